From an optimization exercise on the open Yosys and OpenROAD flow, aimed at small area, a short achievable clock period and few clock cycles per item; shortcuts taken in it are not production practice.
Where RTL was checked, it was by simulation tests only, not by an equivalence proof against the original.
Order is by start time. A run may have started before the one above it ended, and the first run may already hold edits.
The series may have gaps, and a smaller design here may also do less where the tests do not look.
Function not checked in runs 7 to 11 and 14 to 16: the RTL went through the layout flow alone.
No activity file was given, so power comes from the tool's default toggle rates.

===== design.v =====
`timescale 1ns / 1ps
package bds_pkg;
  localparam int unsigned DivW      = 48;
  localparam int unsigned RatioW    = 16;
  localparam logic [15:0] RatioMax  = 16'hFFFF;
  localparam logic [13:0] TolReset  = 14'd200;
  localparam logic [13:0] RatioUnit = 14'd10000;
endpackage
`timescale 1ns / 1ps
module bds_divider (
  input  logic        clk,
  input  logic        rst,
  input  logic        start,
  input  logic [47:0] dividend,
  input  logic [47:0] divisor,
  output logic        done,
  output logic [47:0] quotient
);
  logic [47:0] rem;
  logic [47:0] den;
  logic [5:0]  count;
  logic        busy;
  logic [48:0] trial;
  assign trial = {rem, quotient[47]} - {1'b0, den};
  always_ff @(posedge clk) begin
    if (rst) begin
      busy  <= 1'b0;
      done  <= 1'b0;
      count <= '0;
    end else begin
      done <= 1'b0;
      if (start) begin
        busy     <= 1'b1;
        rem      <= '0;
        den      <= divisor;
        quotient <= dividend;
        count    <= 6'd48;
      end else if (busy) begin
        if (!trial[48]) begin
          rem      <= trial[47:0];
          quotient <= {quotient[46:0], 1'b1};
        end else begin
          rem      <= {rem[46:0], quotient[47]};
          quotient <= {quotient[46:0], 1'b0};
        end
        count <= count - 6'd1;
        if (count == 6'd1) begin
          busy <= 1'b0;
          done <= 1'b1;
        end
      end
    end
  end
endmodule
`timescale 1ns / 1ps
module baud_divisor_search #(
  parameter int unsigned MANTISSA_LIMIT = 4095,
  parameter int unsigned SCALE_STEPS    = 7
) (
  input  logic        clk,
  input  logic        rst,
  input  logic        cfg_we,
  input  logic [13:0] cfg_wdata,
  input  logic        in_valid,
  output logic        in_stall,
  input  logic [24:0] periph_clock,
  input  logic [20:0] wanted_baud,
  output logic        out_valid,
  input  logic        out_stall,
  output logic [11:0] divisor_mantissa,
  output logic signed [3:0] divisor_exponent,
  output logic        double_speed,
  output logic [15:0] deviation,
  output logic        found
);
  typedef enum logic [3:0] {
    S_IDLE, S_PASS, S_TRY, S_MANT, S_REAL, S_RAT, S_CONS, S_END, S_OUT
  } state_t;
  localparam logic [47:0] Limit = 48'(MANTISSA_LIMIT);
  localparam logic [2:0]  Steps = 3'(SCALE_STEPS);
  state_t      state;
  logic [13:0] tolerance;
  logic [24:0] pclk;
  logic [20:0] want;
  logic        dbl;
  logic        neg;
  logic [2:0]  step;
  logic [47:0] mant;
  logic [47:0] real_rate;
  logic        ok;
  logic [15:0] ratio;
  logic [11:0] bmant;
  logic [3:0]  bexp;
  logic        p_ok;
  logic [15:0] p_ratio;
  logic [11:0] p_mant;
  logic [3:0]  p_exp;
  logic        div_start;
  logic [47:0] div_a;
  logic [47:0] div_b;
  logic        div_done;
  logic [47:0] div_q;
  logic [2:0]  base;
  logic [47:0] deno;
  logic [47:0] twice;
  logic [47:0] ndeno;
  logic        try_stop;
  logic [47:0] try_a;
  logic [47:0] try_b;
  logic [47:0] real_a;
  logic [47:0] real_b;
  logic [47:0] rate_small;
  logic [21:0] rate_big;
  logic [47:0] rat_a;
  logic        pass_good;
  bds_divider u_div (
    .clk(clk), .rst(rst), .start(div_start), .dividend(div_a), .divisor(div_b),
    .done(div_done), .quotient(div_q)
  );
  function automatic logic [16:0] RatioUnitSum(input logic [13:0] t);
    RatioUnitSum = {3'd0, bds_pkg::RatioUnit} + {3'd0, t};
  endfunction
  always_comb begin
    base  = dbl ? 3'd3 : 3'd4;
    twice = {22'd0, pclk, 1'b0};
    deno  = {27'd0, want} << ({1'b0, base} + {1'b0, step});
    ndeno = {27'd0, want} << (base - 3'd1);
    if (!neg) begin
      try_stop = twice <= deno;
      try_a    = twice - deno;
      try_b    = deno << 1;
      real_a   = {23'd0, pclk} >> step;
      real_b   = (mant + 48'd1) << base;
    end else begin
      try_stop = {23'd0, pclk} < (ndeno << 1);
      try_a    = (({23'd0, pclk} - (ndeno << 1)) << step) + ndeno;
      try_b    = ndeno << 1;
      real_a   = {23'd0, pclk} << step;
      real_b   = ({36'd0, mant[11:0]} + (48'd1 << step)) << base;
    end
    rate_small = ({27'd0, want} < div_q) ? {27'd0, want} : div_q;
    rate_big   = ({27'd0, want} < div_q) ? div_q[21:0] : {1'b0, want};
    rat_a      = {12'd0, {14'd0, rate_big} * 36'd10000};
    pass_good = ok && ({1'b0, ratio} <= 17'(RatioUnitSum(tolerance)));
  end
  always_ff @(posedge clk) begin
    if (rst) begin
      state     <= S_IDLE;
      tolerance <= bds_pkg::TolReset;
      out_valid <= 1'b0;
      div_start <= 1'b0;
    end else begin
      div_start <= 1'b0;
      if (cfg_we) tolerance <= cfg_wdata;
      case (state)
        S_IDLE: begin
          if (in_valid) begin
            pclk  <= periph_clock;
            want  <= wanted_baud;
            dbl   <= 1'b0;
            state <= S_PASS;
          end
        end
        S_PASS: begin
          ok    <= 1'b0;
          ratio <= bds_pkg::RatioMax;
          bmant <= '0;
          bexp  <= '0;
          neg   <= 1'b0;
          step  <= '0;
          state <= (want == '0) ? S_END : S_TRY;
        end
        S_TRY: begin
          if (try_stop) begin
            if (!neg) begin
              neg  <= 1'b1;
              step <= 3'd1;
            end else begin
              state <= S_END;
            end
          end else begin
            div_a     <= try_a;
            div_b     <= try_b;
            div_start <= 1'b1;
            state     <= S_MANT;
          end
        end
        S_MANT: begin
          if (div_done) begin
            mant <= div_q;
            if (div_q >= Limit) begin
              if (neg) state <= S_END;
              else state <= S_CONS;
              real_rate <= '0;
            end else begin
              state <= S_REAL;
            end
          end
        end
        S_REAL: begin
          div_a     <= real_a;
          div_b     <= real_b;
          div_start <= 1'b1;
          state     <= S_RAT;
          real_rate <= '1;
        end
        S_RAT: begin
          if (div_done) begin
            real_rate <= div_q;
            if (div_q == '0) begin
              state <= S_CONS;
            end else begin
              state <= S_CONS;
              div_start <= 1'b1;
              div_b     <= rate_small;
              div_a     <= rat_a;
              real_rate <= '1;
              mant      <= mant;
            end
          end
        end
        S_CONS: begin
          if (real_rate == '0 || div_done) begin
            if (div_done && (div_q < {32'd0, ratio})) begin
              ratio <= div_q[15:0];
              bmant <= mant[11:0];
              bexp  <= neg ? 4'(-$signed({1'b0, step})) : {1'b0, step};
              ok    <= 1'b1;
            end
            if (step == Steps) begin
              if (!neg) begin
                neg  <= 1'b1;
                step <= 3'd1;
              end else begin
                state <= S_END;
              end
            end else begin
              step <= step + 3'd1;
            end
            if (!(step == Steps && neg)) state <= S_TRY;
          end
        end
        S_END: begin
          if (!dbl) begin
            p_ok    <= ok;
            p_ratio <= ratio;
            p_mant  <= bmant;
            p_exp   <= bexp;
            if (pass_good) begin
              state <= S_OUT;
              out_valid <= 1'b1;
              found <= ok;
              divisor_mantissa <= bmant;
              divisor_exponent <= bexp;
              double_speed <= 1'b0;
              deviation <= ratio - 16'(bds_pkg::RatioUnit);
            end else begin
              dbl   <= 1'b1;
              state <= S_PASS;
            end
          end else begin
            state     <= S_OUT;
            out_valid <= 1'b1;
            if (ok) begin
              found <= 1'b1;
              divisor_mantissa <= bmant;
              divisor_exponent <= bexp;
              double_speed <= 1'b1;
              deviation <= ratio - 16'(bds_pkg::RatioUnit);
            end else if (p_ok) begin
              found <= 1'b1;
              divisor_mantissa <= p_mant;
              divisor_exponent <= p_exp;
              double_speed <= 1'b0;
              deviation <= p_ratio - 16'(bds_pkg::RatioUnit);
            end else begin
              found <= 1'b0;
              divisor_mantissa <= '0;
              divisor_exponent <= '0;
              double_speed <= 1'b0;
              deviation <= '0;
            end
          end
        end
        S_OUT: begin
          if (!out_stall) begin
            out_valid <= 1'b0;
            state     <= S_IDLE;
          end
        end
        default: state <= S_IDLE;
      endcase
    end
  end
  assign in_stall = (state != S_IDLE);
endmodule

===== run.sh =====
#!/bin/bash
# synth_recipe.tcl (not shown) runs the flow's synth.tcl, then flattens the netlist and writes it again
# the make line also repeats each setting of config.mk as NAME=value (left out here)
make -C /OpenROAD-flow-scripts/flow DESIGN_CONFIG=/design/flow/config.mk WORK_HOME=/design/flow/orfs CLKGATE_MAP_FILE= SYNTH_SCRIPT=/design/flow/synth_recipe.tcl finish

===== config.mk =====
export PLATFORM = sky130hd
export DESIGN_NAME = baud_divisor_search
export DESIGN_NICKNAME = baud_divisor_search
export VERILOG_FILES = /design/flow/design.v
export SDC_FILE = /design/flow/constraint.sdc
export NUM_CORES = 4
export LEC_CHECK = 0
export CAP_MARGIN = 20
export CORE_MARGIN = 2
export CORE_UTILIZATION = 40
export SLEW_MARGIN = 20

===== constraint.sdc =====
create_clock -name core_clock -period 10.0 [get_ports {clk}]
set_input_delay 2.0000 -clock core_clock [delete_from_list [all_inputs] [get_ports {clk}]]
set_output_delay 2.0000 -clock core_clock [all_outputs]
set_load 0.01 [all_outputs]

==> results of run 1 <==
## area by class of cell
type	count	area [um2]
multi-input combinational	2942	21300
antenna	3	7.51
fill	8948	52400
sequential	512	15100
clock inverter	45	475
clock buffer	65	1480
tap	1265	1580
inverter	293	1100
timing repair buffer	155	1410
## power breakdown
part / switching [mW] / internal (mW)
clock: 0.923 / 1.27
combinational: 4.13 / 2.60
sequential: 0.176 / 2.73
## sequential cells by signal, indices dropped and copies added, names as in the netlist, 6 cells and up
name,cells
ratio,16
u_div.count,6
want,21
bmant,12
p_ratio,16
div_b,48
pclk,25
tolerance,14
u_div.den,48
u_div.rem,48
p_mant,12
mant,45
u_div.quotient,48
deviation,16
div_a,48
real_rate,48
divisor_mantissa,12
## through the flow
step	total power, mW	hold WS, ns	cell area, um2	util [%]	setup slack [ns]
floorplan	7.76	0.400	38200	-	1.43
global placement	9.48	0.400	40500	42.7	1.53
global route	12.7	0.421	42500	44.8	0.744
CTS	11.8	0.416	42500	44.8	1.40
detailed placement	9.50	0.405	40500	42.7	1.45
finish	11.8	0.416	42500	44.8	1.34
## kinds of logic (layout without fill, tap and decap cells)
| kind of cell | Yosys count | count (layout) | share of synthesized area, % |
|---|---|---|---|
| buf+inv | 489 | 558 | 4.91 |
| compound gates | 1000 | 1000 | 16.9 |
| other cells | 0 | 3 | 0 |
| simple gates | 1143 | 1143 | 14.0 |
| mux | 250 | 250 | 7.74 |
| xor+xnor | 210 | 210 | 4.81 |
| fa+ha+maj | 339 | 339 | 12.1 |
| flops | 512 | 512 | 39.5 |
## routing by layer
layer	part of all wire, %	GRT usage, %	vias up
li1	-	-	14485
met1	46	33.5	14661
met2	43	34.6	1136
met3	8.3	4.47	165
met4	2.5	6.15	2
met5	0.011	0	-
## cell usage after synthesis (60+ instances only)
master / number
sky130_fd_sc_hd__inv_1: 291
sky130_fd_sc_hd__clkbuf_1: 152
sky130_fd_sc_hd__nand3_1: 107
sky130_fd_sc_hd__edfxtp_1: 484
sky130_fd_sc_hd__ha_1: 290
sky130_fd_sc_hd__nand2_1: 322
sky130_fd_sc_hd__xnor2_1: 123
sky130_fd_sc_hd__xor2_1: 87
sky130_fd_sc_hd__mux2_2: 60
sky130_fd_sc_hd__mux2i_1: 159
sky130_fd_sc_hd__o21ai_0: 268
sky130_fd_sc_hd__nor2_1: 338
sky130_fd_sc_hd__a21oi_1: 252
sky130_fd_sc_hd__nor3_1: 69
sky130_fd_sc_hd__a21o_1: 91
## critical path: cells and delay by family (launching register included)
kind	cells	cell delay, ns
fa+ha+maj	7	2.61
xor+xnor	2	0.34
compound gates	18	4.38
flops	1	0.49
buf+inv	4	0.53
## worst max path at each step
stage                           to  cells past startpoint  slack (ns)                    startpoint
4_1_cts        div_a[35]$_DFFE_PP_                     30        1.40  u_div.quotient[44]$_DFFE_PP_
2_1_floorplan   div_a[0]$_DFFE_PP_                     26        1.43             step[1]$_DFFE_PP_
3_5_place_dp   div_a[35]$_DFFE_PP_                     30        1.45  u_div.quotient[45]$_DFFE_PP_
5_1_grt        div_a[34]$_DFFE_PP_                     30        0.74  u_div.quotient[32]$_DFFE_PP_
6_report       div_a[34]$_DFFE_PP_                     31        1.34   u_div.quotient[1]$_DFFE_PP_
3_3_place_gp   div_a[35]$_DFFE_PP_                     29        1.53   u_div.quotient[1]$_DFFE_PP_
## placed cells by master (no fill, tap or decap), types with 35 or more instances in the layout
master / synthesis / layout
sky130_fd_sc_hd__a21o_1: 91 / 91
sky130_fd_sc_hd__nor4_1: 38 / 38
sky130_fd_sc_hd__mux2_2: 60 / 60
sky130_fd_sc_hd__nand2b_1: 51 / 50
sky130_fd_sc_hd__inv_1: 291 / 290
sky130_fd_sc_hd__nand3_1: 107 / 107
sky130_fd_sc_hd__o21ai_0: 268 / 267
sky130_fd_sc_hd__buf_4: 0 / 54
sky130_fd_sc_hd__mux2i_1: 159 / 159
sky130_fd_sc_hd__xnor2_1: 123 / 123
sky130_fd_sc_hd__xor2_1: 87 / 87
sky130_fd_sc_hd__edfxtp_1: 484 / 484
sky130_fd_sc_hd__a21oi_1: 252 / 251
sky130_fd_sc_hd__o22ai_1: 39 / 39
sky130_fd_sc_hd__ha_1: 290 / 290
sky130_fd_sc_hd__nand2_1: 322 / 322
sky130_fd_sc_hd__fa_1: 49 / 49
sky130_fd_sc_hd__nor3_1: 69 / 64
sky130_fd_sc_hd__nor2_1: 338 / 335
sky130_fd_sc_hd__o21a_1: 44 / 44
sky130_fd_sc_hd__clkbuf_16: 0 / 58
sky130_fd_sc_hd__nand4_1: 35 / 35
sky130_fd_sc_hd__clkdlybuf4s50_1: 0 / 99
==> impl_metrics.env, run 1 <==
export IMPL_power_ir_vdd_worst_mv=0.169
export IMPL_crit_path_top_cell_by_count="sky130_fd_sc_hd__a21o_1"
export IMPL_avgViaCountPerCell=5.77
export IMPL_tritoncts_num_sinks=512
export IMPL_min_delay_worst_endpoint="u_div.den[31]$_DFFE_PP_"
export IMPL_flops_latches_synth=512
export IMPL_yosysTopAreaCell="sky130_fd_sc_hd__edfxtp_1"
export IMPL_critical_path_required_ns=10.36
export IMPL_fp_row_count=113
export IMPL_yosysTopAreaCellShare_pct=38.0
export IMPL_proportion_of_layout_cells_with_a_drive_suffix_above_1_pct=7.83
export IMPL_gr_usage_all_layers_pct=22.9
export IMPL_synth_area_per_cell_um2=9.69
export IMPL_hold_buffers=0
export IMPL_grt_pass1_vias=29311
export IMPL_cts_inserted_buffers=58
export IMPL_initial_core_util_pct=40.3
export IMPL_post_layout_nonfiller_instances=5280
export IMPL_final_antenna_net_count=0
export IMPL_synth_flop_cell="sky130_fd_sc_hd__edfxtp_1"
export IMPL_reg2reg_from="u_div.quotient[1]$_DFFE_PP_"
export IMPL_status="timing/DRC/antenna clean"
export IMPL_synth_seq_area_share_pct=39.5
export IMPL_drt_pass1_iter_count=6
export IMPL_hold_depth=0
export IMPL_first_iter_violations=3123
export IMPL_ctsHtreeMaxLevel=2
export IMPL_synth_warnings=2
export IMPL_wl_per_cell_um=21.7
export IMPL_hp_start="div_b[31]$_DFFE_PP_"
export IMPL_path_max_fanout=36
export IMPL_critical_path_max_stage_delay_ns=0.72
export IMPL_route_final_wire_length_um=114000
export IMPL_die_width_um=313
export IMPL_place_inst=5167
export IMPL_syn_inst=3943
export IMPL_finalCriticalPeriod_ns=8.66
export IMPL_worst_slew_margin_rel_pct=30.4
export IMPL_power_density_cell_area_mw_per_mm2=279
export IMPL_cts_resized=0
export IMPL_area_growth_synth_to_final_pct=11.2
export IMPL_max_freq_mhz=115
export IMPL_grt_first_pass_wirelength_um=175000
export IMPL_crit_type="reg2reg"
export IMPL_clk_root_buf="sky130_fd_sc_hd__clkbuf_16"
export IMPL_grt_max_degree=76
export IMPL_cap_viol_max_count=0
export IMPL_synth_cell_types=95
export IMPL_dpl_wire_length_um=86400
export IMPL_critPathCaptureType="flop"
export IMPL_core_region_area_mm2=0.0949
export IMPL_timing_worst_slew_pin_value_ns=1.03
export IMPL_cts_setup_buffers=0
export IMPL_grt_setup_unrepaired="no"
export IMPL_placement_io_buffers=100
export IMPL_num_vias=30449
export IMPL_global_route_overflow_total=0
export IMPL_clock_tree_from_tritoncts="done"
export IMPL_report_final_slew_viol_count=0
export IMPL_grt_antenna_before_repair=2
export IMPL_report_final_hold_viol_count=0
export IMPL_syn_cell_area_mm2=0.0382
export IMPL_setup_violations=0
export IMPL_top_post_synthesis_cells_by_area="sky130_fd_sc_hd__edfxtp_1 38%, sky130_fd_sc_hd__ha_1 9.5%, sky130_fd_sc_hd__mux2i_1 4.2%"
export IMPL_insertion_delay_ns=0.67
export IMPL_chipHeight_um=313
export IMPL_gp_routability_congestion=0.937
export IMPL_postSynth_asyncResetShare_pct=0
export IMPL_post_route_clock_period_utilization_pct=86.6
export IMPL_clockBufferDepth=3
export IMPL_leakage_nw=16.8
export IMPL_reg2reg_depth=31
export IMPL_floorplan_io_pins=101
export IMPL_synth_edff_count=484
export IMPL_worstSetupStartpointType="flop"
export IMPL_worst_path_max_delay_cell="sky130_fd_sc_hd__o21ai_0"
export IMPL_finalSetupTns_ns=0
export IMPL_drc_errors=0
export IMPL_finClkSkew_ns=0.0420
export IMPL_worst_r2r_setup_slack_ns=1.34
export IMPL_worst_hold_path_type="reg2reg"
export IMPL_timing_critical_path_arrival_ns=9.02
export IMPL_clkTransAtPathRegs_ns=0.07
export IMPL_design_final_nets=4366
export IMPL_crit_reg2reg_capture="div_a[34]$_DFFE_PP_"
export IMPL_mappedNetlistNets=4347
export IMPL_fp_dieArea_mm2=0.0980
Testbench counts, summed over its fixed seeds: cycles 461,877, items 288.
==> inputs of run 2 (changes only) <==
==> design.v (replaced) <==
`timescale 1ns / 1ps
package bds_pkg;
  localparam logic [13:0] TolReset = 14'd200;
  localparam logic [15:0] DevNone  = 16'd55535;   
endpackage
`timescale 1ns / 1ps
`timescale 1ns / 1ps
module baud_divisor_search (
  input  logic        clk,
  input  logic        rst,
  input  logic        cfg_we,
  input  logic [13:0] cfg_wdata,
  input  logic        in_valid,
  output logic        in_stall,
  input  logic [24:0] periph_clock,
  input  logic [20:0] wanted_baud,
  output logic        out_valid,
  input  logic        out_stall,
  output logic [11:0] divisor_mantissa,
  output logic signed [3:0] divisor_exponent,
  output logic        double_speed,
  output logic [15:0] deviation,
  output logic        found
);
  typedef enum logic [3:0] {
    S_IDLE, S_QDIV, S_CAND, S_RDIV, S_DIFF, S_MUL, S_RAT, S_UPD, S_FIN, S_OUT
  } state_t;
  state_t      state;
  logic [13:0] tolerance;
  logic [20:0] want;
  logic [28:0] pj;        
  logic [29:0] qs;        
  logic        qz;        
  logic        neg_n;     
  logic        neg_d;     
  logic signed [4:0] j;
  logic        v_n, v_d;  
  logic [20:0] rem;
  logic [31:0] dq;
  logic [20:0] dvs;       
  logic [5:0]  cnt;
  logic        ok_n, ok_d;
  logic [15:0] dev_n, dev_d;
  logic [11:0] mant_n, mant_d;
  logic [3:0]  exp_n, exp_d;
  logic        dbl;
  logic [13:0] k;
  logic        k_hi;
  logic        brk;
  logic        pos_ok;
  logic [13:0] lim_n, lim_d;
  logic        cv_n, cv_d;
  always_comb begin
    k      = {1'b0, qs[13:1]} + {13'd0, qs[0]};
    k_hi   = |qs[29:14];
    brk    = (qs == 30'd0) || (qs == 30'd1 && qz);
    pos_ok = !brk && !k_hi && k <= 14'd4095;
    lim_n  = 14'd4094 + (14'd1 << (3'd4 - j[2:0]));
    lim_d  = 14'd4094 + (14'd1 << (3'd3 - j[2:0]));
    if (j >= 5'sd4) cv_n = pos_ok;
    else if (j >= -5'sd3) cv_n = neg_n && !k_hi && k <= lim_n;
    else cv_n = 1'b0;
    if (j >= 5'sd3) cv_d = pos_ok && (j <= 5'sd10);
    else cv_d = neg_d && !k_hi && k <= lim_d;
  end
  logic        in_bit;
  logic [20:0] dsr;
  logic [22:0] trial;
  logic        qbit;
  always_comb begin
    case (state)
      S_QDIV:  begin in_bit = (cnt != 6'd0) ? pj[28] : 1'b0; dsr = want; end
      S_RDIV:  begin in_bit = pj[28];  dsr = {8'd0, k[12:0]}; end
      default: begin in_bit = dq[31];  dsr = dvs; end
    endcase
    trial = {1'b0, rem, in_bit} - {2'b0, dsr};
    qbit  = !trial[22];
  end
  logic [21:0] r_minus_w;
  logic        r_lt_w;
  always_comb begin
    r_minus_w = dq[21:0] - {1'b0, want};
    r_lt_w    = r_minus_w[21];
  end
  logic [16:0] devc;
  logic        win_n, win_d;
  logic        tol_ok;
  always_comb begin
    devc  = dq[16:0];
    win_n = v_n && !devc[16] &&
            (devc[15:0] < dev_n || (devc[15:0] == dev_n && ok_n && exp_n[3]));
    win_d = v_d && !devc[16] &&
            (devc[15:0] < dev_d || (devc[15:0] == dev_d && ok_d && exp_d[3]));
    tol_ok = ok_n && ({2'b0, dev_n} <= {4'd0, tolerance});
  end
  logic [4:0] jn, jd;
  assign jn = j - 5'sd4;
  assign jd = j - 5'sd3;
  logic adv;   
  always_comb begin
    adv = (state == S_UPD) ||
          (state == S_DIFF && dq[21:0] == '0) ||
          (state == S_CAND && !(j >= 5'sd3 && brk) && !(cv_n || cv_d));
  end
  always_ff @(posedge clk) begin
    if (rst) begin
      state     <= S_IDLE;
      tolerance <= bds_pkg::TolReset;
      out_valid <= 1'b0;
    end else begin
      if (cfg_we) tolerance <= cfg_wdata;
      case (state)
        S_IDLE, S_OUT: begin
          if (state == S_OUT && !out_stall) begin
            out_valid <= 1'b0;
            state     <= S_IDLE;
          end
          if (in_valid && !in_stall) begin
            want   <= wanted_baud;
            pj     <= {periph_clock, 4'd0};
            ok_n   <= 1'b0;  ok_d   <= 1'b0;
            dev_n  <= bds_pkg::DevNone;  dev_d <= bds_pkg::DevNone;
            mant_n <= '0;    mant_d <= '0;
            exp_n  <= '0;    exp_d  <= '0;
            j      <= -5'sd4;
            rem    <= '0;
            cnt    <= 6'd29;
            state  <= (wanted_baud == '0) ? S_FIN : S_QDIV;
          end
        end
        S_QDIV: begin
          rem <= qbit ? trial[20:0] : {rem[19:0], in_bit};
          qs  <= {qs[28:0], qbit};
          if (cnt != 6'd0) pj <= {pj[27:0], pj[28]};
          cnt <= cnt - 6'd1;
          if (cnt == 6'd0) begin
            qz    <= qbit ? (trial[20:0] == '0) : ({rem[19:0], in_bit} == '0);
            neg_n <= |qs[28:8];
            neg_d <= |qs[28:7];
            state <= S_CAND;
          end
        end
        S_CAND: begin
          v_n <= cv_n;
          v_d <= cv_d;
          if (j >= 5'sd3 && brk) begin
            state <= S_FIN;
          end else if (cv_n || cv_d) begin
            rem   <= '0;
            cnt   <= 6'd28;
            state <= S_RDIV;
          end
        end
        S_RDIV: begin
          rem <= qbit ? trial[20:0] : {rem[19:0], in_bit};
          dq  <= {dq[30:0], qbit};
          pj  <= {pj[27:0], pj[28]};
          cnt <= cnt - 6'd1;
          if (cnt == 6'd0) state <= S_DIFF;
        end
        S_DIFF: begin
          if (dq[21:0] != '0) begin
            dq    <= {11'd0, r_lt_w ? (~r_minus_w[20:0] + 21'd1) : r_minus_w[20:0]};
            dvs   <= r_lt_w ? dq[20:0] : want;
            cnt   <= 6'd3;
            state <= S_MUL;
          end
        end
        S_MUL: begin
          if (cnt[5]) begin
            rem   <= {3'd0, dq[30:13]};
            dq    <= {dq[12:0], 4'd0, 15'd0};
            cnt   <= 6'd16;
            state <= S_RAT;
          end else begin
            dq  <= dq + {dq[29:0], 2'b0};
            cnt <= cnt - 6'd1;
          end
        end
        S_RAT: begin
          rem <= qbit ? trial[20:0] : {rem[19:0], in_bit};
          dq  <= {dq[30:0], qbit};
          cnt <= cnt - 6'd1;
          if (cnt == 6'd0) state <= S_UPD;
        end
        S_UPD: begin
          if (win_n) begin
            ok_n   <= 1'b1;
            dev_n  <= devc[15:0];
            exp_n  <= jn[3:0];
            mant_n <= (j >= 5'sd4) ? 12'(k - 14'd1) : 12'(k - (14'd1 << (3'd4 - j[2:0])));
          end
          if (win_d) begin
            ok_d   <= 1'b1;
            dev_d  <= devc[15:0];
            exp_d  <= jd[3:0];
            mant_d <= (j >= 5'sd3) ? 12'(k - 14'd1) : 12'(k - (14'd1 << (3'd3 - j[2:0])));
          end
        end
        S_FIN: begin
          state     <= S_OUT;
          out_valid <= 1'b1;
          dbl       <= 1'b0;
          if (!tol_ok && ok_d) begin
            dbl    <= 1'b1;
            dev_n  <= dev_d;
            mant_n <= mant_d;
            exp_n  <= exp_d;
          end else if (!ok_n) begin
            dev_n  <= '0;
          end
          ok_n <= ok_n || ok_d;
        end
        default: state <= S_IDLE;
      endcase
      if (adv) begin
        qs <= qs >> 1;
        qz <= qz && !qs[0];
        pj <= pj >> 1;
        j  <= j + 5'sd1;
        state <= (j == 5'sd11) ? S_FIN : S_CAND;
      end
    end
  end
  assign in_stall = !(state == S_IDLE || (state == S_OUT && !out_stall));
  assign divisor_mantissa = mant_n;
  assign divisor_exponent = exp_n;
  assign double_speed     = dbl;
  assign deviation        = dev_n;
  assign found            = ok_n;
endmodule
==> run 2 against run 1 <==
- power shrank 52%
- still clean
- clock skew shrank 0.032 ns
- critical path type unchanged
- cell count shrank 48%
- critical path depth shrank 15
- non-clock buffer count shrank 32
- utilization grew 1.6 points
- fmax grew 54%
- largest power group unchanged
==> impl_metrics.env, run 2 <==
export IMPL_status="timing/DRC/antenna clean"
export IMPL_cap_viol_max_count=0
export IMPL_crit_reg2reg_capture="rem[20]$_DFFE_PP_"
export IMPL_clock_tree_from_tritoncts="done"
export IMPL_clkTransAtPathRegs_ns=0.06
export IMPL_grt_setup_unrepaired="no"
export IMPL_grt_antenna_before_repair=0
export IMPL_worstSetupStartpointType="flop"
export IMPL_postSynth_asyncResetShare_pct=0
export IMPL_synth_area_per_cell_um2=9.53
export IMPL_yosysTopAreaCell="sky130_fd_sc_hd__edfxtp_1"
export IMPL_flops_latches_synth=256
export IMPL_max_freq_mhz=178
export IMPL_global_route_overflow_total=0
export IMPL_num_vias=16046
export IMPL_worst_hold_path_type="reg2reg"
export IMPL_first_iter_violations=1238
export IMPL_synth_flop_cell="sky130_fd_sc_hd__edfxtp_1"
export IMPL_layout_cells_most_common="sky130_fd_sc_hd__edfxtp_1"
export IMPL_reg2reg_depth=16
export IMPL_mostFrequentLayoutCells="237 x sky130_fd_sc_hd__edfxtp_1, 195 x sky130_fd_sc_hd__nand2_1, 185 x sky130_fd_sc_hd__ha_1"
export IMPL_design_final_nets=2372
export IMPL_cts_setup_buffers=0
export IMPL_finalCriticalPeriod_ns=5.62
export IMPL_proportion_of_layout_cells_with_a_drive_suffix_above_1_pct=6.50
export IMPL_gp_routability_congestion=0.940
export IMPL_clockBufferDepth=3
export IMPL_synth_seq_area_share_pct=38.7
export IMPL_report_final_hold_viol_count=0
export IMPL_core_region_area_mm2=0.0478
export IMPL_path_max_fanout=28
export IMPL_insertion_delay_ns=0.58
export IMPL_syn_inst=2036
export IMPL_fillerInstances=4521
export IMPL_grt_pass1_vias=15768
export IMPL_area_growth_synth_to_final_pct=14.5
export IMPL_min_delay_worst_endpoint="out_valid$_SDFFE_PP0P_"
export IMPL_synth_warnings=1
export IMPL_drt_pass1_iter_count=5
export IMPL_hp_start="out_valid$_SDFFE_PP0P_"
export IMPL_cts_inserted_buffers=31
export IMPL_leakage_nw=8.74
export IMPL_crit_type="reg2reg"
export IMPL_ctsHtreeMaxLevel=1
export IMPL_hold_buffers=0
export IMPL_mappedNetlistNets=2293
export IMPL_setup_violations=0
export IMPL_clk_root_buf="sky130_fd_sc_hd__clkbuf_16"
export IMPL_report_final_slew_viol_count=0
export IMPL_place_inst=2697
export IMPL_finalCoreUtilization_pct=46.4
export IMPL_hold_ws_ns=0.486
export IMPL_finClkSkew_ns=0.0105
export IMPL_worst_slew_margin_rel_pct=29.2
export IMPL_cts_resized=0
export IMPL_syn_cell_area_mm2=0.0194
export IMPL_timing_worst_slew_pin_value_ns=1.06
export IMPL_synth_edff_count=237
export IMPL_gr_usage_all_layers_pct=22.4
export IMPL_chipHeight_um=224
export IMPL_reg_top3="dq (32), qs (30), pj (29)"
export IMPL_floorplan_io_pins=101
export IMPL_timing_critical_path_arrival_ns=5.96
export IMPL_top_register_by_number_of_flip_flops="dq"
export IMPL_post_layout_nonfiller_instances=2753
export IMPL_wl_per_cell_um=20.6
export IMPL_fp_row_count=80
export IMPL_synth_cell_types=86
export IMPL_critPathCaptureType="flop"
export IMPL_drc_errors=0
export IMPL_worst_r2r_setup_slack_ns=4.38
export IMPL_initial_core_util_pct=40.5
export IMPL_tritoncts_num_sinks=256
export IMPL_fp_dieArea_mm2=0.0503
export IMPL_grt_first_pass_wirelength_um=89100
export IMPL_grt_max_degree=91
export IMPL_avgViaCountPerCell=5.83
export IMPL_die_width_um=224
export IMPL_antenna_cells_inserted=0
export IMPL_top_post_synthesis_cells_by_area="sky130_fd_sc_hd__edfxtp_1 37%, sky130_fd_sc_hd__ha_1 12%, sky130_fd_sc_hd__o21ai_0 4.3%"
export IMPL_power_density_cell_area_mw_per_mm2=257
export IMPL_power_ir_vdd_worst_mv=0.150
export IMPL_critical_path_required_ns=10.34
export IMPL_route_final_wire_length_um=56600
export IMPL_post_route_clock_period_utilization_pct=56.2
export IMPL_yosysTopAreaCellShare_pct=36.7
export IMPL_hold_depth=2
export IMPL_most_frequent_cells_after_synthesis="237 x sky130_fd_sc_hd__edfxtp_1, 196 x sky130_fd_sc_hd__nand2_1, 185 x sky130_fd_sc_hd__ha_1"
export IMPL_synthMostInstantiatedCell="sky130_fd_sc_hd__edfxtp_1"
export IMPL_placement_io_buffers=100
export IMPL_dpl_wire_length_um=42600
export IMPL_finalSetupTns_ns=0
export IMPL_reg2reg_from="state[0]$_SDFFE_PP0P_"
export IMPL_final_antenna_net_count=0
export IMPL_largest_register_ffs=32
==> run 2: cell count changes after synthesis, moves of 99 or more <==
| cell | previous run | this run |
|---|---|---|
| sky130_fd_sc_hd__nand2_1 | 322 | 196 |
| sky130_fd_sc_hd__ha_1 | 290 | 185 |
| sky130_fd_sc_hd__mux2i_1 | 159 | 60 |
| sky130_fd_sc_hd__edfxtp_1 | 484 | 237 |
| sky130_fd_sc_hd__o21ai_0 | 268 | 168 |
| sky130_fd_sc_hd__nor2_1 | 338 | 121 |
| sky130_fd_sc_hd__a21oi_1 | 252 | 122 |
| sky130_fd_sc_hd__inv_1 | 291 | 139 |
==> run 2: final cells by class <==
class,instances,area [um2],area share [%]
clock inverter,24,359,1.62
multi-input combinational,1560,11100,50.0
inverter,143,537,2.42
timing repair buffer,123,1170,5.28
tap,615,769,3.46
clock buffer,32,779,3.51
sequential,256,7500,33.8
==> run 2: per-stage QoR <==
| stage | instance area [um2] | total power [mW] | setup slack, ns |
|---|---|---|---|
| final | 22200 | 5.71 | 4.38 |
| after global routing | 22200 | 6.08 | 4.02 |
| after CTS | 22200 | 5.72 | 4.11 |
| after detailed placement | 21100 | 4.42 | 4.13 |
| after global placement | 21100 | 4.37 | 4.29 |
| after floorplan | 19400 | 3.66 | 2.49 |
==> run 2: where the power goes <==
group | leakage (nW) | total (mW) | internal (mW) | switching [mW]
logic | 5.89 | 2.63 | 1.06 | 1.56
registers | 2.30 | 1.81 | 1.56 | 0.244
clock network | 0.558 | 1.28 | 0.796 | 0.482
==> run 2: cell families (layout without fill, tap and decap cells) <==
family	Yosys count	after routing	share of synthesized area (%)
compound gates	563	563	18.9
buf+inv	220	322	4.62
xor+xnor	122	122	5.51
flops	256	256	38.7
mux	87	87	4.66
simple gates	594	594	14.9
fa+ha+maj	194	194	12.8
==> run 2: worst max-delay path by stage <==
stage	depth (start not counted)	start	endpoint
after floorplan	14	j[2]$_SDFFCE_PN1P_	rem[0]$_DFFE_PP_
after global placement	16	state[0]$_SDFFE_PP0P_	rem[20]$_DFFE_PP_
after detailed placement	16	state[0]$_SDFFE_PP0P_	rem[20]$_DFFE_PP_
after CTS	16	state[0]$_SDFFE_PP0P_	rem[20]$_DFFE_PP_
after global routing	16	state[0]$_SDFFE_PP0P_	rem[20]$_DFFE_PP_
final	16	state[0]$_SDFFE_PP0P_	rem[20]$_DFFE_PP_
==> run 2: critical path, stage by stage, from the launching register on <==
cell and delay (ns):
sky130_fd_sc_hd__dfxtp_1 0.92, sky130_fd_sc_hd__nor2b_1 0.44, sky130_fd_sc_hd__and2_1 0.74, sky130_fd_sc_hd__nand3_1 0.15, sky130_fd_sc_hd__o221a_2 0.19, sky130_fd_sc_hd__ha_1 0.22, sky130_fd_sc_hd__fa_1 0.40, sky130_fd_sc_hd__nand2b_1 0.19
sky130_fd_sc_hd__a21oi_1 0.20, sky130_fd_sc_hd__o2111a_1 0.27, sky130_fd_sc_hd__o21bai_1 0.10, sky130_fd_sc_hd__a21oi_1 0.21, sky130_fd_sc_hd__o31a_1 0.25, sky130_fd_sc_hd__mux2i_1 0.09, sky130_fd_sc_hd__a2111oi_0 0.60, sky130_fd_sc_hd__o21ai_0 0.19
sky130_fd_sc_hd__and2_1 0.20
==> run 2: routing by layer <==
layer	wire length (um)	GRT usage, %	vias up
met4	1770	7.39	0
li1	-	-	7706
met2	26400	37.5	506
met3	2990	2.18	93
met5	0	0	-
met1	25500	30.3	7741
Testbench counts for the RTL of run 2, summed over its fixed seeds: cycles 177,930, items 288.
==> inputs of run 3 (changes only) <==
==> design.v (replaced) <==
`timescale 1ns / 1ps
package bds_pkg;
  localparam logic [13:0] TolReset  = 14'd200;
  localparam logic [15:0] RatioNone = 16'hFFFF;
  localparam logic [15:0] RatioUnit = 16'd10000;
endpackage
`timescale 1ns / 1ps
`timescale 1ns / 1ps
module baud_divisor_search (
  input  logic        clk,
  input  logic        rst,
  input  logic        cfg_we,
  input  logic [13:0] cfg_wdata,
  input  logic        in_valid,
  output logic        in_stall,
  input  logic [24:0] periph_clock,
  input  logic [20:0] wanted_baud,
  output logic        out_valid,
  input  logic        out_stall,
  output logic [11:0] divisor_mantissa,
  output logic signed [3:0] divisor_exponent,
  output logic        double_speed,
  output logic [15:0] deviation,
  output logic        found
);
  typedef enum logic [1:0] {M_IDLE, M_QDIV, M_SCAN, M_OUT} main_t;
  typedef enum logic [1:0] {F_CHK, F_DIV, F_XFER, F_DONE} front_t;
  typedef enum logic [1:0] {B_IDLE, B_MUL, B_DIV, B_UPD} back_t;
  main_t       mst;
  front_t      fst;
  back_t       bst;
  logic [13:0] tolerance;
  logic [24:0] pclk;
  logic [20:0] want;
  logic signed [5:0] ptr;    
  logic [29:0] qs;           
  logic        qz;           
  logic        neg_n;        
  logic        neg_d;        
  logic signed [4:0] j;
  logic [15:0] r_n, r_d;
  logic [12:0] k_n, k_d;
  logic signed [4:0] j_n, j_d;
  logic        dbl, fnd;
  logic [13:0] k;
  logic        k_hi, brk, pos_ok, cv_n, cv_d;
  logic [13:0] lim_n, lim_d;
  always_comb begin
    k      = {1'b0, qs[13:1]} + {13'd0, qs[0]};
    k_hi   = |qs[29:14];
    brk    = (qs == 30'd0) || (qs == 30'd1 && qz);
    pos_ok = !brk && !k_hi && k[13:12] == 2'b00;
    lim_n  = 14'd4094 + (14'd1 << (3'd4 - j[2:0]));
    lim_d  = 14'd4094 + (14'd1 << (3'd3 - j[2:0]));
    if (j >= 5'sd4) cv_n = pos_ok;
    else if (j >= -5'sd3) cv_n = neg_n && !k_hi && k <= lim_n;
    else cv_n = 1'b0;
    if (j >= 5'sd3) cv_d = pos_ok && (j <= 5'sd10);
    else cv_d = neg_d && !k_hi && k <= lim_d;
  end
  logic        pbit;
  logic [12:0] rr;           
  logic [21:0] rq;           
  logic        fv_n, fv_d;
  logic [14:0] trial_f;
  logic        qbit_f;
  always_comb begin
    pbit    = (ptr >= 6'sd0) ? pclk[ptr[4:0]] : 1'b0;
    trial_f = {1'b0, rr, pbit} - {2'b0, k[12:0]};
    qbit_f  = !trial_f[14];
  end
  logic [20:0] rem;
  logic [21:0] dq;
  logic [20:0] dvs;          
  logic [4:0]  cnt;
  logic [12:0] kb;
  logic signed [4:0] jb;
  logic        bv_n, bv_d;
  logic        eq_n, gt_n, eq_d, gt_d;
  logic        in_b;
  logic [22:0] trial_b;
  logic        qbit_b;
  logic [31:0] prod;
  always_comb begin
    in_b    = (mst == M_QDIV) ? pbit : dq[21];
    trial_b = {1'b0, rem, in_b} - {2'b0, dvs};
    qbit_b  = !trial_b[22];
    prod    = {rem[18:0], dq[21:9]} + {rem[16:0], dq[21:9], 2'b00};
  end
  logic bb_n, bb_d, gt_n_nx, gt_d_nx, eq_n_nx, eq_d_nx, lose;
  always_comb begin
    bb_n    = cnt[4] ? 1'b0 : r_n[cnt[3:0]];
    bb_d    = cnt[4] ? 1'b0 : r_d[cnt[3:0]];
    gt_n_nx = gt_n || (eq_n && qbit_b && !bb_n);
    gt_d_nx = gt_d || (eq_d && qbit_b && !bb_d);
    eq_n_nx = eq_n && (qbit_b == bb_n);
    eq_d_nx = eq_d && (qbit_b == bb_d);
    lose    = (!bv_n || gt_n_nx) && (!bv_d || gt_d_nx);
  end
  logic win_n, win_d;
  always_comb begin
    win_n = bv_n && !gt_n && (!eq_n || (r_n != bds_pkg::RatioNone && j_n < 5'sd4));
    win_d = bv_d && !gt_d && (!eq_d || (r_d != bds_pkg::RatioNone && j_d < 5'sd3));
  end
  logic r_lt_w;
  assign r_lt_w = rq < {1'b0, want};
  logic        sel_d, none, tol_ok;
  logic [15:0] r_sel, dev_sel;
  logic [12:0] k_sel, m_sel;
  logic [4:0]  j_sel, e_sel;
  logic [16:0] tol_lim;
  always_comb begin
    tol_lim = {3'd0, tolerance} + 17'(bds_pkg::RatioUnit);
    tol_ok  = {1'b0, r_n} <= tol_lim;
    sel_d   = !tol_ok && r_d != bds_pkg::RatioNone;
    none    = r_n == bds_pkg::RatioNone && r_d == bds_pkg::RatioNone;
    r_sel   = sel_d ? r_d : r_n;
    k_sel   = sel_d ? k_d : k_n;
    j_sel   = sel_d ? j_d : j_n;
    dev_sel = r_sel - bds_pkg::RatioUnit;
    e_sel   = j_sel - (sel_d ? 5'd3 : 5'd4);
    if (!e_sel[4]) m_sel = k_sel - 13'd1;
    else m_sel = k_sel - (13'd1 << (3'd0 - e_sel[2:0]));
  end
  logic front_adv;
  assign front_adv = (fst == F_CHK && !(j >= 5'sd3 && brk) && !(cv_n || cv_d)) ||
                     (fst == F_XFER && (rq == '0 || bst == B_IDLE));
  always_ff @(posedge clk) begin
    if (rst) begin
      mst       <= M_IDLE;
      fst       <= F_DONE;
      bst       <= B_IDLE;
      tolerance <= bds_pkg::TolReset;
      out_valid <= 1'b0;
    end else begin
      if (cfg_we) tolerance <= cfg_wdata;
      case (mst)
        M_IDLE, M_OUT: begin
          if (mst == M_OUT && !out_stall) begin
            out_valid <= 1'b0;
            mst       <= M_IDLE;
          end
          if (in_valid && !in_stall) begin
            pclk  <= periph_clock;
            want  <= wanted_baud;
            dvs   <= wanted_baud;
            rem   <= '0;
            ptr   <= 6'sd24;
            r_n   <= bds_pkg::RatioNone;
            r_d   <= bds_pkg::RatioNone;
            j     <= -5'sd4;
            mst   <= (wanted_baud == '0) ? M_SCAN : M_QDIV;
            fst   <= (wanted_baud == '0) ? F_DONE : F_CHK;
          end
        end
        M_QDIV: begin
          rem <= qbit_b ? trial_b[20:0] : {rem[19:0], in_b};
          qs  <= {qs[28:0], qbit_b};
          ptr <= ptr - 6'sd1;
          if (ptr == -6'sd5) begin
            qz    <= qbit_b ? (trial_b[20:0] == '0) : ({rem[19:0], in_b} == '0);
            neg_n <= |qs[28:8];
            neg_d <= |qs[28:7];
            ptr   <= 6'sd24;
            mst   <= M_SCAN;
          end
        end
        M_SCAN: begin
          if (fst == F_DONE && bst == B_IDLE) begin
            mst       <= M_OUT;
            out_valid <= 1'b1;
            dbl       <= sel_d;
            fnd       <= !none;
            r_n       <= none ? 16'd0 : dev_sel;
            k_n       <= none ? 13'd0 : m_sel;
            j_n       <= none ? 5'd0 : e_sel;
          end
        end
        default: mst <= M_IDLE;
      endcase
      if (mst == M_SCAN) begin
        case (fst)
          F_CHK: begin
            fv_n <= cv_n;
            fv_d <= cv_d;
            rr   <= '0;
            rq   <= '0;
            if (j >= 5'sd3 && brk) fst <= F_DONE;
            else if (cv_n || cv_d) fst <= F_DIV;
          end
          F_DIV: begin
            rr  <= qbit_f ? trial_f[12:0] : {rr[11:0], pbit};
            rq  <= {rq[20:0], qbit_f};
            ptr <= ptr - 6'sd1;
            if (ptr == {j[4], j}) fst <= F_XFER;
          end
          default: ;
        endcase
        if (front_adv) begin
          qs  <= qs >> 1;
          qz  <= qz && !qs[0];
          j   <= j + 5'sd1;
          ptr <= 6'sd24;
          fst <= (j == 5'sd11) ? F_DONE : F_CHK;
        end
      end
      case (bst)
        B_IDLE: begin
          if (fst == F_XFER && rq != '0 && mst == M_SCAN) begin
            if (r_lt_w) begin
              rem <= {12'd0, want[20:13]};
              dq  <= {want[12:0], 9'd0};
              dvs <= rq[20:0];
            end else begin
              rem <= {12'd0, rq[21:13]};
              dq  <= {rq[12:0], 9'd0};
              dvs <= want;
            end
            kb   <= k[12:0];
            jb   <= j;
            bv_n <= fv_n;
            bv_d <= fv_d;
            eq_n <= 1'b1;  gt_n <= 1'b0;
            eq_d <= 1'b1;  gt_d <= 1'b0;
            cnt  <= 5'd3;
            bst  <= B_MUL;
          end
        end
        B_MUL: begin
          rem[18:0] <= prod[31:13];
          dq[21:9]  <= prod[12:0];
          cnt       <= cnt - 5'd1;
          if (cnt == 5'd0) begin
            cnt <= 5'd16;
            bst <= B_DIV;
          end
        end
        B_DIV: begin
          rem  <= qbit_b ? trial_b[20:0] : {rem[19:0], in_b};
          dq   <= {dq[20:0], qbit_b};
          cnt  <= cnt - 5'd1;
          eq_n <= eq_n_nx;  gt_n <= gt_n_nx;
          eq_d <= eq_d_nx;  gt_d <= gt_d_nx;
          if (lose) bst <= B_IDLE;
          else if (cnt == 5'd0) bst <= B_UPD;
        end
        B_UPD: begin
          if (win_n) begin
            r_n <= dq[15:0];
            k_n <= kb;
            j_n <= jb;
          end
          if (win_d) begin
            r_d <= dq[15:0];
            k_d <= kb;
            j_d <= jb;
          end
          bst <= B_IDLE;
        end
        default: bst <= B_IDLE;
      endcase
    end
  end
  assign in_stall         = !(mst == M_IDLE || (mst == M_OUT && !out_stall));
  assign divisor_mantissa = k_n[11:0];
  assign divisor_exponent = j_n[3:0];
  assign double_speed     = dbl;
  assign deviation        = r_n;
  assign found            = fnd;
endmodule
==> run 3 against run 2 <==
- worst setup slack lost 1.8 ns
- critical endpoint is now k_n[11]$_DFFE_PN_
- design area grew 11%
- largest cell class unchanged
- clock-buffer cell count grew 20
- still clean
- fmax shrank 25%
- clock power grew 9%
==> impl_metrics.env, run 3 <==
export IMPL_path_max_fanout=46
export IMPL_drt_pass1_iter_count=5
export IMPL_core_region_area_mm2=0.0537
export IMPL_syn_inst=2265
export IMPL_finalCoreUtilization_pct=45.8
export IMPL_timing_worst_slew_pin_value_ns=1.09
export IMPL_wl_per_cell_um=19.7
export IMPL_clock_tree_from_tritoncts="done"
export IMPL_grt_max_degree=73
export IMPL_mappedNetlistNets=2505
export IMPL_area_growth_synth_to_final_pct=13.4
export IMPL_yosysTopAreaCellShare_pct=39.7
export IMPL_first_iter_violations=1414
export IMPL_reg_top3="qs (30), pclk (25)"
export IMPL_grt_antenna_before_repair=0
export IMPL_yosysTopAreaCell="sky130_fd_sc_hd__edfxtp_1"
export IMPL_critPathCaptureType="flop"
export IMPL_reg2reg_depth=36
export IMPL_detail_route_wirelength_met1_um=28000
export IMPL_status="timing/DRC/antenna clean"
export IMPL_largest_register_ffs=30
export IMPL_fp_dieArea_mm2=0.0561
export IMPL_cts_resized=0
export IMPL_hold_buffers=0
export IMPL_worst_slew_margin_rel_pct=27.4
export IMPL_crit_path_top_cell_by_count="sky130_fd_sc_hd__ha_1"
export IMPL_synth_seq_area_share_pct=41.7
export IMPL_fp_row_count=85
export IMPL_mostFrequentLayoutCells="287 x sky130_fd_sc_hd__edfxtp_1, 278 x sky130_fd_sc_hd__nor2_1, 193 x sky130_fd_sc_hd__a21oi_1"
export IMPL_gr_usage_all_layers_pct=21.0
export IMPL_worst_r2r_setup_slack_ns=2.54
export IMPL_drc_errors=0
export IMPL_postPlaceCellArea_mm2=0.0233
export IMPL_post_layout_nonfiller_instances=3047
export IMPL_report_final_hold_viol_count=0
export IMPL_proportion_of_layout_cells_with_a_drive_suffix_above_1_pct=6.98
export IMPL_post_route_clock_period_utilization_pct=74.6
export IMPL_clk_root_buf="sky130_fd_sc_hd__clkbuf_16"
export IMPL_worstSetupStartpointType="flop"
export IMPL_clockBufferDepth=3
export IMPL_finalSetupTns_ns=0
export IMPL_power_ir_vdd_worst_mv=0.126
export IMPL_synth_area_per_cell_um2=9.57
export IMPL_layout_cells_most_common="sky130_fd_sc_hd__edfxtp_1"
export IMPL_met2RoutedLength_um=26800
export IMPL_post_route_cell_area_mm2=0.0246
export IMPL_fillerInstances=5019
export IMPL_die_width_um=237
export IMPL_crit_type="reg2reg"
export IMPL_avgViaCountPerCell=5.83
export IMPL_critical_path_required_ns=10.38
export IMPL_max_freq_mhz=134
export IMPL_placement_io_buffers=100
export IMPL_antenna_cells_inserted=0
export IMPL_finalCriticalPeriod_ns=7.46
export IMPL_chipHeight_um=237
export IMPL_finClkSkew_ns=0.0155
export IMPL_cap_viol_max_count=0
export IMPL_synth_flop_cell="sky130_fd_sc_hd__edfxtp_1"
export IMPL_timing_critical_path_arrival_ns=7.84
export IMPL_grt_setup_unrepaired="no"
export IMPL_final_antenna_net_count=0
export IMPL_tritoncts_num_sinks=308
export IMPL_grt_pass1_vias=17000
export IMPL_power_density_cell_area_mw_per_mm2=326
export IMPL_worst_path_max_delay_cell="sky130_fd_sc_hd__buf_4"
export IMPL_synthMostInstantiatedCell="sky130_fd_sc_hd__edfxtp_1"
export IMPL_worst_hold_path_type="reg2reg"
export IMPL_synth_cell_types=90
export IMPL_design_final_nets=2562
export IMPL_top_register_by_number_of_flip_flops="qs"
export IMPL_insertion_delay_ns=0.56
export IMPL_route_final_wire_length_um=60000
export IMPL_report_final_slew_viol_count=0
export IMPL_gp_routability_congestion=0.897
export IMPL_leakage_nw=9.45
export IMPL_hold_ws_ns=0.437
export IMPL_most_frequent_cells_after_synthesis="287 x sky130_fd_sc_hd__edfxtp_1, 280 x sky130_fd_sc_hd__nor2_1, 193 x sky130_fd_sc_hd__a21oi_1"
export IMPL_cts_inserted_buffers=38
export IMPL_grt_first_pass_wirelength_um=94700
export IMPL_setup_violations=0
export IMPL_met3_length_um=3810
export IMPL_ctsHtreeMaxLevel=2
export IMPL_num_vias=17762
export IMPL_critical_path_max_stage_delay_ns=0.45
export IMPL_initial_core_util_pct=40.4
export IMPL_flops_latches_synth=308
export IMPL_cts_setup_buffers=0
export IMPL_synth_warnings=1
export IMPL_global_route_overflow_total=0
export IMPL_hold_depth=0
export IMPL_dpl_wire_length_um=43200
export IMPL_synth_edff_count=287
export IMPL_place_inst=2978
export IMPL_top_post_synthesis_cells_by_area="sky130_fd_sc_hd__edfxtp_1 40%, sky130_fd_sc_hd__ha_1 9.9%, sky130_fd_sc_hd__nor2_1 4.8%"
export IMPL_syn_cell_area_mm2=0.0217
export IMPL_clkTransAtPathRegs_ns=0.06
export IMPL_highest_signal_layer="met4"
export IMPL_postSynth_asyncResetShare_pct=0
export IMPL_floorplan_io_pins=101
run 3: changes by cell type after synthesis, sizes merged, moves of 21 or more:
cell    previous run  this run
a21o              54        33
a21oi            122       194
a31oi             10        40
edfxtp           237       287
inv              141       120
nor2             121       280
o21ai            180       127
xnor2             86        60
run 3: per-layer routing:
metal / GRT usage (%) / vias to the layer above
li1: - / 8468
met1: 30.3 / 8621
met2: 33.0 / 588
met3: 2.86 / 85
met4: 6.00 / 0
met5: 0 / -
run 3: logic make-up (layout without fill, tap and decap cells):
| family | after synthesis | after routing | synth area share, % |
|---|---|---|---|
| AO/OA/AOI/OAI | 563 | 563 | 16.4 |
| XOR/XNOR | 109 | 109 | 4.40 |
| adder cells (fa/ha/maj) | 175 | 175 | 10.2 |
| buffers and inverters | 226 | 312 | 4.10 |
| flip-flops | 308 | 308 | 41.7 |
| multiplexers | 126 | 126 | 6.98 |
| AND/OR/NAND/NOR | 758 | 758 | 16.2 |
run 3: worst paths after layout:
path / end / start
max: k_n[11]$_DFFE_PN_ / tolerance[4]$_SDFFE_PP0P_
min: bv_n$_DFFE_PP_ / fv_n$_DFFE_PP_
max reg2reg: k_n[11]$_DFFE_PN_ / tolerance[4]$_SDFFE_PP0P_
min reg2reg: bv_n$_DFFE_PP_ / fv_n$_DFFE_PP_
run 3: worst max-delay path, delay by kind of cell, from the launching register on:
| family | cells | cell delay [ns] |
|---|---|---|
| DFF | 1 | 0.35 |
| AOI/OAI and AO/OA | 8 | 1.55 |
| buffers and inverters | 3 | 0.79 |
| adders and majority gates | 5 | 1.29 |
| xor gates and xnor gates | 2 | 0.20 |
| and+or+nand+nor | 17 | 2.79 |
| muxes | 1 | 0.32 |
run 3: power breakdown:
group	switching [mW]	total, mW	leakage [nW]	internal [mW]
clock	0.578	1.40	0.603	0.822
sequential	0.433	2.30	2.87	1.87
combinational	2.50	4.32	5.98	1.82
total	3.51	8.02	9.45	4.51
run 3: final cells by class:
| cell class | instances | area, um2 | area share, % |
|---|---|---|---|
| Timing Repair Buffer | 123 | 1170 | 4.77 |
| Tap cell | 696 | 871 | 3.54 |
| Inverter | 120 | 455 | 1.85 |
| Clock buffer | 52 | 1050 | 4.29 |
| Multi-Input combinational cell | 1731 | 11800 | 48.0 |
| Clock inverter | 17 | 184 | 0.748 |
| Sequential cell | 308 | 9040 | 36.8 |
run 3: through the flow:
stage,power [mW],setup slack [ns]
2_1_floorplan,5.39,2.76
3_3_place_gp,6.48,2.70
3_5_place_dp,6.58,2.50
4_1_cts,8.01,2.52
5_1_grt,8.62,1.84
6_report,8.02,2.54
Testbench counts for the RTL of run 3, summed over its fixed seeds: cycles 88,320, items 288.
==> inputs of run 4 (changes only) <==
--- a/config.mk
+++ b/config.mk
@@ -8,4 +8,5 @@
 export CAP_MARGIN = 20
 export CORE_MARGIN = 2
 export CORE_UTILIZATION = 40
+export SETUP_SLACK_MARGIN = 5
 export SLEW_MARGIN = 20
==> run 4 against run 3 <==
- clock-buffer cell count decreased by 4
- area after synthesis unchanged
- clock power down 5%
- sequential power about the same
- combinational power rose by 17%
- first-iteration DRC count is 20% higher
- critical path type unchanged
- clock skew increased by 0.0051 ns
- fmax increased by 20%
- utilization grew 2.1 points
==> impl_metrics.env, run 4 <==
export IMPL_floorplan_io_pins=101
export IMPL_fillerInstances=4915
export IMPL_reg2reg_depth=34
export IMPL_worst_r2r_setup_slack_ns=3.77
export IMPL_worst_hold_path_type="reg2reg"
export IMPL_drc_errors=0
export IMPL_place_inst=2979
export IMPL_wl_per_cell_um=20.1
export IMPL_reg_top3="qs (30), pclk (25)"
export IMPL_yosysTopAreaCellShare_pct=39.7
export IMPL_clock_tree_from_tritoncts="done"
export IMPL_initial_core_util_pct=40.4
export IMPL_num_vias=18023
export IMPL_path_max_fanout=4
export IMPL_power_ir_vdd_worst_mv=0.130
export IMPL_multi_input_gate_area_mm2=0.0124
export IMPL_die_width_um=237
export IMPL_avgViaCountPerCell=5.80
export IMPL_critical_path_required_ns=10.36
export IMPL_cts_inserted_buffers=38
export IMPL_route_final_wire_length_um=62400
export IMPL_post_route_clock_period_utilization_pct=62.3
export IMPL_synth_flop_cell="sky130_fd_sc_hd__edfxtp_1"
export IMPL_hold_depth=0
export IMPL_timing_worst_slew_pin_value_ns=1.12
export IMPL_critPathCaptureType="flop"
export IMPL_most_frequent_cells_after_synthesis="287 x sky130_fd_sc_hd__edfxtp_1, 280 x sky130_fd_sc_hd__nor2_1, 193 x sky130_fd_sc_hd__a21oi_1"
export IMPL_grt_setup_unrepaired="yes"
export IMPL_critical_path_max_stage_delay_ns=0.39
export IMPL_synth_area_per_cell_um2=9.57
export IMPL_tritoncts_num_sinks=308
export IMPL_antenna_cells_inserted=0
export IMPL_synth_cell_types=90
export IMPL_finalCriticalPeriod_ns=6.23
export IMPL_grt_first_pass_wirelength_um=97100
export IMPL_global_route_overflow_total=0
export IMPL_post_layout_nonfiller_instances=3110
export IMPL_postSynth_asyncResetShare_pct=0
export IMPL_clk_root_buf="sky130_fd_sc_hd__clkbuf_16"
export IMPL_drt_pass1_iter_count=6
export IMPL_synthMostInstantiatedCell="sky130_fd_sc_hd__edfxtp_1"
export IMPL_crit_reg2reg_capture="k_n[11]$_DFFE_PN_"
export IMPL_mappedNetlistNets=2505
export IMPL_finClkSkew_ns=0.0207
export IMPL_top_register_by_number_of_flip_flops="qs"
export IMPL_setup_violations=0
export IMPL_insertion_delay_ns=0.55
export IMPL_design_final_nets=2626
export IMPL_core_region_area_mm2=0.0537
export IMPL_worst_slew_margin_rel_pct=25.4
export IMPL_leakage_nw=9.90
export IMPL_cap_viol_max_count=0
export IMPL_grt_max_degree=71
export IMPL_clkTransAtPathRegs_ns=0.06
export IMPL_gp_routability_congestion=0.907
export IMPL_synth_seq_area_share_pct=41.7
export IMPL_gr_usage_all_layers_pct=21.6
export IMPL_fp_row_count=85
export IMPL_grt_pass1_vias=17401
export IMPL_worstSetupStartpointType="flop"
export IMPL_status="timing/DRC/antenna clean"
export IMPL_flops_latches_synth=308
export IMPL_area_growth_synth_to_final_pct=18.7
export IMPL_syn_cell_area_mm2=0.0217
export IMPL_hp_start="fv_n$_DFFE_PP_"
export IMPL_finalSetupTns_ns=0
export IMPL_clockBufferDepth=3
export IMPL_ctsHtreeMaxLevel=2
export IMPL_synth_edff_count=287
export IMPL_layout_cells_most_common="sky130_fd_sc_hd__edfxtp_1"
export IMPL_grt_antenna_before_repair=2
export IMPL_finalCoreUtilization_pct=47.9
export IMPL_largest_register_ffs=30
export IMPL_area_sequential_mm2=0.00904
export IMPL_report_final_hold_viol_count=0
export IMPL_top_post_synthesis_cells_by_area="sky130_fd_sc_hd__edfxtp_1 40%, sky130_fd_sc_hd__ha_1 9.9%, sky130_fd_sc_hd__nor2_1 4.8%"
export IMPL_final_antenna_net_count=0
export IMPL_reg2reg_from="tolerance[5]$_SDFFE_PP0P_"
export IMPL_syn_inst=2265
export IMPL_chipHeight_um=237
export IMPL_dpl_wire_length_um=43100
export IMPL_fp_dieArea_mm2=0.0561
export IMPL_max_freq_mhz=161
export IMPL_mostFrequentLayoutCells="287 x sky130_fd_sc_hd__edfxtp_1, 272 x sky130_fd_sc_hd__nor2_1, 189 x sky130_fd_sc_hd__nand2_1"
export IMPL_crit_type="reg2reg"
export IMPL_synth_warnings=1
export IMPL_report_final_slew_viol_count=0
export IMPL_placement_io_buffers=100
export IMPL_postPlaceCellArea_mm2=0.0235
export IMPL_power_density_cell_area_mw_per_mm2=337
export IMPL_worst_path_max_delay_cell="sky130_fd_sc_hd__or3_4"
export IMPL_post_route_cell_area_mm2=0.0257
export IMPL_proportion_of_layout_cells_with_a_drive_suffix_above_1_pct=13.0
export IMPL_yosysTopAreaCell="sky130_fd_sc_hd__edfxtp_1"
export IMPL_timing_critical_path_arrival_ns=6.59
export IMPL_first_iter_violations=1697
export IMPL_min_delay_worst_endpoint="bv_n$_DFFE_PP_"
run 4: worst max path at each step:
| stage | startpoint | endpoint | slack (ns) | cells past startpoint |
|---|---|---|---|---|
| global placement | tolerance[4]$_SDFFE_PP0P_ | k_n[11]$_DFFE_PN_ | 3.20 | 35 |
| finish | tolerance[5]$_SDFFE_PP0P_ | k_n[11]$_DFFE_PN_ | 3.77 | 34 |
| CTS | tolerance[4]$_SDFFE_PP0P_ | k_n[11]$_DFFE_PN_ | 3.69 | 35 |
| global route | tolerance[4]$_SDFFE_PP0P_ | k_n[11]$_DFFE_PN_ | 3.47 | 34 |
| detailed placement | tolerance[4]$_SDFFE_PP0P_ | k_n[11]$_DFFE_PN_ | 3.02 | 35 |
| floorplan | tolerance[4]$_SDFFE_PP0P_ | k_n[11]$_DFFE_PN_ | 3.68 | 37 |
run 4: critical path, delay by kind of cell (launching register included):
family,cells,cell delay [ns]
AOI/OAI and AO/OA,9,1.17
xor gates and xnor gates,1,0.15
adders and majority gates,5,1.04
buffers and inverters,3,0.25
DFF,1,0.38
muxes,2,0.51
and+or+nand+nor,14,2.53
run 4: final cells by class:
cell class              count  area share [%]
clock inverters            20           0.496
flip-flops and latches    308            35.1
multi-input cells        1734            48.0
repair buffers            184            7.07
inverters                 120            1.80
well taps                 696            3.38
clock buffers              48            4.09
run 4: stage by stage:
step                hold slack (ns)  worst slack [ns]  power, mW
floorplan                     0.400              3.68       5.44
global placement              0.420              3.20       6.52
detailed placement            0.421              3.02       6.62
CTS                           0.434              3.69       8.30
global route                  0.442              3.47       9.27
finish                        0.434              3.77       8.67
run 4: report_power, final:
part	total (mW)	switching, mW	internal, mW
Combinational	5.04	2.79	2.25
Clock	1.33	0.558	0.770
Sequential	2.30	0.430	1.87
Total	8.67	3.78	4.89
run 4: timing repair:
item                       CTS  global route
hold buffers                 0             0
pin swaps                   44            34
gates resized for setup     51            72
hold endpoints to repair     0             0
cloned                       4             4
setup endpoints to repair   77            75
setup buffers               32            23
run 4: cell families (layout without fill, tap and decap cells):
family                   Yosys count  count (layout)  synth area share, %
XOR/XNOR                         109             109                 4.40
flip-flops                       308             308                 41.7
multiplexers                     126             126                 6.98
AO/OA/AOI/OAI                    563             566                 16.4
adder cells (fa/ha/maj)          175             175                 10.2
AND/OR/NAND/NOR                  758             758                 16.2
buffers and inverters            226             372                 4.10
run 4: routing by layer:
layer	track usage (%)	part of all wire, %	routed length (um)	vias to the layer above
met5	0	0	0	-
met4	6.83	2.9	1780	0
met3	3.35	6.5	4080	113
met2	34.1	45	28300	589
met1	30.4	45	28300	8734
li1	-	-	-	8587
==> inputs of run 5 (changes only) <==
==> design.v (replaced) <==
`timescale 1ns / 1ps
package bds_pkg;
  localparam logic [14:0] TolLimReset = 15'd10200;   
  localparam logic [15:0] RatioNone   = 16'hFFFF;
  localparam logic [15:0] RatioUnit   = 16'd10000;
endpackage
`timescale 1ns / 1ps
`timescale 1ns / 1ps
module baud_divisor_search (
  input  logic        clk,
  input  logic        rst,
  input  logic        cfg_we,
  input  logic [13:0] cfg_wdata,
  input  logic        in_valid,
  output logic        in_stall,
  input  logic [24:0] periph_clock,
  input  logic [20:0] wanted_baud,
  output logic        out_valid,
  input  logic        out_stall,
  output logic [11:0] divisor_mantissa,
  output logic signed [3:0] divisor_exponent,
  output logic        double_speed,
  output logic [15:0] deviation,
  output logic        found
);
  typedef enum logic [2:0] {M_IDLE, M_QDIV, M_SCAN, M_SEL, M_FMT, M_OUT} main_t;
  typedef enum logic [1:0] {F_CHK, F_DIV, F_XFER, F_DONE} front_t;
  typedef enum logic [1:0] {B_IDLE, B_MUL, B_DIV, B_UPD} back_t;
  main_t       mst;
  front_t      fst;
  back_t       bst;
  logic [14:0] tol_lim;      
  logic [24:0] pclk;
  logic [20:0] want;
  logic signed [5:0] ptr;    
  logic [29:0] qs;           
  logic        qz;           
  logic        neg_n;        
  logic        neg_d;        
  logic signed [4:0] j;
  logic [15:0] r_n, r_d;
  logic [12:0] k_n, k_d;
  logic signed [4:0] j_n, j_d;
  logic        dbl, fnd;
  function automatic logic pbit_at(input logic [24:0] p, input logic signed [5:0] i);
    pbit_at = (i >= 6'sd0 && i <= 6'sd24) ? p[i[4:0]] : 1'b0;
  endfunction
  logic [13:0] k;
  logic        k_hi, brk, pos_ok, cv_n, cv_d;
  logic [13:0] lim_n, lim_d;
  always_comb begin
    k      = {1'b0, qs[13:1]} + {13'd0, qs[0]};
    k_hi   = |qs[29:14];
    brk    = (qs == 30'd0) || (qs == 30'd1 && qz);
    pos_ok = !brk && !k_hi && k[13:12] == 2'b00;
    lim_n  = 14'd4094 + (14'd1 << (3'd4 - j[2:0]));
    lim_d  = 14'd4094 + (14'd1 << (3'd3 - j[2:0]));
    if (j >= 5'sd4) cv_n = pos_ok;
    else if (j >= -5'sd3) cv_n = neg_n && !k_hi && k <= lim_n;
    else cv_n = 1'b0;
    if (j >= 5'sd3) cv_d = pos_ok && (j <= 5'sd10);
    else cv_d = neg_d && !k_hi && k <= lim_d;
  end
  logic        pb1, pb0;
  logic [12:0] kf;           
  logic [12:0] rr;           
  logic [21:0] rq;           
  logic        fv_n, fv_d, fdup;
  logic        pv_n, pv_d;   
  logic        p_even;       
  logic        p_zero;       
  logic [14:0] trial_f1, trial_f0;
  logic [12:0] rr1;
  logic        qf1, qf0;
  always_comb begin
    pb1      = pbit_at(pclk, ptr);
    pb0      = pbit_at(pclk, ptr - 6'sd1);
    trial_f1 = {1'b0, rr, pb1} - {2'b0, kf};
    qf1      = !trial_f1[14];
    rr1      = qf1 ? trial_f1[12:0] : {rr[11:0], pb1};
    trial_f0 = {1'b0, rr1, pb0} - {2'b0, kf};
    qf0      = !trial_f0[14];
  end
  logic dup;
  assign dup = p_even && (!cv_n || pv_n) && (!cv_d || pv_d);
  logic [20:0] rem;
  logic [21:0] dq;
  logic [20:0] dvs;          
  logic [4:0]  cnt;
  logic [12:0] kb;
  logic signed [4:0] jb;
  logic        bv_n, bv_d, bdup;
  logic        eq_n, gt_n, eq_d, gt_d;
  logic        won_n, won_d;  
  logic        in_b;
  logic [22:0] trial_b;
  logic        qbit_b;
  logic [31:0] prod;
  always_comb begin
    in_b    = (mst == M_QDIV) ? pb1 : dq[21];
    trial_b = {1'b0, rem, in_b} - {2'b0, dvs};
    qbit_b  = !trial_b[22];
    prod    = {rem[18:0], dq[21:9]} + {rem[16:0], dq[21:9], 2'b00};
  end
  logic bb_n, bb_d, gt_n_nx, gt_d_nx, eq_n_nx, eq_d_nx, lose;
  always_comb begin
    bb_n    = cnt[4] ? 1'b0 : r_n[cnt[3:0]];
    bb_d    = cnt[4] ? 1'b0 : r_d[cnt[3:0]];
    gt_n_nx = gt_n || (eq_n && qbit_b && !bb_n);
    gt_d_nx = gt_d || (eq_d && qbit_b && !bb_d);
    eq_n_nx = eq_n && (qbit_b == bb_n);
    eq_d_nx = eq_d && (qbit_b == bb_d);
    lose    = (!bv_n || gt_n_nx) && (!bv_d || gt_d_nx);
  end
  logic tie_n, tie_d, win_n, win_d;
  always_comb begin
    tie_n = r_n != bds_pkg::RatioNone && j_n < 5'sd4;
    tie_d = r_d != bds_pkg::RatioNone && j_d < 5'sd3;
    if (bdup) begin
      win_n = bv_n && won_n && tie_n;
      win_d = bv_d && won_d && tie_d;
    end else begin
      win_n = bv_n && !gt_n && (!eq_n || tie_n);
      win_d = bv_d && !gt_d && (!eq_d || tie_d);
    end
  end
  logic r_lt_w;
  assign r_lt_w = rq < {1'b0, want};
  logic        tol_ok, none;
  logic [15:0] dev;
  logic signed [4:0] e_out;
  logic [12:0] m_out;
  always_comb begin
    tol_ok = r_n <= {1'b0, tol_lim};
    none   = r_n == bds_pkg::RatioNone;
    dev    = r_n - bds_pkg::RatioUnit;
    e_out  = j_n - (dbl ? 5'sd3 : 5'sd4);
    if (!e_out[4]) m_out = k_n - 13'd1;
    else m_out = k_n - (13'd1 << (3'd0 - e_out[2:0]));
  end
  logic back_free, xfer, front_adv;
  assign back_free = bst == B_IDLE || bst == B_UPD;
  assign xfer      = mst == M_SCAN && fst == F_XFER && (fdup || rq != '0) && back_free;
  assign front_adv = (fst == F_CHK && !(j >= 5'sd3 && brk) &&
                      (!(cv_n || cv_d) || (dup && p_zero))) ||
                     (fst == F_XFER && ((!fdup && rq == '0) || back_free));
  always_ff @(posedge clk) begin
    if (rst) begin
      mst       <= M_IDLE;
      fst       <= F_DONE;
      bst       <= B_IDLE;
      tol_lim   <= bds_pkg::TolLimReset;
      out_valid <= 1'b0;
    end else begin
      if (cfg_we) tol_lim <= {1'b0, cfg_wdata} + 15'(bds_pkg::RatioUnit);
      case (mst)
        M_IDLE, M_OUT: begin
          if (mst == M_OUT && !out_stall) begin
            out_valid <= 1'b0;
            mst       <= M_IDLE;
          end
          if (in_valid && !in_stall) begin
            pclk   <= periph_clock;
            want   <= wanted_baud;
            dvs    <= wanted_baud;
            rem    <= '0;
            ptr    <= 6'sd24;
            r_n    <= bds_pkg::RatioNone;
            r_d    <= bds_pkg::RatioNone;
            j      <= -5'sd4;
            p_even <= 1'b0;
            mst    <= (wanted_baud == '0) ? M_SCAN : M_QDIV;
            fst    <= (wanted_baud == '0) ? F_DONE : F_CHK;
          end
        end
        M_QDIV: begin
          rem <= qbit_b ? trial_b[20:0] : {rem[19:0], in_b};
          qs  <= {qs[28:0], qbit_b};
          ptr <= ptr - 6'sd1;
          if (ptr == -6'sd5) begin
            qz    <= qbit_b ? (trial_b[20:0] == '0) : ({rem[19:0], in_b} == '0);
            neg_n <= |qs[28:8];
            neg_d <= |qs[28:7];
            mst   <= M_SCAN;
          end
        end
        M_SCAN: begin
          if (fst == F_DONE && bst == B_IDLE) mst <= M_SEL;
        end
        M_SEL: begin
          dbl <= 1'b0;
          if (!tol_ok && r_d != bds_pkg::RatioNone) begin
            dbl <= 1'b1;
            r_n <= r_d;
            k_n <= k_d;
            j_n <= j_d;
          end
          mst <= M_FMT;
        end
        M_FMT: begin
          fnd       <= !none;
          r_n       <= none ? 16'd0 : dev;
          k_n       <= none ? 13'd0 : m_out;
          j_n       <= none ? 5'sd0 : e_out;
          mst       <= M_OUT;
          out_valid <= 1'b1;
        end
        default: mst <= M_IDLE;
      endcase
      if (mst == M_SCAN) begin
        case (fst)
          F_CHK: begin
            fv_n <= cv_n;
            fv_d <= cv_d;
            kf   <= k[12:0];
            fdup <= dup;
            rr   <= '0;
            rq   <= '0;
            ptr  <= j[0] ? 6'sd24 : 6'sd25;
            if (j >= 5'sd3 && brk) fst <= F_DONE;
            else if ((cv_n || cv_d) && !dup) fst <= F_DIV;
            else if (cv_n || cv_d) fst <= F_XFER;
          end
          F_DIV: begin
            rr  <= qf0 ? trial_f0[12:0] : {rr1[11:0], pb0};
            rq  <= {rq[19:0], qf1, qf0};
            ptr <= ptr - 6'sd2;
            if (ptr == {j[4], j} + 6'sd1) fst <= F_XFER;
          end
          default: ;
        endcase
        if (front_adv) begin
          qs  <= qs >> 1;
          qz  <= qz && !qs[0];
          j   <= j + 5'sd1;
          fst <= (j == 5'sd11) ? F_DONE : F_CHK;
          if (fst == F_CHK) begin
            p_even <= dup && (cv_n || cv_d) && !k[0];
            pv_n   <= cv_n;
            pv_d   <= cv_d;
          end else begin
            p_even <= !kf[0];
            p_zero <= !fdup && rq == '0;
            pv_n   <= fv_n;
            pv_d   <= fv_d;
          end
        end
      end
      case (bst)
        B_MUL: begin
          rem[18:0] <= prod[31:13];
          dq[21:9]  <= prod[12:0];
          cnt       <= cnt - 5'd1;
          if (cnt == 5'd0) begin
            cnt <= 5'd16;
            bst <= B_DIV;
          end
        end
        B_DIV: begin
          rem  <= qbit_b ? trial_b[20:0] : {rem[19:0], in_b};
          dq   <= {dq[20:0], qbit_b};
          cnt  <= cnt - 5'd1;
          eq_n <= eq_n_nx;  gt_n <= gt_n_nx;
          eq_d <= eq_d_nx;  gt_d <= gt_d_nx;
          if (lose) begin
            won_n <= 1'b0;
            won_d <= 1'b0;
            bst   <= B_IDLE;
          end else if (cnt == 5'd0) begin
            bst <= B_UPD;
          end
        end
        B_UPD: begin
          won_n <= win_n;
          won_d <= win_d;
          if (win_n) begin
            if (!bdup) r_n <= dq[15:0];
            k_n <= kb;
            j_n <= jb;
          end
          if (win_d) begin
            if (!bdup) r_d <= dq[15:0];
            k_d <= kb;
            j_d <= jb;
          end
          bst <= B_IDLE;
        end
        default: ;
      endcase
      if (xfer) begin
        kb   <= kf;
        jb   <= j;
        bv_n <= fv_n;
        bv_d <= fv_d;
        bdup <= fdup;
        eq_n <= 1'b1;  gt_n <= 1'b0;
        eq_d <= 1'b1;  gt_d <= 1'b0;
        cnt  <= 5'd3;
        if (fdup) begin
          bst <= B_UPD;
        end else begin
          if (r_lt_w) begin
            rem <= {12'd0, want[20:13]};
            dq  <= {want[12:0], 9'd0};
            dvs <= rq[20:0];
          end else begin
            rem <= {12'd0, rq[21:13]};
            dq  <= {rq[12:0], 9'd0};
            dvs <= want;
          end
          bst <= B_MUL;
        end
      end
    end
  end
  assign in_stall         = !(mst == M_IDLE || (mst == M_OUT && !out_stall));
  assign divisor_mantissa = k_n[11:0];
  assign divisor_exponent = j_n[3:0];
  assign double_speed     = dbl;
  assign deviation        = r_n;
  assign found            = fnd;
endmodule
--- a/config.mk
+++ b/config.mk
@@ -8,5 +8,4 @@
 export CAP_MARGIN = 20
 export CORE_MARGIN = 2
 export CORE_UTILIZATION = 40
-export SETUP_SLACK_MARGIN = 5
 export SLEW_MARGIN = 20
==> run 5 against run 4 <==
- area after synthesis grew 10%
- combinational power down 52%
- fmax shrank 18%
- wire length rose by 7.8%
- via count up 7.4%
- utilization down 2.3 points
- first-iteration DRC count is 4.3% lower
- critical endpoint is now rr[9]$_SDFFCE_PN0P_
- clock skew is essentially flat
- die area increased by 10%
- largest cell class unchanged
- register-to-register slack got worse by 1.4 ns
==> impl_metrics.env, run 5 <==
export IMPL_status="timing/DRC/antenna clean"
export IMPL_yosysTopAreaCellShare_pct=38.7
export IMPL_layout_cells_most_common="sky130_fd_sc_hd__edfxtp_1"
export IMPL_floorplan_io_pins=101
export IMPL_postPlaceCellArea_mm2=0.0256
export IMPL_hold_buffers=0
export IMPL_setup_violations=0
export IMPL_critical_path_required_ns=10.29
export IMPL_synthMostInstantiatedCell="sky130_fd_sc_hd__edfxtp_1"
export IMPL_insertion_delay_ns=0.57
export IMPL_proportion_of_layout_cells_with_a_drive_suffix_above_1_pct=7.69
export IMPL_num_vias=19356
export IMPL_crit_type="reg2reg"
export IMPL_reg_top3="qs (30), pclk (25)"
export IMPL_drc_errors=0
export IMPL_cts_resized=0
export IMPL_chipHeight_um=248
export IMPL_global_route_overflow_total=0
export IMPL_area_growth_synth_to_final_pct=12.7
export IMPL_drt_pass1_iter_count=6
export IMPL_syn_inst=2457
export IMPL_synth_cell_types=83
export IMPL_largest_register_ffs=30
export IMPL_worstSetupStartpointType="flop"
export IMPL_cts_setup_buffers=0
export IMPL_clock_tree_from_tritoncts="done"
export IMPL_gr_usage_all_layers_pct=21.7
export IMPL_finClkSkew_ns=0.0210
export IMPL_flops_latches_synth=331
export IMPL_most_frequent_cells_after_synthesis="308 x sky130_fd_sc_hd__edfxtp_1, 241 x sky130_fd_sc_hd__nor2_1, 210 x sky130_fd_sc_hd__nand2_1"
export IMPL_max_freq_mhz=132
export IMPL_place_inst=3236
export IMPL_finalSetupTns_ns=0
export IMPL_worst_slew_margin_rel_pct=29.3
export IMPL_final_antenna_net_count=0
export IMPL_post_layout_nonfiller_instances=3310
export IMPL_report_final_slew_viol_count=0
export IMPL_route_final_wire_length_um=67300
export IMPL_cap_viol_max_count=0
export IMPL_synth_seq_area_share_pct=40.6
export IMPL_mostFrequentLayoutCells="308 x sky130_fd_sc_hd__edfxtp_1, 239 x sky130_fd_sc_hd__nor2_1, 210 x sky130_fd_sc_hd__nand2_1"
export IMPL_power_ir_vdd_worst_mv=0.136
export IMPL_clk_root_buf="sky130_fd_sc_hd__clkbuf_16"
export IMPL_timing_critical_path_arrival_ns=7.90
export IMPL_cts_inserted_buffers=42
export IMPL_worst_hold_path_type="reg2reg"
export IMPL_placement_io_buffers=100
export IMPL_initial_core_util_pct=40.5
export IMPL_grt_setup_unrepaired="no"
export IMPL_top_post_synthesis_cells_by_area="sky130_fd_sc_hd__edfxtp_1 39%, sky130_fd_sc_hd__ha_1 9.7%, sky130_fd_sc_hd__nor2_1 3.8%"
export IMPL_yosysTopAreaCell="sky130_fd_sc_hd__edfxtp_1"
export IMPL_path_max_fanout=23
export IMPL_core_region_area_mm2=0.0590
export IMPL_fp_row_count=89
export IMPL_design_final_nets=2763
export IMPL_clockBufferDepth=3
export IMPL_synth_flop_cell="sky130_fd_sc_hd__edfxtp_1"
export IMPL_post_route_clock_period_utilization_pct=76.0
export IMPL_wl_per_cell_um=20.3
export IMPL_report_final_hold_viol_count=0
export IMPL_worst_r2r_setup_slack_ns=2.40
export IMPL_tritoncts_num_sinks=331
export IMPL_grt_max_degree=81
export IMPL_top_register_by_number_of_flip_flops="qs"
export IMPL_die_width_um=248
export IMPL_mappedNetlistNets=2713
export IMPL_clkTransAtPathRegs_ns=0.06
export IMPL_critPathCaptureType="flop"
export IMPL_ctsHtreeMaxLevel=2
export IMPL_postSynth_asyncResetShare_pct=0
export IMPL_synth_edff_count=308
export IMPL_avgViaCountPerCell=5.85
export IMPL_syn_cell_area_mm2=0.0239
export IMPL_power_density_cell_area_mw_per_mm2=219
export IMPL_synth_warnings=1
export IMPL_finalCoreUtilization_pct=45.6
export IMPL_first_iter_violations=1624
export IMPL_synth_area_per_cell_um2=9.72
export IMPL_dpl_wire_length_um=48700
export IMPL_finalCriticalPeriod_ns=7.60
export IMPL_grt_antenna_before_repair=0
export IMPL_antenna_cells_inserted=0
export IMPL_grt_pass1_vias=19137
export IMPL_fp_dieArea_mm2=0.0617
export IMPL_leakage_nw=10.4
export IMPL_hold_ws_ns=0.449
export IMPL_gp_routability_congestion=0.908
export IMPL_timing_worst_slew_pin_value_ns=1.06
export IMPL_post_route_cell_area_mm2=0.0269
export IMPL_grt_first_pass_wirelength_um=106000
[run 5: report_power, final]
part           total [mW]  internal, mW  switching (mW)  leakage (nW)
Combinational        2.40          1.04            1.36          6.68
Clock                1.50         0.897           0.607         0.652
Sequential           1.98          1.74           0.245          3.08
[run 5: kinds of logic after synthesis]
group	synth area share [%]
and+or+nand+nor	15.6
AOI/OAI and AO/OA	18.4
xor gates and xnor gates	3.67
adders and majority gates	10.2
muxes	7.24
DFF	40.6
buffers and inverters	4.24
[run 5: cell type report]
| cell class | instances | area [um2] |
|---|---|---|
| inverter | 125 | 474 |
| multi-input combinational | 1879 | 13200 |
| timing repair buffer | 128 | 1210 |
| clock inverter | 22 | 221 |
| fill | 5564 | 32100 |
| clock buffer | 52 | 1120 |
| tap | 773 | 967 |
| sequential | 331 | 9710 |
[run 5: routing by layer]
| layer | vias up | track usage [%] | share of wire [%] |
|---|---|---|---|
| li1 | 9327 | - | - |
| met1 | 9360 | 29.5 | 45 |
| met2 | 578 | 36.0 | 47 |
| met3 | 91 | 3.05 | 5.8 |
| met4 | 0 | 6.29 | 2.4 |
| met5 | - | 0 | 0 |
[run 5: worst paths after layout]
path,startpoint,endpoint,cells past startpoint
hold reg to reg,jb[0]$_DFFE_PP_,j_d[0]$_DFFE_PP_,0
setup reg to reg,ptr[0]$_DFFE_PP_,rr[9]$_SDFFCE_PN0P_,26
setup / recovery,ptr[0]$_DFFE_PP_,rr[9]$_SDFFCE_PN0P_,26
hold / removal,jb[0]$_DFFE_PP_,j_d[0]$_DFFE_PP_,0
[run 5: through the flow]
stage | setup slack, ns | total power [mW]
final | 2.40 | 5.88
after global routing | 1.67 | 6.26
after CTS | 2.43 | 5.89
after detailed placement | 2.44 | 4.35
after global placement | 2.56 | 4.30
after floorplan | 2.22 | 3.73
[run 5: critical path, cell delays in order, from the launching register on]
cell and delay [ns]:
sky130_fd_sc_hd__edfxtp_1 0.32, sky130_fd_sc_hd__buf_4 0.32, sky130_fd_sc_hd__mux4_2 0.56, sky130_fd_sc_hd__mux4_2 0.49, sky130_fd_sc_hd__nand2_1 0.09, sky130_fd_sc_hd__a21o_1 0.22, sky130_fd_sc_hd__ha_1 0.21, sky130_fd_sc_hd__inv_1 0.06
sky130_fd_sc_hd__fa_1 0.41, sky130_fd_sc_hd__a21o_1 0.20, sky130_fd_sc_hd__a21oi_1 0.21, sky130_fd_sc_hd__o21ai_0 0.21, sky130_fd_sc_hd__o31ai_1 0.31, sky130_fd_sc_hd__a31oi_1 0.17, sky130_fd_sc_hd__a21boi_1 0.17, sky130_fd_sc_hd__buf_4 0.24
sky130_fd_sc_hd__mux2_2 0.38, sky130_fd_sc_hd__ha_1 0.32, sky130_fd_sc_hd__nand2b_1 0.08, sky130_fd_sc_hd__a21boi_0 0.09, sky130_fd_sc_hd__o21ai_0 0.27, sky130_fd_sc_hd__a31o_2 0.25, sky130_fd_sc_hd__o21ai_0 0.15, sky130_fd_sc_hd__o31ai_1 0.42
sky130_fd_sc_hd__nand3_1 0.71, sky130_fd_sc_hd__mux2i_1 0.39, sky130_fd_sc_hd__nor2_1 0.07
Testbench counts for the RTL of run 5, summed over its fixed seeds: cycles 47,670, items 288.
==> inputs of run 6 (changes only) <==
==> design.v (replaced) <==
`timescale 1ns / 1ps
package bds_pkg;
  localparam logic [14:0] TolLimReset = 15'd10200;   
  localparam logic [15:0] RatioNone   = 16'hFFFF;
  localparam logic [15:0] RatioUnit   = 16'd10000;
endpackage
`timescale 1ns / 1ps
`timescale 1ns / 1ps
module baud_divisor_search (
  input  logic        clk,
  input  logic        rst,
  input  logic        cfg_we,
  input  logic [13:0] cfg_wdata,
  input  logic        in_valid,
  output logic        in_stall,
  input  logic [24:0] periph_clock,
  input  logic [20:0] wanted_baud,
  output logic        out_valid,
  input  logic        out_stall,
  output logic [11:0] divisor_mantissa,
  output logic signed [3:0] divisor_exponent,
  output logic        double_speed,
  output logic [15:0] deviation,
  output logic        found
);
  typedef enum logic [3:0] {
    S_IDLE, S_QDIV, S_CHK, S_RDIV, S_LOAD, S_MUL, S_RAT, S_UPD, S_SEL, S_FMT, S_OUT
  } state_t;
  state_t      st;
  logic [14:0] tol_lim;      
  logic [24:0] pclk;
  logic [20:0] want;
  logic [25:0] pw;           
  logic signed [5:0] ptr;    
  logic [29:0] qs;           
  logic        qz;           
  logic        neg_n;        
  logic        neg_d;        
  logic signed [4:0] j;
  logic [20:0] dv;           
  logic [20:0] rr;           
  logic [21:0] rq;           
  logic [3:0]  cnt;
  logic        v_n, v_d;     
  logic        eq_n, gt_n, eq_d, gt_d;
  logic        won_n, won_d;  
  logic        pv_n, pv_d;   
  logic        p_even;       
  logic        p_zero;       
  logic [15:0] r_n, r_d;
  logic [12:0] k_n, k_d;
  logic signed [4:0] j_n, j_d;
  logic        dbl, fnd;
  logic [13:0] k;
  logic        k_hi, brk, pos_ok, cv_n, cv_d;
  logic [13:0] lim_n, lim_d;
  always_comb begin
    k      = {1'b0, qs[13:1]} + {13'd0, qs[0]};
    k_hi   = |qs[29:14];
    brk    = (qs == 30'd0) || (qs == 30'd1 && qz);
    pos_ok = !brk && !k_hi && k[13:12] == 2'b00;
    lim_n  = 14'd4094 + (14'd1 << (3'd4 - j[2:0]));
    lim_d  = 14'd4094 + (14'd1 << (3'd3 - j[2:0]));
    if (j >= 5'sd4) cv_n = pos_ok;
    else if (j >= -5'sd3) cv_n = neg_n && !k_hi && k <= lim_n;
    else cv_n = 1'b0;
    if (j >= 5'sd3) cv_d = pos_ok && (j <= 5'sd10);
    else cv_d = neg_d && !k_hi && k <= lim_d;
  end
  logic        in1, in0;
  logic [22:0] trial1, trial0;
  logic [20:0] rr1, rr2;
  logic        q1, q0;
  logic [31:0] prod;
  always_comb begin
    in1    = (st == S_RAT) ? rq[21] : pw[25];
    in0    = (st == S_RAT) ? rq[20] : pw[24];
    trial1 = {1'b0, rr, in1} - {2'b0, dv};
    q1     = !trial1[22];
    rr1    = q1 ? trial1[20:0] : {rr[19:0], in1};
    trial0 = {1'b0, rr1, in0} - {2'b0, dv};
    q0     = !trial0[22];
    rr2    = q0 ? trial0[20:0] : {rr1[19:0], in0};
    prod   = {rr[17:0], rq[21:8]} + {rr[15:0], rq[21:8], 2'b00};
  end
  logic [17:0] b18_n, b18_d;
  logic [1:0]  bb_n, bb_d;
  logic        gt_n_nx, gt_d_nx, eq_n_nx, eq_d_nx, lose;
  always_comb begin
    b18_n   = {2'b00, r_n};
    b18_d   = {2'b00, r_d};
    bb_n    = b18_n[{cnt, 1'b0} +: 2];
    bb_d    = b18_d[{cnt, 1'b0} +: 2];
    gt_n_nx = gt_n || (eq_n && {q1, q0} > bb_n);
    gt_d_nx = gt_d || (eq_d && {q1, q0} > bb_d);
    eq_n_nx = eq_n && {q1, q0} == bb_n;
    eq_d_nx = eq_d && {q1, q0} == bb_d;
    lose    = (!v_n || gt_n_nx) && (!v_d || gt_d_nx);
  end
  logic dup, tie_n, tie_d, win_n, win_d;
  always_comb begin
    dup   = p_even && (!cv_n || pv_n) && (!cv_d || pv_d);
    tie_n = r_n != bds_pkg::RatioNone && j_n < 5'sd4;
    tie_d = r_d != bds_pkg::RatioNone && j_d < 5'sd3;
    if (st == S_CHK) begin
      win_n = cv_n && won_n && tie_n;
      win_d = cv_d && won_d && tie_d;
    end else begin
      win_n = v_n && !gt_n && (!eq_n || tie_n);
      win_d = v_d && !gt_d && (!eq_d || tie_d);
    end
  end
  logic r_lt_w;
  assign r_lt_w = rq < {1'b0, want};
  logic        tol_ok, none;
  logic [15:0] dev;
  logic signed [4:0] e_out;
  logic [12:0] m_out;
  always_comb begin
    tol_ok = r_n <= {1'b0, tol_lim};
    none   = r_n == bds_pkg::RatioNone;
    dev    = r_n - bds_pkg::RatioUnit;
    e_out  = j_n - (dbl ? 5'sd3 : 5'sd4);
    if (!e_out[4]) m_out = k_n - 13'd1;
    else m_out = k_n - (13'd1 << (3'd0 - e_out[2:0]));
  end
  logic adv, adv_even, adv_zero;
  always_comb begin
    adv      = 1'b0;
    adv_even = 1'b0;
    adv_zero = p_zero;
    case (st)
      S_CHK: begin
        if (!(j >= 5'sd3 && brk) && (!(cv_n || cv_d) || dup)) begin
          adv      = 1'b1;
          adv_even = dup && (cv_n || cv_d) && !k[0];
        end
      end
      S_LOAD: begin
        if (rq == '0) begin
          adv      = 1'b1;
          adv_even = !dv[0];
          adv_zero = 1'b1;
        end
      end
      S_RAT: begin
        if (lose) begin
          adv      = 1'b1;
          adv_even = !k[0];
          adv_zero = 1'b0;
        end
      end
      S_UPD: begin
        adv      = 1'b1;
        adv_even = !k[0];
        adv_zero = 1'b0;
      end
      default: ;
    endcase
  end
  always_ff @(posedge clk) begin
    if (rst) begin
      st        <= S_IDLE;
      tol_lim   <= bds_pkg::TolLimReset;
      out_valid <= 1'b0;
    end else begin
      if (cfg_we) tol_lim <= {1'b0, cfg_wdata} + 15'(bds_pkg::RatioUnit);
      case (st)
        S_IDLE, S_OUT: begin
          if (st == S_OUT && !out_stall) begin
            out_valid <= 1'b0;
            st        <= S_IDLE;
          end
          if (in_valid && !in_stall) begin
            pclk   <= periph_clock;
            want   <= wanted_baud;
            dv     <= wanted_baud;
            rr     <= '0;
            pw     <= {periph_clock, 1'b0};
            ptr    <= 6'sd24;
            r_n    <= bds_pkg::RatioNone;
            r_d    <= bds_pkg::RatioNone;
            j      <= -5'sd4;
            p_even <= 1'b0;
            st     <= (wanted_baud == '0) ? S_SEL : S_QDIV;
          end
        end
        S_QDIV: begin
          rr  <= rr2;
          qs  <= {qs[27:0], q1, q0};
          pw  <= {pw[23:0], 2'b00};
          ptr <= ptr - 6'sd2;
          if (ptr == -6'sd4) begin
            qz    <= rr2 == '0;
            neg_n <= |qs[27:7];
            neg_d <= |qs[27:6];
            st    <= S_CHK;
          end
        end
        S_CHK: begin
          v_n <= cv_n;
          v_d <= cv_d;
          dv  <= {8'd0, k[12:0]};
          rr  <= '0;
          rq  <= '0;
          pw  <= j[0] ? {pclk, 1'b0} : {1'b0, pclk};
          ptr <= j[0] ? 6'sd24 : 6'sd25;
          if (j >= 5'sd3 && brk) st <= S_SEL;
          else if ((cv_n || cv_d) && !dup) st <= S_RDIV;
          if (!(j >= 5'sd3 && brk) && (cv_n || cv_d) && dup && !p_zero) begin
            won_n <= win_n;
            won_d <= win_d;
            if (win_n) begin
              k_n <= k[12:0];
              j_n <= j;
            end
            if (win_d) begin
              k_d <= k[12:0];
              j_d <= j;
            end
          end
        end
        S_RDIV: begin
          rr  <= rr2;
          rq  <= {rq[19:0], q1, q0};
          pw  <= {pw[23:0], 2'b00};
          ptr <= ptr - 6'sd2;
          if (ptr == {j[4], j} + 6'sd1) st <= S_LOAD;
        end
        S_LOAD: begin
          if (r_lt_w) begin
            rr <= {13'd0, want[20:14]};
            rq <= {want[13:0], 8'd0};
            dv <= rq[20:0];
          end else begin
            rr <= {13'd0, rq[21:14]};
            rq <= {rq[13:0], 8'd0};
            dv <= want;
          end
          eq_n <= 1'b1;  gt_n <= 1'b0;
          eq_d <= 1'b1;  gt_d <= 1'b0;
          cnt  <= 4'd3;
          if (rq != '0) st <= S_MUL;
        end
        S_MUL: begin
          rr[17:0] <= prod[31:14];
          rq[21:8] <= prod[13:0];
          cnt      <= cnt - 4'd1;
          if (cnt == 4'd0) begin
            cnt <= 4'd8;
            st  <= S_RAT;
          end
        end
        S_RAT: begin
          rr   <= rr2;
          rq   <= {rq[19:0], q1, q0};
          cnt  <= cnt - 4'd1;
          eq_n <= eq_n_nx;  gt_n <= gt_n_nx;
          eq_d <= eq_d_nx;  gt_d <= gt_d_nx;
          if (lose) begin
            won_n <= 1'b0;
            won_d <= 1'b0;
          end else if (cnt == 4'd0) begin
            st <= S_UPD;
          end
        end
        S_UPD: begin
          won_n <= win_n;
          won_d <= win_d;
          if (win_n) begin
            r_n <= rq[15:0];
            k_n <= k[12:0];
            j_n <= j;
          end
          if (win_d) begin
            r_d <= rq[15:0];
            k_d <= k[12:0];
            j_d <= j;
          end
        end
        S_SEL: begin
          dbl <= 1'b0;
          if (!tol_ok && r_d != bds_pkg::RatioNone) begin
            dbl <= 1'b1;
            r_n <= r_d;
            k_n <= k_d;
            j_n <= j_d;
          end
          st <= S_FMT;
        end
        S_FMT: begin
          fnd       <= !none;
          r_n       <= none ? 16'd0 : dev;
          k_n       <= none ? 13'd0 : m_out;
          j_n       <= none ? 5'sd0 : e_out;
          st        <= S_OUT;
          out_valid <= 1'b1;
        end
        default: st <= S_IDLE;
      endcase
      if (adv) begin
        qs     <= qs >> 1;
        qz     <= qz && !qs[0];
        j      <= j + 5'sd1;
        st     <= (j == 5'sd11) ? S_SEL : S_CHK;
        p_even <= adv_even;
        p_zero <= adv_zero;
        pv_n   <= (st == S_CHK) ? cv_n : v_n;
        pv_d   <= (st == S_CHK) ? cv_d : v_d;
      end
    end
  end
  assign in_stall         = !(st == S_IDLE || (st == S_OUT && !out_stall));
  assign divisor_mantissa = k_n[11:0];
  assign divisor_exponent = j_n[3:0];
  assign double_speed     = dbl;
  assign deviation        = r_n;
  assign found            = fnd;
endmodule
==> run 6 against run 5 <==
- combinational power is 92% higher
- clock power is 16% lower
- critical path depth is 4 higher
==> impl_metrics.env, run 6 <==
export IMPL_status="timing/DRC/antenna clean"
export IMPL_finalSetupTns_ns=0
export IMPL_synth_cell_types=79
export IMPL_syn_inst=2107
export IMPL_top_register_by_number_of_flip_flops="qs"
export IMPL_max_freq_mhz=115
export IMPL_drt_pass1_iter_count=5
export IMPL_timing_worst_slew_pin_value_ns=1.08
export IMPL_avgViaCountPerCell=5.81
export IMPL_tritoncts_num_sinks=284
export IMPL_clockBufferDepth=3
export IMPL_report_final_slew_viol_count=0
export IMPL_yosysTopAreaCell="sky130_fd_sc_hd__edfxtp_1"
export IMPL_crit_path_top_cell_by_count="sky130_fd_sc_hd__a21oi_1"
export IMPL_grt_max_degree=73
export IMPL_yosysTopAreaCellShare_pct=38.5
export IMPL_synth_xor_xnor_area_share_pct=4.89
export IMPL_finalCoreUtilization_pct=46.1
export IMPL_syn_cell_area_mm2=0.0206
export IMPL_crit_family="compound AO/OA/AOI/OAI gates"
export IMPL_cts_inserted_buffers=36
export IMPL_gp_routability_congestion=0.914
export IMPL_yosys_area_share_adder_pct=11.1
export IMPL_finClkSkew_ns=0.0309
export IMPL_report_final_hold_viol_count=0
export IMPL_synth_simple_gate_area_share_pct=14.2
export IMPL_critical_path_required_ns=10.36
export IMPL_grt_setup_unrepaired="no"
export IMPL_num_vias=16823
export IMPL_grt_pass1_vias=16506
export IMPL_fp_dieArea_mm2=0.0533
export IMPL_crit_type="reg2reg"
export IMPL_leakage_nw=9.05
export IMPL_layout_cells_most_common="sky130_fd_sc_hd__edfxtp_1"
export IMPL_initial_core_util_pct=40.3
export IMPL_synthMostInstantiatedCell="sky130_fd_sc_hd__edfxtp_1"
export IMPL_worst_hold_path_type="reg2reg"
export IMPL_post_route_clock_period_utilization_pct=86.9
export IMPL_floorplan_io_pins=101
export IMPL_first_iter_violations=1581
export IMPL_cts_resized=0
export IMPL_critical_path_max_stage_delay_ns=0.94
export IMPL_mappedNetlistNets=2352
export IMPL_fp_row_count=83
export IMPL_core_region_area_mm2=0.0511
export IMPL_timing_critical_path_arrival_ns=9.04
export IMPL_critPathCaptureType="flop"
export IMPL_clock_tree_from_tritoncts="done"
export IMPL_cp_num_buf_inv=2
export IMPL_path_max_fanout=27
export IMPL_power_density_cell_area_mw_per_mm2=328
export IMPL_cts_setup_buffers=0
export IMPL_grt_antenna_before_repair=2
export IMPL_synth_seq_area_share_pct=40.4
export IMPL_final_antenna_net_count=0
export IMPL_postLayoutSetupSlackWorst_ns=1.31
export IMPL_top_post_synthesis_cells_by_area="sky130_fd_sc_hd__edfxtp_1 39%, sky130_fd_sc_hd__ha_1 11%, sky130_fd_sc_hd__mux2i_1 4.8%"
export IMPL_cp_depth=30
export IMPL_synth_compound_area_share_pct=17.4
export IMPL_placement_io_buffers=100
export IMPL_insertion_delay_ns=0.57
export IMPL_postPlaceCellArea_mm2=0.0224
export IMPL_drc_errors=0
export IMPL_global_route_usage_met3_pct=3.05
export IMPL_post_route_cell_area_mm2=0.0236
export IMPL_synth_flop_cell="sky130_fd_sc_hd__edfxtp_1"
export IMPL_reg2reg_depth=30
export IMPL_chipHeight_um=231
export IMPL_cap_viol_max_count=0
export IMPL_layer_with_the_highest_usage_after_global_routing="met2"
export IMPL_postSynth_asyncResetShare_pct=0
export IMPL_main_combinational_cell_family_by_area_after_synthesis="compound AO/OA/AOI/OAI gates"
export IMPL_gr_usage_met1_pct=31.5
export IMPL_hold_depth=2
export IMPL_worst_path_max_delay_cell="sky130_fd_sc_hd__dfxtp_1"
export IMPL_worstSetupStartpointType="flop"
export IMPL_synthMuxAreaShare_pct=7.86
export IMPL_design_final_nets=2433
export IMPL_route_final_wire_length_um=61800
export IMPL_worst_slew_margin_rel_pct=27.9
export IMPL_ctsHtreeMaxLevel=2
export IMPL_wl_per_cell_um=21.3
export IMPL_mostFrequentLayoutCells="264 x sky130_fd_sc_hd__edfxtp_1, 175 x sky130_fd_sc_hd__ha_1, 170 x sky130_fd_sc_hd__o21ai_0"
export IMPL_dpl_wire_length_um=45900
export IMPL_global_route_overflow_total=0
export IMPL_hold_buffers=0
export IMPL_gr_usage_all_layers_pct=23.1
export IMPL_grt_first_pass_wirelength_um=96400
export IMPL_synth_warnings=1
export IMPL_detailedPlace_worstSlack_ns=1.53
export IMPL_area_growth_synth_to_final_pct=14.5
export IMPL_finalCriticalPeriod_ns=8.69
export IMPL_synth_area_per_cell_um2=9.77
export IMPL_reg_top3="qs (30), pw (26), pclk (25)"
export IMPL_most_frequent_cells_after_synthesis="264 x sky130_fd_sc_hd__edfxtp_1, 175 x sky130_fd_sc_hd__ha_1, 170 x sky130_fd_sc_hd__o21ai_0"
export IMPL_synth_edff_count=264
export IMPL_clk_root_buf="sky130_fd_sc_hd__clkbuf_16"
export IMPL_grt_met2_usage_pct=37.8
export IMPL_flops_latches_synth=284
export IMPL_setup_violations=0
export IMPL_die_width_um=231
export IMPL_clkTransAtPathRegs_ns=0.06
export IMPL_largest_register_ffs=30
export IMPL_power_ir_vdd_worst_mv=0.256
export IMPL_proportion_of_layout_cells_with_a_drive_suffix_above_1_pct=8.58
run 6: logic make-up (layout without fill, tap and decap cells):
kind of cell,Yosys count,count (layout)
other cells,0,1
flops,284,284
simple gates,602,602
xor+xnor,115,115
mux,146,146
compound gates,563,563
fa+ha+maj,180,180
buf+inv,217,325
run 6: cell type report:
cell class                 instances  area, um2
fill                            4800      27500
multi-input combinational       1606      11500
sequential                       284       8330
timing repair buffer             137       1280
clock buffer                      55       1050
tap                              680        851
inverter                         123        462
clock inverter                    10       80.1
antenna                            1       2.50
run 6: path summary, 6_finish.rpt:
path | start | endpoint | slack, ns
setup / recovery | st[3]$_SDFFE_PP0P_ | qz$_DFFE_PP_ | 1.31
hold / removal | tol_lim[10]$_SDFFE_PP1P_ | tol_lim[10]$_SDFFE_PP1P_ | 0.49
setup reg to reg | st[3]$_SDFFE_PP0P_ | qz$_DFFE_PP_ | 1.31
hold reg to reg | tol_lim[10]$_SDFFE_PP1P_ | tol_lim[10]$_SDFFE_PP1P_ | 0.49
run 6: where the power goes:
part	internal, mW	leakage, nW	switching, mW
logic	1.85	6.00	2.75
registers	1.65	2.50	0.214
clock network	0.734	0.555	0.530
total	4.24	9.05	3.49
run 6: metal layers:
layer	vias up	routed length [um]	part of all wire [%]
li1	8036	-	-
met1	8208	27800	45
met2	498	29000	47
met3	79	3220	5.2
met4	2	1780	2.9
met5	-	13	0.021
run 6: tightest hold or removal path: stages (launching register included):
cell	delay, ns
sky130_fd_sc_hd__dfxtp_1	0.29
sky130_fd_sc_hd__inv_1	0.07
sky130_fd_sc_hd__o211ai_1	0.08
run 6: stage by stage:
step	cells	power (mW)	hold WS (ns)
after floorplan	2107	5.19	0.424
after global placement	2829	6.35	0.466
after detailed placement	2829	6.40	0.469
after CTS	2894	7.69	0.490
after global routing	2895	8.28	0.513
final	2896	7.73	0.489
Testbench counts for the RTL of run 6, summed over its fixed seeds: cycles 44,741, items 288.
==> inputs of run 7 (changes only) <==
--- a/design.v
+++ b/design.v
@@ -95,7 +95,7 @@
     gt_d_nx = gt_d || (eq_d && {q1, q0} > bb_d);
     eq_n_nx = eq_n && {q1, q0} == bb_n;
     eq_d_nx = eq_d && {q1, q0} == bb_d;
-    lose    = (!v_n || gt_n_nx) && (!v_d || gt_d_nx);
+    lose    = (!v_n || gt_n) && (!v_d || gt_d);
   end
   logic dup, tie_n, tie_d, win_n, win_d;
   always_comb begin
--- a/config.mk
+++ b/config.mk
@@ -5,6 +5,7 @@
 export SDC_FILE = /design/flow/constraint.sdc
 export NUM_CORES = 4
 export LEC_CHECK = 0
+export ABC_CLOCK_PERIOD_IN_PS = 4000
 export CAP_MARGIN = 20
 export CORE_MARGIN = 2
 export CORE_UTILIZATION = 40
==> run 7 against run 6 <==
- clock power up 6%
- area after synthesis up 0.83%
- die area up 0.82%
- sequential share of layout area down 0.18 points
- critical endpoint is now gt_d$_DFFE_PP_
- register-to-register slack better by 0.23 ns
- combinational power down 2%
- fmax up 2.8%
- critical path depth down 2
- non-clock buffer count down 4
- still clean on timing, DRC and antenna
==> impl_metrics.env, run 7 <==
export IMPL_area_growth_synth_to_final_pct=14.1
export IMPL_clk_root_buf="sky130_fd_sc_hd__clkbuf_16"
export IMPL_status="timing/DRC/antenna clean"
export IMPL_synthMostInstantiatedCell="sky130_fd_sc_hd__edfxtp_1"
export IMPL_grt_antenna_before_repair=3
export IMPL_cts_setup_buffers=0
export IMPL_drc_errors=0
export IMPL_report_final_slew_viol_count=0
export IMPL_grt_max_degree=69
export IMPL_finalSetupTns_ns=0
export IMPL_global_route_usage_met3_pct=3.71
export IMPL_clkTransAtPathRegs_ns=0.06
export IMPL_worst_path_max_delay_cell="sky130_fd_sc_hd__dfxtp_1"
export IMPL_critPathCaptureType="flop"
export IMPL_fp_row_count=83
export IMPL_grt_setup_unrepaired="no"
export IMPL_finClkSkew_ns=0.0353
export IMPL_floorplan_io_pins=101
export IMPL_mostFrequentLayoutCells="264 x sky130_fd_sc_hd__edfxtp_1, 176 x sky130_fd_sc_hd__ha_1, 160 x sky130_fd_sc_hd__nor2_1"
export IMPL_final_antenna_net_count=0
export IMPL_gr_usage_all_layers_pct=23.6
export IMPL_grt_first_pass_wirelength_um=98400
export IMPL_largest_register_ffs=30
export IMPL_route_final_wire_length_um=63800
export IMPL_synth_area_per_cell_um2=9.64
export IMPL_mappedNetlistNets=2400
export IMPL_synth_cell_types=76
export IMPL_synth_flop_cell="sky130_fd_sc_hd__edfxtp_1"
export IMPL_global_route_overflow_total=0
export IMPL_layer_with_the_highest_usage_after_global_routing="met2"
export IMPL_syn_cell_area_mm2=0.0208
export IMPL_critical_path_required_ns=10.29
export IMPL_max_freq_mhz=118
export IMPL_synth_warnings=1
export IMPL_dpl_wire_length_um=47900
export IMPL_num_vias=17345
export IMPL_initial_core_util_pct=40.5
export IMPL_post_layout_nonfiller_instances=2926
export IMPL_post_route_cell_area_mm2=0.0237
export IMPL_clockBufferDepth=3
export IMPL_drt_pass1_iter_count=5
export IMPL_cts_resized=0
export IMPL_hold_buffers=0
export IMPL_yosysTopAreaCellShare_pct=38.2
export IMPL_worst_hold_path_type="reg2reg"
export IMPL_synth_seq_area_share_pct=40.1
export IMPL_power_density_cell_area_mw_per_mm2=327
export IMPL_placement_io_buffers=100
export IMPL_design_final_nets=2467
export IMPL_gr_usage_met1_pct=32.3
export IMPL_power_ir_vdd_worst_mv=0.210
export IMPL_critical_path_max_stage_delay_ns=0.89
export IMPL_post_route_clock_period_utilization_pct=84.5
export IMPL_worstSetupStartpointType="flop"
export IMPL_grt_met2_usage_pct=37.3
export IMPL_avgViaCountPerCell=5.93
export IMPL_tritoncts_num_sinks=284
export IMPL_clock_tree_from_tritoncts="done"
export IMPL_first_iter_violations=1441
export IMPL_proportion_of_layout_cells_with_a_drive_suffix_above_1_pct=7.21
export IMPL_layout_cells_most_common="sky130_fd_sc_hd__edfxtp_1"
export IMPL_finalCoreUtilization_pct=46.2
export IMPL_place_inst=2863
export IMPL_antenna_cells_inserted=0
export IMPL_reg_top3="qs (30), pw (26), pclk (25)"
export IMPL_cap_viol_max_count=0
export IMPL_postSynth_asyncResetShare_pct=0
export IMPL_setup_violations=0
export IMPL_finalCriticalPeriod_ns=8.45
export IMPL_path_max_fanout=23
export IMPL_crit_type="reg2reg"
export IMPL_most_frequent_cells_after_synthesis="264 x sky130_fd_sc_hd__edfxtp_1, 176 x sky130_fd_sc_hd__ha_1, 162 x sky130_fd_sc_hd__nor2_1"
export IMPL_chipHeight_um=232
export IMPL_ctsHtreeMaxLevel=2
export IMPL_top_register_by_number_of_flip_flops="qs"
export IMPL_worst_slew_margin_rel_pct=17.5
export IMPL_cts_inserted_buffers=36
export IMPL_leakage_nw=9.04
export IMPL_gp_routability_congestion=0.922
export IMPL_timing_critical_path_arrival_ns=8.75
export IMPL_synth_edff_count=264
export IMPL_insertion_delay_ns=0.55
export IMPL_wl_per_cell_um=21.8
export IMPL_top_post_synthesis_cells_by_area="sky130_fd_sc_hd__edfxtp_1 38%, sky130_fd_sc_hd__ha_1 11%, sky130_fd_sc_hd__mux2i_1 4.5%"
export IMPL_grt_pass1_vias=16733
export IMPL_flops_latches_synth=284
export IMPL_report_final_hold_viol_count=0
export IMPL_syn_inst=2154
export IMPL_fp_dieArea_mm2=0.0537
export IMPL_die_width_um=232
export IMPL_yosysTopAreaCell="sky130_fd_sc_hd__edfxtp_1"
export IMPL_core_region_area_mm2=0.0513
export IMPL_postPlaceCellArea_mm2=0.0225
export IMPL_timing_worst_slew_pin_value_ns=1.21
==> run 7: stage by stage <==
stage / hold slack (ns) / worst slack (ns) / power [mW]
floorplan: 0.424 / 3.19 / 5.13
global placement: 0.470 / 1.91 / 6.30
detailed placement: 0.480 / 1.75 / 6.34
CTS: 0.490 / 1.71 / 7.70
global route: 0.511 / 0.904 / 8.33
finish: 0.485 / 1.55 / 7.75
==> run 7: area by class of cell <==
| class | instances | area (um2) |
|---|---|---|
| clock buffers | 43 | 948 |
| repair buffers | 133 | 1250 |
| inverters | 128 | 480 |
| fillers | 4845 | 27600 |
| multi-input cells | 1638 | 11600 |
| flip-flops and latches | 284 | 8330 |
| clock inverters | 20 | 234 |
| well taps | 680 | 851 |
==> run 7: final timing paths <==
kind	from	endpoint	slack [ns]	cells after the start
setup / recovery	st[2]$_SDFFE_PP0P_	gt_d$_DFFE_PP_	1.55	28
hold / removal	tol_lim[9]$_SDFFE_PP1P_	tol_lim[9]$_SDFFE_PP1P_	0.49	2
setup reg to reg	st[2]$_SDFFE_PP0P_	gt_d$_DFFE_PP_	1.55	28
hold reg to reg	tol_lim[9]$_SDFFE_PP1P_	tol_lim[9]$_SDFFE_PP1P_	0.49	2
==> run 7: where the power goes <==
group,switching [mW],internal (mW)
registers,0.253,1.66
logic,2.72,1.80
clock network,0.521,0.807
==> run 7: cell families after synthesis <==
kind of cell | after synthesis | synth area share, %
compound gates | 584 | 17.7
xor+xnor | 112 | 4.73
fa+ha+maj | 181 | 11.1
buf+inv | 232 | 4.34
flops | 284 | 40.1
mux | 137 | 7.30
simple gates | 624 | 14.7
==> run 7: worst max-delay path: cells and delay by family (launching register included) <==
kind | cells | cell delay, ns
simple gates | 8 | 2.29
flops | 1 | 0.89
buf+inv | 4 | 1.03
compound gates | 11 | 2.53
mux | 1 | 0.20
fa+ha+maj | 4 | 1.20
==> run 7: metal layers <==
metal  vias to the layer above  wire length, um  share of wire, %
met1                      8417            28500                45
met3                       114             4120               6.5
met5                         -               34             0.053
met4                         6             2240               3.5
li1                       8223                -                 -
met2                       585            28900                45
==> inputs of run 8 (changes only) <==
--- a/design.v
+++ b/design.v
@@ -41,6 +41,8 @@
   logic [20:0] rr;           
   logic [21:0] rq;           
   logic [3:0]  cnt;
+  logic        rat;          
+  logic        cmp;          
   logic        v_n, v_d;     
   logic        eq_n, gt_n, eq_d, gt_d;
   logic        won_n, won_d;  
@@ -73,28 +75,29 @@
   logic        q1, q0;
   logic [31:0] prod;
   always_comb begin
-    in1    = (st == S_RAT) ? rq[21] : pw[25];
-    in0    = (st == S_RAT) ? rq[20] : pw[24];
+    in1    = rat ? rq[21] : pw[25];
+    in0    = rat ? rq[20] : pw[24];
     trial1 = {1'b0, rr, in1} - {2'b0, dv};
     q1     = !trial1[22];
     rr1    = q1 ? trial1[20:0] : {rr[19:0], in1};
     trial0 = {1'b0, rr1, in0} - {2'b0, dv};
     q0     = !trial0[22];
     rr2    = q0 ? trial0[20:0] : {rr1[19:0], in0};
-    prod   = {rr[17:0], rq[21:8]} + {rr[15:0], rq[21:8], 2'b00};
+    prod   = {rr[17:0], rq[21:8]} + {rr[14:0], rq[21:8], 3'b000} +
+             {rr[13:0], rq[21:8], 4'b0000};
   end
-  logic [17:0] b18_n, b18_d;
+  logic [19:0] b20_n, b20_d;
   logic [1:0]  bb_n, bb_d;
   logic        gt_n_nx, gt_d_nx, eq_n_nx, eq_d_nx, lose;
   always_comb begin
-    b18_n   = {2'b00, r_n};
-    b18_d   = {2'b00, r_d};
-    bb_n    = b18_n[{cnt, 1'b0} +: 2];
-    bb_d    = b18_d[{cnt, 1'b0} +: 2];
-    gt_n_nx = gt_n || (eq_n && {q1, q0} > bb_n);
-    gt_d_nx = gt_d || (eq_d && {q1, q0} > bb_d);
-    eq_n_nx = eq_n && {q1, q0} == bb_n;
-    eq_d_nx = eq_d && {q1, q0} == bb_d;
+    b20_n   = {4'b0000, r_n};
+    b20_d   = {4'b0000, r_d};
+    bb_n    = b20_n[{cnt + 4'd1, 1'b0} +: 2];
+    bb_d    = b20_d[{cnt + 4'd1, 1'b0} +: 2];
+    gt_n_nx = gt_n || (cmp && eq_n && rq[1:0] > bb_n);
+    gt_d_nx = gt_d || (cmp && eq_d && rq[1:0] > bb_d);
+    eq_n_nx = eq_n && (!cmp || rq[1:0] == bb_n);
+    eq_d_nx = eq_d && (!cmp || rq[1:0] == bb_d);
     lose    = (!v_n || gt_n) && (!v_d || gt_d);
   end
   logic dup, tie_n, tie_d, win_n, win_d;
@@ -106,8 +109,8 @@
       win_n = cv_n && won_n && tie_n;
       win_d = cv_d && won_d && tie_d;
     end else begin
-      win_n = v_n && !gt_n && (!eq_n || tie_n);
-      win_d = v_d && !gt_d && (!eq_d || tie_d);
+      win_n = v_n && !gt_n_nx && (!eq_n_nx || tie_n);
+      win_d = v_d && !gt_d_nx && (!eq_d_nx || tie_d);
     end
   end
   logic r_lt_w;
@@ -182,6 +185,7 @@
             r_d    <= bds_pkg::RatioNone;
             j      <= -5'sd4;
             p_even <= 1'b0;
+            rat    <= 1'b0;
             st     <= (wanted_baud == '0) ? S_SEL : S_QDIV;
           end
         end
@@ -239,7 +243,8 @@
           end
           eq_n <= 1'b1;  gt_n <= 1'b0;
           eq_d <= 1'b1;  gt_d <= 1'b0;
-          cnt  <= 4'd3;
+          cmp  <= 1'b0;
+          cnt  <= 4'd1;
           if (rq != '0) st <= S_MUL;
         end
         S_MUL: begin
@@ -248,6 +253,7 @@
           cnt      <= cnt - 4'd1;
           if (cnt == 4'd0) begin
             cnt <= 4'd8;
+            rat <= 1'b1;
             st  <= S_RAT;
           end
         end
@@ -255,13 +261,15 @@
           rr   <= rr2;
           rq   <= {rq[19:0], q1, q0};
           cnt  <= cnt - 4'd1;
+          cmp  <= 1'b1;
           eq_n <= eq_n_nx;  gt_n <= gt_n_nx;
           eq_d <= eq_d_nx;  gt_d <= gt_d_nx;
           if (lose) begin
             won_n <= 1'b0;
             won_d <= 1'b0;
           end else if (cnt == 4'd0) begin
-            st <= S_UPD;
+            rat <= 1'b0;
+            st  <= S_UPD;
           end
         end
         S_UPD: begin
@@ -299,6 +307,7 @@
         default: st <= S_IDLE;
       endcase
       if (adv) begin
+        rat    <= 1'b0;
         qs     <= qs >> 1;
         qz     <= qz && !qs[0];
         j      <= j + 5'sd1;
--- a/config.mk
+++ b/config.mk
@@ -5,8 +5,9 @@
 export SDC_FILE = /design/flow/constraint.sdc
 export NUM_CORES = 4
 export LEC_CHECK = 0
-export ABC_CLOCK_PERIOD_IN_PS = 4000
+export ABC_CLOCK_PERIOD_IN_PS = 4500
 export CAP_MARGIN = 20
 export CORE_MARGIN = 2
 export CORE_UTILIZATION = 40
+export SETUP_SLACK_MARGIN = 5
 export SLEW_MARGIN = 20
==> run 8 against run 7 <==
- still clean
- clock skew decreased by 0.013 ns
- global-route usage fell by 0.055 points
- register-to-register slack better by 3.0 ns
- worst setup slack gained 3.0 ns
- flip-flop and latch count grew 2
- design area grew 9.7%
- synthesized cell count up 1.8%
- first-iteration DRC count shrank 17%
- cell count increased by 4.1%
- utilization grew 3.1 points
- critical endpoint is now qz$_DFFE_PP_
- largest cell class unchanged
- highest routed layer is now met4
==> impl_metrics.env, run 8 <==
export IMPL_layout_cells_most_common="sky130_fd_sc_hd__edfxtp_1"
export IMPL_global_route_usage_met3_pct=3.81
export IMPL_flops_latches_synth=286
export IMPL_syn_cell_area_mm2=0.0215
export IMPL_design_final_nets=2610
export IMPL_first_iter_violations=1196
export IMPL_synthMuxAreaShare_pct=6.49
export IMPL_top_register_by_number_of_flip_flops="qs"
export IMPL_crit_family="compound AO/OA/AOI/OAI gates"
export IMPL_worst_path_max_delay_cell="sky130_fd_sc_hd__edfxtp_1"
export IMPL_timing_worst_slew_pin_value_ns=1.26
export IMPL_grt_setup_unrepaired="yes"
export IMPL_postLayoutSetupSlackWorst_ns=4.55
export IMPL_grt_first_pass_wirelength_um=103000
export IMPL_clock_tree_from_tritoncts="done"
export IMPL_cp_num_buf_inv=4
export IMPL_synth_area_per_cell_um2=9.79
export IMPL_reg2reg_depth=24
export IMPL_syn_inst=2192
export IMPL_synth_edff_count=266
export IMPL_main_combinational_cell_family_by_area_after_synthesis="compound AO/OA/AOI/OAI gates"
export IMPL_grt_max_degree=78
export IMPL_wl_per_cell_um=21.8
export IMPL_fp_row_count=84
export IMPL_detailedPlace_worstSlack_ns=3.39
export IMPL_synth_warnings=1
export IMPL_final_antenna_net_count=0
export IMPL_yosysTopAreaCellShare_pct=37.2
export IMPL_synth_flop_cell="sky130_fd_sc_hd__edfxtp_1"
export IMPL_mostFrequentLayoutCells="266 x sky130_fd_sc_hd__edfxtp_1, 169 x sky130_fd_sc_hd__ha_1, 158 x sky130_fd_sc_hd__nand2_1"
export IMPL_worst_hold_path_type="reg2reg"
export IMPL_yosysTopAreaCell="sky130_fd_sc_hd__edfxtp_1"
export IMPL_drc_errors=0
export IMPL_ctsHtreeMaxLevel=2
export IMPL_setup_violations=0
export IMPL_crit_type="reg2reg"
export IMPL_synth_simple_gate_area_share_pct=13.9
export IMPL_post_route_clock_period_utilization_pct=54.5
export IMPL_global_route_overflow_total=0
export IMPL_path_max_fanout=5
export IMPL_initial_core_util_pct=40.7
export IMPL_critical_path_required_ns=10.40
export IMPL_floorplan_io_pins=101
export IMPL_layer_with_the_highest_usage_after_global_routing="met2"
export IMPL_fp_dieArea_mm2=0.0555
export IMPL_max_freq_mhz=183
export IMPL_cts_inserted_buffers=35
export IMPL_status="timing/DRC/antenna clean"
export IMPL_report_final_slew_viol_count=0
export IMPL_finClkSkew_ns=0.0221
export IMPL_synth_compound_area_share_pct=18.0
export IMPL_finalCriticalPeriod_ns=5.45
export IMPL_postSynth_asyncResetShare_pct=0
export IMPL_die_width_um=236
export IMPL_timing_critical_path_arrival_ns=5.85
export IMPL_avgViaCountPerCell=5.89
export IMPL_grt_met2_usage_pct=38.6
export IMPL_core_region_area_mm2=0.0528
export IMPL_worst_r2r_setup_slack_ns=4.55
export IMPL_cap_viol_max_count=0
export IMPL_grt_antenna_before_repair=2
export IMPL_gr_usage_all_layers_pct=23.5
export IMPL_reg_top3="qs (30), pw (26), pclk (25)"
export IMPL_insertion_delay_ns=0.55
export IMPL_gr_usage_met1_pct=30.9
export IMPL_top_post_synthesis_cells_by_area="sky130_fd_sc_hd__edfxtp_1 37%, sky130_fd_sc_hd__ha_1 11%, sky130_fd_sc_hd__mux2i_1 3.9%"
export IMPL_route_final_wire_length_um=66500
export IMPL_clk_root_buf="sky130_fd_sc_hd__clkbuf_16"
export IMPL_grt_pass1_vias=17683
export IMPL_synth_cell_types=83
export IMPL_proportion_of_layout_cells_with_a_drive_suffix_above_1_pct=14.5
export IMPL_clockBufferDepth=3
export IMPL_dpl_wire_length_um=48300
export IMPL_tritoncts_num_sinks=286
export IMPL_chipHeight_um=236
export IMPL_cp_depth=24
export IMPL_worst_slew_margin_rel_pct=15.5
export IMPL_fillerInstances=4892
export IMPL_synthMostInstantiatedCell="sky130_fd_sc_hd__edfxtp_1"
export IMPL_synth_seq_area_share_pct=39.1
export IMPL_hold_depth=2
export IMPL_num_vias=17937
export IMPL_yosys_area_share_adder_pct=13.6
export IMPL_worstSetupStartpointType="flop"
export IMPL_mappedNetlistNets=2471
export IMPL_most_frequent_cells_after_synthesis="266 x sky130_fd_sc_hd__edfxtp_1, 182 x sky130_fd_sc_hd__ha_1, 166 x sky130_fd_sc_hd__nand2_1"
export IMPL_synth_xor_xnor_area_share_pct=4.28
export IMPL_placement_io_buffers=100
export IMPL_critPathCaptureType="flop"
export IMPL_clkTransAtPathRegs_ns=0.06
export IMPL_finalSetupTns_ns=0
export IMPL_report_final_hold_viol_count=0
export IMPL_area_growth_synth_to_final_pct=21.0
export IMPL_drt_pass1_iter_count=8
export IMPL_largest_register_ffs=30
export IMPL_critical_path_max_stage_delay_ns=0.42
export IMPL_gp_routability_congestion=0.920
export IMPL_timing_critical_path_cells="mux2i_4 -> ha_2 -> inv_2 -> fa_2 -> a211oi_4 -> o21ai_2 -> and3_4 -> o21ai_4 -> buf_6 -> nand3_4 -> mux2_4 -> ha_1 -> nand2_1 -> a21oi_2 -> nor2b_1 -> a311o_1 -> o211ai_2 -> buf_4 -> nand3_4 -> buf_6 -> a211o_1 -> a221oi_2 -> nand4_1 -> o21ai_1"
-- run 8: worst register-to-register path, delay by kind of cell (launching register included) --
kind / cells / cell delay [ns]
AOI/OAI and AO/OA: 9 / 2.07
DFF: 1 / 0.42
adders and majority gates: 3 / 0.90
and+or+nand+nor: 6 / 0.74
buffers and inverters: 4 / 0.53
muxes: 2 / 0.64
-- run 8: stage by stage --
stage | instances | util (%) | hold slack, ns | instance area [um2]
global route | 3046 | 49.2 | 0.512 | 26000
finish | 3047 | 49.2 | 0.489 | 26000
CTS | 3037 | 48.6 | 0.489 | 25700
floorplan | 2192 | - | 0.424 | 21600
detailed placement | 2910 | 44.2 | 0.480 | 23300
global placement | 2910 | 44.2 | 0.467 | 23300
-- run 8: metal layers --
metal  routed length [um]  share of wire, %
met1                28900                43
met2                31200                47
met3                 3720               5.6
met4                 2690               4.0
met5                    0                 0
-- run 8: repair_timing --
action / CTS / global route
gates resized for setup: 132 / 53
pin swaps: 29 / 16
endpoints found under the setup margin: 147 / 130
cloned: 6 / 1
setup buffers: 57 / 7
hold buffers: 0 / 0
-- run 8: cell families (layout without fill, tap and decap cells) --
family	Yosys count	in the layout
AOI/OAI and AO/OA	588	588
xor gates and xnor gates	105	105
adders and majority gates	214	214
buffers and inverters	256	417
DFF	286	286
muxes	125	125
other	0	1
and+or+nand+nor	618	623
-- run 8: worst paths after layout --
kind / from / end
worst max-delay path: rat$_SDFFCE_PP0P_ / qz$_DFFE_PP_
worst min register to register: tol_lim[7]$_SDFFE_PP1P_ / tol_lim[7]$_SDFFE_PP1P_
worst min-delay path: tol_lim[7]$_SDFFE_PP1P_ / tol_lim[7]$_SDFFE_PP1P_
worst max register to register: rat$_SDFFCE_PP0P_ / qz$_DFFE_PP_
-- run 8: layout make-up --
cell class                 instances  area, um2  area share, %
antenna                            1       2.50        0.00963
clock buffer                      45        966           3.72
clock inverter                    19        280           1.08
inverter                         158        593           2.28
multi-input combinational       1655      13000           50.0
sequential                       286       8390           32.3
tap                              688        861           3.31
timing repair buffer             195       1890           7.28
Power of run 8 is not shown: the default activity estimate is doubtful for this run.
==> inputs of run 9 (changes only) <==
--- a/config.mk
+++ b/config.mk
@@ -5,7 +5,6 @@
 export SDC_FILE = /design/flow/constraint.sdc
 export NUM_CORES = 4
 export LEC_CHECK = 0
-export ABC_CLOCK_PERIOD_IN_PS = 4500
 export CAP_MARGIN = 20
 export CORE_MARGIN = 2
 export CORE_UTILIZATION = 40
==> run 9 against run 8 <==
- clock-buffer cell count unchanged
- wire length unchanged
- synthesized cell count unchanged
- critical path depth unchanged
- fmax unchanged
- worst hold slack unchanged
- flip-flop and latch count unchanged
- global-route usage unchanged
- highest routed layer unchanged
==> impl_metrics.env, run 9 <==
export IMPL_reg_top3="qs (30), pw (26), pclk (25)"
export IMPL_clkTransAtPathRegs_ns=0.06
export IMPL_finalSetupTns_ns=0
export IMPL_synth_cell_types=83
export IMPL_grt_pass1_vias=17683
export IMPL_design_final_nets=2610
export IMPL_max_freq_mhz=183
export IMPL_first_iter_violations=1196
export IMPL_multi_input_gate_area_mm2=0.0130
export IMPL_grt_setup_unrepaired="yes"
export IMPL_cts_inserted_buffers=35
export IMPL_global_route_overflow_total=0
export IMPL_area_growth_synth_to_final_pct=21.0
export IMPL_finalCriticalPeriod_ns=5.45
export IMPL_status="timing/DRC/antenna clean"
export IMPL_path_max_fanout=5
export IMPL_syn_cell_area_mm2=0.0215
export IMPL_yosysTopAreaCell="sky130_fd_sc_hd__edfxtp_1"
export IMPL_largest_register_ffs=30
export IMPL_most_frequent_cells_after_synthesis="266 x sky130_fd_sc_hd__edfxtp_1, 182 x sky130_fd_sc_hd__ha_1, 166 x sky130_fd_sc_hd__nand2_1"
export IMPL_die_width_um=236
export IMPL_fillerInstances=4892
export IMPL_chipHeight_um=236
export IMPL_setup_violations=0
export IMPL_worstSetupStartpointType="flop"
export IMPL_global_route_usage_met3_pct=3.81
export IMPL_layout_cells_most_common="sky130_fd_sc_hd__edfxtp_1"
export IMPL_gr_usage_all_layers_pct=23.5
export IMPL_cp_startpoint="rat$_SDFFCE_PP0P_"
export IMPL_cap_viol_max_count=0
export IMPL_wl_per_cell_um=21.8
export IMPL_grt_max_degree=78
export IMPL_critPathCaptureType="flop"
export IMPL_proportion_of_layout_cells_with_a_drive_suffix_above_1_pct=14.5
export IMPL_gp_routability_congestion=0.920
export IMPL_synthMostInstantiatedCell="sky130_fd_sc_hd__edfxtp_1"
export IMPL_post_route_clock_period_utilization_pct=54.5
export IMPL_grt_antenna_before_repair=2
export IMPL_report_final_slew_viol_count=0
export IMPL_drc_errors=0
export IMPL_grt_first_pass_wirelength_um=103000
export IMPL_report_final_hold_viol_count=0
export IMPL_top_post_synthesis_cells_by_area="sky130_fd_sc_hd__edfxtp_1 37%, sky130_fd_sc_hd__ha_1 11%, sky130_fd_sc_hd__mux2i_1 3.9%"
export IMPL_yosysTopAreaCellShare_pct=37.2
export IMPL_synth_seq_area_share_pct=39.1
export IMPL_area_sequential_mm2=0.00839
export IMPL_insertion_delay_ns=0.55
export IMPL_gr_usage_met1_pct=30.9
export IMPL_synth_warnings=1
export IMPL_postSynth_asyncResetShare_pct=0
export IMPL_finClkSkew_ns=0.0221
export IMPL_clock_tree_from_tritoncts="done"
export IMPL_avgViaCountPerCell=5.89
export IMPL_fp_dieArea_mm2=0.0555
export IMPL_synth_flop_cell="sky130_fd_sc_hd__edfxtp_1"
export IMPL_core_region_area_mm2=0.0528
export IMPL_cp_endpoint="qz$_DFFE_PP_"
export IMPL_floorplan_io_pins=101
export IMPL_dpl_wire_length_um=48300
export IMPL_final_antenna_net_count=0
export IMPL_clockBufferDepth=3
export IMPL_timing_critical_path_arrival_ns=5.85
export IMPL_placement_io_buffers=100
export IMPL_reg2reg_from="rat$_SDFFCE_PP0P_"
export IMPL_synth_area_per_cell_um2=9.79
export IMPL_critical_path_required_ns=10.40
export IMPL_top_register_by_number_of_flip_flops="qs"
export IMPL_worst_slew_margin_rel_pct=15.5
export IMPL_tritoncts_num_sinks=286
export IMPL_hold_buffers=0
export IMPL_mappedNetlistNets=2471
export IMPL_mostFrequentLayoutCells="266 x sky130_fd_sc_hd__edfxtp_1, 169 x sky130_fd_sc_hd__ha_1, 158 x sky130_fd_sc_hd__nand2_1"
export IMPL_syn_inst=2192
export IMPL_timing_worst_slew_pin_value_ns=1.26
export IMPL_clk_root_buf="sky130_fd_sc_hd__clkbuf_16"
export IMPL_num_vias=17937
export IMPL_fp_row_count=84
export IMPL_ctsHtreeMaxLevel=2
export IMPL_route_final_wire_length_um=66500
export IMPL_initial_core_util_pct=40.7
export IMPL_synth_edff_count=266
export IMPL_crit_reg2reg_capture="qz$_DFFE_PP_"
export IMPL_worst_r2r_setup_slack_ns=4.55
export IMPL_flops_latches_synth=286
export IMPL_layer_with_the_highest_usage_after_global_routing="met2"
export IMPL_worst_hold_path_type="reg2reg"
export IMPL_drt_pass1_iter_count=8
export IMPL_grt_met2_usage_pct=38.6
export IMPL_crit_type="reg2reg"
export IMPL_reg2reg_depth=24
==> run 9: cell counts after synthesis <==
No cell type changed its count.
==> run 9: metrics by stage <==
step | util, % | cells | setup slack (ns) | instance area (um2) | hold slack (ns)
2_1_floorplan | - | 2192 | 4.91 | 21600 | 0.424
3_3_place_gp | 44.2 | 2910 | 3.42 | 23300 | 0.467
3_5_place_dp | 44.2 | 2910 | 3.39 | 23300 | 0.480
4_1_cts | 48.6 | 3037 | 4.59 | 25700 | 0.489
5_1_grt | 49.2 | 3046 | 4.34 | 26000 | 0.512
6_report | 49.2 | 3047 | 4.55 | 26000 | 0.489
==> run 9: worst min path at each step <==
stage	start	cells past startpoint	slack [ns]	to
2_1_floorplan	j[4]$_SDFFCE_PN1P_	0	0.42	j_d[4]$_DFFE_PP_
3_3_place_gp	tol_lim[4]$_SDFFE_PP1P_	2	0.47	tol_lim[4]$_SDFFE_PP1P_
3_5_place_dp	tol_lim[7]$_SDFFE_PP1P_	2	0.48	tol_lim[7]$_SDFFE_PP1P_
4_1_cts	tol_lim[7]$_SDFFE_PP1P_	2	0.49	tol_lim[7]$_SDFFE_PP1P_
5_1_grt	tol_lim[7]$_SDFFE_PP1P_	2	0.51	tol_lim[7]$_SDFFE_PP1P_
6_report	tol_lim[7]$_SDFFE_PP1P_	2	0.49	tol_lim[7]$_SDFFE_PP1P_
==> run 9: cell families (layout without fill, tap and decap cells) <==
kind of cell | Yosys count | count (layout) | share of synthesized area [%]
AO/OA/AOI/OAI | 588 | 588 | 18.0
buffers and inverters | 256 | 417 | 4.65
flip-flops | 286 | 286 | 39.1
AND/OR/NAND/NOR | 618 | 623 | 13.9
other | 0 | 1 | 0
XOR/XNOR | 105 | 105 | 4.28
adder cells (fa/ha/maj) | 214 | 214 | 13.6
multiplexers | 125 | 125 | 6.49
==> run 9: area by class of cell <==
class                   count  area share, %
repair buffers            195           7.28
well taps                 688           3.31
inverters                 158           2.28
clock inverters            19           1.08
flip-flops and latches    286           32.3
diodes                      1        0.00963
multi-input cells        1655           50.0
clock buffers              45           3.72
==> run 9: routing by layer <==
layer / wire (um) / part of all wire (%)
met5: 0 / 0
met4: 2690 / 4.0
met3: 3720 / 5.6
met2: 31200 / 47
met1: 28900 / 43
==> run 9: what timing repair did <==
item / 4_1_cts / 5_1_grt
gates cloned: 6 / 1
setup buffers: 57 / 7
gates resized for setup: 132 / 53
pin swaps: 29 / 16
endpoints found under the setup margin: 147 / 130
==> run 9: critical path, stage by stage, from the launching register on <==
cell and delay [ns]:
sky130_fd_sc_hd__edfxtp_1 0.42, sky130_fd_sc_hd__mux2i_4 0.26, sky130_fd_sc_hd__ha_2 0.21, sky130_fd_sc_hd__inv_2 0.04, sky130_fd_sc_hd__fa_2 0.37, sky130_fd_sc_hd__a211oi_4 0.27
sky130_fd_sc_hd__o21ai_2 0.10, sky130_fd_sc_hd__and3_4 0.18, sky130_fd_sc_hd__o21ai_4 0.24, sky130_fd_sc_hd__buf_6 0.16, sky130_fd_sc_hd__nand3_4 0.12, sky130_fd_sc_hd__mux2_4 0.38
sky130_fd_sc_hd__ha_1 0.32, sky130_fd_sc_hd__nand2_1 0.13, sky130_fd_sc_hd__a21oi_2 0.17, sky130_fd_sc_hd__nor2b_1 0.06, sky130_fd_sc_hd__a311o_1 0.39, sky130_fd_sc_hd__o211ai_2 0.20
sky130_fd_sc_hd__buf_4 0.15, sky130_fd_sc_hd__nand3_4 0.14, sky130_fd_sc_hd__buf_6 0.18, sky130_fd_sc_hd__a211o_1 0.31, sky130_fd_sc_hd__a221oi_2 0.25, sky130_fd_sc_hd__nand4_1 0.11
sky130_fd_sc_hd__o21ai_1 0.13
Power of run 9 is not shown: the default activity estimate is doubtful for this run.
==> inputs of run 10 (changes only) <==
--- a/design.v
+++ b/design.v
@@ -41,7 +41,6 @@
   logic [20:0] rr;           
   logic [21:0] rq;           
   logic [3:0]  cnt;
-  logic        rat;          
   logic        cmp;          
   logic        v_n, v_d;     
   logic        eq_n, gt_n, eq_d, gt_d;
@@ -54,12 +53,14 @@
   logic signed [4:0] j_n, j_d;
   logic        dbl, fnd;
   logic [13:0] k;
+  logic        qz_c;         
   logic        k_hi, brk, pos_ok, cv_n, cv_d;
   logic [13:0] lim_n, lim_d;
   always_comb begin
+    qz_c   = (st == S_CHK && j == -5'sd4) ? (rr == '0) : qz;
     k      = {1'b0, qs[13:1]} + {13'd0, qs[0]};
     k_hi   = |qs[29:14];
-    brk    = (qs == 30'd0) || (qs == 30'd1 && qz);
+    brk    = (qs == 30'd0) || (qs == 30'd1 && qz_c);
     pos_ok = !brk && !k_hi && k[13:12] == 2'b00;
     lim_n  = 14'd4094 + (14'd1 << (3'd4 - j[2:0]));
     lim_d  = 14'd4094 + (14'd1 << (3'd3 - j[2:0]));
@@ -75,16 +76,16 @@
   logic        q1, q0;
   logic [31:0] prod;
   always_comb begin
-    in1    = rat ? rq[21] : pw[25];
-    in0    = rat ? rq[20] : pw[24];
+    in1    = pw[25];
+    in0    = pw[24];
     trial1 = {1'b0, rr, in1} - {2'b0, dv};
     q1     = !trial1[22];
     rr1    = q1 ? trial1[20:0] : {rr[19:0], in1};
     trial0 = {1'b0, rr1, in0} - {2'b0, dv};
     q0     = !trial0[22];
     rr2    = q0 ? trial0[20:0] : {rr1[19:0], in0};
-    prod   = {rr[17:0], rq[21:8]} + {rr[14:0], rq[21:8], 3'b000} +
-             {rr[13:0], rq[21:8], 4'b0000};
+    prod   = {rr[17:0], pw[25:12]} + {rr[14:0], pw[25:12], 3'b000} +
+             {rr[13:0], pw[25:12], 4'b0000};
   end
   logic [19:0] b20_n, b20_d;
   logic [1:0]  bb_n, bb_d;
@@ -98,7 +99,7 @@
     gt_d_nx = gt_d || (cmp && eq_d && rq[1:0] > bb_d);
     eq_n_nx = eq_n && (!cmp || rq[1:0] == bb_n);
     eq_d_nx = eq_d && (!cmp || rq[1:0] == bb_d);
-    lose    = (!v_n || gt_n) && (!v_d || gt_d);
+    lose    = (!v_n || gt_n_nx) && (!v_d || gt_d_nx);
   end
   logic dup, tie_n, tie_d, win_n, win_d;
   always_comb begin
@@ -185,7 +186,6 @@
             r_d    <= bds_pkg::RatioNone;
             j      <= -5'sd4;
             p_even <= 1'b0;
-            rat    <= 1'b0;
             st     <= (wanted_baud == '0) ? S_SEL : S_QDIV;
           end
         end
@@ -195,13 +195,13 @@
           pw  <= {pw[23:0], 2'b00};
           ptr <= ptr - 6'sd2;
           if (ptr == -6'sd4) begin
-            qz    <= rr2 == '0;
             neg_n <= |qs[27:7];
             neg_d <= |qs[27:6];
             st    <= S_CHK;
           end
         end
         S_CHK: begin
+          qz  <= qz_c;
           v_n <= cv_n;
           v_d <= cv_d;
           dv  <= {8'd0, k[12:0]};
@@ -234,11 +234,11 @@
         S_LOAD: begin
           if (r_lt_w) begin
             rr <= {13'd0, want[20:14]};
-            rq <= {want[13:0], 8'd0};
+            pw <= {want[13:0], 12'd0};
             dv <= rq[20:0];
           end else begin
             rr <= {13'd0, rq[21:14]};
-            rq <= {rq[13:0], 8'd0};
+            pw <= {rq[13:0], 12'd0};
             dv <= want;
           end
           eq_n <= 1'b1;  gt_n <= 1'b0;
@@ -248,18 +248,18 @@
           if (rq != '0) st <= S_MUL;
         end
         S_MUL: begin
-          rr[17:0] <= prod[31:14];
-          rq[21:8] <= prod[13:0];
+          rr[17:0]  <= prod[31:14];
+          pw[25:12] <= prod[13:0];
           cnt      <= cnt - 4'd1;
           if (cnt == 4'd0) begin
             cnt <= 4'd8;
-            rat <= 1'b1;
             st  <= S_RAT;
           end
         end
         S_RAT: begin
           rr   <= rr2;
           rq   <= {rq[19:0], q1, q0};
+          pw   <= {pw[23:0], 2'b00};
           cnt  <= cnt - 4'd1;
           cmp  <= 1'b1;
           eq_n <= eq_n_nx;  gt_n <= gt_n_nx;
@@ -268,7 +268,6 @@
             won_n <= 1'b0;
             won_d <= 1'b0;
           end else if (cnt == 4'd0) begin
-            rat <= 1'b0;
             st  <= S_UPD;
           end
         end
@@ -307,9 +306,8 @@
         default: st <= S_IDLE;
       endcase
       if (adv) begin
-        rat    <= 1'b0;
         qs     <= qs >> 1;
-        qz     <= qz && !qs[0];
+        qz     <= qz_c && !qs[0];
         j      <= j + 5'sd1;
         st     <= (j == 5'sd11) ? S_SEL : S_CHK;
         p_even <= adv_even;
--- a/config.mk
+++ b/config.mk
@@ -8,5 +8,5 @@
 export CAP_MARGIN = 20
 export CORE_MARGIN = 2
 export CORE_UTILIZATION = 40
-export SETUP_SLACK_MARGIN = 5
+export SETUP_SLACK_MARGIN = 4
 export SLEW_MARGIN = 20
==> run 10 against run 9 <==
- critical path depth down 1
- synthesized cell count down 5.4%
- worst setup slack worse by 0.29 ns
- worst hold slack better by 0.0028 ns
- flip-flop and latch count down 1
- clock-buffer cell count down 3
- design area down 7.4%
- non-clock buffer count down 61
- still clean on timing, DRC and antenna
- cell count down 5.7%
- first-iteration DRC count up 26%
- via count down 6.3%
- global-route usage down 1.2 points
==> impl_metrics.env, run 10 <==
export IMPL_status="timing/DRC/antenna clean"
export IMPL_crit_path_top_cell_by_count="sky130_fd_sc_hd__inv_1"
export IMPL_final_antenna_net_count=0
export IMPL_clock_tree_from_tritoncts="done"
export IMPL_grt_first_pass_wirelength_um=94300
export IMPL_area_growth_synth_to_final_pct=14.4
export IMPL_post_layout_nonfiller_instances=2872
export IMPL_grt_antenna_before_repair=2
export IMPL_mappedNetlistNets=2344
export IMPL_synth_warnings=1
export IMPL_wl_per_cell_um=21.5
export IMPL_grt_pass1_vias=16369
export IMPL_worst_hold_path_type="reg2reg"
export IMPL_syn_cell_area_mm2=0.0210
export IMPL_synthMostInstantiatedCell="sky130_fd_sc_hd__edfxtp_1"
export IMPL_post_route_clock_period_utilization_pct=57.4
export IMPL_hold_buffers=0
export IMPL_tritoncts_num_sinks=285
export IMPL_fillerInstances=4834
export IMPL_timing_worst_slew_pin_value_ns=1.02
export IMPL_syn_inst=2073
export IMPL_global_route_overflow_total=0
export IMPL_report_final_slew_viol_count=0
export IMPL_proportion_of_layout_cells_with_a_drive_suffix_above_1_pct=8.75
export IMPL_postPlaceCellArea_mm2=0.0227
export IMPL_clk_root_buf="sky130_fd_sc_hd__clkbuf_16"
export IMPL_postSynth_asyncResetShare_pct=0
export IMPL_crit_family="compound AO/OA/AOI/OAI gates"
export IMPL_grt_max_degree=58
export IMPL_worst_r2r_setup_slack_ns=4.26
export IMPL_clkTransAtPathRegs_ns=0.06
export IMPL_grt_setup_unrepaired="yes"
export IMPL_finalCriticalPeriod_ns=5.74
export IMPL_first_iter_violations=1509
export IMPL_worst_slew_margin_rel_pct=31.7
export IMPL_critPathCaptureType="flop"
export IMPL_most_frequent_cells_after_synthesis="265 x sky130_fd_sc_hd__edfxtp_1, 174 x sky130_fd_sc_hd__ha_1, 146 x sky130_fd_sc_hd__nand2_1"
export IMPL_worstSetupStartpointType="flop"
export IMPL_chipHeight_um=233
export IMPL_yosysTopAreaCellShare_pct=37.9
export IMPL_area_sequential_mm2=0.00836
export IMPL_die_width_um=233
export IMPL_insertion_delay_ns=0.57
export IMPL_design_final_nets=2431
export IMPL_clockBufferDepth=3
export IMPL_path_max_fanout=18
export IMPL_timing_critical_path_arrival_ns=6.05
export IMPL_synth_area_per_cell_um2=10.1
export IMPL_finClkSkew_ns=0.0253
export IMPL_ctsHtreeMaxLevel=2
export IMPL_max_freq_mhz=174
export IMPL_cts_inserted_buffers=34
export IMPL_crit_type="reg2reg"
export IMPL_post_route_cell_area_mm2=0.0241
export IMPL_critical_path_required_ns=10.31
export IMPL_gr_usage_all_layers_pct=22.3
export IMPL_drc_errors=0
export IMPL_report_final_hold_viol_count=0
export IMPL_dpl_wire_length_um=45200
export IMPL_antenna_cells_inserted=0
export IMPL_layout_cells_most_common="sky130_fd_sc_hd__edfxtp_1"
export IMPL_timing_critical_path_cells="inv_1 -> ha_1 -> inv_1 -> fa_1 -> a21oi_2 -> o2111ai_1 -> a2111oi_4 -> buf_4 -> o32ai_2 -> a31o_4 -> o21ai_0 -> inv_1 -> ha_1 -> nor2b_1 -> o31ai_2 -> a221oi_2 -> o21ai_1 -> o21ai_0 -> o211ai_1 -> o21bai_1 -> a21oi_1 -> xnor2_1 -> a31o_2"
export IMPL_fp_dieArea_mm2=0.0544
export IMPL_route_final_wire_length_um=61800
export IMPL_flops_latches_synth=285
export IMPL_multi_input_gate_area_mm2=0.0119
export IMPL_reg_top3="qs (30), pw (26), pclk (25)"
export IMPL_hold_ws_ns=0.491
export IMPL_initial_core_util_pct=40.2
export IMPL_avgViaCountPerCell=5.85
export IMPL_cap_viol_max_count=0
export IMPL_place_inst=2800
export IMPL_synth_cell_types=89
export IMPL_drt_pass1_iter_count=6
export IMPL_core_region_area_mm2=0.0522
export IMPL_placement_io_buffers=100
export IMPL_yosysTopAreaCell="sky130_fd_sc_hd__edfxtp_1"
export IMPL_critical_path_max_stage_delay_ns=0.50
export IMPL_top_post_synthesis_cells_by_area="sky130_fd_sc_hd__edfxtp_1 38%, sky130_fd_sc_hd__ha_1 10%, sky130_fd_sc_hd__mux2i_1 3.4%"
export IMPL_finalSetupTns_ns=0
export IMPL_floorplan_io_pins=101
export IMPL_cp_num_buf_inv=4
export IMPL_largest_register_ffs=30
export IMPL_setup_violations=0
export IMPL_synth_flop_cell="sky130_fd_sc_hd__edfxtp_1"
export IMPL_fp_row_count=84
export IMPL_worst_path_max_delay_cell="sky130_fd_sc_hd__edfxtp_1"
export IMPL_synth_edff_count=265
export IMPL_top_register_by_number_of_flip_flops="qs"
export IMPL_num_vias=16808
export IMPL_synth_seq_area_share_pct=39.8
export IMPL_gp_routability_congestion=0.931
export IMPL_mostFrequentLayoutCells="265 x sky130_fd_sc_hd__edfxtp_1, 174 x sky130_fd_sc_hd__ha_1, 146 x sky130_fd_sc_hd__nand2_1"
==> run 10: worst register-to-register path: cells and delay by family, from the launching register on <==
| family | cells | cell delay, ns |
|---|---|---|
| compound gates | 14 | 3.34 |
| buf+inv | 4 | 0.48 |
| flops | 1 | 0.50 |
| fa+ha+maj | 3 | 0.86 |
| xor+xnor | 1 | 0.13 |
| simple gates | 1 | 0.19 |
==> run 10: worst paths after layout <==
kind                                                 end                     start  cells past startpoint
worst max-delay path                rr[19]$_SDFFCE_PP0P_          pw[25]$_DFFE_PP_                     23
worst max register to register      rr[19]$_SDFFCE_PP0P_          pw[25]$_DFFE_PP_                     23
worst min-delay path            tol_lim[11]$_SDFFE_PP0P_  tol_lim[11]$_SDFFE_PP0P_                      2
worst min register to register  tol_lim[11]$_SDFFE_PP0P_  tol_lim[11]$_SDFFE_PP0P_                      2
==> run 10: logic make-up (layout without fill, tap and decap cells) <==
logic type / after synthesis / in the layout / synth area share [%]
fa+ha+maj: 206 / 206 / 13.4
compound gates: 531 / 533 / 17.0
simple gates: 588 / 590 / 14.0
xor+xnor: 116 / 116 / 4.83
buf+inv: 232 / 339 / 4.58
flops: 285 / 285 / 39.8
mux: 115 / 115 / 6.34
==> run 10: metrics by stage <==
step	setup slack, ns	util (%)
after CTS	4.01	45.8
after detailed placement	3.56	43.5
final	4.26	46.1
after floorplan	4.02	-
after global placement	3.70	43.5
after global routing	3.94	46.1
==> run 10: routing by layer <==
layer  vias up  GRT usage, %  wire length, um
met3       103          3.17             3400
met2       520          36.5            28800
met5         -             0                0
li1       7911             -                -
met1      8274          30.6            28000
met4         0          6.39             1640
==> run 10: layout make-up <==
cell class / count / share of cell area, %
Clock buffer: 42 / 3.74
Clock inverter: 18 / 0.988
Inverter: 145 / 2.26
Multi-Input combinational cell: 1560 / 49.4
Sequential cell: 285 / 34.7
Tap cell: 688 / 3.58
Timing Repair Buffer: 134 / 5.32
==> run 10: repair_timing <==
action                                  CTS  global route
cloned                                    1             3
gates resized for setup                   7            10
pin swaps                                 0             4
endpoints found under the setup margin   22           123
setup buffers                             0             7
Power of run 10 is not shown: the default activity estimate is doubtful for this run.
==> inputs of run 11 (changes only) <==
--- a/config.mk
+++ b/config.mk
@@ -8,5 +8,5 @@
 export CAP_MARGIN = 20
 export CORE_MARGIN = 2
 export CORE_UTILIZATION = 40
-export SETUP_SLACK_MARGIN = 4
+export SETUP_SLACK_MARGIN = 5
 export SLEW_MARGIN = 20
==> run 11 against run 10 <==
- worst setup slack better by 0.52 ns
- critical path depth is 6 lower
- global-route usage up 1.1 points
- non-clock buffer count up 45
- critical path type unchanged
- first-iteration DRC count grew 5.2%
- design area increased by 3.8%
- highest routed layer is now met5
- via count grew 2.4%
- die area stayed put
- wire length grew 4.5%
- clock-buffer cell count grew 10
- clock skew decreased by 0.0042 ns
- synthesized cell count unchanged
==> impl_metrics.env, run 11 <==
export IMPL_mappedNetlistNets=2344
export IMPL_synth_cell_types=89
export IMPL_grt_setup_unrepaired="yes"
export IMPL_top_post_synthesis_cells_by_area="sky130_fd_sc_hd__edfxtp_1 38%, sky130_fd_sc_hd__ha_1 10%, sky130_fd_sc_hd__mux2i_1 3.4%"
export IMPL_critical_path_max_stage_delay_ns=0.59
export IMPL_grt_first_pass_wirelength_um=98200
export IMPL_chipHeight_um=233
export IMPL_yosys_area_share_adder_pct=13.4
export IMPL_gr_usage_met1_pct=32.0
export IMPL_report_final_slew_viol_count=0
export IMPL_clockBufferDepth=3
export IMPL_finalCoreUtilization_pct=47.8
export IMPL_synth_seq_area_share_pct=39.8
export IMPL_design_final_nets=2482
export IMPL_worstSetupStartpointType="flop"
export IMPL_finalCriticalPeriod_ns=5.22
export IMPL_layer_with_the_highest_usage_after_global_routing="met2"
export IMPL_timing_critical_path_arrival_ns=5.47
export IMPL_critPathCaptureType="flop"
export IMPL_synth_xor_xnor_area_share_pct=4.83
export IMPL_num_vias=17214
export IMPL_grt_max_degree=54
export IMPL_core_region_area_mm2=0.0522
export IMPL_cap_viol_max_count=0
export IMPL_reg_top3="qs (30), pw (26), pclk (25)"
export IMPL_initial_core_util_pct=40.2
export IMPL_synth_flop_cell="sky130_fd_sc_hd__edfxtp_1"
export IMPL_proportion_of_layout_cells_with_a_drive_suffix_above_1_pct=13.1
export IMPL_cts_inserted_buffers=35
export IMPL_die_width_um=233
export IMPL_synth_warnings=1
export IMPL_crit_type="reg2reg"
export IMPL_global_route_usage_met3_pct=4.00
export IMPL_syn_cell_area_mm2=0.0210
export IMPL_area_growth_synth_to_final_pct=18.7
export IMPL_post_route_clock_period_utilization_pct=52.2
export IMPL_flops_latches_synth=285
export IMPL_first_iter_violations=1588
export IMPL_dpl_wire_length_um=46000
export IMPL_worst_slew_margin_rel_pct=30.2
export IMPL_finalSetupTns_ns=0
export IMPL_largest_register_ffs=30
export IMPL_fillerInstances=4721
export IMPL_fp_dieArea_mm2=0.0544
export IMPL_worst_hold_path_type="reg2reg"
export IMPL_finClkSkew_ns=0.0210
export IMPL_mostFrequentLayoutCells="265 x sky130_fd_sc_hd__edfxtp_1, 162 x sky130_fd_sc_hd__ha_1, 143 x sky130_fd_sc_hd__nand2_1"
export IMPL_insertion_delay_ns=0.57
export IMPL_fp_row_count=84
export IMPL_hold_ws_ns=0.490
export IMPL_critical_path_required_ns=10.26
export IMPL_syn_inst=2073
export IMPL_grt_pass1_vias=16714
export IMPL_floorplan_io_pins=101
export IMPL_area_sequential_mm2=0.00836
export IMPL_avgViaCountPerCell=5.88
export IMPL_final_antenna_net_count=0
export IMPL_status="timing/DRC/antenna clean"
export IMPL_clkTransAtPathRegs_ns=0.06
export IMPL_clock_tree_from_tritoncts="done"
export IMPL_worst_path_max_delay_cell="sky130_fd_sc_hd__or4_1"
export IMPL_global_route_overflow_total=0
export IMPL_grt_antenna_before_repair=1
export IMPL_max_freq_mhz=192
export IMPL_top_register_by_number_of_flip_flops="qs"
export IMPL_synth_compound_area_share_pct=17.0
export IMPL_gp_routability_congestion=0.874
export IMPL_timing_critical_path_cells="ha_2 -> nand4_1 -> or4_1 -> o32ai_4 -> a31o_4 -> mux2_4 -> ha_4 -> a21o_1 -> a211oi_2 -> o31ai_2 -> or3_1 -> o2111a_2 -> o21ai_4 -> buf_6 -> nand2b_4 -> a31oi_1 -> o221ai_1"
export IMPL_tritoncts_num_sinks=285
export IMPL_placement_io_buffers=100
export IMPL_wl_per_cell_um=22.1
export IMPL_multi_input_gate_area_mm2=0.0123
export IMPL_postSynth_asyncResetShare_pct=0
export IMPL_synth_simple_gate_area_share_pct=14.0
export IMPL_layout_cells_most_common="sky130_fd_sc_hd__edfxtp_1"
export IMPL_main_combinational_cell_family_by_area_after_synthesis="compound AO/OA/AOI/OAI gates"
export IMPL_timing_worst_slew_pin_value_ns=1.05
export IMPL_setup_violations=0
export IMPL_synth_area_per_cell_um2=10.1
export IMPL_most_frequent_cells_after_synthesis="265 x sky130_fd_sc_hd__edfxtp_1, 174 x sky130_fd_sc_hd__ha_1, 146 x sky130_fd_sc_hd__nand2_1"
export IMPL_yosysTopAreaCell="sky130_fd_sc_hd__edfxtp_1"
export IMPL_report_final_hold_viol_count=0
export IMPL_path_max_fanout=7
export IMPL_drt_pass1_iter_count=6
export IMPL_gr_usage_all_layers_pct=23.3
export IMPL_drc_errors=0
export IMPL_synthMuxAreaShare_pct=6.34
export IMPL_grt_met2_usage_pct=37.3
export IMPL_synth_edff_count=265
export IMPL_ctsHtreeMaxLevel=2
export IMPL_route_final_wire_length_um=64600
export IMPL_synthMostInstantiatedCell="sky130_fd_sc_hd__edfxtp_1"
export IMPL_yosysTopAreaCellShare_pct=37.9
export IMPL_clk_root_buf="sky130_fd_sc_hd__clkbuf_16"
==> run 11: layout make-up <==
class                           count  share of cell area (%)
Timing Repair Buffer              179                    6.78
Sequential cell                   285                    33.5
Inverter                          145                    2.19
Clock buffer                       52                    3.93
Antenna cell                        1                  0.0100
Multi-Input combinational cell   1565                    49.3
Clock inverter                     12                   0.847
Tap cell                          688                    3.45
==> run 11: what timing repair did <==
action                                  4_1_cts  5_1_grt
pin swaps                                    21       21
hold buffers                                  0        0
endpoints found under the setup margin      147      141
gates resized for setup                      76       25
gates cloned                                  7        2
endpoints found under the hold margin         0        0
setup buffers                                30       17
==> run 11: logic make-up (layout without fill, tap and decap cells) <==
group / Yosys count / count (layout)
other: 0 / 1
AO/OA/AOI/OAI: 531 / 535
multiplexers: 115 / 115
XOR/XNOR: 116 / 116
adder cells (fa/ha/maj): 206 / 206
buffers and inverters: 232 / 388
AND/OR/NAND/NOR: 588 / 593
flip-flops: 285 / 285
==> run 11: worst paths after layout <==
check	startpoint	endpoint	slack [ns]	cells past startpoint
setup / recovery	rr[12]$_DFFE_PP_	rr[3]$_DFFE_PP_	4.78	17
hold / removal	tol_lim[13]$_SDFFE_PP1P_	tol_lim[13]$_SDFFE_PP1P_	0.49	2
setup reg to reg	rr[12]$_DFFE_PP_	rr[3]$_DFFE_PP_	4.78	17
hold reg to reg	tol_lim[13]$_SDFFE_PP1P_	tol_lim[13]$_SDFFE_PP1P_	0.49	2
==> run 11: through the flow <==
step	std cells	cell area, um2	worst slack (ns)
finish	2927	25000	4.78
global route	2926	25000	4.61
CTS	2907	24700	4.87
detailed placement	2806	22800	3.99
global placement	2806	22800	4.06
floorplan	2073	21100	4.97
==> run 11: per-layer routing <==
metal | part of all wire, % | up-vias
met5 | 0.020 | -
met4 | 3.0 | 2
met3 | 6.7 | 122
met2 | 46 | 616
met1 | 44 | 8447
li1 | - | 8027
==> run 11: critical path, delay by kind of cell, from the launching register on <==
kind / cells / cell delay (ns)
AO/OA/AOI/OAI: 9 / 2.14
adder cells (fa/ha/maj): 2 / 0.60
buffers and inverters: 1 / 0.16
flip-flops: 1 / 0.42
multiplexers: 1 / 0.35
AND/OR/NAND/NOR: 4 / 1.24
Power of run 11 is not shown: the default activity estimate is doubtful for this run.
==> inputs of run 12 (changes only) <==
--- a/design.v
+++ b/design.v
@@ -30,8 +30,10 @@
   logic [14:0] tol_lim;      
   logic [24:0] pclk;
   logic [20:0] want;
-  logic [25:0] pw;           
-  logic signed [5:0] ptr;    
+  logic signed [6:0] ptr;    
+  logic        pb1, pb0;     
+  logic [26:0] ph;           
+  logic [4:0]  cnt;
   logic [29:0] qs;           
   logic        qz;           
   logic        neg_n;        
@@ -40,7 +42,7 @@
   logic [20:0] dv;           
   logic [20:0] rr;           
   logic [21:0] rq;           
-  logic [3:0]  cnt;
+  logic        rat;          
   logic        cmp;          
   logic        v_n, v_d;     
   logic        eq_n, gt_n, eq_d, gt_d;
@@ -52,6 +54,22 @@
   logic [12:0] k_n, k_d;
   logic signed [4:0] j_n, j_d;
   logic        dbl, fnd;
+  function automatic logic [4:0] bitlen(input logic [20:0] w);
+    bitlen = 5'd0;
+    for (int i = 0; i < 21; i++) if (w[i]) bitlen = 5'(i + 1);
+  endfunction
+  function automatic logic pbit(input logic [24:0] p, input logic signed [6:0] i);
+    pbit = (i >= 7'sd0 && i <= 7'sd24) ? p[i[4:0]] : 1'b0;
+  endfunction
+  logic [4:0]  lw, lin, e;
+  logic signed [6:0] ptr_st, ptr_nx;
+  always_comb begin
+    lw     = bitlen(want);
+    lin    = bitlen(wanted_baud);
+    e      = (lw + 5'd2) & 5'b11110;
+    ptr_st = 7'(j) + 7'(e) - 7'sd1;
+    ptr_nx = (st == S_CHK) ? ptr_st : ptr - 7'sd2;
+  end
   logic [13:0] k;
   logic        qz_c;         
   logic        k_hi, brk, pos_ok, cv_n, cv_d;
@@ -76,16 +94,16 @@
   logic        q1, q0;
   logic [31:0] prod;
   always_comb begin
-    in1    = pw[25];
-    in0    = pw[24];
+    in1    = rat ? rq[21] : pb1;
+    in0    = rat ? rq[20] : pb0;
     trial1 = {1'b0, rr, in1} - {2'b0, dv};
     q1     = !trial1[22];
     rr1    = q1 ? trial1[20:0] : {rr[19:0], in1};
     trial0 = {1'b0, rr1, in0} - {2'b0, dv};
     q0     = !trial0[22];
     rr2    = q0 ? trial0[20:0] : {rr1[19:0], in0};
-    prod   = {rr[17:0], pw[25:12]} + {rr[14:0], pw[25:12], 3'b000} +
-             {rr[13:0], pw[25:12], 4'b0000};
+    prod   = {rr[17:0], rq[21:8]} + {rr[14:0], rq[21:8], 3'b000} +
+             {rr[13:0], rq[21:8], 4'b0000};
   end
   logic [19:0] b20_n, b20_d;
   logic [1:0]  bb_n, bb_d;
@@ -93,8 +111,8 @@
   always_comb begin
     b20_n   = {4'b0000, r_n};
     b20_d   = {4'b0000, r_d};
-    bb_n    = b20_n[{cnt + 4'd1, 1'b0} +: 2];
-    bb_d    = b20_d[{cnt + 4'd1, 1'b0} +: 2];
+    bb_n    = b20_n[{cnt[3:0] + 4'd1, 1'b0} +: 2];
+    bb_d    = b20_d[{cnt[3:0] + 4'd1, 1'b0} +: 2];
     gt_n_nx = gt_n || (cmp && eq_n && rq[1:0] > bb_n);
     gt_d_nx = gt_d || (cmp && eq_d && rq[1:0] > bb_d);
     eq_n_nx = eq_n && (!cmp || rq[1:0] == bb_n);
@@ -179,22 +197,47 @@
             pclk   <= periph_clock;
             want   <= wanted_baud;
             dv     <= wanted_baud;
-            rr     <= '0;
-            pw     <= {periph_clock, 1'b0};
-            ptr    <= 6'sd24;
+            qs     <= '0;
+            ph     <= {periph_clock, 2'b00};
+            cnt    <= '0;
+            if (lin >= 5'd17) begin
+              rr  <= {5'd0, periph_clock[24:9]};
+              ptr <= 7'sd8;
+              pb1 <= periph_clock[8];
+              pb0 <= periph_clock[7];
+            end else if (lin >= 5'd9) begin
+              rr  <= {13'd0, periph_clock[24:17]};
+              ptr <= 7'sd16;
+              pb1 <= periph_clock[16];
+              pb0 <= periph_clock[15];
+            end else begin
+              rr  <= '0;
+              ptr <= 7'sd24;
+              pb1 <= periph_clock[24];
+              pb0 <= periph_clock[23];
+            end
             r_n    <= bds_pkg::RatioNone;
             r_d    <= bds_pkg::RatioNone;
             j      <= -5'sd4;
             p_even <= 1'b0;
+            rat    <= 1'b0;
             st     <= (wanted_baud == '0) ? S_SEL : S_QDIV;
           end
         end
         S_QDIV: begin
           rr  <= rr2;
           qs  <= {qs[27:0], q1, q0};
-          pw  <= {pw[23:0], 2'b00};
-          ptr <= ptr - 6'sd2;
-          if (ptr == -6'sd4) begin
+          ptr <= ptr_nx;
+          pb1 <= pbit(pclk, ptr_nx);
+          pb0 <= pbit(pclk, ptr_nx - 7'sd1);
+          if (5'(e - 5'd2) - cnt >= 5'd4) begin
+            ph  <= ph >> 4;
+            cnt <= cnt + 5'd4;
+          end else if (5'(e - 5'd2) - cnt >= 5'd2) begin
+            ph  <= ph >> 2;
+            cnt <= cnt + 5'd2;
+          end
+          if (ptr == -7'sd4) begin
             neg_n <= |qs[27:7];
             neg_d <= |qs[27:6];
             st    <= S_CHK;
@@ -205,10 +248,11 @@
           v_n <= cv_n;
           v_d <= cv_d;
           dv  <= {8'd0, k[12:0]};
-          rr  <= '0;
+          rr  <= ph[20:0];
           rq  <= '0;
-          pw  <= j[0] ? {pclk, 1'b0} : {1'b0, pclk};
-          ptr <= j[0] ? 6'sd24 : 6'sd25;
+          ptr <= ptr_nx;
+          pb1 <= pbit(pclk, ptr_nx);
+          pb0 <= pbit(pclk, ptr_nx - 7'sd1);
           if (j >= 5'sd3 && brk) st <= S_SEL;
           else if ((cv_n || cv_d) && !dup) st <= S_RDIV;
           if (!(j >= 5'sd3 && brk) && (cv_n || cv_d) && dup && !p_zero) begin
@@ -227,47 +271,49 @@
         S_RDIV: begin
           rr  <= rr2;
           rq  <= {rq[19:0], q1, q0};
-          pw  <= {pw[23:0], 2'b00};
-          ptr <= ptr - 6'sd2;
-          if (ptr == {j[4], j} + 6'sd1) st <= S_LOAD;
+          ptr <= ptr_nx;
+          pb1 <= pbit(pclk, ptr_nx);
+          pb0 <= pbit(pclk, ptr_nx - 7'sd1);
+          if (ptr == 7'(j) + 7'sd1) st <= S_LOAD;
         end
         S_LOAD: begin
           if (r_lt_w) begin
             rr <= {13'd0, want[20:14]};
-            pw <= {want[13:0], 12'd0};
+            rq <= {want[13:0], 8'd0};
             dv <= rq[20:0];
           end else begin
             rr <= {13'd0, rq[21:14]};
-            pw <= {rq[13:0], 12'd0};
+            rq <= {rq[13:0], 8'd0};
             dv <= want;
           end
           eq_n <= 1'b1;  gt_n <= 1'b0;
           eq_d <= 1'b1;  gt_d <= 1'b0;
           cmp  <= 1'b0;
-          cnt  <= 4'd1;
+          cnt  <= 5'd1;
           if (rq != '0) st <= S_MUL;
         end
         S_MUL: begin
-          rr[17:0]  <= prod[31:14];
-          pw[25:12] <= prod[13:0];
-          cnt      <= cnt - 4'd1;
-          if (cnt == 4'd0) begin
-            cnt <= 4'd8;
+          rr[17:0] <= prod[31:14];
+          rq[21:8] <= prod[13:0];
+          cnt      <= cnt - 5'd1;
+          if (cnt == 5'd0) begin
+            cnt <= 5'd8;
+            rat <= 1'b1;
             st  <= S_RAT;
           end
         end
         S_RAT: begin
           rr   <= rr2;
           rq   <= {rq[19:0], q1, q0};
-          pw   <= {pw[23:0], 2'b00};
-          cnt  <= cnt - 4'd1;
+          cnt  <= cnt - 5'd1;
           cmp  <= 1'b1;
           eq_n <= eq_n_nx;  gt_n <= gt_n_nx;
           eq_d <= eq_d_nx;  gt_d <= gt_d_nx;
           if (lose) begin
             won_n <= 1'b0;
             won_d <= 1'b0;
-          end else if (cnt == 4'd0) begin
+          end else if (cnt == 5'd0) begin
+            rat <= 1'b0;
             st  <= S_UPD;
           end
         end
@@ -306,7 +352,9 @@
         default: st <= S_IDLE;
       endcase
       if (adv) begin
+        rat    <= 1'b0;
         qs     <= qs >> 1;
+        ph     <= ph >> 1;
         qz     <= qz_c && !qs[0];
         j      <= j + 5'sd1;
         st     <= (j == 5'sd11) ? S_SEL : S_CHK;
==> run 12 against run 11 <==
- fmax is 1.7% lower
- first-iteration DRC count rose by 7.0%
- die area up 9.8%
- worst hold slack is essentially flat
- utilization up 0.47 points
- register-to-register slack worse by 0.09 ns
- worst setup slack worse by 0.091 ns
- clock skew rose by 0.0014 ns
- global-route usage up 1.8 points
- largest cell class unchanged
- highest routed layer is now met4
==> impl_metrics.env, run 12 <==
export IMPL_status="timing/DRC/antenna clean"
export IMPL_wl_per_cell_um=22.9
export IMPL_cp_num_buf_inv=1
export IMPL_cts_inserted_buffers=37
export IMPL_grt_max_degree=53
export IMPL_synth_area_per_cell_um2=9.54
export IMPL_timing_critical_path_arrival_ns=5.70
export IMPL_floorplan_io_pins=101
export IMPL_gp_routability_congestion=0.953
export IMPL_max_freq_mhz=188
export IMPL_design_final_nets=2867
export IMPL_clkTransAtPathRegs_ns=0.07
export IMPL_crit_path_top_cell_by_count="sky130_fd_sc_hd__a21oi_4"
export IMPL_finalCriticalPeriod_ns=5.31
export IMPL_reg2reg_from="rq[21]$_DFFE_PP_"
export IMPL_most_frequent_cells_after_synthesis="271 x sky130_fd_sc_hd__edfxtp_1, 216 x sky130_fd_sc_hd__nor2_1, 199 x sky130_fd_sc_hd__ha_1"
export IMPL_ctsHtreeMaxLevel=2
export IMPL_worst_r2r_setup_slack_ns=4.69
export IMPL_tritoncts_num_sinks=291
export IMPL_cap_viol_max_count=0
export IMPL_synth_flop_cell="sky130_fd_sc_hd__edfxtp_1"
export IMPL_top_post_synthesis_cells_by_area="sky130_fd_sc_hd__edfxtp_1 35%, sky130_fd_sc_hd__ha_1 11%, sky130_fd_sc_hd__nor2_1 3.5%"
export IMPL_critical_path_max_stage_delay_ns=0.48
export IMPL_post_route_clock_period_utilization_pct=53.1
export IMPL_finalSetupTns_ns=0
export IMPL_chipHeight_um=244
export IMPL_drt_pass1_iter_count=6
export IMPL_worst_slew_margin_rel_pct=35.5
export IMPL_worst_path_max_delay_cell="sky130_fd_sc_hd__edfxtp_1"
export IMPL_fillerInstances=5320
export IMPL_crit_type="reg2reg"
export IMPL_syn_inst=2423
export IMPL_global_route_overflow_total=0
export IMPL_worstSetupStartpointType="flop"
export IMPL_synthMostInstantiatedCell="sky130_fd_sc_hd__edfxtp_1"
export IMPL_min_delay_worst_endpoint="tol_lim[9]$_SDFFE_PP1P_"
export IMPL_cp_startpoint="rq[21]$_DFFE_PP_"
export IMPL_mappedNetlistNets=2722
export IMPL_synth_edff_count=271
export IMPL_multi_input_gate_area_mm2=0.0143
export IMPL_route_final_wire_length_um=76800
export IMPL_avgViaCountPerCell=6.01
export IMPL_clockBufferDepth=3
export IMPL_gr_usage_all_layers_pct=25.1
export IMPL_initial_core_util_pct=40.2
export IMPL_fp_row_count=88
export IMPL_syn_cell_area_mm2=0.0231
export IMPL_area_growth_synth_to_final_pct=19.9
export IMPL_finClkSkew_ns=0.0225
export IMPL_yosysTopAreaCell="sky130_fd_sc_hd__edfxtp_1"
export IMPL_placement_io_buffers=100
export IMPL_post_layout_nonfiller_instances=3361
export IMPL_synth_warnings=1
export IMPL_timing_worst_slew_pin_value_ns=0.965
export IMPL_num_vias=20199
export IMPL_reg2reg_depth=21
export IMPL_mostFrequentLayoutCells="271 x sky130_fd_sc_hd__edfxtp_1, 209 x sky130_fd_sc_hd__nor2_1, 193 x sky130_fd_sc_hd__nand2_1"
export IMPL_reg_top3="qs (30), ph (27), pclk (25)"
export IMPL_first_iter_violations=1699
export IMPL_crit_reg2reg_capture="rr[19]$_DFFE_PP_"
export IMPL_drc_errors=0
export IMPL_layout_cells_most_common="sky130_fd_sc_hd__edfxtp_1"
export IMPL_grt_pass1_vias=19534
export IMPL_core_region_area_mm2=0.0575
export IMPL_hold_depth=2
export IMPL_synth_seq_area_share_pct=36.9
export IMPL_top_register_by_number_of_flip_flops="qs"
export IMPL_fp_dieArea_mm2=0.0597
export IMPL_hold_buffers=0
export IMPL_largest_register_ffs=30
export IMPL_area_sequential_mm2=0.00854
export IMPL_grt_setup_unrepaired="yes"
export IMPL_timing_critical_path_cells="mux2i_2 -> ha_2 -> inv_2 -> fa_2 -> a21oi_4 -> o2111ai_2 -> a21boi_2 -> a21oi_4 -> o31a_4 -> mux2i_4 -> ha_1 -> nor2b_1 -> o211ai_1 -> nand3b_1 -> o211a_4 -> nor3_4 -> o22ai_1 -> o21a_1 -> or4_1 -> and4_1 -> o31ai_1"
export IMPL_proportion_of_layout_cells_with_a_drive_suffix_above_1_pct=12.9
export IMPL_crit_family="compound AO/OA/AOI/OAI gates"
export IMPL_antenna_cells_inserted=0
export IMPL_path_max_fanout=5
export IMPL_place_inst=3210
export IMPL_final_antenna_net_count=0
export IMPL_dpl_wire_length_um=55700
export IMPL_die_width_um=244
export IMPL_clock_tree_from_tritoncts="done"
export IMPL_yosysTopAreaCellShare_pct=35.2
export IMPL_report_final_hold_viol_count=0
export IMPL_hp_start="tol_lim[9]$_SDFFE_PP1P_"
export IMPL_setup_violations=0
export IMPL_clk_root_buf="sky130_fd_sc_hd__clkbuf_16"
export IMPL_insertion_delay_ns=0.57
export IMPL_postSynth_asyncResetShare_pct=0
export IMPL_critPathCaptureType="flop"
export IMPL_report_final_slew_viol_count=0
export IMPL_synth_cell_types=80
export IMPL_grt_antenna_before_repair=2
export IMPL_critical_path_required_ns=10.39
export IMPL_worst_hold_path_type="reg2reg"
export IMPL_grt_first_pass_wirelength_um=117000
export IMPL_flops_latches_synth=291
==> run 12: worst reg2reg max path, cell delays in order, from the launching register on <==
cell and delay [ns]:
sky130_fd_sc_hd__edfxtp_1 0.48, sky130_fd_sc_hd__mux2i_2 0.23, sky130_fd_sc_hd__ha_2 0.22, sky130_fd_sc_hd__inv_2 0.04, sky130_fd_sc_hd__fa_2 0.36, sky130_fd_sc_hd__a21oi_4 0.18
sky130_fd_sc_hd__o2111ai_2 0.13, sky130_fd_sc_hd__a21boi_2 0.23, sky130_fd_sc_hd__a21oi_4 0.10, sky130_fd_sc_hd__o31a_4 0.35, sky130_fd_sc_hd__mux2i_4 0.24, sky130_fd_sc_hd__ha_1 0.28
sky130_fd_sc_hd__nor2b_1 0.15, sky130_fd_sc_hd__o211ai_1 0.21, sky130_fd_sc_hd__nand3b_1 0.18, sky130_fd_sc_hd__o211a_4 0.30, sky130_fd_sc_hd__nor3_4 0.19, sky130_fd_sc_hd__o22ai_1 0.18
sky130_fd_sc_hd__o21a_1 0.21, sky130_fd_sc_hd__or4_1 0.45, sky130_fd_sc_hd__and4_1 0.21, sky130_fd_sc_hd__o31ai_1 0.20
==> run 12: area by class of cell <==
class	instances	share of cell area (%)
Clock buffer	49	3.61
Clock inverter	18	0.591
Inverter	172	2.36
Multi-Input combinational cell	1850	51.6
Sequential cell	291	30.8
Tap cell	765	3.45
Timing Repair Buffer	216	7.61
==> run 12: logic make-up (layout without fill, tap and decap cells) <==
group	count (synthesis)	in the layout	share of synthesized area, %
and+or+nand+nor	716	718	14.8
AOI/OAI and AO/OA	672	674	19.6
DFF	291	291	36.9
buffers and inverters	286	455	4.77
adders and majority gates	234	234	13.8
xor gates and xnor gates	120	120	4.55
muxes	104	104	5.58
==> run 12: layer usage <==
layer	up-vias	global-route usage [%]	part of all wire, %
met5	-	0	0
met2	810	40.4	46
met1	9853	33.3	43
met4	0	12.5	5.2
li1	9364	-	-
met3	172	3.39	6.5
==> run 12: metrics by stage <==
| stage | hold slack, ns | setup WS, ns | area [um2] | util [%] |
|---|---|---|---|---|
| floorplan | 0.444 | 4.73 | 23400 | - |
| finish | 0.490 | 4.69 | 27700 | 48.3 |
| CTS | 0.492 | 4.73 | 27200 | 47.3 |
| detailed placement | 0.475 | 3.58 | 25200 | 43.8 |
| global route | 0.510 | 4.48 | 27700 | 48.3 |
| global placement | 0.470 | 3.76 | 25200 | 43.8 |
==> run 12: what timing repair did <==
item | in CTS | in global routing
resized for setup | 95 | 43
pin swaps | 28 | 21
setup endpoints to repair | 157 | 148
cloned | 7 | 4
setup buffers | 45 | 28
==> run 12: worst max-delay path by stage <==
stage / endpoint / slack, ns / depth (start not counted)
after floorplan: rr[13]$_DFFE_PP_ / 4.73 / 23
after global routing: rr[19]$_DFFE_PP_ / 4.48 / 21
after CTS: rr[2]$_DFFE_PP_ / 4.73 / 22
after detailed placement: rr[13]$_DFFE_PP_ / 3.58 / 22
final: rr[19]$_DFFE_PP_ / 4.69 / 21
after global placement: rr[13]$_DFFE_PP_ / 3.76 / 23
Testbench counts for the RTL of run 12, summed over its fixed seeds: cycles 36,717, items 288.
Power of run 12 is not shown: the default activity estimate is doubtful for this run.
==> inputs of run 13 (changes only) <==
--- a/config.mk
+++ b/config.mk
@@ -7,6 +7,6 @@
 export LEC_CHECK = 0
 export CAP_MARGIN = 20
 export CORE_MARGIN = 2
-export CORE_UTILIZATION = 40
+export CORE_UTILIZATION = 60
 export SETUP_SLACK_MARGIN = 5
 export SLEW_MARGIN = 20
==> run 13 against run 12 <==
- still clean on timing, DRC and antenna
- clock-buffer cell count fell by 3
- first-iteration DRC count rose by 40%
- non-clock buffer count rose by 3
- synthesized cell count did not move
==> impl_metrics.env, run 13 <==
export IMPL_ctsHtreeMaxLevel=2
export IMPL_min_delay_worst_endpoint="tol_lim[4]$_SDFFE_PP1P_"
export IMPL_timing_worst_slew_pin_value_ns=0.982
export IMPL_avgViaCountPerCell=6.72
export IMPL_mappedNetlistNets=2722
export IMPL_final_antenna_net_count=0
export IMPL_synth_seq_area_share_pct=36.9
export IMPL_place_inst=2948
export IMPL_area_growth_synth_to_final_pct=19.1
export IMPL_clock_tree_from_tritoncts="done"
export IMPL_crit_family="compound AO/OA/AOI/OAI gates"
export IMPL_timing_critical_path_arrival_ns=5.72
export IMPL_grt_max_degree=53
export IMPL_clk_root_buf="sky130_fd_sc_hd__clkbuf_16"
export IMPL_flops_latches_synth=291
export IMPL_worst_r2r_setup_slack_ns=4.58
export IMPL_postSynth_asyncResetShare_pct=0
export IMPL_top_post_synthesis_cells_by_area="sky130_fd_sc_hd__edfxtp_1 35%, sky130_fd_sc_hd__ha_1 11%, sky130_fd_sc_hd__nor2_1 3.5%"
export IMPL_post_route_clock_period_utilization_pct=54.2
export IMPL_postPlaceCellArea_mm2=0.0248
export IMPL_setup_violations=0
export IMPL_wl_per_cell_um=24.8
export IMPL_cp_num_buf_inv=4
export IMPL_grt_first_pass_wirelength_um=116000
export IMPL_critPathCaptureType="flop"
export IMPL_crit_type="reg2reg"
export IMPL_finalCriticalPeriod_ns=5.42
export IMPL_finalSetupTns_ns=0
export IMPL_worst_path_max_delay_cell="sky130_fd_sc_hd__edfxtp_1"
export IMPL_synthMostInstantiatedCell="sky130_fd_sc_hd__edfxtp_1"
export IMPL_fp_dieArea_mm2=0.0401
export IMPL_floorplan_io_pins=101
export IMPL_initial_core_util_pct=61.1
export IMPL_route_final_wire_length_um=77100
export IMPL_yosysTopAreaCell="sky130_fd_sc_hd__edfxtp_1"
export IMPL_status="timing/DRC/antenna clean"
export IMPL_grt_antenna_before_repair=6
export IMPL_max_freq_mhz=185
export IMPL_area_sequential_mm2=0.00854
export IMPL_finClkSkew_ns=0.0181
export IMPL_clkTransAtPathRegs_ns=0.06
export IMPL_die_width_um=200
export IMPL_clockBufferDepth=3
export IMPL_crit_reg2reg_capture="rr[2]$_DFFE_PP_"
export IMPL_first_iter_violations=2374
export IMPL_synth_edff_count=271
export IMPL_grt_pass1_vias=19540
export IMPL_gp_routability_congestion=0.997
export IMPL_grt_setup_unrepaired="yes"
export IMPL_reg2reg_depth=23
export IMPL_core_region_area_mm2=0.0378
export IMPL_mostFrequentLayoutCells="271 x sky130_fd_sc_hd__edfxtp_1, 208 x sky130_fd_sc_hd__nor2_1, 190 x sky130_fd_sc_hd__nand2_1"
export IMPL_worst_hold_path_type="reg2reg"
export IMPL_finalCoreUtilization_pct=72.7
export IMPL_proportion_of_layout_cells_with_a_drive_suffix_above_1_pct=13.3
export IMPL_cap_viol_max_count=0
export IMPL_drt_pass1_iter_count=11
export IMPL_multi_input_gate_area_mm2=0.0144
export IMPL_layout_cells_most_common="sky130_fd_sc_hd__edfxtp_1"
export IMPL_post_layout_nonfiller_instances=3105
export IMPL_post_route_cell_area_mm2=0.0275
export IMPL_cts_inserted_buffers=35
export IMPL_most_frequent_cells_after_synthesis="271 x sky130_fd_sc_hd__edfxtp_1, 216 x sky130_fd_sc_hd__nor2_1, 199 x sky130_fd_sc_hd__ha_1"
export IMPL_reg_top3="qs (30), ph (27), pclk (25)"
export IMPL_critical_path_required_ns=10.31
export IMPL_yosysTopAreaCellShare_pct=35.2
export IMPL_worstSetupStartpointType="flop"
export IMPL_worst_slew_margin_rel_pct=34.4
export IMPL_synth_warnings=1
export IMPL_dpl_wire_length_um=55000
export IMPL_hp_start="tol_lim[4]$_SDFFE_PP1P_"
export IMPL_synth_area_per_cell_um2=9.54
export IMPL_insertion_delay_ns=0.56
export IMPL_crit_path_top_cell_by_count="sky130_fd_sc_hd__o31ai_4"
export IMPL_placement_io_buffers=100
export IMPL_design_final_nets=2867
export IMPL_synth_flop_cell="sky130_fd_sc_hd__edfxtp_1"
export IMPL_top_register_by_number_of_flip_flops="qs"
export IMPL_gr_usage_all_layers_pct=37.2
export IMPL_num_vias=20867
export IMPL_drc_errors=0
export IMPL_fp_row_count=71
export IMPL_report_final_slew_viol_count=0
export IMPL_report_final_hold_viol_count=0
export IMPL_largest_register_ffs=30
export IMPL_syn_cell_area_mm2=0.0231
export IMPL_global_route_overflow_total=0
export IMPL_synth_cell_types=80
export IMPL_critical_path_max_stage_delay_ns=0.48
export IMPL_cp_startpoint="rq[21]$_DFFE_PP_"
export IMPL_fillerInstances=2767
export IMPL_reg2reg_from="rq[21]$_DFFE_PP_"
export IMPL_syn_inst=2423
export IMPL_hold_depth=2
export IMPL_chipHeight_um=200
export IMPL_path_max_fanout=8
export IMPL_timing_critical_path_cells="mux2i_2 -> ha_2 -> inv_2 -> fa_2 -> a21oi_4 -> o2111ai_2 -> a21boi_2 -> a21oi_2 -> o31a_1 -> buf_6 -> buf_16 -> a31o_4 -> ha_4 -> or3_4 -> o311a_4 -> o31ai_4 -> o22ai_2 -> o31ai_4 -> nand2_4 -> buf_12 -> mux2i_1 -> nor2_1 -> o41a_1"
export IMPL_hold_buffers=0
export IMPL_tritoncts_num_sinks=291
-- run 13: changes by cell type in the layout (fill, tap and decap cells not counted), sizes merged --
| cell | change |
|---|---|
| clkbuf | -4 |
| bufbuf | +2 |
| bufinv | -2 |
| clkinv | +2 |
| inv | -2 |
| buf | +1 |
| diode | +1 |
| dlygate4sd2 | +1 |
| o31a | -1 |
-- run 13: final cells by class --
type                            instances  share of cell area (%)
Clock inverter                         16                   0.332
Multi-Input combinational cell       1849                    52.2
Clock buffer                           46                    3.52
Sequential cell                       291                    31.0
Inverter                              172                    2.38
Timing Repair Buffer                  219                    8.22
Antenna cell                            1                 0.00909
Tap cell                              511                    2.32
-- run 13: metal layers --
layer / GRT usage (%) / vias up / wire length [um]
met1: 51.8 / 10001 / 30900
met2: 55.9 / 1293 / 33900
met5: 0 / - / 43
met3: 7.66 / 208 / 8410
li1: - / 9359 / -
met4: 17.3 / 6 / 3820
-- run 13: repair_timing --
item,CTS,global route
cloned,10,4
pin swaps,28,44
resized for setup,73,92
endpoints found under the setup margin,171,160
setup buffers,44,36
-- run 13: tightest hold or removal path: stages, from the launching register on --
cell	delay, ns
sky130_fd_sc_hd__dfxtp_1	0.32
sky130_fd_sc_hd__o21ai_0	0.07
sky130_fd_sc_hd__nand2_1	0.06
-- run 13: how the worst max path moves through the flow --
stage	slack [ns]	end	cells past startpoint
finish	4.58	rr[2]$_DFFE_PP_	23
global route	4.34	rr[2]$_DFFE_PP_	24
floorplan	4.73	rr[13]$_DFFE_PP_	23
CTS	4.62	rr[5]$_DFFE_PP_	24
detailed placement	3.87	rr[13]$_DFFE_PP_	23
global placement	3.99	rr[2]$_DFFE_PP_	23
-- run 13: kinds of logic (layout without fill, tap and decap cells) --
| group | Yosys count | after routing | share of synthesized area, % |
|---|---|---|---|
| other | 0 | 1 | 0 |
| DFF | 291 | 291 | 36.9 |
| AOI/OAI and AO/OA | 672 | 673 | 19.6 |
| xor gates and xnor gates | 120 | 120 | 4.55 |
| and+or+nand+nor | 716 | 718 | 14.8 |
| buffers and inverters | 286 | 453 | 4.77 |
| muxes | 104 | 104 | 5.58 |
| adders and majority gates | 234 | 234 | 13.8 |
-- run 13: through the flow --
step                setup slack [ns]  hold slack (ns)
floorplan                       4.73            0.444
detailed placement              3.87            0.465
finish                          4.58            0.479
global placement                3.99            0.466
CTS                             4.62            0.481
global route                    4.34            0.502
Power of run 13 is not shown: the default activity estimate is doubtful for this run.
==> inputs of run 14 (changes only) <==
--- a/design.v
+++ b/design.v
@@ -40,6 +40,7 @@
   logic        neg_d;        
   logic signed [4:0] j;
   logic [20:0] dv;           
+  logic [22:0] d3;           
   logic [20:0] rr;           
   logic [21:0] rq;           
   logic        rat;          
@@ -61,58 +62,84 @@
   function automatic logic pbit(input logic [24:0] p, input logic signed [6:0] i);
     pbit = (i >= 7'sd0 && i <= 7'sd24) ? p[i[4:0]] : 1'b0;
   endfunction
-  logic [4:0]  lw, lin, e;
+  logic [4:0]  lin, e_in;
+  logic [4:0]  e;            
   logic signed [6:0] ptr_st, ptr_nx;
+  logic        pb1_nx, pb0_nx;
   always_comb begin
-    lw     = bitlen(want);
     lin    = bitlen(wanted_baud);
-    e      = (lw + 5'd2) & 5'b11110;
+    e_in   = (lin + 5'd2) & 5'b11110;
     ptr_st = 7'(j) + 7'(e) - 7'sd1;
     ptr_nx = (st == S_CHK) ? ptr_st : ptr - 7'sd2;
+    pb1_nx = pbit(pclk, ptr_nx);
+    pb0_nx = pbit(pclk, ptr_nx - 7'sd1);
   end
+  logic [6:0]  tm;           
   logic [13:0] k;
   logic        qz_c;         
-  logic        k_hi, brk, pos_ok, cv_n, cv_d;
-  logic [13:0] lim_n, lim_d;
+  logic        k_hi, brk, pos_ok, cv_n, cv_d, le_n, le_d;
+  logic [6:0]  tm_n;
   always_comb begin
     qz_c   = (st == S_CHK && j == -5'sd4) ? (rr == '0) : qz;
     k      = {1'b0, qs[13:1]} + {13'd0, qs[0]};
     k_hi   = |qs[29:14];
     brk    = (qs == 30'd0) || (qs == 30'd1 && qz_c);
     pos_ok = !brk && !k_hi && k[13:12] == 2'b00;
-    lim_n  = 14'd4094 + (14'd1 << (3'd4 - j[2:0]));
-    lim_d  = 14'd4094 + (14'd1 << (3'd3 - j[2:0]));
+    tm_n   = {tm[5:0], 1'b1};
+    le_n   = k[13:12] == 2'b00 ||
+             (k[13:12] == 2'b01 && k[11:7] == 5'd0 && k[6:0] < tm_n);
+    le_d   = k[13:12] == 2'b00 ||
+             (k[13:12] == 2'b01 && k[11:7] == 5'd0 && k[6:0] < tm);
     if (j >= 5'sd4) cv_n = pos_ok;
-    else if (j >= -5'sd3) cv_n = neg_n && !k_hi && k <= lim_n;
+    else if (j >= -5'sd3) cv_n = neg_n && !k_hi && le_n;
     else cv_n = 1'b0;
     if (j >= 5'sd3) cv_d = pos_ok && (j <= 5'sd10);
-    else cv_d = neg_d && !k_hi && k <= lim_d;
+    else cv_d = neg_d && !k_hi && le_d;
   end
   logic        in1, in0;
-  logic [22:0] trial1, trial0;
-  logic [20:0] rr1, rr2;
+  logic [22:0] xq;
+  logic [23:0] t1, t2, t3;
+  logic [20:0] rr2;
   logic        q1, q0;
   logic [31:0] prod;
   always_comb begin
-    in1    = rat ? rq[21] : pb1;
-    in0    = rat ? rq[20] : pb0;
-    trial1 = {1'b0, rr, in1} - {2'b0, dv};
-    q1     = !trial1[22];
-    rr1    = q1 ? trial1[20:0] : {rr[19:0], in1};
-    trial0 = {1'b0, rr1, in0} - {2'b0, dv};
-    q0     = !trial0[22];
-    rr2    = q0 ? trial0[20:0] : {rr1[19:0], in0};
+    in1 = rat ? rq[21] : pb1;
+    in0 = rat ? rq[20] : pb0;
+    xq  = {rr, in1, in0};
+    t1  = {1'b0, xq} - {3'b0, dv};
+    t2  = {1'b0, xq} - {2'b0, dv, 1'b0};
+    t3  = {1'b0, xq} - {1'b0, d3};
+    if (!t3[23]) begin
+      {q1, q0} = 2'd3;  rr2 = t3[20:0];
+    end else if (!t2[23]) begin
+      {q1, q0} = 2'd2;  rr2 = t2[20:0];
+    end else if (!t1[23]) begin
+      {q1, q0} = 2'd1;  rr2 = t1[20:0];
+    end else begin
+      {q1, q0} = 2'd0;  rr2 = xq[20:0];
+    end
     prod   = {rr[17:0], rq[21:8]} + {rr[14:0], rq[21:8], 3'b000} +
              {rr[13:0], rq[21:8], 4'b0000};
   end
-  logic [19:0] b20_n, b20_d;
+  function automatic logic [1:0] best_pair(input logic [15:0] r, input logic [3:0] c);
+    case (c)
+      4'd7:    best_pair = 2'b00;
+      4'd6:    best_pair = r[15:14];
+      4'd5:    best_pair = r[13:12];
+      4'd4:    best_pair = r[11:10];
+      4'd3:    best_pair = r[9:8];
+      4'd2:    best_pair = r[7:6];
+      4'd1:    best_pair = r[5:4];
+      4'd0:    best_pair = r[3:2];
+      4'd15:   best_pair = r[1:0];
+      default: best_pair = 2'b00;
+    endcase
+  endfunction
   logic [1:0]  bb_n, bb_d;
   logic        gt_n_nx, gt_d_nx, eq_n_nx, eq_d_nx, lose;
   always_comb begin
-    b20_n   = {4'b0000, r_n};
-    b20_d   = {4'b0000, r_d};
-    bb_n    = b20_n[{cnt[3:0] + 4'd1, 1'b0} +: 2];
-    bb_d    = b20_d[{cnt[3:0] + 4'd1, 1'b0} +: 2];
+    bb_n    = best_pair(r_n, cnt[3:0]);
+    bb_d    = best_pair(r_d, cnt[3:0]);
     gt_n_nx = gt_n || (cmp && eq_n && rq[1:0] > bb_n);
     gt_d_nx = gt_d || (cmp && eq_d && rq[1:0] > bb_d);
     eq_n_nx = eq_n && (!cmp || rq[1:0] == bb_n);
@@ -134,6 +161,14 @@
   end
   logic r_lt_w;
   assign r_lt_w = rq < {1'b0, want};
+  logic [20:0] dv_nx;
+  logic [22:0] d3_nx;
+  always_comb begin
+    if (st == S_CHK) dv_nx = {8'd0, k[12:0]};
+    else if (st == S_MUL) dv_nx = dv;
+    else dv_nx = wanted_baud;
+    d3_nx = {2'b00, dv_nx} + {1'b0, dv_nx, 1'b0};
+  end
   logic        tol_ok, none;
   logic [15:0] dev;
   logic signed [4:0] e_out;
@@ -197,9 +232,11 @@
             pclk   <= periph_clock;
             want   <= wanted_baud;
             dv     <= wanted_baud;
+            d3     <= d3_nx;
             qs     <= '0;
             ph     <= {periph_clock, 2'b00};
-            cnt    <= '0;
+            e      <= e_in;
+            cnt    <= e_in - 5'd2;   
             if (lin >= 5'd17) begin
               rr  <= {5'd0, periph_clock[24:9]};
               ptr <= 7'sd8;
@@ -219,6 +256,7 @@
             r_n    <= bds_pkg::RatioNone;
             r_d    <= bds_pkg::RatioNone;
             j      <= -5'sd4;
+            tm     <= 7'h7f;
             p_even <= 1'b0;
             rat    <= 1'b0;
             st     <= (wanted_baud == '0) ? S_SEL : S_QDIV;
@@ -228,14 +266,14 @@
           rr  <= rr2;
           qs  <= {qs[27:0], q1, q0};
           ptr <= ptr_nx;
-          pb1 <= pbit(pclk, ptr_nx);
-          pb0 <= pbit(pclk, ptr_nx - 7'sd1);
-          if (5'(e - 5'd2) - cnt >= 5'd4) begin
+          pb1 <= pb1_nx;
+          pb0 <= pb0_nx;
+          if (cnt[4:2] != 3'd0) begin
             ph  <= ph >> 4;
-            cnt <= cnt + 5'd4;
-          end else if (5'(e - 5'd2) - cnt >= 5'd2) begin
+            cnt <= cnt - 5'd4;
+          end else if (cnt[1]) begin
             ph  <= ph >> 2;
-            cnt <= cnt + 5'd2;
+            cnt <= cnt - 5'd2;
           end
           if (ptr == -7'sd4) begin
             neg_n <= |qs[27:7];
@@ -248,11 +286,12 @@
           v_n <= cv_n;
           v_d <= cv_d;
           dv  <= {8'd0, k[12:0]};
+          d3  <= d3_nx;
           rr  <= ph[20:0];
           rq  <= '0;
           ptr <= ptr_nx;
-          pb1 <= pbit(pclk, ptr_nx);
-          pb0 <= pbit(pclk, ptr_nx - 7'sd1);
+          pb1 <= pb1_nx;
+          pb0 <= pb0_nx;
           if (j >= 5'sd3 && brk) st <= S_SEL;
           else if ((cv_n || cv_d) && !dup) st <= S_RDIV;
           if (!(j >= 5'sd3 && brk) && (cv_n || cv_d) && dup && !p_zero) begin
@@ -272,8 +311,8 @@
           rr  <= rr2;
           rq  <= {rq[19:0], q1, q0};
           ptr <= ptr_nx;
-          pb1 <= pbit(pclk, ptr_nx);
-          pb0 <= pbit(pclk, ptr_nx - 7'sd1);
+          pb1 <= pb1_nx;
+          pb0 <= pb0_nx;
           if (ptr == 7'(j) + 7'sd1) st <= S_LOAD;
         end
         S_LOAD: begin
@@ -293,6 +332,7 @@
           if (rq != '0) st <= S_MUL;
         end
         S_MUL: begin
+          d3       <= d3_nx;
           rr[17:0] <= prod[31:14];
           rq[21:8] <= prod[13:0];
           cnt      <= cnt - 5'd1;
@@ -355,6 +395,7 @@
         rat    <= 1'b0;
         qs     <= qs >> 1;
         ph     <= ph >> 1;
+        tm     <= tm >> 1;
         qz     <= qz_c && !qs[0];
         j      <= j + 5'sd1;
         st     <= (j == 5'sd11) ? S_SEL : S_CHK;
@@ -365,7 +406,7 @@
       end
     end
   end
-  assign in_stall         = !(st == S_IDLE || (st == S_OUT && !out_stall));
+  assign in_stall         = st != S_IDLE;
   assign divisor_mantissa = k_n[11:0];
   assign divisor_exponent = j_n[3:0];
   assign double_speed     = dbl;
--- a/config.mk
+++ b/config.mk
@@ -7,6 +7,6 @@
 export LEC_CHECK = 0
 export CAP_MARGIN = 20
 export CORE_MARGIN = 2
-export CORE_UTILIZATION = 60
+export CORE_UTILIZATION = 40
 export SETUP_SLACK_MARGIN = 5
 export SLEW_MARGIN = 20
==> run 14 against run 13 <==
- still clean on timing, DRC and antenna
- critical path depth is 16 lower
- wire length is 7.8% higher
- worst hold slack better by 0.0038 ns
- synthesized cell count grew 12%
- via count up 4.6%
- highest routed layer unchanged
==> impl_metrics.env, run 14 <==
export IMPL_detailedPlace_worstSlack_ns=3.88
export IMPL_floorplan_io_pins=101
export IMPL_chipHeight_um=257
export IMPL_power_density_cell_area_mw_per_mm2=329
export IMPL_mostFrequentLayoutCells="305 x sky130_fd_sc_hd__edfxtp_1, 268 x sky130_fd_sc_hd__nand2_1, 220 x sky130_fd_sc_hd__ha_1"
export IMPL_yosysTopAreaCell="sky130_fd_sc_hd__edfxtp_1"
export IMPL_grt_first_pass_wirelength_um=128000
export IMPL_placement_io_buffers=100
export IMPL_critPathCaptureType="flop"
export IMPL_wl_per_cell_um=22.8
export IMPL_grt_setup_unrepaired="no"
export IMPL_crit_reg2reg_capture="rr[6]$_DFFE_PP_"
export IMPL_crit_path_top_cell_by_count="sky130_fd_sc_hd__buf_4"
export IMPL_critical_path_required_ns=10.20
export IMPL_cts_inserted_buffers=40
export IMPL_timing_critical_path_cells="clkdlybuf4s50_1 -> buf_4 -> inv_1 -> nand2_1 -> a2111oi_4 -> buf_4 -> o21bai_1"
export IMPL_postLayoutSetupSlackWorst_ns=5.10
export IMPL_switching_share_pct=46.9
export IMPL_finalCriticalPeriod_ns=4.90
export IMPL_status="timing/DRC/antenna clean"
export IMPL_global_route_overflow_total=0
export IMPL_gp_routability_congestion=0.937
export IMPL_mappedNetlistNets=3041
export IMPL_timing_worst_slew_pin_value_ns=1.11
export IMPL_cp_endpoint="rr[20]$_DFFE_PP_"
export IMPL_p_switching_mw=4.47
export IMPL_cp_startpoint="rst"
export IMPL_grt_pass1_vias=21486
export IMPL_syn_inst=2719
export IMPL_area_growth_synth_to_final_pct=13.2
export IMPL_combinationalPowerShare_pct=59.1
export IMPL_finClkSkew_ns=0.0297
export IMPL_report_final_slew_viol_count=0
export IMPL_worst_path_max_delay_cell="sky130_fd_sc_hd__nand2_1"
export IMPL_layout_cells_most_common="sky130_fd_sc_hd__edfxtp_1"
export IMPL_timing_critical_path_arrival_ns=5.10
export IMPL_synth_cell_types=92
export IMPL_clockBufferDepth=3
export IMPL_proportion_of_layout_cells_with_a_drive_suffix_above_1_pct=6.10
export IMPL_worstSetupStartpointType="input pin"
export IMPL_cap_viol_max_count=0
export IMPL_max_freq_mhz=204
export IMPL_worst_hold_path_type="reg2reg"
export IMPL_crit_family="buffers and inverters"
export IMPL_synthMostInstantiatedCell="sky130_fd_sc_hd__edfxtp_1"
export IMPL_drt_pass1_iter_count=9
export IMPL_power_ir_vdd_worst_mv=0.264
export IMPL_yosysTopAreaCellShare_pct=35.8
export IMPL_synth_warnings=1
export IMPL_flops_latches_synth=325
export IMPL_top_post_synthesis_cells_by_area="sky130_fd_sc_hd__edfxtp_1 36%, sky130_fd_sc_hd__ha_1 11%, sky130_fd_sc_hd__nand2_1 3.9%"
export IMPL_syn_cell_area_mm2=0.0256
export IMPL_hold_buffers=0
export IMPL_drc_errors=0
export IMPL_leakage_nw=11.2
export IMPL_initial_core_util_pct=40.5
export IMPL_clkTransAtPathRegs_ns=0.06
export IMPL_reg_top3="qs (30), ph (27), pclk (25)"
export IMPL_fp_row_count=92
export IMPL_design_final_nets=3097
export IMPL_critical_path_max_stage_delay_ns=0.62
export IMPL_synth_edff_count=305
export IMPL_worst_slew_margin_rel_pct=24.8
export IMPL_route_final_wire_length_um=83100
export IMPL_clock_tree_from_tritoncts="done"
export IMPL_path_max_fanout=25
export IMPL_core_region_area_mm2=0.0632
export IMPL_reg2reg_from="rq[12]$_DFFE_PP_"
export IMPL_insertion_delay_ns=0.59
export IMPL_synth_flop_cell="sky130_fd_sc_hd__edfxtp_1"
export IMPL_gr_usage_all_layers_pct=24.8
export IMPL_setup_violations=0
export IMPL_first_iter_violations=2045
export IMPL_postPlaceCellArea_mm2=0.0275
export IMPL_num_vias=21817
export IMPL_worst_r2r_setup_slack_ns=5.32
export IMPL_cp_num_buf_inv=4
export IMPL_crit_type="in2reg"
export IMPL_tritoncts_num_sinks=325
export IMPL_die_width_um=257
export IMPL_grt_max_degree=89
export IMPL_report_final_hold_viol_count=0
export IMPL_synth_seq_area_share_pct=37.3
export IMPL_synth_area_per_cell_um2=9.42
export IMPL_ctsHtreeMaxLevel=2
export IMPL_cp_depth=7
export IMPL_most_frequent_cells_after_synthesis="305 x sky130_fd_sc_hd__edfxtp_1, 269 x sky130_fd_sc_hd__nand2_1, 221 x sky130_fd_sc_hd__ha_1"
export IMPL_internal_power_mw=5.07
export IMPL_clk_root_buf="sky130_fd_sc_hd__clkbuf_16"
export IMPL_postSynth_asyncResetShare_pct=0
export IMPL_finalSetupTns_ns=0
export IMPL_largest_register_ffs=30
export IMPL_grt_antenna_before_repair=8
export IMPL_sequential_share_of_power_pct=25.7
export IMPL_dpl_wire_length_um=62800
export IMPL_clock_power_share_pct=15.1
export IMPL_top_register_by_number_of_flip_flops="qs"
export IMPL_reg2reg_depth=13
export IMPL_avgViaCountPerCell=5.97
export IMPL_final_antenna_net_count=0
export IMPL_post_route_cell_area_mm2=0.0290
export IMPL_post_route_clock_period_utilization_pct=49.0
export IMPL_fp_dieArea_mm2=0.0660
run 14: layer usage:
metal | wire [um] | track usage [%] | vias to the layer above
met5 | 13 | 0 | -
met4 | 3490 | 9.88 | 2
met3 | 4840 | 3.25 | 175
met2 | 40500 | 42.8 | 817
met1 | 34300 | 31.5 | 10615
li1 | - | - | 10208
run 14: worst min-delay path by stage:
stage	startpoint	endpoint	slack (ns)	cells past startpoint
floorplan	j[2]$_SDFFCE_PN1P_	j_d[2]$_DFFE_PP_	0.42	0
global placement	tol_lim[4]$_SDFFE_PP1P_	tol_lim[4]$_SDFFE_PP1P_	0.47	2
detailed placement	tol_lim[9]$_SDFFE_PP1P_	tol_lim[9]$_SDFFE_PP1P_	0.47	2
CTS	tol_lim[9]$_SDFFE_PP1P_	tol_lim[9]$_SDFFE_PP1P_	0.49	2
global route	tol_lim[10]$_SDFFE_PP1P_	tol_lim[10]$_SDFFE_PP1P_	0.52	2
finish	tol_lim[4]$_SDFFE_PP1P_	tol_lim[4]$_SDFFE_PP1P_	0.48	2
run 14: logic make-up after synthesis:
family                     synth area share (%)
AOI/OAI and AO/OA                          20.0
adders and majority gates                  13.6
xor gates and xnor gates                   5.03
buffers and inverters                      4.97
muxes                                      4.02
DFF                                        37.3
and+or+nand+nor                            15.0
run 14: timing repair:
item | 4_1_cts | 5_1_grt
resized for setup | 20 | 25
setup endpoints to repair | 94 | 95
setup buffers | 1 | 6
pin swaps | 0 | 9
run 14: power by group through the flow:
stage	Combinational [mW]	Sequential, mW	Clock, mW
floorplan	4.14	2.27	0
global placement	5.37	2.47	0
detailed placement	5.49	2.47	0
CTS	5.54	2.45	1.46
global route	6.23	2.49	1.50
finish	5.64	2.46	1.44
run 14: per-stage QoR:
stage               std cells  hold WS, ns  total power, mW  util (%)
floorplan                2719        0.424             6.41         -
global placement         3571        0.473             7.84      43.4
detailed placement       3571        0.467             7.96      43.4
CTS                      3643        0.485             9.45      45.6
global route             3650        0.523             10.2      45.8
finish                   3652        0.483             9.54      45.9
run 14: tightest hold or removal path, stage by stage, from the launching register on:
cell,delay (ns)
sky130_fd_sc_hd__dfxtp_1,0.32
sky130_fd_sc_hd__o21ai_0,0.07
sky130_fd_sc_hd__nand2_1,0.06
run 14: area by class of cell:
cell class,count,area (um2)
fillers,5947,34200
multi-input cells,2077,15100
well taps,846,1060
flip-flops and latches,325,9560
repair buffers,137,1310
clock inverters,21,190
inverters,194,731
diodes,2,5.00
clock buffers,50,1060
==> inputs of run 15 (changes only) <==
--- a/design.v
+++ b/design.v
@@ -24,8 +24,11 @@
   output logic        found
 );
   typedef enum logic [3:0] {
-    S_IDLE, S_QDIV, S_CHK, S_RDIV, S_LOAD, S_MUL, S_RAT, S_UPD, S_SEL, S_FMT, S_OUT
+    S_IDLE, S_PREP, S_QDIV, S_WAIT, S_CHK, S_RDIV, S_LOAD, S_MUL, S_RAT, S_UPD
   } state_t;
+  typedef enum logic [1:0] {O_IDLE, O_SEL, O_FMT, O_OUT} ostate_t;
+  ostate_t     ost;
+  logic        wz;           
   state_t      st;
   logic [14:0] tol_lim;      
   logic [24:0] pclk;
@@ -67,7 +70,7 @@
   logic signed [6:0] ptr_st, ptr_nx;
   logic        pb1_nx, pb0_nx;
   always_comb begin
-    lin    = bitlen(wanted_baud);
+    lin    = bitlen(want);
     e_in   = (lin + 5'd2) & 5'b11110;
     ptr_st = 7'(j) + 7'(e) - 7'sd1;
     ptr_nx = (st == S_CHK) ? ptr_st : ptr - 7'sd2;
@@ -166,7 +169,7 @@
   always_comb begin
     if (st == S_CHK) dv_nx = {8'd0, k[12:0]};
     else if (st == S_MUL) dv_nx = dv;
-    else dv_nx = wanted_baud;
+    else dv_nx = dv;
     d3_nx = {2'b00, dv_nx} + {1'b0, dv_nx, 1'b0};
   end
   logic        tol_ok, none;
@@ -218,50 +221,49 @@
   always_ff @(posedge clk) begin
     if (rst) begin
       st        <= S_IDLE;
+      ost       <= O_IDLE;
       tol_lim   <= bds_pkg::TolLimReset;
       out_valid <= 1'b0;
     end else begin
       if (cfg_we) tol_lim <= {1'b0, cfg_wdata} + 15'(bds_pkg::RatioUnit);
       case (st)
-        S_IDLE, S_OUT: begin
-          if (st == S_OUT && !out_stall) begin
-            out_valid <= 1'b0;
-            st        <= S_IDLE;
-          end
-          if (in_valid && !in_stall) begin
+        S_IDLE: begin
+          if (in_valid) begin
             pclk   <= periph_clock;
             want   <= wanted_baud;
             dv     <= wanted_baud;
-            d3     <= d3_nx;
-            qs     <= '0;
-            ph     <= {periph_clock, 2'b00};
-            e      <= e_in;
-            cnt    <= e_in - 5'd2;   
-            if (lin >= 5'd17) begin
-              rr  <= {5'd0, periph_clock[24:9]};
-              ptr <= 7'sd8;
-              pb1 <= periph_clock[8];
-              pb0 <= periph_clock[7];
-            end else if (lin >= 5'd9) begin
-              rr  <= {13'd0, periph_clock[24:17]};
-              ptr <= 7'sd16;
-              pb1 <= periph_clock[16];
-              pb0 <= periph_clock[15];
-            end else begin
-              rr  <= '0;
-              ptr <= 7'sd24;
-              pb1 <= periph_clock[24];
-              pb0 <= periph_clock[23];
-            end
-            r_n    <= bds_pkg::RatioNone;
-            r_d    <= bds_pkg::RatioNone;
-            j      <= -5'sd4;
-            tm     <= 7'h7f;
-            p_even <= 1'b0;
-            rat    <= 1'b0;
-            st     <= (wanted_baud == '0) ? S_SEL : S_QDIV;
+            wz     <= wanted_baud == '0;
+            st     <= (wanted_baud == '0) ? S_WAIT : S_PREP;
           end
         end
+        S_PREP: begin
+          d3     <= d3_nx;
+          qs     <= '0;
+          ph     <= {pclk, 2'b00};
+          e      <= e_in;
+          cnt    <= e_in - 5'd2;   
+          if (lin >= 5'd17) begin
+            rr  <= {5'd0, pclk[24:9]};
+            ptr <= 7'sd8;
+            pb1 <= pclk[8];
+            pb0 <= pclk[7];
+          end else if (lin >= 5'd9) begin
+            rr  <= {13'd0, pclk[24:17]};
+            ptr <= 7'sd16;
+            pb1 <= pclk[16];
+            pb0 <= pclk[15];
+          end else begin
+            rr  <= '0;
+            ptr <= 7'sd24;
+            pb1 <= pclk[24];
+            pb0 <= pclk[23];
+          end
+          j      <= -5'sd4;
+          tm     <= 7'h7f;
+          p_even <= 1'b0;
+          rat    <= 1'b0;
+          st     <= S_QDIV;
+        end
         S_QDIV: begin
           rr  <= rr2;
           qs  <= {qs[27:0], q1, q0};
@@ -278,7 +280,15 @@
           if (ptr == -7'sd4) begin
             neg_n <= |qs[27:7];
             neg_d <= |qs[27:6];
-            st    <= S_CHK;
+            st    <= S_WAIT;
+          end
+        end
+        S_WAIT: begin
+          if (ost == O_IDLE || (ost == O_OUT && !out_stall && !wz)) begin
+            r_n <= bds_pkg::RatioNone;
+            r_d <= bds_pkg::RatioNone;
+            st  <= wz ? S_IDLE : S_CHK;
+            if (wz) ost <= O_SEL;
           end
         end
         S_CHK: begin
@@ -292,7 +302,10 @@
           ptr <= ptr_nx;
           pb1 <= pb1_nx;
           pb0 <= pb0_nx;
-          if (j >= 5'sd3 && brk) st <= S_SEL;
+          if (j >= 5'sd3 && brk) begin
+            st  <= S_IDLE;
+            ost <= O_SEL;
+          end
           else if ((cv_n || cv_d) && !dup) st <= S_RDIV;
           if (!(j >= 5'sd3 && brk) && (cv_n || cv_d) && dup && !p_zero) begin
             won_n <= win_n;
@@ -371,7 +384,24 @@
             j_d <= j;
           end
         end
-        S_SEL: begin
+        default: st <= S_IDLE;
+      endcase
+      if (adv) begin
+        rat    <= 1'b0;
+        qs     <= qs >> 1;
+        ph     <= ph >> 1;
+        tm     <= tm >> 1;
+        qz     <= qz_c && !qs[0];
+        j      <= j + 5'sd1;
+        st     <= (j == 5'sd11) ? S_IDLE : S_CHK;
+        if (j == 5'sd11) ost <= O_SEL;
+        p_even <= adv_even;
+        p_zero <= adv_zero;
+        pv_n   <= (st == S_CHK) ? cv_n : v_n;
+        pv_d   <= (st == S_CHK) ? cv_d : v_d;
+      end
+      case (ost)
+        O_SEL: begin
           dbl <= 1'b0;
           if (!tol_ok && r_d != bds_pkg::RatioNone) begin
             dbl <= 1'b1;
@@ -379,31 +409,24 @@
             k_n <= k_d;
             j_n <= j_d;
           end
-          st <= S_FMT;
+          ost <= O_FMT;
         end
-        S_FMT: begin
+        O_FMT: begin
           fnd       <= !none;
           r_n       <= none ? 16'd0 : dev;
           k_n       <= none ? 13'd0 : m_out;
           j_n       <= none ? 5'sd0 : e_out;
-          st        <= S_OUT;
+          ost       <= O_OUT;
           out_valid <= 1'b1;
         end
-        default: st <= S_IDLE;
+        O_OUT: begin
+          if (!out_stall) begin
+            out_valid <= 1'b0;
+            ost       <= O_IDLE;
+          end
+        end
+        default: ;
       endcase
-      if (adv) begin
-        rat    <= 1'b0;
-        qs     <= qs >> 1;
-        ph     <= ph >> 1;
-        tm     <= tm >> 1;
-        qz     <= qz_c && !qs[0];
-        j      <= j + 5'sd1;
-        st     <= (j == 5'sd11) ? S_SEL : S_CHK;
-        p_even <= adv_even;
-        p_zero <= adv_zero;
-        pv_n   <= (st == S_CHK) ? cv_n : v_n;
-        pv_d   <= (st == S_CHK) ? cv_d : v_d;
-      end
     end
   end
   assign in_stall         = st != S_IDLE;
==> run 15 against run 14 <==
- area after synthesis is 1.9% higher
- die area rose by 1.9%
- highest routed layer is now met4
- sequential share of layout area decreased by 0.35 points
- worst setup slack better by 0.11 ns
- clock-buffer cell count down 1
- worst hold slack worse by 0.0011 ns
- clock power rose by about 10%
- critical path depth grew 7
- critical path type is now reg2reg
- largest power group unchanged
- power increased by 7.6%
- register-to-register slack got worse by 0.11 ns
- non-clock buffer count is 5 higher
- critical endpoint is now rr[18]$_DFFE_PP_
==> impl_metrics.env, run 15 <==
export IMPL_timing_worst_slew_pin_value_ns=1.06
export IMPL_gr_usage_all_layers_pct=25.7
export IMPL_grt_first_pass_wirelength_um=133000
export IMPL_most_frequent_cells_after_synthesis="306 x sky130_fd_sc_hd__edfxtp_1, 299 x sky130_fd_sc_hd__nand2_1, 224 x sky130_fd_sc_hd__ha_1"
export IMPL_timing_critical_path_arrival_ns=5.22
export IMPL_report_final_hold_viol_count=0
export IMPL_path_max_fanout=8
export IMPL_gr_usage_met1_pct=34.6
export IMPL_syn_cell_area_mm2=0.0261
export IMPL_ctsHtreeMaxLevel=2
export IMPL_worst_slew_margin_rel_pct=29.1
export IMPL_leakage_nw=11.7
export IMPL_postSynth_asyncResetShare_pct=0
export IMPL_critPathCaptureType="flop"
export IMPL_cts_inserted_buffers=40
export IMPL_max_freq_mhz=209
export IMPL_global_route_overflow_total=0
export IMPL_synth_warnings=1
export IMPL_synth_edff_count=306
export IMPL_placement_io_buffers=100
export IMPL_grt_met2_usage_pct=41.5
export IMPL_fp_row_count=93
export IMPL_fillerInstances=6233
export IMPL_area_sequential_mm2=0.00963
export IMPL_crit_type="reg2reg"
export IMPL_largest_register_ffs=30
export IMPL_synth_cell_types=91
export IMPL_mappedNetlistNets=3122
export IMPL_first_iter_violations=2468
export IMPL_synth_seq_area_share_pct=36.9
export IMPL_floorplan_io_pins=101
export IMPL_layer_with_the_highest_usage_after_global_routing="met2"
export IMPL_worst_hold_path_type="reg2reg"
export IMPL_flops_latches_synth=328
export IMPL_clkTransAtPathRegs_ns=0.06
export IMPL_finalCriticalPeriod_ns=4.79
export IMPL_gp_routability_congestion=0.952
export IMPL_synth_area_per_cell_um2=9.33
export IMPL_design_final_nets=3189
export IMPL_tritoncts_num_sinks=328
export IMPL_proportion_of_layout_cells_with_a_drive_suffix_above_1_pct=5.84
export IMPL_synth_flop_cell="sky130_fd_sc_hd__edfxtp_1"
export IMPL_wl_per_cell_um=23.7
export IMPL_power_density_cell_area_mw_per_mm2=348
export IMPL_mostFrequentLayoutCells="306 x sky130_fd_sc_hd__edfxtp_1, 299 x sky130_fd_sc_hd__nand2_1, 224 x sky130_fd_sc_hd__ha_1"
export IMPL_layout_cells_most_common="sky130_fd_sc_hd__edfxtp_1"
export IMPL_status="timing/DRC/antenna clean"
export IMPL_finalSetupTns_ns=0
export IMPL_setup_violations=0
export IMPL_route_final_wire_length_um=88900
export IMPL_drc_errors=0
export IMPL_grt_setup_unrepaired="no"
export IMPL_core_region_area_mm2=0.0645
export IMPL_clk_root_buf="sky130_fd_sc_hd__clkbuf_16"
export IMPL_initial_core_util_pct=40.5
export IMPL_area_growth_synth_to_final_pct=13.1
export IMPL_avgViaCountPerCell=6.06
export IMPL_antenna_cells_inserted=0
export IMPL_report_final_slew_viol_count=0
export IMPL_cap_viol_max_count=0
export IMPL_yosysTopAreaCell="sky130_fd_sc_hd__edfxtp_1"
export IMPL_critical_path_required_ns=10.43
export IMPL_num_vias=22719
export IMPL_postPlaceCellArea_mm2=0.0280
export IMPL_insertion_delay_ns=0.58
export IMPL_final_antenna_net_count=0
export IMPL_clockBufferDepth=3
export IMPL_dpl_wire_length_um=66000
export IMPL_post_route_cell_area_mm2=0.0295
export IMPL_finClkSkew_ns=0.0184
export IMPL_die_width_um=259
export IMPL_post_route_clock_period_utilization_pct=47.9
export IMPL_reg_top3="qs (30), ph (27), pclk (25)"
export IMPL_synthMostInstantiatedCell="sky130_fd_sc_hd__edfxtp_1"
export IMPL_syn_inst=2797
export IMPL_drt_pass1_iter_count=7
export IMPL_grt_antenna_before_repair=1
export IMPL_multi_input_gate_area_mm2=0.0153
export IMPL_chipHeight_um=259
export IMPL_grt_max_degree=91
export IMPL_worstSetupStartpointType="flop"
export IMPL_grt_pass1_vias=21660
export IMPL_yosysTopAreaCellShare_pct=35.2
export IMPL_clock_tree_from_tritoncts="done"
export IMPL_top_post_synthesis_cells_by_area="sky130_fd_sc_hd__edfxtp_1 35%, sky130_fd_sc_hd__ha_1 11%, sky130_fd_sc_hd__nand2_1 4.3%"
export IMPL_top_register_by_number_of_flip_flops="qs"
export IMPL_cts_setup_buffers=0
export IMPL_power_ir_vdd_worst_mv=0.249
export IMPL_global_route_usage_met3_pct=3.12
export IMPL_fp_dieArea_mm2=0.0673
run 15: worst max-delay path: stages (launching register included):
cell                       delay, ns
sky130_fd_sc_hd__edfxtp_1       0.56
sky130_fd_sc_hd__mux2i_1        0.59
sky130_fd_sc_hd__inv_1          0.18
sky130_fd_sc_hd__ha_1           0.31
sky130_fd_sc_hd__nor2b_1        0.14
sky130_fd_sc_hd__o31a_1         0.30
sky130_fd_sc_hd__o211a_1        0.26
sky130_fd_sc_hd__nor3_1         0.33
sky130_fd_sc_hd__o21ai_1        0.19
sky130_fd_sc_hd__o221a_2        0.28
sky130_fd_sc_hd__o21ai_1        0.25
sky130_fd_sc_hd__nor3b_2        0.60
sky130_fd_sc_hd__nand2_1        0.20
sky130_fd_sc_hd__o31ai_1        0.30
sky130_fd_sc_hd__a221o_1        0.15
run 15: cell families after synthesis:
group	after synthesis	share of synthesized area [%]
AO/OA/AOI/OAI	790	19.9
XOR/XNOR	152	5.10
adder cells (fa/ha/maj)	260	13.5
buffers and inverters	311	4.67
flip-flops	328	36.9
multiplexers	109	4.54
AND/OR/NAND/NOR	847	15.4
run 15: repair_timing:
action | CTS | global route
endpoints found under the setup margin | 14 | 79
pin swaps | 0 | 1
cloned | 0 | 1
hold buffers | 0 | 0
resized for setup | 1 | 8
run 15: worst paths after layout:
kind	startpoint	endpoint	slack (ns)	depth (start not counted)
max	rq[21]$_DFFE_PP_	rr[18]$_DFFE_PP_	5.21	14
min	tol_lim[4]$_SDFFE_PP1P_	tol_lim[4]$_SDFFE_PP1P_	0.48	2
max reg2reg	rq[21]$_DFFE_PP_	rr[18]$_DFFE_PP_	5.21	14
min reg2reg	tol_lim[4]$_SDFFE_PP1P_	tol_lim[4]$_SDFFE_PP1P_	0.48	2
run 15: cell type report:
class | count | area share, %
Multi-Input combinational cell | 2159 | 52.0
Sequential cell | 328 | 32.6
Timing Repair Buffer | 142 | 4.46
Clock buffer | 49 | 3.65
Tap cell | 855 | 3.63
Inverter | 193 | 2.47
Clock inverter | 23 | 1.09
run 15: power by group:
group	switching [mW]	internal [mW]	leakage [nW]	total (mW)
Clock	0.620	0.972	0.677	1.59
Sequential	0.525	2.03	2.98	2.56
Combinational	3.66	2.46	8.06	6.12
run 15: layer usage:
layer	wire length (um)	part of all wire, %	vias to the layer above
met2	40700	46	1029
li1	-	-	10451
met5	0	0	-
met4	4130	4.6	0
met1	37700	42	11038
met3	6410	7.2	201
run 15: metrics by stage:
step | total power [mW] | cells | hold slack [ns] | util [%] | worst slack (ns)
2_1_floorplan | 6.73 | 2797 | 0.421 | - | 5.24
3_3_place_gp | 8.47 | 3676 | 0.470 | 43.5 | 5.11
3_5_place_dp | 8.53 | 3676 | 0.470 | 43.5 | 4.94
4_1_cts | 10.2 | 3748 | 0.487 | 45.7 | 5.12
5_1_grt | 11.0 | 3749 | 0.499 | 45.8 | 5.01
6_report | 10.3 | 3749 | 0.482 | 45.8 | 5.21
==> inputs of run 16 (changes only) <==
--- a/design.v
+++ b/design.v
@@ -24,7 +24,7 @@
   output logic        found
 );
   typedef enum logic [3:0] {
-    S_IDLE, S_PREP, S_QDIV, S_WAIT, S_CHK, S_RDIV, S_LOAD, S_MUL, S_RAT, S_UPD
+    S_IDLE, S_QDIV, S_WAIT, S_CHK, S_RDIV, S_LOAD, S_MUL, S_RAT, S_UPD
   } state_t;
   typedef enum logic [1:0] {O_IDLE, O_SEL, O_FMT, O_OUT} ostate_t;
   ostate_t     ost;
@@ -70,7 +70,7 @@
   logic signed [6:0] ptr_st, ptr_nx;
   logic        pb1_nx, pb0_nx;
   always_comb begin
-    lin    = bitlen(want);
+    lin    = bitlen(wanted_baud);
     e_in   = (lin + 5'd2) & 5'b11110;
     ptr_st = 7'(j) + 7'(e) - 7'sd1;
     ptr_nx = (st == S_CHK) ? ptr_st : ptr - 7'sd2;
@@ -169,7 +169,7 @@
   always_comb begin
     if (st == S_CHK) dv_nx = {8'd0, k[12:0]};
     else if (st == S_MUL) dv_nx = dv;
-    else dv_nx = dv;
+    else dv_nx = wanted_baud;
     d3_nx = {2'b00, dv_nx} + {1'b0, dv_nx, 1'b0};
   end
   logic        tol_ok, none;
@@ -232,38 +232,35 @@
             pclk   <= periph_clock;
             want   <= wanted_baud;
             dv     <= wanted_baud;
+            d3     <= d3_nx;
+            qs     <= '0;
+            ph     <= {periph_clock, 2'b00};
+            e      <= e_in;
+            cnt    <= e_in - 5'd2;   
+            if (lin >= 5'd17) begin
+              rr  <= {5'd0, periph_clock[24:9]};
+              ptr <= 7'sd8;
+              pb1 <= periph_clock[8];
+              pb0 <= periph_clock[7];
+            end else if (lin >= 5'd9) begin
+              rr  <= {13'd0, periph_clock[24:17]};
+              ptr <= 7'sd16;
+              pb1 <= periph_clock[16];
+              pb0 <= periph_clock[15];
+            end else begin
+              rr  <= '0;
+              ptr <= 7'sd24;
+              pb1 <= periph_clock[24];
+              pb0 <= periph_clock[23];
+            end
+            j      <= -5'sd4;
+            tm     <= 7'h7f;
+            p_even <= 1'b0;
+            rat    <= 1'b0;
             wz     <= wanted_baud == '0;
-            st     <= (wanted_baud == '0) ? S_WAIT : S_PREP;
+            st     <= (wanted_baud == '0) ? S_WAIT : S_QDIV;
           end
         end
-        S_PREP: begin
-          d3     <= d3_nx;
-          qs     <= '0;
-          ph     <= {pclk, 2'b00};
-          e      <= e_in;
-          cnt    <= e_in - 5'd2;   
-          if (lin >= 5'd17) begin
-            rr  <= {5'd0, pclk[24:9]};
-            ptr <= 7'sd8;
-            pb1 <= pclk[8];
-            pb0 <= pclk[7];
-          end else if (lin >= 5'd9) begin
-            rr  <= {13'd0, pclk[24:17]};
-            ptr <= 7'sd16;
-            pb1 <= pclk[16];
-            pb0 <= pclk[15];
-          end else begin
-            rr  <= '0;
-            ptr <= 7'sd24;
-            pb1 <= pclk[24];
-            pb0 <= pclk[23];
-          end
-          j      <= -5'sd4;
-          tm     <= 7'h7f;
-          p_even <= 1'b0;
-          rat    <= 1'b0;
-          st     <= S_QDIV;
-        end
         S_QDIV: begin
           rr  <= rr2;
           qs  <= {qs[27:0], q1, q0};
==> run 16 against run 15 <==
- fmax decreased by 2.8%
- clock skew is 0.012 ns higher
- wire length shrank 1.4%
- flip-flop and latch count stayed put
- utilization is 0.35 points higher
- synthesized cell count rose by 2.2%
- largest cell class unchanged
==> impl_metrics.env, run 16 <==
export IMPL_placement_io_buffers=100
export IMPL_grt_first_pass_wirelength_um=133000
export IMPL_grt_antenna_before_repair=2
export IMPL_wl_per_cell_um=22.8
export IMPL_synthMostInstantiatedCell="sky130_fd_sc_hd__nand2_1"
export IMPL_critical_path_required_ns=10.32
export IMPL_timing_critical_path_arrival_ns=5.25
export IMPL_clockBufferDepth=3
export IMPL_mostFrequentLayoutCells="341 x sky130_fd_sc_hd__nand2_1, 306 x sky130_fd_sc_hd__edfxtp_1, 223 x sky130_fd_sc_hd__ha_1"
export IMPL_floorplan_io_pins=101
export IMPL_synth_flop_cell="sky130_fd_sc_hd__edfxtp_1"
export IMPL_mappedNetlistNets=3184
export IMPL_syn_cell_area_mm2=0.0263
export IMPL_postLayoutSetupSlackWorst_ns=5.07
export IMPL_fp_row_count=94
export IMPL_cp_startpoint="wanted_baud[18]"
export IMPL_multi_input_gate_area_mm2=0.0158
export IMPL_global_route_overflow_total=0
export IMPL_crit_type="in2reg"
export IMPL_yosysTopAreaCellShare_pct=34.9
export IMPL_setup_violations=0
export IMPL_drt_pass1_iter_count=5
export IMPL_path_max_fanout=7
export IMPL_clock_tree_from_tritoncts="done"
export IMPL_reg2reg_from="qs[0]$_DFFE_PP_"
export IMPL_leakage_nw=11.8
export IMPL_worstSetupStartpointType="input pin"
export IMPL_cap_viol_max_count=0
export IMPL_finalSetupTns_ns=0
export IMPL_gr_usage_all_layers_pct=25.4
export IMPL_layout_cells_most_common="sky130_fd_sc_hd__nand2_1"
export IMPL_report_final_hold_viol_count=0
export IMPL_synth_cell_types=95
export IMPL_power_ir_vdd_worst_mv=0.165
export IMPL_chipHeight_um=261
export IMPL_finClkSkew_ns=0.0307
export IMPL_area_growth_synth_to_final_pct=14.7
export IMPL_ctsHtreeMaxLevel=2
export IMPL_postPlaceCellArea_mm2=0.0283
export IMPL_dpl_wire_length_um=66300
export IMPL_area_sequential_mm2=0.00964
export IMPL_final_antenna_net_count=0
export IMPL_num_vias=23101
export IMPL_synth_warnings=1
export IMPL_design_final_nets=3281
export IMPL_reg_top3="qs (30), ph (27), pclk (25)"
export IMPL_flops_latches_synth=328
export IMPL_most_frequent_cells_after_synthesis="342 x sky130_fd_sc_hd__nand2_1, 306 x sky130_fd_sc_hd__edfxtp_1, 224 x sky130_fd_sc_hd__ha_1"
export IMPL_finalCriticalPeriod_ns=4.93
export IMPL_proportion_of_layout_cells_with_a_drive_suffix_above_1_pct=8.00
export IMPL_post_route_clock_period_utilization_pct=49.3
export IMPL_postSynth_asyncResetShare_pct=0
export IMPL_power_density_cell_area_mw_per_mm2=305
export IMPL_drc_errors=0
export IMPL_core_region_area_mm2=0.0655
export IMPL_first_iter_violations=2558
export IMPL_post_route_cell_area_mm2=0.0302
export IMPL_grt_max_degree=66
export IMPL_max_freq_mhz=203
export IMPL_status="timing/DRC/antenna clean"
export IMPL_gp_routability_congestion=0.957
export IMPL_syn_inst=2859
export IMPL_synth_area_per_cell_um2=9.21
export IMPL_fillerInstances=6161
export IMPL_largest_register_ffs=30
export IMPL_synth_edff_count=306
export IMPL_top_register_by_number_of_flip_flops="qs"
export IMPL_top_post_synthesis_cells_by_area="sky130_fd_sc_hd__edfxtp_1 35%, sky130_fd_sc_hd__ha_1 11%, sky130_fd_sc_hd__nand2_1 4.9%"
export IMPL_worst_slew_margin_rel_pct=31.2
export IMPL_initial_core_util_pct=40.2
export IMPL_hp_start="tol_lim[4]$_SDFFE_PP1P_"
export IMPL_detailedPlace_worstSlack_ns=3.22
export IMPL_grt_pass1_vias=21751
export IMPL_hold_buffers=0
export IMPL_report_final_slew_viol_count=0
export IMPL_clkTransAtPathRegs_ns=0.06
export IMPL_synth_seq_area_share_pct=36.6
export IMPL_clk_root_buf="sky130_fd_sc_hd__clkbuf_16"
export IMPL_insertion_delay_ns=0.59
export IMPL_avgViaCountPerCell=6.00
export IMPL_yosysTopAreaCell="sky130_fd_sc_hd__edfxtp_1"
export IMPL_timing_worst_slew_pin_value_ns=1.03
export IMPL_die_width_um=261
export IMPL_tritoncts_num_sinks=328
export IMPL_route_final_wire_length_um=87700
export IMPL_critPathCaptureType="flop"
export IMPL_worst_hold_path_type="reg2reg"
export IMPL_fp_dieArea_mm2=0.0679
export IMPL_cts_inserted_buffers=41
export IMPL_grt_setup_unrepaired="yes"
[run 16: final cells by class]
type                    count  share of cell area, %
diodes                      1                0.00829
flip-flops and latches    328                   31.9
inverters                 194                   2.42
multi-input cells        2214                   52.2
well taps                 864                   3.58
clock buffers              49                   3.57
clock inverters            26                  0.754
repair buffers            177                   5.51
[run 16: power by group]
part | switching (mW) | internal, mW | total [mW]
clock | 0.617 | 0.849 | 1.47
sequential | 0.449 | 1.97 | 2.42
combinational | 3.18 | 2.15 | 5.33
total | 4.25 | 4.97 | 9.21
[run 16: critical path, stage by stage]
cell and delay, ns:
sky130_fd_sc_hd__clkdlybuf4s50_1 0.62, sky130_fd_sc_hd__or4_1 0.53, sky130_fd_sc_hd__o21ai_1 0.24, sky130_fd_sc_hd__inv_1 0.08
sky130_fd_sc_hd__ha_2 0.21, sky130_fd_sc_hd__nand2b_4 0.08, sky130_fd_sc_hd__nor3_2 0.04, sky130_fd_sc_hd__o21ai_2 0.12
sky130_fd_sc_hd__nor2_2 0.12, sky130_fd_sc_hd__nor2_4 0.24, sky130_fd_sc_hd__nor2_4 0.06, sky130_fd_sc_hd__a22o_1 0.19
sky130_fd_sc_hd__a222oi_1 0.32, sky130_fd_sc_hd__o21ai_1 0.12, sky130_fd_sc_hd__a221o_1 0.27
[run 16: metrics by stage]
step                cells  util (%)  hold slack (ns)  power, mW
detailed placement   3734      43.1            0.463       7.56
CTS                  3836      45.5            0.480       9.08
global route         3852      46.1            0.500       9.85
finish               3853      46.1            0.479       9.21
floorplan            2859         -            0.421       6.09
global placement     3734      43.1            0.465       7.44
[run 16: logic make-up after synthesis]
family          count (synthesis)  share of synthesized area [%]
fa+ha+maj                     260                           13.4
compound gates                851                           21.4
mux                            80                           3.36
simple gates                  864                           15.2
xor+xnor                      158                           5.26
flops                         328                           36.6
buf+inv                       318                           4.80
[run 16: per-layer routing]
| metal | global-route usage, % | routed length [um] | share of wire (%) | up-vias |
|---|---|---|---|---|
| met2 | 40.0 | 39400 | 45 | 1036 |
| met5 | 0 | 0 | 0 | - |
| met3 | 3.50 | 6920 | 7.9 | 149 |
| met1 | 35.7 | 38300 | 44 | 11149 |
| met4 | 9.03 | 3030 | 3.5 | 0 |
| li1 | - | - | - | 10767 |
[run 16: final timing paths]
path	to	slack, ns	cells after the start
worst max-delay path	rr[5]$_DFFE_PP_	5.07	15
worst min-delay path	tol_lim[4]$_SDFFE_PP1P_	0.48	2
worst max register to register	k_d[11]$_DFFE_PP_	5.22	15
worst min register to register	tol_lim[4]$_SDFFE_PP1P_	0.48	2
[run 16: repair_timing]
action	in CTS	in global routing
endpoints found under the setup margin	107	106
cloned	1	1
hold endpoints to repair	0	0
gates resized for setup	34	63
setup buffers	26	14
pin swaps	15	20
==> inputs of run 17 (changes only) <==
--- a/design.v
+++ b/design.v
@@ -1,6 +1,6 @@
 `timescale 1ns / 1ps
 package bds_pkg;
-  localparam logic [14:0] TolLimReset = 15'd10200;   
+  localparam logic [13:0] TolReset    = 14'd200;
   localparam logic [15:0] RatioNone   = 16'hFFFF;
   localparam logic [15:0] RatioUnit   = 16'd10000;
 endpackage
@@ -24,13 +24,10 @@
   output logic        found
 );
   typedef enum logic [3:0] {
-    S_IDLE, S_QDIV, S_WAIT, S_CHK, S_RDIV, S_LOAD, S_MUL, S_RAT, S_UPD
+    S_IDLE, S_PREP, S_QDIV, S_CHK, S_RDIV, S_LOAD, S_MUL, S_RAT, S_UPD, S_SEL, S_FMT, S_OUT
   } state_t;
-  typedef enum logic [1:0] {O_IDLE, O_SEL, O_FMT, O_OUT} ostate_t;
-  ostate_t     ost;
-  logic        wz;           
   state_t      st;
-  logic [14:0] tol_lim;      
+  logic [13:0] tolerance;
   logic [24:0] pclk;
   logic [20:0] want;
   logic signed [6:0] ptr;    
@@ -70,7 +67,7 @@
   logic signed [6:0] ptr_st, ptr_nx;
   logic        pb1_nx, pb0_nx;
   always_comb begin
-    lin    = bitlen(wanted_baud);
+    lin    = bitlen(want);
     e_in   = (lin + 5'd2) & 5'b11110;
     ptr_st = 7'(j) + 7'(e) - 7'sd1;
     ptr_nx = (st == S_CHK) ? ptr_st : ptr - 7'sd2;
@@ -169,7 +166,7 @@
   always_comb begin
     if (st == S_CHK) dv_nx = {8'd0, k[12:0]};
     else if (st == S_MUL) dv_nx = dv;
-    else dv_nx = wanted_baud;
+    else dv_nx = dv;
     d3_nx = {2'b00, dv_nx} + {1'b0, dv_nx, 1'b0};
   end
   logic        tol_ok, none;
@@ -177,9 +174,9 @@
   logic signed [4:0] e_out;
   logic [12:0] m_out;
   always_comb begin
-    tol_ok = r_n <= {1'b0, tol_lim};
     none   = r_n == bds_pkg::RatioNone;
     dev    = r_n - bds_pkg::RatioUnit;
+    tol_ok = dev <= {2'b00, tolerance};
     e_out  = j_n - (dbl ? 5'sd3 : 5'sd4);
     if (!e_out[4]) m_out = k_n - 13'd1;
     else m_out = k_n - (13'd1 << (3'd0 - e_out[2:0]));
@@ -221,45 +218,52 @@
   always_ff @(posedge clk) begin
     if (rst) begin
       st        <= S_IDLE;
-      ost       <= O_IDLE;
-      tol_lim   <= bds_pkg::TolLimReset;
+      tolerance <= bds_pkg::TolReset;
       out_valid <= 1'b0;
     end else begin
-      if (cfg_we) tol_lim <= {1'b0, cfg_wdata} + 15'(bds_pkg::RatioUnit);
+      if (cfg_we) tolerance <= cfg_wdata;
       case (st)
-        S_IDLE: begin
-          if (in_valid) begin
+        S_IDLE, S_OUT: begin
+          if (st == S_OUT && !out_stall) begin
+            out_valid <= 1'b0;
+            st        <= S_IDLE;
+          end
+          if (in_valid && !in_stall) begin
             pclk   <= periph_clock;
             want   <= wanted_baud;
             dv     <= wanted_baud;
-            d3     <= d3_nx;
-            qs     <= '0;
-            ph     <= {periph_clock, 2'b00};
-            e      <= e_in;
-            cnt    <= e_in - 5'd2;   
-            if (lin >= 5'd17) begin
-              rr  <= {5'd0, periph_clock[24:9]};
-              ptr <= 7'sd8;
-              pb1 <= periph_clock[8];
-              pb0 <= periph_clock[7];
-            end else if (lin >= 5'd9) begin
-              rr  <= {13'd0, periph_clock[24:17]};
-              ptr <= 7'sd16;
-              pb1 <= periph_clock[16];
-              pb0 <= periph_clock[15];
-            end else begin
-              rr  <= '0;
-              ptr <= 7'sd24;
-              pb1 <= periph_clock[24];
-              pb0 <= periph_clock[23];
-            end
-            j      <= -5'sd4;
-            tm     <= 7'h7f;
-            p_even <= 1'b0;
-            rat    <= 1'b0;
-            wz     <= wanted_baud == '0;
-            st     <= (wanted_baud == '0) ? S_WAIT : S_QDIV;
-          end
+            r_n    <= bds_pkg::RatioNone;
+            r_d    <= bds_pkg::RatioNone;
+            st     <= (wanted_baud == '0) ? S_SEL : S_PREP;
+          end
+        end
+        S_PREP: begin
+          d3     <= d3_nx;
+          qs     <= '0;
+          ph     <= {pclk, 2'b00};
+          e      <= e_in;
+          cnt    <= e_in - 5'd2;   
+          if (lin >= 5'd17) begin
+            rr  <= {5'd0, pclk[24:9]};
+            ptr <= 7'sd8;
+            pb1 <= pclk[8];
+            pb0 <= pclk[7];
+          end else if (lin >= 5'd9) begin
+            rr  <= {13'd0, pclk[24:17]};
+            ptr <= 7'sd16;
+            pb1 <= pclk[16];
+            pb0 <= pclk[15];
+          end else begin
+            rr  <= '0;
+            ptr <= 7'sd24;
+            pb1 <= pclk[24];
+            pb0 <= pclk[23];
+          end
+          j      <= -5'sd4;
+          tm     <= 7'h7f;
+          p_even <= 1'b0;
+          rat    <= 1'b0;
+          st     <= S_QDIV;
         end
         S_QDIV: begin
           rr  <= rr2;
@@ -277,15 +281,7 @@
           if (ptr == -7'sd4) begin
             neg_n <= |qs[27:7];
             neg_d <= |qs[27:6];
-            st    <= S_WAIT;
-          end
-        end
-        S_WAIT: begin
-          if (ost == O_IDLE || (ost == O_OUT && !out_stall && !wz)) begin
-            r_n <= bds_pkg::RatioNone;
-            r_d <= bds_pkg::RatioNone;
-            st  <= wz ? S_IDLE : S_CHK;
-            if (wz) ost <= O_SEL;
+            st    <= S_CHK;
           end
         end
         S_CHK: begin
@@ -299,10 +295,7 @@
           ptr <= ptr_nx;
           pb1 <= pb1_nx;
           pb0 <= pb0_nx;
-          if (j >= 5'sd3 && brk) begin
-            st  <= S_IDLE;
-            ost <= O_SEL;
-          end
+          if (j >= 5'sd3 && brk) st <= S_SEL;
           else if ((cv_n || cv_d) && !dup) st <= S_RDIV;
           if (!(j >= 5'sd3 && brk) && (cv_n || cv_d) && dup && !p_zero) begin
             won_n <= win_n;
@@ -381,24 +374,7 @@
             j_d <= j;
           end
         end
-        default: st <= S_IDLE;
-      endcase
-      if (adv) begin
-        rat    <= 1'b0;
-        qs     <= qs >> 1;
-        ph     <= ph >> 1;
-        tm     <= tm >> 1;
-        qz     <= qz_c && !qs[0];
-        j      <= j + 5'sd1;
-        st     <= (j == 5'sd11) ? S_IDLE : S_CHK;
-        if (j == 5'sd11) ost <= O_SEL;
-        p_even <= adv_even;
-        p_zero <= adv_zero;
-        pv_n   <= (st == S_CHK) ? cv_n : v_n;
-        pv_d   <= (st == S_CHK) ? cv_d : v_d;
-      end
-      case (ost)
-        O_SEL: begin
+        S_SEL: begin
           dbl <= 1'b0;
           if (!tol_ok && r_d != bds_pkg::RatioNone) begin
             dbl <= 1'b1;
@@ -406,24 +382,31 @@
             k_n <= k_d;
             j_n <= j_d;
           end
-          ost <= O_FMT;
+          st <= S_FMT;
         end
-        O_FMT: begin
+        S_FMT: begin
           fnd       <= !none;
           r_n       <= none ? 16'd0 : dev;
           k_n       <= none ? 13'd0 : m_out;
           j_n       <= none ? 5'sd0 : e_out;
-          ost       <= O_OUT;
+          st        <= S_OUT;
           out_valid <= 1'b1;
         end
-        O_OUT: begin
-          if (!out_stall) begin
-            out_valid <= 1'b0;
-            ost       <= O_IDLE;
-          end
-        end
-        default: ;
+        default: st <= S_IDLE;
       endcase
+      if (adv) begin
+        rat    <= 1'b0;
+        qs     <= qs >> 1;
+        ph     <= ph >> 1;
+        tm     <= tm >> 1;
+        qz     <= qz_c && !qs[0];
+        j      <= j + 5'sd1;
+        st     <= (j == 5'sd11) ? S_SEL : S_CHK;
+        p_even <= adv_even;
+        p_zero <= adv_zero;
+        pv_n   <= (st == S_CHK) ? cv_n : v_n;
+        pv_d   <= (st == S_CHK) ? cv_d : v_d;
+      end
     end
   end
   assign in_stall         = st != S_IDLE;
--- a/config.mk
+++ b/config.mk
@@ -7,6 +7,7 @@
 export LEC_CHECK = 0
 export CAP_MARGIN = 20
 export CORE_MARGIN = 2
-export CORE_UTILIZATION = 40
+export CORE_UTILIZATION = 55
+export CTS_BUF_LIST = sky130_fd_sc_hd__clkbuf_4 sky130_fd_sc_hd__clkbuf_8
 export SETUP_SLACK_MARGIN = 5
 export SLEW_MARGIN = 20
==> run 17 against run 16 <==
- power shrank 21%
- critical path depth is 2 higher
- non-clock buffer count down 44
- still clean on timing, DRC and antenna
- synthesized cell count shrank 4.8%
- design area down 6.4%
- sequential power shrank 11%
==> impl_metrics.env, run 17 <==
export IMPL_status="timing/DRC/antenna clean"
export IMPL_placement_io_buffers=100
export IMPL_worst_slew_margin_rel_pct=22.8
export IMPL_post_route_clock_period_utilization_pct=47.3
export IMPL_cp_startpoint="qs[0]$_DFFE_PP_"
export IMPL_hold_buffers=0
export IMPL_syn_cell_area_mm2=0.0253
export IMPL_max_freq_mhz=212
export IMPL_final_antenna_net_count=0
export IMPL_finClkSkew_ns=0.0356
export IMPL_synth_seq_area_share_pct=37.7
export IMPL_worst_hold_path_type="reg2reg"
export IMPL_postLayoutSetupSlackWorst_ns=5.27
export IMPL_synth_compound_area_share_pct=20.4
export IMPL_top_post_synthesis_cells_by_area="sky130_fd_sc_hd__edfxtp_1 36%, sky130_fd_sc_hd__ha_1 11%, sky130_fd_sc_hd__o21ai_0 4.4%"
export IMPL_antenna_cells_inserted=0
export IMPL_cap_viol_max_count=0
export IMPL_die_width_um=219
export IMPL_setup_violations=0
export IMPL_syn_inst=2723
export IMPL_most_frequent_cells_after_synthesis="305 x sky130_fd_sc_hd__edfxtp_1, 292 x sky130_fd_sc_hd__nand2_1, 224 x sky130_fd_sc_hd__o21ai_0"
export IMPL_synthMuxAreaShare_pct=3.52
export IMPL_ctsHtreeMaxLevel=2
export IMPL_mappedNetlistNets=3042
export IMPL_power_ir_vdd_worst_mv=0.145
export IMPL_post_route_cell_area_mm2=0.0283
export IMPL_synth_simple_gate_area_share_pct=15.0
export IMPL_synthMostInstantiatedCell="sky130_fd_sc_hd__edfxtp_1"
export IMPL_synth_xor_xnor_area_share_pct=4.95
export IMPL_yosys_area_share_adder_pct=13.6
export IMPL_power_density_cell_area_mw_per_mm2=257
export IMPL_fp_dieArea_mm2=0.0478
export IMPL_clk_root_buf="sky130_fd_sc_hd__clkbuf_8"
export IMPL_yosysTopAreaCell="sky130_fd_sc_hd__edfxtp_1"
export IMPL_place_inst=3343
export IMPL_crit_type="reg2reg"
export IMPL_wl_per_cell_um=24.6
export IMPL_mostFrequentLayoutCells="305 x sky130_fd_sc_hd__edfxtp_1, 292 x sky130_fd_sc_hd__nand2_1, 223 x sky130_fd_sc_hd__o21ai_0"
export IMPL_yosysTopAreaCellShare_pct=36.2
export IMPL_clockBufferDepth=3
export IMPL_critPathCaptureType="flop"
export IMPL_synth_warnings=1
export IMPL_proportion_of_layout_cells_with_a_drive_suffix_above_1_pct=6.80
export IMPL_postSynth_asyncResetShare_pct=0
export IMPL_reg2reg_from="qs[0]$_DFFE_PP_"
export IMPL_detailedPlace_worstSlack_ns=4.72
export IMPL_synth_edff_count=305
export IMPL_synth_cell_types=89
export IMPL_cts_inserted_buffers=59
export IMPL_global_route_overflow_total=0
export IMPL_timing_worst_slew_pin_value_ns=1.15
export IMPL_synth_area_per_cell_um2=9.30
export IMPL_leakage_nw=11.1
export IMPL_fp_row_count=78
export IMPL_top_register_by_number_of_flip_flops="qs"
export IMPL_fillerInstances=3886
export IMPL_post_layout_nonfiller_instances=3451
export IMPL_multi_input_gate_area_mm2=0.0147
export IMPL_grt_setup_unrepaired="yes"
export IMPL_drc_errors=0
export IMPL_grt_pass1_vias=21188
export IMPL_initial_core_util_pct=55.8
export IMPL_insertion_delay_ns=0.68
export IMPL_finalSetupTns_ns=0
export IMPL_worstSetupStartpointType="flop"
export IMPL_path_max_fanout=17
export IMPL_gr_usage_all_layers_pct=35.6
export IMPL_grt_first_pass_wirelength_um=129000
export IMPL_flops_latches_synth=324
export IMPL_area_sequential_mm2=0.00954
export IMPL_main_combinational_cell_family_by_area_after_synthesis="compound AO/OA/AOI/OAI gates"
export IMPL_core_region_area_mm2=0.0454
export IMPL_critical_path_required_ns=10.35
export IMPL_hp_start="tolerance[10]$_SDFFE_PP0P_"
export IMPL_tritoncts_num_sinks=324
export IMPL_route_final_wire_length_um=85000
export IMPL_drt_pass1_iter_count=6
export IMPL_reg_top3="qs (30), ph (27), pclk (25)"
export IMPL_layout_cells_most_common="sky130_fd_sc_hd__edfxtp_1"
export IMPL_design_final_nets=3123
export IMPL_area_growth_synth_to_final_pct=11.6
export IMPL_grt_max_degree=93
export IMPL_clock_tree_from_tritoncts="done"
export IMPL_synth_flop_cell="sky130_fd_sc_hd__edfxtp_1"
export IMPL_dpl_wire_length_um=64400
export IMPL_clkTransAtPathRegs_ns=0.06
export IMPL_gp_routability_congestion=1.01
export IMPL_avgViaCountPerCell=6.51
export IMPL_report_final_hold_viol_count=0
export IMPL_grt_antenna_before_repair=0
export IMPL_timing_critical_path_arrival_ns=5.08
export IMPL_floorplan_io_pins=101
export IMPL_finalCriticalPeriod_ns=4.73
export IMPL_num_vias=22473
export IMPL_first_iter_violations=2570
export IMPL_postPlaceCellArea_mm2=0.0270
export IMPL_report_final_slew_viol_count=0
export IMPL_chipHeight_um=219
export IMPL_largest_register_ffs=30
[run 17: cell types whose count changed in the layout (fill, tap and decap cells not counted), sizes merged, moves of 16 or more]
cell    delta
buf       -43
o221ai    +16
o211ai    -39
a222oi    -17
clkbuf    +21
a21oi     -21
nand2     -50
[run 17: area by class of cell]
| type | count | share of cell area [%] |
|---|---|---|
| clock inverters | 31 | 0.996 |
| clock buffers | 77 | 3.42 |
| repair buffers | 133 | 4.47 |
| inverters | 202 | 2.68 |
| flip-flops and latches | 324 | 33.7 |
| well taps | 600 | 2.66 |
| multi-input cells | 2084 | 52.0 |
[run 17: routing by layer]
metal  up-vias  global-route usage, %  part of all wire, %
met5         -                      0                    0
met2      1142                   52.7                   43
met1     10929                   52.8                   44
met4         0                   10.9                  2.9
li1      10237                      -                    -
met3       165                   6.67                   10
[run 17: critical path: stages, from the launching register on]
cell and delay (ns):
sky130_fd_sc_hd__edfxtp_1 0.44, sky130_fd_sc_hd__ha_1 0.28, sky130_fd_sc_hd__ha_1 0.25, sky130_fd_sc_hd__and4_1 0.24, sky130_fd_sc_hd__nand2_1 0.11, sky130_fd_sc_hd__xor2_2 0.32, sky130_fd_sc_hd__inv_1 0.14, sky130_fd_sc_hd__ha_1 0.22
sky130_fd_sc_hd__or3_1 0.34, sky130_fd_sc_hd__a221oi_1 0.22, sky130_fd_sc_hd__a21o_1 0.12, sky130_fd_sc_hd__a31oi_1 0.15, sky130_fd_sc_hd__nor3_1 0.34, sky130_fd_sc_hd__a21oi_1 0.12, sky130_fd_sc_hd__nor4b_2 0.40, sky130_fd_sc_hd__nor2_1 0.12
sky130_fd_sc_hd__nor3_2 0.26, sky130_fd_sc_hd__buf_4 0.31
[run 17: worst paths after layout]
path / to / slack, ns / cells after the start
setup / recovery: k_n[10]$_DFFE_PP_ / 5.27 / 17
hold / removal: tolerance[10]$_SDFFE_PP0P_ / 0.50 / 2
setup reg to reg: k_n[10]$_DFFE_PP_ / 5.27 / 17
hold reg to reg: tolerance[10]$_SDFFE_PP0P_ / 0.50 / 2
[run 17: report_power, final]
part / total, mW / switching [mW] / leakage [nW] / internal, mW
combinational: 3.73 / 2.29 / 7.66 / 1.44
sequential: 2.16 / 0.310 / 2.82 / 1.85
clock: 1.37 / 0.612 / 0.657 / 0.760
total: 7.27 / 3.21 / 11.1 / 4.06
[run 17: what timing repair did]
| action | in CTS | in global routing |
|---|---|---|
| setup endpoints to repair | 60 | 98 |
| setup buffers | 0 | 0 |
| gates resized for setup | 5 | 8 |
[run 17: logic make-up after synthesis]
family,Yosys count
buffers and inverters,315
and+or+nand+nor,814
xor gates and xnor gates,143
adders and majority gates,254
muxes,80
AOI/OAI and AO/OA,793
DFF,324
[run 17: per-stage QoR]
| stage | util [%] | hold WS (ns) | total power [mW] |
|---|---|---|---|
| 2_1_floorplan | - | 0.424 | 4.72 |
| 3_3_place_gp | 59.4 | 0.477 | 5.73 |
| 3_5_place_dp | 59.4 | 0.489 | 5.79 |
| 4_1_cts | 62.2 | 0.501 | 7.18 |
| 5_1_grt | 62.3 | 0.526 | 7.72 |
| 6_report | 62.3 | 0.497 | 7.27 |
Testbench counts for the RTL of run 17, summed over its fixed seeds: cycles 37,287, items 288.
==> inputs of run 18 (changes only) <==
--- a/config.mk
+++ b/config.mk
@@ -7,7 +7,6 @@
 export LEC_CHECK = 0
 export CAP_MARGIN = 20
 export CORE_MARGIN = 2
-export CORE_UTILIZATION = 55
-export CTS_BUF_LIST = sky130_fd_sc_hd__clkbuf_4 sky130_fd_sc_hd__clkbuf_8
+export CORE_UTILIZATION = 40
 export SETUP_SLACK_MARGIN = 5
 export SLEW_MARGIN = 20
==> run 18 against run 17 <==
- still clean on timing, DRC and antenna
- synthesized cell count did not move
- critical path depth rose by 1
- fmax is essentially flat
- first-iteration DRC count rose by 12%
- critical path type unchanged
- largest cell class unchanged
==> impl_metrics.env, run 18 <==
export IMPL_timing_worst_slew_pin_value_ns=1.06
export IMPL_placement_io_buffers=100
export IMPL_clockBufferDepth=3
export IMPL_yosysTopAreaCellShare_pct=36.2
export IMPL_global_route_overflow_total=0
export IMPL_fp_row_count=92
export IMPL_core_region_area_mm2=0.0629
export IMPL_grt_max_degree=88
export IMPL_grt_first_pass_wirelength_um=130000
export IMPL_layout_cells_most_common="sky130_fd_sc_hd__edfxtp_1"
export IMPL_grt_antenna_before_repair=0
export IMPL_report_final_slew_viol_count=0
export IMPL_leakage_nw=11.2
export IMPL_drt_pass1_iter_count=7
export IMPL_internal_power_mw=4.20
export IMPL_finClkSkew_ns=0.0210
export IMPL_syn_cell_area_mm2=0.0253
export IMPL_clk_root_buf="sky130_fd_sc_hd__clkbuf_16"
export IMPL_combinationalPowerShare_pct=50.4
export IMPL_worstSetupStartpointType="flop"
export IMPL_setup_violations=0
export IMPL_switching_share_pct=43.3
export IMPL_mappedNetlistNets=3042
export IMPL_grt_setup_unrepaired="no"
export IMPL_met3_length_um=7600
export IMPL_synth_edff_count=305
export IMPL_chipHeight_um=256
export IMPL_finalCoreUtilization_pct=45.7
export IMPL_clock_tree_from_tritoncts="done"
export IMPL_clkTransAtPathRegs_ns=0.06
export IMPL_area_growth_synth_to_final_pct=13.5
export IMPL_tritoncts_num_sinks=324
export IMPL_ctsHtreeMaxLevel=2
export IMPL_power_density_cell_area_mw_per_mm2=258
export IMPL_postLayoutSetupSlackWorst_ns=5.28
export IMPL_status="timing/DRC/antenna clean"
export IMPL_report_final_hold_viol_count=0
export IMPL_route_final_wire_length_um=86200
export IMPL_dpl_wire_length_um=64900
export IMPL_synth_seq_area_share_pct=37.7
export IMPL_synth_warnings=1
export IMPL_most_frequent_cells_after_synthesis="305 x sky130_fd_sc_hd__edfxtp_1, 292 x sky130_fd_sc_hd__nand2_1, 224 x sky130_fd_sc_hd__o21ai_0"
export IMPL_gr_usage_all_layers_pct=25.5
export IMPL_finalCriticalPeriod_ns=4.72
export IMPL_finalSetupTns_ns=0
export IMPL_synth_cell_types=89
export IMPL_grt_pass1_vias=21130
export IMPL_proportion_of_layout_cells_with_a_drive_suffix_above_1_pct=6.01
export IMPL_num_vias=22237
export IMPL_die_width_um=256
export IMPL_critPathCaptureType="flop"
export IMPL_worst_slew_margin_rel_pct=29.1
export IMPL_gp_routability_congestion=0.964
export IMPL_path_max_fanout=44
export IMPL_detail_route_wirelength_met1_um=38100
export IMPL_yosysTopAreaCell="sky130_fd_sc_hd__edfxtp_1"
export IMPL_synth_area_per_cell_um2=9.30
export IMPL_crit_type="reg2reg"
export IMPL_synth_flop_cell="sky130_fd_sc_hd__edfxtp_1"
export IMPL_avgViaCountPerCell=6.05
export IMPL_antenna_cells_inserted=0
export IMPL_first_iter_violations=2872
export IMPL_flops_latches_synth=324
export IMPL_floorplan_io_pins=101
export IMPL_postSynth_asyncResetShare_pct=0
export IMPL_fillerInstances=6074
export IMPL_wl_per_cell_um=23.5
export IMPL_synthMostInstantiatedCell="sky130_fd_sc_hd__edfxtp_1"
export IMPL_timing_critical_path_arrival_ns=5.03
export IMPL_fp_dieArea_mm2=0.0653
export IMPL_clock_power_share_pct=20.4
export IMPL_insertion_delay_ns=0.58
export IMPL_reg_top3="qs (30), ph (27), pclk (25)"
export IMPL_design_final_nets=3115
export IMPL_drc_errors=0
export IMPL_largest_register_ffs=30
export IMPL_top_post_synthesis_cells_by_area="sky130_fd_sc_hd__edfxtp_1 36%, sky130_fd_sc_hd__ha_1 11%, sky130_fd_sc_hd__o21ai_0 4.4%"
export IMPL_sequential_share_of_power_pct=29.2
export IMPL_syn_inst=2723
export IMPL_detailedPlace_worstSlack_ns=4.67
export IMPL_power_ir_vdd_worst_mv=0.127
export IMPL_met2RoutedLength_um=37700
export IMPL_cts_inserted_buffers=40
export IMPL_post_route_clock_period_utilization_pct=47.2
export IMPL_top_register_by_number_of_flip_flops="qs"
export IMPL_highest_signal_layer="met4"
export IMPL_mostFrequentLayoutCells="305 x sky130_fd_sc_hd__edfxtp_1, 292 x sky130_fd_sc_hd__nand2_1, 224 x sky130_fd_sc_hd__o21ai_0"
export IMPL_worst_hold_path_type="reg2reg"
export IMPL_p_switching_mw=3.21
export IMPL_cap_viol_max_count=0
export IMPL_final_antenna_net_count=0
export IMPL_max_freq_mhz=212
export IMPL_initial_core_util_pct=40.3
export IMPL_critical_path_required_ns=10.30
run 18: power by group through the flow:
stage | clock (mW) | sequential [mW] | combinational, mW
5_1_grt | 1.59 | 2.19 | 4.11
6_report | 1.51 | 2.16 | 3.73
2_1_floorplan | 0 | 2.03 | 2.70
3_5_place_dp | 0 | 2.17 | 3.62
3_3_place_gp | 0 | 2.17 | 3.56
4_1_cts | 1.54 | 2.15 | 3.65
run 18: final timing paths:
path	start	endpoint	slack [ns]	depth (start not counted)
setup reg to reg	qs[0]$_DFFE_PP_	qs[9]$_DFFE_PP_	5.28	18
hold reg to reg	out_valid$_SDFFE_PP0P_	out_valid$_SDFFE_PP0P_	0.48	2
hold / removal	out_valid$_SDFFE_PP0P_	out_valid$_SDFFE_PP0P_	0.48	2
setup / recovery	qs[0]$_DFFE_PP_	qs[9]$_DFFE_PP_	5.28	18
run 18: cell families (layout without fill, tap and decap cells):
logic type               count (synthesis)  count (layout)  synth area share [%]
XOR/XNOR                               143             143                  4.95
multiplexers                            80              80                  3.52
AO/OA/AOI/OAI                          793             793                  20.4
buffers and inverters                  315             420                  4.91
adder cells (fa/ha/maj)                254             254                  13.6
AND/OR/NAND/NOR                        814             814                  15.0
flip-flops                             324             324                  37.7
run 18: metrics by stage:
step | power [mW] | cell area, um2 | hold WS, ns | cells
after detailed placement | 5.80 | 27300 | 0.475 | 3596
after global routing | 7.89 | 28700 | 0.515 | 3674
after floorplan | 4.72 | 25300 | 0.424 | 2723
after global placement | 5.72 | 27300 | 0.467 | 3596
final | 7.41 | 28700 | 0.479 | 3674
after CTS | 7.35 | 28700 | 0.483 | 3670
run 18: final cells by class:
| class | count | area, um2 | share of cell area (%) |
|---|---|---|---|
| flip-flops and latches | 324 | 9540 | 33.2 |
| clock inverters | 22 | 231 | 0.805 |
| multi-input cells | 2084 | 14700 | 51.1 |
| inverters | 202 | 758 | 2.64 |
| clock buffers | 52 | 1120 | 3.89 |
| repair buffers | 144 | 1360 | 4.73 |
| well taps | 846 | 1060 | 3.68 |
run 18: timing repair:
action | in CTS | in global routing
setup buffers | 0 | 3
hold buffers | 0 | 0
endpoints found under the hold margin | 0 | 0
resized for setup | 4 | 9
cloned | 0 | 1
setup endpoints to repair | 72 | 82
pin swaps | 0 | 2
run 18: critical path, stage by stage (launching register included):
cell and delay, ns:
sky130_fd_sc_hd__edfxtp_1 0.44, sky130_fd_sc_hd__ha_1 0.28, sky130_fd_sc_hd__ha_1 0.24, sky130_fd_sc_hd__and4_1 0.24, sky130_fd_sc_hd__nand2_1 0.08, sky130_fd_sc_hd__xor2_1 0.37, sky130_fd_sc_hd__inv_1 0.16, sky130_fd_sc_hd__ha_1 0.22
sky130_fd_sc_hd__or3_1 0.34, sky130_fd_sc_hd__a221oi_1 0.22, sky130_fd_sc_hd__a21o_1 0.13, sky130_fd_sc_hd__a31oi_1 0.17, sky130_fd_sc_hd__or3_1 0.45, sky130_fd_sc_hd__a21oi_2 0.19, sky130_fd_sc_hd__o21ai_4 0.09, sky130_fd_sc_hd__clkbuf_16 0.23
sky130_fd_sc_hd__nor2_2 0.22, sky130_fd_sc_hd__a21oi_2 0.09, sky130_fd_sc_hd__buf_6 0.24
run 18: routing by layer:
metal | vias to the layer above | GRT usage, %
li1 | 10223 | -
met1 | 10834 | 37.1
met2 | 1036 | 39.0
met3 | 144 | 3.92
met4 | 0 | 7.98
met5 | - | 0
==> inputs of run 19 (changes only) <==
--- a/design.v
+++ b/design.v
@@ -40,7 +40,6 @@
   logic        neg_d;        
   logic signed [4:0] j;
   logic [20:0] dv;           
-  logic [22:0] d3;           
   logic [20:0] rr;           
   logic [21:0] rq;           
   logic        rat;          
@@ -97,27 +96,19 @@
     else cv_d = neg_d && !k_hi && le_d;
   end
   logic        in1, in0;
-  logic [22:0] xq;
-  logic [23:0] t1, t2, t3;
-  logic [20:0] rr2;
+  logic [22:0] trial1, trial0;
+  logic [20:0] rr1, rr2;
   logic        q1, q0;
   logic [31:0] prod;
   always_comb begin
-    in1 = rat ? rq[21] : pb1;
-    in0 = rat ? rq[20] : pb0;
-    xq  = {rr, in1, in0};
-    t1  = {1'b0, xq} - {3'b0, dv};
-    t2  = {1'b0, xq} - {2'b0, dv, 1'b0};
-    t3  = {1'b0, xq} - {1'b0, d3};
-    if (!t3[23]) begin
-      {q1, q0} = 2'd3;  rr2 = t3[20:0];
-    end else if (!t2[23]) begin
-      {q1, q0} = 2'd2;  rr2 = t2[20:0];
-    end else if (!t1[23]) begin
-      {q1, q0} = 2'd1;  rr2 = t1[20:0];
-    end else begin
-      {q1, q0} = 2'd0;  rr2 = xq[20:0];
-    end
+    in1    = rat ? rq[21] : pb1;
+    in0    = rat ? rq[20] : pb0;
+    trial1 = {1'b0, rr, in1} - {2'b0, dv};
+    q1     = !trial1[22];
+    rr1    = q1 ? trial1[20:0] : {rr[19:0], in1};
+    trial0 = {1'b0, rr1, in0} - {2'b0, dv};
+    q0     = !trial0[22];
+    rr2    = q0 ? trial0[20:0] : {rr1[19:0], in0};
     prod   = {rr[17:0], rq[21:8]} + {rr[14:0], rq[21:8], 3'b000} +
              {rr[13:0], rq[21:8], 4'b0000};
   end
@@ -161,14 +152,6 @@
   end
   logic r_lt_w;
   assign r_lt_w = rq < {1'b0, want};
-  logic [20:0] dv_nx;
-  logic [22:0] d3_nx;
-  always_comb begin
-    if (st == S_CHK) dv_nx = {8'd0, k[12:0]};
-    else if (st == S_MUL) dv_nx = dv;
-    else dv_nx = dv;
-    d3_nx = {2'b00, dv_nx} + {1'b0, dv_nx, 1'b0};
-  end
   logic        tol_ok, none;
   logic [15:0] dev;
   logic signed [4:0] e_out;
@@ -238,7 +221,6 @@
           end
         end
         S_PREP: begin
-          d3     <= d3_nx;
           qs     <= '0;
           ph     <= {pclk, 2'b00};
           e      <= e_in;
@@ -289,7 +271,6 @@
           v_n <= cv_n;
           v_d <= cv_d;
           dv  <= {8'd0, k[12:0]};
-          d3  <= d3_nx;
           rr  <= ph[20:0];
           rq  <= '0;
           ptr <= ptr_nx;
@@ -335,7 +316,6 @@
           if (rq != '0) st <= S_MUL;
         end
         S_MUL: begin
-          d3       <= d3_nx;
           rr[17:0] <= prod[31:14];
           rq[21:8] <= prod[13:0];
           cnt      <= cnt - 5'd1;
==> run 19 against run 18 <==
- clock skew increased by 0.012 ns
- global-route usage decreased by 0.41 points
- still clean on timing, DRC and antenna
- register-to-register slack got worse by 0.38 ns
- largest cell class unchanged
- area after synthesis decreased by 11%
- clock power decreased by 7%
- via count decreased by 14%
- highest routed layer unchanged
- wire length decreased by 15%
- largest power group unchanged
- critical endpoint is now rr[0]$_DFFE_PP_
- worst hold slack improved by 0.013 ns
- sequential power decreased by 5%
- utilization increased by 2.0 points
- fmax decreased by 7.4%
- sequential share of layout area increased by 0.34 points
==> impl_metrics.env, run 19 <==
export IMPL_timing_worst_slew_pin_value_ns=1.07
export IMPL_wl_per_cell_um=23.1
export IMPL_first_iter_violations=2038
export IMPL_top_register_by_number_of_flip_flops="qs"
export IMPL_postSynth_asyncResetShare_pct=0
export IMPL_grt_setup_unrepaired="yes"
export IMPL_crit_family="compound AO/OA/AOI/OAI gates"
export IMPL_sequential_share_of_power_pct=25.6
export IMPL_cts_inserted_buffers=38
export IMPL_grt_first_pass_wirelength_um=112000
export IMPL_hold_buffers=0
export IMPL_top_post_synthesis_cells_by_area="sky130_fd_sc_hd__edfxtp_1 38%, sky130_fd_sc_hd__ha_1 9.7%, sky130_fd_sc_hd__mux2i_1 3.9%"
export IMPL_synth_area_per_cell_um2=9.81
export IMPL_antenna_cells_inserted=0
export IMPL_worst_path_max_delay_cell="sky130_fd_sc_hd__edfxtp_1"
export IMPL_max_freq_mhz=196
export IMPL_p_switching_mw=3.53
export IMPL_reg_top3="qs (30), ph (27), pclk (25)"
export IMPL_chipHeight_um=241
export IMPL_clock_power_share_pct=17.6
export IMPL_clk_root_buf="sky130_fd_sc_hd__clkbuf_16"
export IMPL_dpl_wire_length_um=54300
export IMPL_leakage_nw=10.1
export IMPL_ctsHtreeMaxLevel=2
export IMPL_cap_viol_max_count=0
export IMPL_cp_num_buf_inv=4
export IMPL_finClkSkew_ns=0.0332
export IMPL_post_route_clock_period_utilization_pct=51.0
export IMPL_syn_inst=2286
export IMPL_avgViaCountPerCell=6.03
export IMPL_cp_startpoint="rat$_SDFFCE_PP0P_"
export IMPL_synth_warnings=1
export IMPL_mostFrequentLayoutCells="282 x sky130_fd_sc_hd__edfxtp_1, 190 x sky130_fd_sc_hd__nand2_1, 172 x sky130_fd_sc_hd__inv_1"
export IMPL_critical_path_max_stage_delay_ns=0.41
export IMPL_area_growth_synth_to_final_pct=17.7
export IMPL_die_width_um=241
export IMPL_most_frequent_cells_after_synthesis="282 x sky130_fd_sc_hd__edfxtp_1, 193 x sky130_fd_sc_hd__nand2_1, 174 x sky130_fd_sc_hd__ha_1"
export IMPL_num_vias=19147
export IMPL_power_ir_vdd_worst_mv=0.145
export IMPL_synth_edff_count=282
export IMPL_floorplan_io_pins=101
export IMPL_finalSetupTns_ns=0
export IMPL_finalCriticalPeriod_ns=5.10
export IMPL_worstSetupStartpointType="flop"
export IMPL_layout_cells_most_common="sky130_fd_sc_hd__edfxtp_1"
export IMPL_drt_pass1_iter_count=6
export IMPL_crit_type="reg2reg"
export IMPL_syn_cell_area_mm2=0.0224
export IMPL_critPathCaptureType="flop"
export IMPL_clockBufferDepth=3
export IMPL_synthMostInstantiatedCell="sky130_fd_sc_hd__edfxtp_1"
export IMPL_grt_pass1_vias=18538
export IMPL_hp_start="tolerance[7]$_SDFFE_PP1P_"
export IMPL_synth_cell_types=84
export IMPL_global_route_overflow_total=0
export IMPL_power_density_cell_area_mw_per_mm2=303
export IMPL_proportion_of_layout_cells_with_a_drive_suffix_above_1_pct=10.6
export IMPL_initial_core_util_pct=40.5
export IMPL_insertion_delay_ns=0.60
export IMPL_status="timing/DRC/antenna clean"
export IMPL_area_sequential_mm2=0.00885
export IMPL_core_region_area_mm2=0.0553
export IMPL_synth_seq_area_share_pct=39.5
export IMPL_worst_r2r_setup_slack_ns=4.90
export IMPL_yosysTopAreaCell="sky130_fd_sc_hd__edfxtp_1"
export IMPL_largest_register_ffs=30
export IMPL_worst_hold_path_type="reg2reg"
export IMPL_fillerInstances=5162
export IMPL_flops_latches_synth=301
export IMPL_gp_routability_congestion=0.932
export IMPL_postLayoutSetupSlackWorst_ns=4.90
export IMPL_multi_input_gate_area_mm2=0.0130
export IMPL_fp_dieArea_mm2=0.0580
export IMPL_path_max_fanout=7
export IMPL_clock_tree_from_tritoncts="done"
export IMPL_reg2reg_from="rat$_SDFFCE_PP0P_"
export IMPL_report_final_slew_viol_count=0
export IMPL_placement_io_buffers=100
export IMPL_gr_usage_all_layers_pct=25.1
export IMPL_synth_flop_cell="sky130_fd_sc_hd__edfxtp_1"
export IMPL_report_final_hold_viol_count=0
export IMPL_drc_errors=0
export IMPL_worst_slew_margin_rel_pct=28.7
export IMPL_fp_row_count=86
export IMPL_grt_max_degree=49
export IMPL_yosysTopAreaCellShare_pct=37.8
export IMPL_critical_path_required_ns=10.34
export IMPL_timing_critical_path_arrival_ns=5.43
export IMPL_mappedNetlistNets=2559
export IMPL_switching_share_pct=44.2
export IMPL_route_final_wire_length_um=73400
export IMPL_clkTransAtPathRegs_ns=0.06
export IMPL_detailedPlace_worstSlack_ns=3.50
export IMPL_timing_critical_path_cells="mux2i_1 -> ha_2 -> fa_2 -> nand2b_4 -> a21o_1 -> a2111oi_4 -> o211ai_1 -> nand2_2 -> buf_12 -> nand2_1 -> o21ai_0 -> ha_1 -> o211ai_1 -> a21oi_4 -> nor4b_4 -> buf_4 -> o31ai_4 -> o211a_4 -> o311ai_4 -> buf_6 -> nand2_8 -> buf_12 -> mux2i_1 -> a22o_1"
export IMPL_combinationalPowerShare_pct=56.7
export IMPL_tritoncts_num_sinks=301
export IMPL_setup_violations=0
export IMPL_design_final_nets=2671
export IMPL_grt_antenna_before_repair=0
export IMPL_internal_power_mw=4.46
export IMPL_final_antenna_net_count=0
-- run 19: cell types whose count changed in the layout (fill, tap and decap cells not counted), moves of 12 or more --
cell and change:
sky130_fd_sc_hd__edfxtp_1 -23, sky130_fd_sc_hd__a211oi_1 -12, sky130_fd_sc_hd__ha_1 -48, sky130_fd_sc_hd__o21ai_0 -72, sky130_fd_sc_hd__xor2_1 -12, sky130_fd_sc_hd__a21o_1 -40
sky130_fd_sc_hd__nand2_1 -102, sky130_fd_sc_hd__a21oi_1 -46, sky130_fd_sc_hd__buf_4 +23, sky130_fd_sc_hd__mux2_2 +21, sky130_fd_sc_hd__inv_1 -24, sky130_fd_sc_hd__xnor2_1 -30
sky130_fd_sc_hd__mux2i_1 +14, sky130_fd_sc_hd__nor2_1 -46
-- run 19: layout make-up --
class                   count  area share [%]
repair buffers            173            6.24
clock inverters            26            1.12
clock buffers              42            3.66
well taps                 748            3.55
flip-flops and latches    301            33.5
multi-input cells        1708            49.3
inverters                 176            2.60
-- run 19: worst register-to-register path, cell delays in order (launching register included) --
cell and delay (ns):
sky130_fd_sc_hd__edfxtp_1 0.41, sky130_fd_sc_hd__mux2i_1 0.16, sky130_fd_sc_hd__ha_2 0.20, sky130_fd_sc_hd__fa_2 0.34, sky130_fd_sc_hd__nand2b_4 0.15, sky130_fd_sc_hd__a21o_1 0.20, sky130_fd_sc_hd__a2111oi_4 0.34, sky130_fd_sc_hd__o211ai_1 0.19
sky130_fd_sc_hd__nand2_2 0.21, sky130_fd_sc_hd__buf_12 0.17, sky130_fd_sc_hd__nand2_1 0.06, sky130_fd_sc_hd__o21ai_0 0.11, sky130_fd_sc_hd__ha_1 0.33, sky130_fd_sc_hd__o211ai_1 0.17, sky130_fd_sc_hd__a21oi_4 0.07, sky130_fd_sc_hd__nor4b_4 0.21
sky130_fd_sc_hd__buf_4 0.17, sky130_fd_sc_hd__o31ai_4 0.07, sky130_fd_sc_hd__o211a_4 0.27, sky130_fd_sc_hd__o311ai_4 0.24, sky130_fd_sc_hd__buf_6 0.17, sky130_fd_sc_hd__nand2_8 0.08, sky130_fd_sc_hd__buf_12 0.21, sky130_fd_sc_hd__mux2i_1 0.12
sky130_fd_sc_hd__a22o_1 0.22
-- run 19: metal layers --
layer	global-route usage [%]	vias up	wire length, um
met5	0	-	0
li1	-	8787	-
met1	35.2	9382	31900
met3	3.65	147	5730
met2	40.1	831	33400
met4	7.99	0	2340
-- run 19: path summary, 6_finish.rpt --
path,endpoint,cells past startpoint
max reg2reg,rr[0]$_DFFE_PP_,24
min reg2reg,tolerance[7]$_SDFFE_PP1P_,2
max,rr[0]$_DFFE_PP_,24
min,tolerance[7]$_SDFFE_PP1P_,2
-- run 19: power by group through the flow --
stage / clock, mW / combinational [mW] / sequential, mW
after global routing: 1.47 / 4.95 / 2.07
final: 1.41 / 4.54 / 2.05
after global placement: 0 / 3.83 / 2.07
after CTS: 1.43 / 4.26 / 2.04
after floorplan: 0 / 2.95 / 1.94
after detailed placement: 0 / 3.88 / 2.08
-- run 19: cell families after synthesis --
family | synth area share (%)
buffers and inverters | 4.89
AOI/OAI and AO/OA | 18.9
and+or+nand+nor | 13.4
muxes | 6.49
DFF | 39.5
adders and majority gates | 12.7
xor gates and xnor gates | 4.10
-- run 19: timing repair --
| item | in CTS | in global routing |
|---|---|---|
| setup buffers | 30 | 13 |
| resized for setup | 47 | 45 |
| pin swaps | 20 | 18 |
| endpoints found under the setup margin | 159 | 149 |
| gates cloned | 4 | 1 |
-- run 19: metrics by stage --
step	hold slack (ns)	cell area, um2	utilization [%]	power (mW)	instances
floorplan	0.421	22500	-	4.89	2286
global placement	0.480	24300	43.8	5.90	3058
detailed placement	0.483	24300	43.8	5.96	3058
CTS	0.493	26000	47.1	7.74	3160
global route	0.516	26400	47.7	8.49	3174
finish	0.492	26400	47.7	7.99	3174
Testbench counts for the RTL of run 19, summed over its fixed seeds: cycles 37,287, items 288.

[what the ideal ports hide]
In the flow no input, the clock included, has a driving cell. The finished layouts below were timed again as built, in two steps.
Step 1 assumes that a clkbuf_16 drives the clock port and a buf_2 every other input.
Step 2 also shifts input and output timing later by t, the mid clock arrival at the registers, as if the neighbouring blocks saw the same clock.
a / b / c = no drivers / after step 1 / after step 2; a / b = the first two.
run	t, ns	setup WS [ns]	hold WS [ns]
run 1	0.714	1.340 / 1.340 / 1.340	0.416 / 0.416 / 0.416
run 2	0.631	4.378 / 4.378 / 4.378	0.486 / 0.486 / 0.486
run 3	0.609	2.543 / 2.543 / 2.543	0.437 / 0.437 / 0.437
run 4	0.597	3.773 / 3.773 / 3.773	0.434 / 0.434 / 0.434
run 5	0.609	2.396 / 2.396 / 2.396	0.449 / 0.449 / 0.449
run 6	0.609	1.313 / 1.313 / 1.313	0.489 / 0.489 / 0.489
run 7	0.591	1.546 / 1.546 / 1.546	0.485 / 0.485 / 0.485
run 8	0.598	4.550 / 4.550 / 4.550	0.489 / 0.489 / 0.489
run 9	0.598	4.550 / 4.550 / 4.550	0.489 / 0.489 / 0.489
run 10	0.618	4.262 / 4.262 / 4.262	0.491 / 0.491 / 0.491
run 11	0.611	4.781 / 4.781 / 4.781	0.490 / 0.490 / 0.490
run 12	0.627	4.690 / 4.690 / 4.587	0.490 / 0.490 / 0.490
run 13	0.606	4.585 / 4.585 / 4.585	0.479 / 0.479 / 0.479
run 14	0.637	5.098 / 5.141 / 4.505	0.483 / 0.483 / 0.483
run 15	0.628	5.211 / 5.211 / 5.211	0.482 / 0.482 / 0.482
run 16	0.639	5.074 / 5.066 / 4.427	0.479 / 0.479 / 0.479
run 17	0.720	5.274 / 5.274 / 5.274	0.497 / 0.497 / 0.497
run 18	0.639	5.278 / 5.278 / 5.278	0.479 / 0.479 / 0.479
run 19	0.635	4.903 / 4.903 / 4.903	0.492 / 0.492 / 0.492
After both steps setup and hold are still met in every run listed. The setup slack of run 16, which loses most, moves by -0.008 ns with the drivers and by -0.647 ns with both steps.
